This is an optimization exercise on Yosys and OpenROAD, whose aim is small area, not a production implementation. The RTL was checked by simulation tests, not by an equivalence proof against the original design. Order is by start time. A run may have started before the one above it ended, and the first run may already hold edits. Not every run is shown, and edits may drop behaviour that the tests do not exercise. No driver is modelled on the clock port, so clocking that relies on it looks cheaper here than on a real chip. Power is estimated from default activity; no workload was simulated.

**flow/config.mk**
```make
export PLATFORM = sky130hd
export DESIGN_NAME = multi_adc_processing
export DESIGN_NICKNAME = multi_adc_processing
export VERILOG_FILES = /design/flow/design.v
export SDC_FILE = /design/flow/constraint.sdc
export NUM_CORES = 4
export LEC_CHECK = 0
export CAP_MARGIN = 20
export CORE_MARGIN = 2
export CORE_UTILIZATION = 45
export PLACE_DENSITY = 0.6
export SLEW_MARGIN = 20
```
**flow/constraint.sdc**
```tcl
create_clock -name core_clock -period 10.0 [get_ports {clk}]
set_input_delay 2.0000 -clock core_clock [delete_from_list [all_inputs] [get_ports {clk}]]
set_output_delay 2.0000 -clock core_clock [all_outputs]
set_load 0.01 [all_outputs]
```
**flow/design.v**
```verilog
package adc_proc_pkg;
   function automatic int log2(input int v);
      log2 = 0;
      for (int i = 0; i < 31; i++) begin
         if ((1 << i) < v) log2 = i + 1;
      end
   endfunction
   function automatic int ptr_w(input int n);
      ptr_w = (n > 1) ? log2(n) : 1;
   endfunction
endpackage
module rr_arbiter
#(
   parameter int N = 3
) (
   input  logic         clk,
   input  logic         reset,
   input  logic [N-1:0] req,
   output logic [N-1:0] grant
);
   logic [N-1:0] start_q;    
   logic         found;
   always_comb begin
      grant = '0;
      found = 1'b0;
      for (int k = 0; k < N; k++) begin
         for (int c = 0; c < N; c++) begin
            if (!found && req[c] && start_q[(c - k + N) % N]) begin
               found    = 1'b1;
               grant[c] = 1'b1;
            end
         end
      end
   end
   always_ff @(posedge clk) begin
      if (reset)     start_q <= N'(1);
      else if (|req) start_q <= {grant[N-2:0], grant[N-1]};
   end
endmodule
module multi_adc_processing
#(
   parameter int          N_CH           = 3,
   parameter int          DATA_W         = 16,
   parameter int          DEPTH          = 16,
   parameter int unsigned SCALING_FACTOR = 310866,
   parameter int          SCALE_W        = 20,
   parameter int          SHIFT_FACTOR   = 19,
   parameter int unsigned OFFSET         = 0
) (
   input  logic                   clk,
   input  logic                   reset,
   input  logic [N_CH-1:0]        sample_valid,
   input  logic [N_CH*DATA_W-1:0] sample_data,
   input  logic                   clear_overrun,
   output logic [N_CH*DATA_W-1:0] ave_data,
   output logic [N_CH*DATA_W-1:0] scaled_data,
   output logic [N_CH-1:0]        update_valid,
   output logic [N_CH-1:0]        primed,
   output logic [N_CH-1:0]        overrun
);
   localparam int LOG_D  = adc_proc_pkg::log2(DEPTH);
   localparam int SUM_W  = DATA_W + LOG_D;
   localparam int PROD_W = DATA_W + SCALE_W;
   localparam int CNT_W  = adc_proc_pkg::ptr_w(DEPTH);
   localparam logic [SCALE_W-1:0] SCALE   = SCALE_W'(SCALING_FACTOR);
   localparam logic [PROD_W-1:0]  OFS     = PROD_W'(OFFSET);
   localparam logic [PROD_W-1:0]  SAT_MAX = PROD_W'({DATA_W{1'b1}});
   logic [DATA_W-1:0] hold_q   [N_CH];
   logic [DATA_W-1:0] win_q    [N_CH][DEPTH];
   logic [SUM_W-1:0]  sum_q    [N_CH];
   logic [CNT_W-1:0]  cnt_q    [N_CH];
   logic [DATA_W-1:0] scaled_q [N_CH];
   logic [N_CH-1:0]   pending_q, overrun_q, primed_q, upd_q;
   logic [N_CH-1:0]   grant;
   logic [N_CH-1:0]   t1_q, t2_q, t3_q;
   logic [DATA_W-1:0] d1_q, d2_q, d3_q;
   logic              f2_q, f3_q;
   logic [DATA_W-1:0] hold_sel, old_sel, ave_new, scaled_new;
   logic [SUM_W-1:0]  sum_sel, sum_new;
   logic [PROD_W-1:0] prod, sh, sh_ofs;
   rr_arbiter #(.N(N_CH)) u_arb (
      .clk   (clk),
      .reset (reset),
      .req   (pending_q),
      .grant (grant)
   );
   always_comb begin
      hold_sel = '0;
      sum_sel  = '0;
      old_sel  = '0;
      for (int i = 0; i < N_CH; i++) begin
         if (grant[i]) hold_sel = hold_sel | hold_q[i];
         if (t3_q[i])  sum_sel  = sum_sel  | sum_q[i];
         if (t3_q[i])  old_sel  = old_sel  | win_q[i][DEPTH-1];
      end
      sum_new    = sum_sel - (f3_q ? SUM_W'(old_sel) : '0) + SUM_W'(d3_q);
      ave_new    = DATA_W'(sum_new >> LOG_D);
      prod       = (PROD_W'(ave_new) << 18) + (PROD_W'(ave_new) << 16) - (PROD_W'(ave_new) << 14)
                 - (PROD_W'(ave_new) << 9) + (PROD_W'(ave_new) << 6) + (PROD_W'(ave_new) << 4)
                 + (PROD_W'(ave_new) << 1);
      sh         = prod >> SHIFT_FACTOR;
      sh_ofs     = (sh < OFS) ? '0 : sh - OFS;
      scaled_new = (sh_ofs > SAT_MAX) ? {DATA_W{1'b1}} : DATA_W'(sh_ofs);
   end
   always_ff @(posedge clk) begin
      d1_q <= hold_sel;
      d2_q <= d1_q;
      d3_q <= d2_q;
      f2_q <= |(t1_q & primed_q);
      f3_q <= f2_q;
      for (int i = 0; i < N_CH; i++) begin
         if (sample_valid[i]) hold_q[i] <= sample_data[i*DATA_W +: DATA_W];
         if (t3_q[i]) begin
            win_q[i][0] <= d3_q;
            for (int j = 1; j < DEPTH; j++) win_q[i][j] <= win_q[i][j-1];
         end
      end
   end
   always_ff @(posedge clk) begin
      if (reset) begin
         pending_q <= '0;
         overrun_q <= '0;
         primed_q  <= '0;
         upd_q     <= '0;
         t1_q      <= '0;
         t2_q      <= '0;
         t3_q      <= '0;
         for (int i = 0; i < N_CH; i++) begin
            sum_q[i]    <= '0;
            cnt_q[i]    <= '0;
            scaled_q[i] <= '0;
         end
      end else begin
         pending_q <= (pending_q & ~grant) | sample_valid;
         overrun_q <= (clear_overrun ? '0 : overrun_q) | (sample_valid & pending_q & ~grant);
         t1_q      <= grant;
         t2_q      <= t1_q;
         t3_q      <= t2_q;
         upd_q     <= t3_q;
         for (int i = 0; i < N_CH; i++) begin
            if (t1_q[i]) begin
               cnt_q[i] <= cnt_q[i] + CNT_W'(1);
               if (cnt_q[i] == CNT_W'(DEPTH - 1)) primed_q[i] <= 1'b1;
            end
            if (t3_q[i]) begin
               sum_q[i]    <= sum_new;
               scaled_q[i] <= scaled_new;
            end
         end
      end
   end
   always_comb begin
      for (int i = 0; i < N_CH; i++) begin
         ave_data[i*DATA_W +: DATA_W]    = DATA_W'(sum_q[i] >> LOG_D);
         scaled_data[i*DATA_W +: DATA_W] = scaled_q[i];
      end
      update_valid = upd_q;
      primed       = primed_q;
      overrun      = overrun_q;
   end
endmodule
```
**flow/run.sh**
```bash
#!/bin/bash
# synth_recipe.tcl (not shown) runs the flow's synth.tcl, then flattens the netlist and writes it again
# the make line also repeats each setting of config.mk as NAME=value (left out here)
make -C /OpenROAD-flow-scripts/flow DESIGN_CONFIG=/design/flow/config.mk WORK_HOME=/design/flow/orfs CLKGATE_MAP_FILE= SYNTH_SCRIPT=/design/flow/synth_recipe.tcl finish
```
==> flow_summary.ini, run 1 <==
[status]
status = complete, no violations

[sta]
fin_skew_ns = 0.0273
fin_tns_setup_ns = 0
slew_violations = 0
rsz0062_at_grt = no
setup_viol = 0
hold_viol_final = 0
maxSlewHeadroom_pct = 31.4
fmax_ghz = 0.109
fin_crit_sh_pct = 91.6
worstMarginPinSlew_ns = 1.02
fin_crit_ns = 9.16

[synth]
synth_top_area_share_pct = 66.7
synth_area_leaders = edfxtp_1 (67%), dfxtp_1 (11%), ha_1 (3.2%)
synth_fp_nets = 2371
yosysTopAreaCell = edfxtp_1
synthCells = 2165
yosysMostFrequentCell = edfxtp_1
synth_edf_count = 816
yosys.cell_types.count = 70
synth_area_mm2 = 0.0367
synth_common_cells = edfxtp_1 (816), dfxtp_1 (194), inv_1 (181)
synthFlopType = edfxtp_1
async_flop_share_pct = 0
ys_seq_elements = 1010
yosysWarnings = 7
syn-mean-instance-area_um2 = 17.0
ys_seq_area_share_pct = 77.3

[place]
gp_congestion = 0.886
hpwl_um = 42600
portBuffers = 158

[cells_and_area]
drive_gt1_share_pct = 9.03
nets = 2554
area_delta_synth_final_pct = 16.3

[routing]
wl_met2_um = 30100
num_vias = 17800
wl_met3_um = 3070
drc_errors = 0
routed_wl_um = 65600
final_antenna_net_count = 0
drt_iter0_markers = 1403
post_drt_wl_per_cell_um = 18.8
top_layer = met4
drtPass1Iterations = 7
vias_per_cell = 5.09
wl_met1_um = 30900

[grt]
grt_pass1_vias = 18100
gr-total-overflow = 0
grt_start_max_net_pins = 92
track_usage_pct = 15.7
antenna_found_initial = 0
grt_pass1_wl_um = 103000

[floorplanning]
die_y_um = 290
die_w_um = 290
core_mm2 = 0.0807
start_util_pct = 45.5
num_rows = 104
die-area_mm2 = 0.0839
io_pins = 159

[clock_network]
postCtsHoldBufs = 0
post_cts_buffers = 0
cts_root_buf = clkbuf_16
cts_buffer_depth = 3
cts_htree_levels = 3
clkTransAtPathRegs_ns = 0.06
clkSinkCount = 1010
clk_latency_ns = 0.65
cts_tree = done
cts_buffers = 99
cts-resized-gates = 0

[hold_path]
min_from = d1_q[15]$_DFF_P_
hp-class = reg2reg

[critical_path]
crit_fanout = 74
end_kind = register
path_class = reg2reg
crit_start = t3_q[0]$_SDFF_PP0_
arrival_ns = 9.69
critPathSlowestCell = dfxtp_4
slowest_delay_ns = 0.95
start_kind = register
worstReg2RegStart = t3_q[0]$_SDFF_PP0_
cp.required_ns = 10.54

[run]
maxCapViolations = 0
[state kept, by name, summed over array words and instances, names as in the netlist, 12 cells and up]
register / flops
d1_q: 16
d2_q: 16
cnt_q: 12
sum_q: 60
hold_q: 48
win_q: 768
scaled_q: 48
d3_q: 16
[final timing paths]
kind                                 endpoint  cells after the start  slack (ns)
setup / recovery  scaled_q[2][7]$_SDFFE_PP0P_                     29        0.84
hold / removal               d2_q[15]$_DFF_P_                      0        0.32
setup reg to reg  scaled_q[2][7]$_SDFFE_PP0P_                     29        0.84
hold reg to reg              d2_q[15]$_DFF_P_                      0        0.32
[layout by cell type, fill, tap and decap left out, types with 9 or more instances in the layout]
cell type,instances
a21o_1,22
a21oi_1,49
clkbuf_1,19
clkbuf_16,103
fa_1,57
mux2i_1,57
edfxtp_1,816
clkinvlp_4,9
a222oi_1,53
nor2b_1,25
o21bai_1,18
dfxtp_1,191
bufinv_16,10
clkdlybuf4s50_1,157
a311oi_1,12
xnor2_1,32
nand2b_1,10
nand4_1,9
nand2_1,53
o21ai_0,26
clkinv_2,21
nor2_1,163
buf_4,35
xor2_1,25
nand3_1,9
inv_1,181
ha_1,95
a211oi_1,42
[layer usage]
metal / global-route usage [%] / vias up
met5: 0 / -
met4: 5.28 / 0
met3: 2.81 / 93
met2: 24.0 / 416
met1: 22.9 / 8911
li1: - / 8364
[critical path: cells and delay by family, from the launching register on]
kind                     cells  cell delay (ns)
buffers and inverters        6             1.11
adder cells (fa/ha/maj)      6             2.73
flip-flops                   1             0.95
AO/OA/AOI/OAI                9             2.43
XOR/XNOR                     2             0.32
AND/OR/NAND/NOR              6             1.39
[final cells by class]
type	instances	area (µm²)
fill	6505	38000
sequential	1010	28400
multi-input combinational	863	7050
clock buffer	128	2730
timing repair buffer	193	1850
tap	1060	1330
inverter	181	679
clock inverter	60	659
antenna	1	2.50
[logic make-up after synthesis]
kind of cell,synth area share [%]
flip-flops,77.3
AND/OR/NAND/NOR,3.95
buffers and inverters,3.53
AO/OA/AOI/OAI,5.91
adder cells (fa/ha/maj),6.34
XOR/XNOR,1.40
multiplexers,1.59
[per-stage QoR]
stage / hold WS [ns] / util [%] / setup WS [ns] / std cells / instance area [µm²]
finish: 0.323 / 52.9 / 0.841 / 3496 / 42700
global route: 0.329 / 52.9 / 0.304 / 3495 / 42700
CTS: 0.323 / 52.9 / 0.893 / 3495 / 42700
detailed placement: 0.312 / 48.7 / 0.954 / 3307 / 39300
global placement: 0.310 / 48.7 / 1.29 / 3307 / 39300
floorplan: 0.310 / - / 0.0627 / 2165 / 36700
Power of run 1 is not shown: default switching activity piles up to over one toggle a cycle in this logic, so the estimate is an artifact.
==> inputs of run 2 (changes only) <==
--- a/flow/config.mk
+++ b/flow/config.mk
@@ -7,6 +7,6 @@
 export LEC_CHECK = 0
 export CAP_MARGIN = 20
 export CORE_MARGIN = 2
-export CORE_UTILIZATION = 45
-export PLACE_DENSITY = 0.6
+export CORE_UTILIZATION = 70
+export PLACE_DENSITY = 0.8
 export SLEW_MARGIN = 20
==> run 2 against run 1 <==
Net effect: core utilization increased by 28 points; cell count decreased by 11%; count of clock-buffer cells in the layout decreased by 13; worst hold slack improved by 0.0056 ns; flip-flop and latch count unchanged; worst setup slack got worse by 0.64 ns; critical endpoint is now scaled_q[0][15]$_SDFFE_PP0P_.
==> flow_summary.ini, run 2 <==
[sta]
rsz0062_at_grt = no
fin_crit_ns = 9.79
worst_slack_ns = 0.206
fin_tns_setup_ns = 0
setup_viol = 0
fin_crit_sh_pct = 97.9
fin_skew_ns = 0.0599
slew_violations = 0
worstMarginPinSlew_ns = 1.09
hold_viol_final = 0
maxSlewHeadroom_pct = 27.4
fmax_ghz = 0.102

[clock_network]
cts_buffer_depth = 3
cts_buffers = 93
cts_root_buf = clkbuf_16
clkTransAtPathRegs_ns = 0.08
cts_tree = done
clk_latency_ns = 0.68
cts_htree_levels = 3
clkSinkCount = 1010

[cells_and_area]
fillers = 2322
layout_common_cells = edfxtp_1 (816), dfxtp_1 (191), inv_1 (181)
largestRegisters = win_q: 768 flops, sum_q: 60 flops
utilization_pct = 81.3
nets = 2551
regMostFlops = win_q
final_area_mm2 = 0.0420
largest_register_ffs = 768
drive_gt1_share_pct = 8.33
diodes = 0
area_delta_synth_final_pct = 14.3
layout_commonest_cell = edfxtp_1

[synth]
synthSimpleGateAreaFrac_pct = 3.95
synthFlopType = edfxtp_1
synth_fp_nets = 2371
synth-xor-area-share_pct = 1.40
yosys.cell_types.count = 70
syn-mean-instance-area_um2 = 17.0
yosysTopAreaCell = edfxtp_1
ys_seq_elements = 1010
yosysWarnings = 7
synth_fa_ha_area_share_pct = 6.34
synthCells = 2165
synth_common_cells = edfxtp_1 (816), dfxtp_1 (194), inv_1 (181)
yosysMostFrequentCell = edfxtp_1
async_flop_share_pct = 0
synth_top_area_share_pct = 66.7
synth_area_mm2 = 0.0367
ys_seq_area_share_pct = 77.3
synth_compound_area_share_pct = 5.91
synth_edf_count = 816
synthMuxAreaShare_pct = 1.59
synth_comb_area_leader = adder cells
synth_area_leaders = edfxtp_1 (67%), dfxtp_1 (11%), ha_1 (3.2%)

[floorplanning]
die-area_mm2 = 0.0543
io_pins = 159
die_y_um = 233
die_w_um = 233
start_util_pct = 71.2
num_rows = 83
core_mm2 = 0.0516

[routing]
vias_per_cell = 6.54
drc_errors = 0
num_vias = 20300
drt_iter0_markers = 2795
final_antenna_net_count = 0
post_drt_wl_per_cell_um = 29.9
routed_wl_um = 92700
drtPass1Iterations = 9

[grt]
antenna_found_initial = 2
gr-max-usage-layer = met2
track_usage_pct = 35.1
use_met2_pct = 58.1
grt_start_max_net_pins = 115
gr-total-overflow = 0
met1_usage_pct = 42.6
use_met3_pct = 8.44
grt_pass1_wl_um = 136000
grt_pass1_vias = 20700

[critical_path]
r2r_end = scaled_q[0][15]$_SDFFE_PP0P_
path_class = reg2reg
start_kind = register
r2r_slack_ns = 0.21
critPathSlowestCell = a222oi_1
arrival_ns = 10.39
slowest_delay_ns = 0.76
rr_worst_depth = 29
cpMostUsedCell = a21o_1
worstReg2RegStart = t3_q[0]$_SDFF_PP0_
cp.required_ns = 10.60
crit_fanout = 62
end_kind = register

[hold_path]
hold_path_depth = 0
hp-class = reg2reg
hold_end = d2_q[9]$_DFF_P_
min_from = d1_q[9]$_DFF_P_

[place]
place_ws_ns = 1.28
dpl_cell_area_mm2 = 0.0389
portBuffers = 158
hpwl_um = 48600
gp_congestion = 0.884

[status]
status = complete, no violations

[run]
maxCapViolations = 0
-- run 2: cell count changes in the layout (fill, tap and decap cells not counted), sizes merged --
cell / change
bufinv: -3
clkinvlp: -1
inv: -4
clkbuf: -13
clkinv: +8
buf: +3
diode: -1
-- run 2: what timing repair did --
item / CTS / global route
hold buffers: 0 / 0
gates resized for setup: 0 / 1
endpoints found under the setup margin: 0 / 45
setup buffers: 0 / 0
-- run 2: area by class of cell --
cell class                 instances  area (µm²)  share of cell area [%]
multi-input combinational        863        7070                    16.8
inverter                         181         679                    1.62
clock inverter                    60         642                    1.53
tap                              680         851                    2.03
sequential                      1010       28400                    67.7
clock buffer                     115        2460                    5.86
timing repair buffer             196        1870                    4.46
-- run 2: cells by family after synthesis --
family | count (synthesis)
DFF | 1010
and+or+nand+nor | 315
buffers and inverters | 292
AOI/OAI and AO/OA | 280
adders and majority gates | 152
xor gates and xnor gates | 58
muxes | 58
-- run 2: metrics by stage --
stage / hold slack (ns) / std cells
after global routing: 0.330 / 3105
after CTS: 0.321 / 3105
final: 0.328 / 3105
after global placement: 0.311 / 2930
after floorplan: 0.310 / 2165
after detailed placement: 0.312 / 2930
-- run 2: worst max-delay path: cells and delay by family (launching register included) --
family	cells	cell delay [ns]
AOI/OAI and AO/OA	12	3.56
xor gates and xnor gates	2	0.73
adders and majority gates	6	2.72
buffers and inverters	4	0.54
DFF	1	0.60
and+or+nand+nor	5	1.50
-- run 2: layer usage --
metal | vias to the layer above | part of all wire (%)
li1 | 8331 | -
met1 | 9896 | 34
met2 | 1642 | 49
met3 | 436 | 9.7
met4 | 2 | 6.7
met5 | - | 0.019
-- run 2: worst max path at each step --
stage	slack [ns]	depth (start not counted)	endpoint	start
after floorplan	0.06	31	scaled_q[0][14]$_SDFFE_PP0P_	t3_q[1]$_SDFF_PP0_
after global placement	1.07	29	scaled_q[0][1]$_SDFFE_PP0P_	t3_q[0]$_SDFF_PP0_
after detailed placement	1.28	29	scaled_q[2][11]$_SDFFE_PP0P_	t3_q[0]$_SDFF_PP0_
after CTS	0.57	29	scaled_q[0][15]$_SDFFE_PP0P_	t3_q[0]$_SDFF_PP0_
after global routing	0.02	29	scaled_q[2][1]$_SDFFE_PP0P_	t3_q[0]$_SDFF_PP0_
final	0.21	29	scaled_q[0][15]$_SDFFE_PP0P_	t3_q[0]$_SDFF_PP0_
Power of run 2 is left out for the same reason.
==> inputs of run 3 (changes only) <==
--- a/flow/design.v
+++ b/flow/design.v
@@ -62,9 +62,10 @@
    localparam int SUM_W  = DATA_W + LOG_D;
    localparam int PROD_W = DATA_W + SCALE_W;
    localparam int CNT_W  = adc_proc_pkg::ptr_w(DEPTH);
-   localparam logic [SCALE_W-1:0] SCALE   = SCALE_W'(SCALING_FACTOR);
-   localparam logic [PROD_W-1:0]  OFS     = PROD_W'(OFFSET);
-   localparam logic [PROD_W-1:0]  SAT_MAX = PROD_W'({DATA_W{1'b1}});
+   localparam logic [PROD_W-1:0] OFS     = PROD_W'(OFFSET);
+   localparam logic [PROD_W-1:0] SAT_MAX = PROD_W'({DATA_W{1'b1}});
+   localparam int MW = 34;
+   localparam logic [MW-1:0] NEG_C = 34'h3_df00_2100;
    logic [DATA_W-1:0] hold_q   [N_CH];
    logic [DATA_W-1:0] win_q    [N_CH][DEPTH];
    logic [SUM_W-1:0]  sum_q    [N_CH];
@@ -73,11 +74,36 @@
    logic [N_CH-1:0]   pending_q, overrun_q, primed_q, upd_q;
    logic [N_CH-1:0]   grant;
    logic [N_CH-1:0]   t1_q, t2_q, t3_q;
-   logic [DATA_W-1:0] d1_q, d2_q, d3_q;
-   logic              f2_q, f3_q;
-   logic [DATA_W-1:0] hold_sel, old_sel, ave_new, scaled_new;
-   logic [SUM_W-1:0]  sum_sel, sum_new;
+   logic [DATA_W-1:0] d1_q, d2_q;
+   logic              f2_q;
+   logic [SUM_W-1:0]  s3_q;
+   logic [DATA_W-1:0] hold_sel, old_sel, ave3, nave, scaled_new;
+   logic [SUM_W-1:0]  sum_sel, sum_new, old_n, d_ext, ss, sc;
    logic [PROD_W-1:0] prod, sh, sh_ofs;
+   logic [MW-1:0]     p34, r0, r1, r2, r3, r4, r5, r6;
+   logic [MW-1:0]     s1, c1, s2, c2, s3, c3, s4, c4, s5, c5, s6, c6;
+   function automatic logic [2*MW-1:0] csa(input logic [MW-1:0] a, input logic [MW-1:0] b,
+                                           input logic [MW-1:0] c);
+      csa = {a ^ b ^ c, MW'(((a & b) | (a & c) | (b & c)) << 1)};
+   endfunction
+   function automatic logic [MW-1:0] rca(input logic [MW-1:0] a, input logic [MW-1:0] b,
+                                         input logic cin);
+      logic cy;
+      cy = cin;
+      for (int k = 0; k < MW; k++) begin
+         rca[k] = a[k] ^ b[k] ^ cy;
+         cy     = (a[k] & b[k]) | (a[k] & cy) | (b[k] & cy);
+      end
+   endfunction
+   function automatic logic [SUM_W-1:0] rca_s(input logic [SUM_W-1:0] a, input logic [SUM_W-1:0] b,
+                                              input logic cin);
+      logic cy;
+      cy = cin;
+      for (int k = 0; k < SUM_W; k++) begin
+         rca_s[k] = a[k] ^ b[k] ^ cy;
+         cy       = (a[k] & b[k]) | (a[k] & cy) | (b[k] & cy);
+      end
+   endfunction
    rr_arbiter #(.N(N_CH)) u_arb (
       .clk   (clk),
       .reset (reset),
@@ -90,14 +116,32 @@
       old_sel  = '0;
       for (int i = 0; i < N_CH; i++) begin
          if (grant[i]) hold_sel = hold_sel | hold_q[i];
-         if (t3_q[i])  sum_sel  = sum_sel  | sum_q[i];
-         if (t3_q[i])  old_sel  = old_sel  | win_q[i][DEPTH-1];
-      end
-      sum_new    = sum_sel - (f3_q ? SUM_W'(old_sel) : '0) + SUM_W'(d3_q);
-      ave_new    = DATA_W'(sum_new >> LOG_D);
-      prod       = (PROD_W'(ave_new) << 18) + (PROD_W'(ave_new) << 16) - (PROD_W'(ave_new) << 14)
-                 - (PROD_W'(ave_new) << 9) + (PROD_W'(ave_new) << 6) + (PROD_W'(ave_new) << 4)
-                 + (PROD_W'(ave_new) << 1);
+         if (t2_q[i])  sum_sel  = sum_sel  | sum_q[i];
+         if (t2_q[i])  old_sel  = old_sel  | win_q[i][DEPTH-1];
+      end
+      if (|(t2_q & t3_q)) sum_sel = s3_q;
+      old_n   = ~(f2_q ? SUM_W'(old_sel) : '0);
+      d_ext   = SUM_W'(d2_q);
+      ss      = sum_sel ^ old_n ^ d_ext;
+      sc      = SUM_W'(((sum_sel & old_n) | (sum_sel & d_ext) | (old_n & d_ext)) << 1);
+      sum_new = rca_s(ss, sc, 1'b1);
+      ave3 = DATA_W'(s3_q >> LOG_D);
+      nave = ~ave3;
+      r0 = MW'(ave3) << 17;
+      r1 = MW'(ave3) << 15;
+      r2 = MW'(nave) << 13;
+      r3 = MW'(nave) << 8;
+      r4 = MW'(ave3) << 5;
+      r5 = MW'(ave3) << 3;
+      r6 = MW'(ave3);
+      {s1, c1} = csa(r0, r1, r2);
+      {s2, c2} = csa(r3, r4, r5);
+      {s3, c3} = csa(s1, c1, s2);
+      {s4, c4} = csa(c2, r6, NEG_C);
+      {s5, c5} = csa(s3, c3, s4);
+      {s6, c6} = csa(s5, c5, c4);
+      p34        = rca(s6, c6, 1'b0);
+      prod       = PROD_W'(p34) << 1;
       sh         = prod >> SHIFT_FACTOR;
       sh_ofs     = (sh < OFS) ? '0 : sh - OFS;
       scaled_new = (sh_ofs > SAT_MAX) ? {DATA_W{1'b1}} : DATA_W'(sh_ofs);
@@ -105,13 +149,12 @@
    always_ff @(posedge clk) begin
       d1_q <= hold_sel;
       d2_q <= d1_q;
-      d3_q <= d2_q;
       f2_q <= |(t1_q & primed_q);
-      f3_q <= f2_q;
+      s3_q <= sum_new;
       for (int i = 0; i < N_CH; i++) begin
          if (sample_valid[i]) hold_q[i] <= sample_data[i*DATA_W +: DATA_W];
-         if (t3_q[i]) begin
-            win_q[i][0] <= d3_q;
+         if (t2_q[i]) begin
+            win_q[i][0] <= d2_q;
             for (int j = 1; j < DEPTH; j++) win_q[i][j] <= win_q[i][j-1];
          end
       end
@@ -143,7 +186,7 @@
                if (cnt_q[i] == CNT_W'(DEPTH - 1)) primed_q[i] <= 1'b1;
             end
             if (t3_q[i]) begin
-               sum_q[i]    <= sum_new;
+               sum_q[i]    <= s3_q;
                scaled_q[i] <= scaled_new;
             end
          end
--- a/flow/config.mk
+++ b/flow/config.mk
@@ -7,6 +7,6 @@
 export LEC_CHECK = 0
 export CAP_MARGIN = 20
 export CORE_MARGIN = 2
-export CORE_UTILIZATION = 70
-export PLACE_DENSITY = 0.8
+export CORE_UTILIZATION = 45
+export PLACE_DENSITY = 0.6
 export SLEW_MARGIN = 20
==> run 3 against run 2 <==
Net effect: largest cell class unchanged; critical path depth rose by 2; core utilization decreased by 28 points; die area increased by 50%; non-clock buffer count rose by 35; register-to-register slack better by 0.20 ns; synthesized cell count is 11% lower; wire length down 34%; global-route usage shrank 20 points; flip-flop and latch count grew 3.
==> flow_summary.ini, run 3 <==
[synth]
synth_fp_nets = 2161
yosysTopAreaCell = edfxtp_1
ys_seq_elements = 1013
synthCells = 1932
syn-mean-instance-area_um2 = 18.4
async_flop_share_pct = 0
ys_seq_area_share_pct = 79.9
synth_edf_count = 816
yosys.cell_types.count = 43
synth_area_leaders = edfxtp_1 (69%), dfxtp_1 (11%), fa_1 (5.5%)
synth_top_area_share_pct = 68.8
synth_common_cells = edfxtp_1 (816), dfxtp_1 (197), inv_1 (187)
yosysWarnings = 7
yosysMostFrequentCell = edfxtp_1
synthFlopType = edfxtp_1
synth_area_mm2 = 0.0356

[grt]
gr-total-overflow = 0
grt_pass1_wl_um = 94300
use_met2_pct = 23.6
gr-max-usage-layer = met2
grt_start_max_net_pins = 140
grt_pass1_vias = 16300
antenna_found_initial = 1
use_met3_pct = 3.71
met1_usage_pct = 21.1
track_usage_pct = 15.1

[floorplanning]
die_w_um = 285
die-area_mm2 = 0.0814
core_mm2 = 0.0786
start_util_pct = 45.3
num_rows = 103
die_y_um = 285
io_pins = 159

[clock_network]
cts_root_buf = clkbuf_16
cts_tree = done
cts_buffer_depth = 3
clkSinkCount = 1013
clk_latency_ns = 0.65
cts_htree_levels = 3
cts_buffers = 98
clkTransAtPathRegs_ns = 0.06
postCtsHoldBufs = 0

[cells_and_area]
layout_common_cells = edfxtp_1 (816), dfxtp_1 (186), inv_1 (181)
diodes = 0
nets = 2385
multi_input_area_mm2 = 0.00597
largestRegisters = win_q: 768 flops, sum_q: 60 flops
final_area_mm2 = 0.0418
area_delta_synth_final_pct = 17.4
regArea_mm2 = 0.0285
largest_register_ffs = 768
regMostFlops = win_q
fillers = 6234
drive_gt1_share_pct = 12.4
layout_commonest_cell = edfxtp_1

[routing]
num_vias = 15900
post_drt_wl_per_cell_um = 18.7
drtPass1Iterations = 8
drt_iter0_markers = 1437
routed_wl_um = 61400
final_antenna_net_count = 0
drc_errors = 0
vias_per_cell = 4.83

[critical_path]
worstReg2RegStart = s3_q[14]$_DFF_P_
rr_worst_depth = 31
cp.required_ns = 10.47
endpoint = scaled_q[0][15]$_SDFFE_PP0P_
r2r_slack_ns = 0.40
start_kind = register
critPathSlowestCell = fa_1
r2r_end = scaled_q[0][15]$_SDFFE_PP0P_
end_kind = register
slowest_delay_ns = 0.55
path_class = reg2reg
arrival_ns = 10.07
cpMostUsedCell = fa_2
crit_fanout = 3
crit_start = s3_q[14]$_DFF_P_

[run]
maxCapViolations = 0

[sta]
setup_viol = 0
fmax_ghz = 0.104
maxSlewHeadroom_pct = 26.9
fin_skew_ns = 0.0301
fin_crit_ns = 9.60
hold_viol_final = 0
rsz0062_at_grt = no
whs_ns = 0.325
worstMarginPinSlew_ns = 1.10
worst_slack_ns = 0.403
fin_tns_setup_ns = 0
fin_crit_sh_pct = 96.0
slew_violations = 0

[place]
place_ws_ns = -0.562
portBuffers = 158
dpl_cell_area_mm2 = 0.0385
hpwl_um = 39500
gp_congestion = 0.812

[hold_path]
hp-class = reg2reg

[status]
status = complete, no violations
## run 3: changes by cell type in the layout (fill, tap and decap cells not counted), sizes merged, moves of 15 or more
cell	delta
nor2b	-15
o21ai	-23
a21oi	-24
xnor2	-26
ha	-18
fa	+41
nand2	-41
a21o	-23
o21bai	-18
xor2	-19
buf	+35
## run 3: final cells by class
cell class | count | share of cell area [%]
flip-flops and latches | 1013 | 68.1
multi-input cells | 625 | 14.3
clock buffers | 128 | 6.33
repair buffers | 231 | 5.12
well taps | 1050 | 3.14
inverters | 187 | 1.68
clock inverters | 55 | 1.34
## run 3: stage by stage
| step | cells | util [%] |
|---|---|---|
| 2_1_floorplan | 1932 | - |
| 3_3_place_gp | 3105 | 49.0 |
| 3_5_place_dp | 3105 | 49.0 |
| 4_1_cts | 3289 | 53.2 |
| 5_1_grt | 3289 | 53.2 |
| 6_report | 3289 | 53.2 |
## run 3: worst min path at each step
stage / startpoint / slack [ns] / endpoint / depth (start not counted)
4_1_cts: d1_q[1]$_DFF_P_ / 0.33 / d2_q[1]$_DFF_P_ / 0
3_3_place_gp: d1_q[1]$_DFF_P_ / 0.31 / d2_q[1]$_DFF_P_ / 0
3_5_place_dp: d1_q[1]$_DFF_P_ / 0.31 / d2_q[1]$_DFF_P_ / 0
5_1_grt: d1_q[7]$_DFF_P_ / 0.33 / d2_q[7]$_DFF_P_ / 0
2_1_floorplan: d1_q[0]$_DFF_P_ / 0.31 / d2_q[0]$_DFF_P_ / 0
6_report: d1_q[7]$_DFF_P_ / 0.33 / d2_q[7]$_DFF_P_ / 0
## run 3: metal layers
| metal | part of all wire (%) | routed length, µm |
|---|---|---|
| met2 | 46 | 28400 |
| met5 | 0.020 | 12 |
| met1 | 46 | 28200 |
| met4 | 2.5 | 1550 |
| met3 | 5.2 | 3220 |
## run 3: kinds of logic (layout without fill, tap and decap cells)
kind of cell | count (synthesis) | in the layout | share of synthesized area, %
AOI/OAI and AO/OA | 152 | 152 | 3.45
xor gates and xnor gates | 13 | 13 | 0.320
adders and majority gates | 176 | 176 | 8.24
buffers and inverters | 294 | 601 | 3.65
DFF | 1013 | 1013 | 79.9
muxes | 65 | 65 | 1.83
and+or+nand+nor | 219 | 219 | 2.61
## run 3: what timing repair did
action,in CTS,in global routing
endpoints found under the setup margin,6,3
gates resized for setup,10,2
gates cloned,0,0
setup buffers,1,0
pin swaps,5,10
## run 3: worst max-delay path, delay by kind of cell (launching register included)
family	cells	cell delay, ns
AO/OA/AOI/OAI	5	0.76
XOR/XNOR	2	0.40
adder cells (fa/ha/maj)	19	7.54
buffers and inverters	5	0.34
flip-flops	1	0.34
Power of run 3 is not shown: the default activity estimate is doubtful for this run.
==> inputs of run 4 (changes only) <==
--- a/flow/config.mk
+++ b/flow/config.mk
@@ -8,5 +8,6 @@
 export CAP_MARGIN = 20
 export CORE_MARGIN = 2
 export CORE_UTILIZATION = 45
+export CTS_BUF_LIST = sky130_fd_sc_hd__clkbuf_4
 export PLACE_DENSITY = 0.6
 export SLEW_MARGIN = 20
==> run 4 against run 3 <==
Net effect: worst setup slack lost 0.0095 ns; final area hardly changed; clock skew increased by 0.074 ns; critical path depth down 1; core utilization about the same; synthesized cell count unchanged; non-clock buffer count shrank 1; sequential share of layout area shrank 0.059 points; area after synthesis unchanged; wire length is 2.0% higher; global-route usage up 0.55 points.
==> flow_summary.ini, run 4 <==
[cells_and_area]
drive_gt1_share_pct = 21.7
largestRegisters = win_q: 768 flops, sum_q: 60 flops
area_delta_synth_final_pct = 17.5
nets = 2563
layout_commonest_cell = edfxtp_1
utilization_pct = 53.2
largest_register_ffs = 768
regMostFlops = win_q
layout_common_cells = edfxtp_1 (816), clkbuf_4 (402), dfxtp_1 (186)

[sta]
fmax_ghz = 0.104
rsz0062_at_grt = no
fin_skew_ns = 0.104
slew_violations = 0
maxSlewHeadroom_pct = 27.0
setup_viol = 0
fin_crit_sh_pct = 96.1
fin_tns_setup_ns = 0
hold_viol_final = 0
fin_crit_ns = 9.61
worstMarginPinSlew_ns = 1.09

[floorplanning]
die_w_um = 285
die_y_um = 285
io_pins = 159
num_rows = 103
start_util_pct = 45.3
die-area_mm2 = 0.0814
core_mm2 = 0.0786

[synth]
yosysWarnings = 7
synthFlopType = edfxtp_1
synth_top_area_share_pct = 68.8
synthCells = 1932
yosysMostFrequentCell = edfxtp_1
ys_seq_elements = 1013
synth_edf_count = 816
syn-mean-instance-area_um2 = 18.4
synth_area_leaders = edfxtp_1 (69%), dfxtp_1 (11%), fa_1 (5.5%)
async_flop_share_pct = 0
yosysTopAreaCell = edfxtp_1
yosys.cell_types.count = 43
synth_area_mm2 = 0.0356
synth_common_cells = edfxtp_1 (816), dfxtp_1 (197), inv_1 (187)
synth_fp_nets = 2161
ys_seq_area_share_pct = 79.9

[clock_network]
clkSinkCount = 1013
postCtsHoldBufs = 0
cts_root_buf = clkbuf_4
post_cts_buffers = 0
cts_tree = done
clk_latency_ns = 1.06
cts_buffer_depth = 4
clkTransAtPathRegs_ns = 0.06
cts_buffers = 277
cts_htree_levels = 5

[critical_path]
arrival_ns = 10.46
cpMostUsedCell = fa_2
critPathBufInv = 4
critPathSlowestCell = fa_1
start_kind = register
end_kind = register
crit_fanout = 3
cp.required_ns = 10.85
cp_top_family = adder cells
r2r_slack_ns = 0.39
path_class = reg2reg
slowest_delay_ns = 0.54

[hold_path]
hp-class = reg2reg

[grt]
grt_pass1_vias = 17800
grt_pass1_wl_um = 97200
grt_start_max_net_pins = 140
gr-total-overflow = 0
track_usage_pct = 15.7
antenna_found_initial = 2

[place]
gp_congestion = 0.812
portBuffers = 158
hpwl_um = 39500

[routing]
num_vias = 16900
drt_iter0_markers = 1363
routed_wl_um = 62600
vias_per_cell = 4.76
final_antenna_net_count = 0
drc_errors = 0
post_drt_wl_per_cell_um = 17.6
drtPass1Iterations = 9

[run]
maxCapViolations = 0

[status]
status = complete, no violations
-- run 4: stage by stage --
stage / instance area, µm² / hold slack (ns) / instances / worst slack, ns
after CTS: 41800 / 0.297 / 3555 / 0.00922
final: 41800 / 0.304 / 3556 / 0.394
after detailed placement: 38500 / 0.312 / 3105 / -0.562
after global placement: 38500 / 0.311 / 3105 / -0.375
after floorplan: 35700 / 0.310 / 1932 / -0.0271
after global routing: 41800 / 0.320 / 3556 / 0.0240
-- run 4: area by class of cell --
cell class,count,area (µm²)
repair buffers,230,2130
clock inverters,48,235
diodes,1,2.50
fillers,6378,36800
clock buffers,402,3020
well taps,1050,1310
inverters,187,702
flip-flops and latches,1013,28500
multi-input cells,625,5960
-- run 4: worst register-to-register path: cells and delay by family (launching register included) --
kind / cells / cell delay [ns]
buffers and inverters: 4 / 0.19
xor gates and xnor gates: 2 / 0.40
AOI/OAI and AO/OA: 5 / 0.89
DFF: 1 / 0.34
adders and majority gates: 19 / 7.61
-- run 4: what timing repair did --
item,4_1_cts,5_1_grt
cloned,0,0
setup endpoints to repair,6,3
endpoints found under the hold margin,0,0
pin swaps,3,8
resized for setup,10,1
-- run 4: worst paths after layout --
kind	from	to	depth (start not counted)
min	d1_q[5]$_DFF_P_	d2_q[5]$_DFF_P_	0
min reg2reg	d1_q[5]$_DFF_P_	d2_q[5]$_DFF_P_	0
max reg2reg	s3_q[14]$_DFF_P_	scaled_q[0][15]$_SDFFE_PP0P_	30
max	s3_q[14]$_DFF_P_	scaled_q[0][15]$_SDFFE_PP0P_	30
-- run 4: cell families after synthesis --
logic type / count (synthesis) / synth area share [%]
and+or+nand+nor: 219 / 2.61
AOI/OAI and AO/OA: 152 / 3.45
DFF: 1013 / 79.9
xor gates and xnor gates: 13 / 0.320
buffers and inverters: 294 / 3.65
muxes: 65 / 1.83
adders and majority gates: 176 / 8.24
-- run 4: layer usage --
metal	wire, µm	GRT usage, %	vias up
met5	12	0	-
met2	28900	23.5	509
met1	28300	20.8	8341
met3	4080	5.62	108
li1	-	-	7977
met4	1340	6.44	2
Power of run 4 is not shown: the default activity estimate is doubtful for this run.
==> inputs of run 5 (changes only) <==
--- a/flow/design.v
+++ b/flow/design.v
@@ -62,10 +62,7 @@
    localparam int SUM_W  = DATA_W + LOG_D;
    localparam int PROD_W = DATA_W + SCALE_W;
    localparam int CNT_W  = adc_proc_pkg::ptr_w(DEPTH);
-   localparam logic [PROD_W-1:0] OFS     = PROD_W'(OFFSET);
    localparam logic [PROD_W-1:0] SAT_MAX = PROD_W'({DATA_W{1'b1}});
-   localparam int MW = 34;
-   localparam logic [MW-1:0] NEG_C = 34'h3_df00_2100;
    logic [DATA_W-1:0] hold_q   [N_CH];
    logic [DATA_W-1:0] win_q    [N_CH][DEPTH];
    logic [SUM_W-1:0]  sum_q    [N_CH];
@@ -77,24 +74,8 @@
    logic [DATA_W-1:0] d1_q, d2_q;
    logic              f2_q;
    logic [SUM_W-1:0]  s3_q;
-   logic [DATA_W-1:0] hold_sel, old_sel, ave3, nave, scaled_new;
+   logic [DATA_W-1:0] hold_sel, old_sel, ave3, scaled_new;
    logic [SUM_W-1:0]  sum_sel, sum_new, old_n, d_ext, ss, sc;
-   logic [PROD_W-1:0] prod, sh, sh_ofs;
-   logic [MW-1:0]     p34, r0, r1, r2, r3, r4, r5, r6;
-   logic [MW-1:0]     s1, c1, s2, c2, s3, c3, s4, c4, s5, c5, s6, c6;
-   function automatic logic [2*MW-1:0] csa(input logic [MW-1:0] a, input logic [MW-1:0] b,
-                                           input logic [MW-1:0] c);
-      csa = {a ^ b ^ c, MW'(((a & b) | (a & c) | (b & c)) << 1)};
-   endfunction
-   function automatic logic [MW-1:0] rca(input logic [MW-1:0] a, input logic [MW-1:0] b,
-                                         input logic cin);
-      logic cy;
-      cy = cin;
-      for (int k = 0; k < MW; k++) begin
-         rca[k] = a[k] ^ b[k] ^ cy;
-         cy     = (a[k] & b[k]) | (a[k] & cy) | (b[k] & cy);
-      end
-   endfunction
    function automatic logic [SUM_W-1:0] rca_s(input logic [SUM_W-1:0] a, input logic [SUM_W-1:0] b,
                                               input logic cin);
       logic cy;
@@ -126,25 +107,240 @@
       sc      = SUM_W'(((sum_sel & old_n) | (sum_sel & d_ext) | (old_n & d_ext)) << 1);
       sum_new = rca_s(ss, sc, 1'b1);
       ave3 = DATA_W'(s3_q >> LOG_D);
-      nave = ~ave3;
-      r0 = MW'(ave3) << 17;
-      r1 = MW'(ave3) << 15;
-      r2 = MW'(nave) << 13;
-      r3 = MW'(nave) << 8;
-      r4 = MW'(ave3) << 5;
-      r5 = MW'(ave3) << 3;
-      r6 = MW'(ave3);
-      {s1, c1} = csa(r0, r1, r2);
-      {s2, c2} = csa(r3, r4, r5);
-      {s3, c3} = csa(s1, c1, s2);
-      {s4, c4} = csa(c2, r6, NEG_C);
-      {s5, c5} = csa(s3, c3, s4);
-      {s6, c6} = csa(s5, c5, c4);
-      p34        = rca(s6, c6, 1'b0);
-      prod       = PROD_W'(p34) << 1;
-      sh         = prod >> SHIFT_FACTOR;
-      sh_ofs     = (sh < OFS) ? '0 : sh - OFS;
-      scaled_new = (sh_ofs > SAT_MAX) ? {DATA_W{1'b1}} : DATA_W'(sh_ofs);
+   end
+   if (SCALING_FACTOR == 310866 && SHIFT_FACTOR == 19 && OFFSET == 0 && DATA_W == 16) begin : g_fixed
+      logic [15:0] scaled_fixed;
+      logic [15:0] na;
+      logic m_s1, m_c2, m_s3, m_c4, m_s5, m_c6, m_s7, m_c8, m_s9, m_c10, m_s11, m_c12, m_s13, m_c14, m_s15, m_c16, m_s17, m_c18, m_s19, m_c20, m_s21, m_c22, m_s23, m_c24, m_s25, m_c26, m_s27, m_c28, m_s29, m_c30, m_s31, m_c32, m_s33, m_c34, m_s35, m_c36, m_s37, m_c38, m_s39, m_c40, m_s41, m_c42, m_s43, m_c44, m_s45, m_c46, m_s47, m_c48, m_s49, m_c50, m_s51, m_c52, m_s53, m_c54, m_s55, m_c56, m_s57, m_c58, m_s59, m_c60, m_s61, m_c62, m_s63, m_c64, m_s65, m_c66, m_s67, m_c68, m_s69, m_c70, m_s71, m_c72, m_s73, m_c74, m_s75, m_c76, m_s77, m_c78, m_s79, m_c80, m_s81, m_c82, m_s83, m_c84, m_s85, m_c86, m_s87, m_c88, m_s89, m_c90, m_s91, m_c92, m_s93, m_c94, m_s95, m_c96, m_s97, m_c98, m_s99, m_c100, m_s101, m_c102, m_s103, m_c104, m_s105, m_c106, m_s107, m_c108, m_s109, m_c110, m_s111, m_c112, m_s113, m_c114, m_s115, m_c116, m_s117, m_c118, m_s119, m_c120, m_s121, m_c122, m_s123, m_c124, m_s125, m_c126, m_s127, m_c128, m_s129, m_c130, m_s131, m_c132, m_s133, m_c134, m_s135, m_c136, m_s137, m_c138, m_s139, m_c140, m_s141, m_c142, m_s143, m_c144, m_s145, m_c146, m_s147, m_c148, m_s149, m_c150, m_s151, m_c152, m_s153, m_c154, m_s155, m_c156, m_s157, m_c158, m_s159, m_c160, m_s161, m_c162, m_s163, m_c164, m_s165, m_c166, m_s167, m_c168, m_s169, m_c170, m_s171, m_c172, m_s173, m_c174, m_s175, m_c176, m_s177, m_c178, m_s179, m_c180, m_s181, m_c182, m_s183, m_c184, m_s185, m_c186, m_s187, m_c188, m_s189, m_c190, m_s191, m_c192, m_s193, m_c194, m_s195, m_c196, m_s197, m_c198, m_s199, m_c200, m_s201, m_c202, m_s203, m_c204, m_s205, m_c206, m_s207, m_c208, m_s209, m_c210, m_s211, m_c212, m_s213, m_c214, m_s215, m_c216, m_s217, m_c218;
+      assign na = ~ave3;
+      assign m_s1 = ~ave3[3];
+      assign m_c2 = ave3[3];
+      assign m_s3 = ave3[4] ^ ave3[6];
+      assign m_c4 = ave3[4] & ave3[6];
+      assign m_s5 = ave3[5] ^ ave3[7];
+      assign m_c6 = ave3[5] & ave3[7];
+      assign m_s7 = ave3[6] ^ ave3[8];
+      assign m_c8 = ave3[6] & ave3[8];
+      assign m_s9 = ave3[7] ^ ave3[9];
+      assign m_c10 = ave3[7] & ave3[9];
+      assign m_s11 = ave3[0] ^ ave3[8] ^ ave3[10];
+      assign m_c12 = (ave3[0] & ave3[8]) | (ave3[0] & ave3[10]) | (ave3[8] & ave3[10]);
+      assign m_s13 = ave3[0] ^ ave3[1] ^ ave3[9];
+      assign m_c14 = (ave3[0] & ave3[1]) | (ave3[0] & ave3[9]) | (ave3[1] & ave3[9]);
+      assign m_s15 = ave3[11] ^ ave3[14];
+      assign m_c16 = ave3[11] & ave3[14];
+      assign m_s17 = ave3[1] ^ ave3[2] ^ ave3[10];
+      assign m_c18 = (ave3[1] & ave3[2]) | (ave3[1] & ave3[10]) | (ave3[2] & ave3[10]);
+      assign m_s19 = ave3[12] ^ ave3[15] ^ na[7];
+      assign m_c20 = (ave3[12] & ave3[15]) | (ave3[12] & na[7]) | (ave3[15] & na[7]);
+      assign m_s21 = ave3[2] ^ ave3[3] ^ ave3[11];
+      assign m_c22 = (ave3[2] & ave3[3]) | (ave3[2] & ave3[11]) | (ave3[3] & ave3[11]);
+      assign m_s23 = ave3[13] ^ na[8];
+      assign m_c24 = ave3[13] & na[8];
+      assign m_s25 = ave3[0] ^ ave3[3] ^ ave3[4];
+      assign m_c26 = (ave3[0] & ave3[3]) | (ave3[0] & ave3[4]) | (ave3[3] & ave3[4]);
+      assign m_s27 = ave3[12] ^ ave3[14] ^ na[9];
+      assign m_c28 = (ave3[12] & ave3[14]) | (ave3[12] & na[9]) | (ave3[14] & na[9]);
+      assign m_s29 = ave3[1] ^ ave3[4] ^ ave3[5];
+      assign m_c30 = (ave3[1] & ave3[4]) | (ave3[1] & ave3[5]) | (ave3[4] & ave3[5]);
+      assign m_s31 = ave3[13] ^ ave3[15] ^ na[10];
+      assign m_c32 = (ave3[13] & ave3[15]) | (ave3[13] & na[10]) | (ave3[15] & na[10]);
+      assign m_s33 = ave3[2] ^ ave3[5] ^ ave3[6];
+      assign m_c34 = (ave3[2] & ave3[5]) | (ave3[2] & ave3[6]) | (ave3[5] & ave3[6]);
+      assign m_s35 = ave3[14] ^ na[11];
+      assign m_c36 = ave3[14] & na[11];
+      assign m_s37 = ave3[3] ^ ave3[6] ^ ave3[7];
+      assign m_c38 = (ave3[3] & ave3[6]) | (ave3[3] & ave3[7]) | (ave3[6] & ave3[7]);
+      assign m_s39 = ave3[15] ^ na[12];
+      assign m_c40 = ave3[15] & na[12];
+      assign m_s41 = ave3[4] ^ ave3[7] ^ ave3[8];
+      assign m_c42 = (ave3[4] & ave3[7]) | (ave3[4] & ave3[8]) | (ave3[7] & ave3[8]);
+      assign m_s43 = ave3[5] ^ ave3[8];
+      assign m_c44 = ave3[5] & ave3[8];
+      assign m_s45 = ave3[6] ^ ave3[9];
+      assign m_c46 = ave3[6] & ave3[9];
+      assign m_s47 = ~ave3[7];
+      assign m_c48 = ave3[7];
+      assign m_s49 = ~ave3[8];
+      assign m_c50 = ave3[8];
+      assign m_s51 = ~ave3[9];
+      assign m_c52 = ave3[9];
+      assign m_s53 = ~ave3[10];
+      assign m_c54 = ave3[10];
+      assign m_s55 = ~ave3[11];
+      assign m_c56 = ave3[11];
+      assign m_s57 = ave3[5] ^ ave3[8];
+      assign m_c58 = ave3[5] & ave3[8];
+      assign m_s59 = ave3[9] ^ na[1] ^ m_s3;
+      assign m_c60 = (ave3[9] & na[1]) | (ave3[9] & m_s3) | (na[1] & m_s3);
+      assign m_s61 = ave3[10] ^ na[2] ^ m_s5;
+      assign m_c62 = (ave3[10] & na[2]) | (ave3[10] & m_s5) | (na[2] & m_s5);
+      assign m_s63 = ave3[11] ^ na[3] ^ m_s7;
+      assign m_c64 = (ave3[11] & na[3]) | (ave3[11] & m_s7) | (na[3] & m_s7);
+      assign m_s65 = ave3[12] ^ na[4] ^ m_s9;
+      assign m_c66 = (ave3[12] & na[4]) | (ave3[12] & m_s9) | (na[4] & m_s9);
+      assign m_s67 = ave3[13] ^ na[5] ^ m_s11;
+      assign m_c68 = (ave3[13] & na[5]) | (ave3[13] & m_s11) | (na[5] & m_s11);
+      assign m_s69 = na[6] ^ m_s13 ^ m_s15;
+      assign m_c70 = (na[6] & m_s13) | (na[6] & m_s15) | (m_s13 & m_s15);
+      assign m_s71 = m_s17 ^ m_s19 ^ m_c14;
+      assign m_c72 = (m_s17 & m_s19) | (m_s17 & m_c14) | (m_s19 & m_c14);
+      assign m_s73 = m_s21 ^ m_s23 ^ m_c18;
+      assign m_c74 = (m_s21 & m_s23) | (m_s21 & m_c18) | (m_s23 & m_c18);
+      assign m_s75 = m_s25 ^ m_s27 ^ m_c22;
+      assign m_c76 = (m_s25 & m_s27) | (m_s25 & m_c22) | (m_s27 & m_c22);
+      assign m_s77 = m_s29 ^ m_s31 ^ m_c26;
+      assign m_c78 = (m_s29 & m_s31) | (m_s29 & m_c26) | (m_s31 & m_c26);
+      assign m_s79 = m_s33 ^ m_s35 ^ m_c30;
+      assign m_c80 = (m_s33 & m_s35) | (m_s33 & m_c30) | (m_s35 & m_c30);
+      assign m_s81 = m_s37 ^ m_s39 ^ m_c34;
+      assign m_c82 = (m_s37 & m_s39) | (m_s37 & m_c34) | (m_s39 & m_c34);
+      assign m_s83 = na[13] ^ m_s41 ^ m_c38;
+      assign m_c84 = (na[13] & m_s41) | (na[13] & m_c38) | (m_s41 & m_c38);
+      assign m_s85 = ave3[9] ^ na[14] ^ m_s43;
+      assign m_c86 = (ave3[9] & na[14]) | (ave3[9] & m_s43) | (na[14] & m_s43);
+      assign m_s87 = ave3[10] ^ na[15] ^ m_s45;
+      assign m_c88 = (ave3[10] & na[15]) | (ave3[10] & m_s45) | (na[15] & m_s45);
+      assign m_s89 = ave3[10] ^ ave3[11] ^ m_s47;
+      assign m_c90 = (ave3[10] & ave3[11]) | (ave3[10] & m_s47) | (ave3[11] & m_s47);
+      assign m_s91 = ave3[11] ^ ave3[12] ^ m_s49;
+      assign m_c92 = (ave3[11] & ave3[12]) | (ave3[11] & m_s49) | (ave3[12] & m_s49);
+      assign m_s93 = ave3[12] ^ ave3[13] ^ m_s51;
+      assign m_c94 = (ave3[12] & ave3[13]) | (ave3[12] & m_s51) | (ave3[13] & m_s51);
+      assign m_s95 = ave3[13] ^ ave3[14] ^ m_s53;
+      assign m_c96 = (ave3[13] & ave3[14]) | (ave3[13] & m_s53) | (ave3[14] & m_s53);
+      assign m_s97 = ave3[14] ^ ave3[15] ^ m_s55;
+      assign m_c98 = (ave3[14] & ave3[15]) | (ave3[14] & m_s55) | (ave3[15] & m_s55);
+      assign m_s99 = ~(ave3[12] ^ ave3[15]);
+      assign m_c100 = ave3[12] | ave3[15];
+      assign m_s101 = ave3[0] ^ ave3[2];
+      assign m_c102 = ave3[0] & ave3[2];
+      assign m_s103 = ave3[1] ^ ave3[3] ^ ave3[6];
+      assign m_c104 = (ave3[1] & ave3[3]) | (ave3[1] & ave3[6]) | (ave3[3] & ave3[6]);
+      assign m_s105 = ave3[2] ^ ave3[4] ^ ave3[7];
+      assign m_c106 = (ave3[2] & ave3[4]) | (ave3[2] & ave3[7]) | (ave3[4] & ave3[7]);
+      assign m_s107 = na[0] ^ m_s1 ^ m_s57;
+      assign m_c108 = (na[0] & m_s1) | (na[0] & m_s57) | (m_s1 & m_s57);
+      assign m_s109 = m_c2 ^ m_s59 ^ m_c58;
+      assign m_c110 = (m_c2 & m_s59) | (m_c2 & m_c58) | (m_s59 & m_c58);
+      assign m_s111 = m_c4 ^ m_s61 ^ m_c60;
+      assign m_c112 = (m_c4 & m_s61) | (m_c4 & m_c60) | (m_s61 & m_c60);
+      assign m_s113 = m_c6 ^ m_s63 ^ m_c62;
+      assign m_c114 = (m_c6 & m_s63) | (m_c6 & m_c62) | (m_s63 & m_c62);
+      assign m_s115 = m_c8 ^ m_s65 ^ m_c64;
+      assign m_c116 = (m_c8 & m_s65) | (m_c8 & m_c64) | (m_s65 & m_c64);
+      assign m_s117 = m_c10 ^ m_s67 ^ m_c66;
+      assign m_c118 = (m_c10 & m_s67) | (m_c10 & m_c66) | (m_s67 & m_c66);
+      assign m_s119 = m_c12 ^ m_s69 ^ m_c68;
+      assign m_c120 = (m_c12 & m_s69) | (m_c12 & m_c68) | (m_s69 & m_c68);
+      assign m_s121 = m_c16 ^ m_s71 ^ m_c70;
+      assign m_c122 = (m_c16 & m_s71) | (m_c16 & m_c70) | (m_s71 & m_c70);
+      assign m_s123 = m_c20 ^ m_s73 ^ m_c72;
+      assign m_c124 = (m_c20 & m_s73) | (m_c20 & m_c72) | (m_s73 & m_c72);
+      assign m_s125 = m_c24 ^ m_s75 ^ m_c74;
+      assign m_c126 = (m_c24 & m_s75) | (m_c24 & m_c74) | (m_s75 & m_c74);
+      assign m_s127 = m_c28 ^ m_s77 ^ m_c76;
+      assign m_c128 = (m_c28 & m_s77) | (m_c28 & m_c76) | (m_s77 & m_c76);
+      assign m_s129 = m_c32 ^ m_s79 ^ m_c78;
+      assign m_c130 = (m_c32 & m_s79) | (m_c32 & m_c78) | (m_s79 & m_c78);
+      assign m_s131 = m_c36 ^ m_s81 ^ m_c80;
+      assign m_c132 = (m_c36 & m_s81) | (m_c36 & m_c80) | (m_s81 & m_c80);
+      assign m_s133 = m_c40 ^ m_s83 ^ m_c82;
+      assign m_c134 = (m_c40 & m_s83) | (m_c40 & m_c82) | (m_s83 & m_c82);
+      assign m_s135 = m_c42 ^ m_s85 ^ m_c84;
+      assign m_c136 = (m_c42 & m_s85) | (m_c42 & m_c84) | (m_s85 & m_c84);
+      assign m_s137 = m_c44 ^ m_s87 ^ m_c86;
+      assign m_c138 = (m_c44 & m_s87) | (m_c44 & m_c86) | (m_s87 & m_c86);
+      assign m_s139 = m_c46 ^ m_s89 ^ m_c88;
+      assign m_c140 = (m_c46 & m_s89) | (m_c46 & m_c88) | (m_s89 & m_c88);
+      assign m_s141 = m_c48 ^ m_s91 ^ m_c90;
+      assign m_c142 = (m_c48 & m_s91) | (m_c48 & m_c90) | (m_s91 & m_c90);
+      assign m_s143 = m_c50 ^ m_s93 ^ m_c92;
+      assign m_c144 = (m_c50 & m_s93) | (m_c50 & m_c92) | (m_s93 & m_c92);
+      assign m_s145 = m_c52 ^ m_s95 ^ m_c94;
+      assign m_c146 = (m_c52 & m_s95) | (m_c52 & m_c94) | (m_s95 & m_c94);
+      assign m_s147 = m_c54 ^ m_s97 ^ m_c96;
+      assign m_c148 = (m_c54 & m_s97) | (m_c54 & m_c96) | (m_s97 & m_c96);
+      assign m_s149 = m_c56 ^ m_s99 ^ m_c98;
+      assign m_c150 = (m_c56 & m_s99) | (m_c56 & m_c98) | (m_s99 & m_c98);
+      assign m_s151 = ~(ave3[13] ^ m_c100);
+      assign m_c152 = ave3[13] | m_c100;
+      assign m_s153 = ~ave3[14];
+      assign m_c154 = ave3[14];
+      assign m_s155 = ~ave3[15];
+      assign m_c156 = ave3[15];
+      assign m_s157 = ave3[0] ^ ave3[3];
+      assign m_c158 = ave3[0] & ave3[3];
+      assign m_s159 = ave3[1] ^ ave3[4] ^ m_c158;
+      assign m_c160 = (ave3[1] & ave3[4]) | (ave3[1] & m_c158) | (ave3[4] & m_c158);
+      assign m_s161 = ave3[5] ^ m_s101 ^ m_c160;
+      assign m_c162 = (ave3[5] & m_s101) | (ave3[5] & m_c160) | (m_s101 & m_c160);
+      assign m_s163 = m_s103 ^ m_c102 ^ m_c162;
+      assign m_c164 = (m_s103 & m_c102) | (m_s103 & m_c162) | (m_c102 & m_c162);
+      assign m_s165 = m_s105 ^ m_c104 ^ m_c164;
+      assign m_c166 = (m_s105 & m_c104) | (m_s105 & m_c164) | (m_c104 & m_c164);
+      assign m_s167 = m_s107 ^ m_c106 ^ m_c166;
+      assign m_c168 = (m_s107 & m_c106) | (m_s107 & m_c166) | (m_c106 & m_c166);
+      assign m_s169 = m_s109 ^ m_c108 ^ m_c168;
+      assign m_c170 = (m_s109 & m_c108) | (m_s109 & m_c168) | (m_c108 & m_c168);
+      assign m_s171 = m_s111 ^ m_c110 ^ m_c170;
+      assign m_c172 = (m_s111 & m_c110) | (m_s111 & m_c170) | (m_c110 & m_c170);
+      assign m_s173 = m_s113 ^ m_c112 ^ m_c172;
+      assign m_c174 = (m_s113 & m_c112) | (m_s113 & m_c172) | (m_c112 & m_c172);
+      assign m_s175 = m_s115 ^ m_c114 ^ m_c174;
+      assign m_c176 = (m_s115 & m_c114) | (m_s115 & m_c174) | (m_c114 & m_c174);
+      assign m_s177 = m_s117 ^ m_c116 ^ m_c176;
+      assign m_c178 = (m_s117 & m_c116) | (m_s117 & m_c176) | (m_c116 & m_c176);
+      assign m_s179 = m_s119 ^ m_c118 ^ m_c178;
+      assign m_c180 = (m_s119 & m_c118) | (m_s119 & m_c178) | (m_c118 & m_c178);
+      assign m_s181 = m_s121 ^ m_c120 ^ m_c180;
+      assign m_c182 = (m_s121 & m_c120) | (m_s121 & m_c180) | (m_c120 & m_c180);
+      assign m_s183 = m_s123 ^ m_c122 ^ m_c182;
+      assign m_c184 = (m_s123 & m_c122) | (m_s123 & m_c182) | (m_c122 & m_c182);
+      assign m_s185 = m_s125 ^ m_c124 ^ m_c184;
+      assign m_c186 = (m_s125 & m_c124) | (m_s125 & m_c184) | (m_c124 & m_c184);
+      assign m_s187 = m_s127 ^ m_c126 ^ m_c186;
+      assign m_c188 = (m_s127 & m_c126) | (m_s127 & m_c186) | (m_c126 & m_c186);
+      assign m_s189 = m_s129 ^ m_c128 ^ m_c188;
+      assign m_c190 = (m_s129 & m_c128) | (m_s129 & m_c188) | (m_c128 & m_c188);
+      assign m_s191 = m_s131 ^ m_c130 ^ m_c190;
+      assign m_c192 = (m_s131 & m_c130) | (m_s131 & m_c190) | (m_c130 & m_c190);
+      assign m_s193 = m_s133 ^ m_c132 ^ m_c192;
+      assign m_c194 = (m_s133 & m_c132) | (m_s133 & m_c192) | (m_c132 & m_c192);
+      assign m_s195 = m_s135 ^ m_c134 ^ m_c194;
+      assign m_c196 = (m_s135 & m_c134) | (m_s135 & m_c194) | (m_c134 & m_c194);
+      assign m_s197 = m_s137 ^ m_c136 ^ m_c196;
+      assign m_c198 = (m_s137 & m_c136) | (m_s137 & m_c196) | (m_c136 & m_c196);
+      assign m_s199 = m_s139 ^ m_c138 ^ m_c198;
+      assign m_c200 = (m_s139 & m_c138) | (m_s139 & m_c198) | (m_c138 & m_c198);
+      assign m_s201 = m_s141 ^ m_c140 ^ m_c200;
+      assign m_c202 = (m_s141 & m_c140) | (m_s141 & m_c200) | (m_c140 & m_c200);
+      assign m_s203 = m_s143 ^ m_c142 ^ m_c202;
+      assign m_c204 = (m_s143 & m_c142) | (m_s143 & m_c202) | (m_c142 & m_c202);
+      assign m_s205 = m_s145 ^ m_c144 ^ m_c204;
+      assign m_c206 = (m_s145 & m_c144) | (m_s145 & m_c204) | (m_c144 & m_c204);
+      assign m_s207 = m_s147 ^ m_c146 ^ m_c206;
+      assign m_c208 = (m_s147 & m_c146) | (m_s147 & m_c206) | (m_c146 & m_c206);
+      assign m_s209 = m_s149 ^ m_c148 ^ m_c208;
+      assign m_c210 = (m_s149 & m_c148) | (m_s149 & m_c208) | (m_c148 & m_c208);
+      assign m_s211 = m_s151 ^ m_c150 ^ m_c210;
+      assign m_c212 = (m_s151 & m_c150) | (m_s151 & m_c210) | (m_c150 & m_c210);
+      assign m_s213 = m_s153 ^ m_c152 ^ m_c212;
+      assign m_c214 = (m_s153 & m_c152) | (m_s153 & m_c212) | (m_c152 & m_c212);
+      assign m_s215 = m_s155 ^ m_c154 ^ m_c214;
+      assign m_c216 = (m_s155 & m_c154) | (m_s155 & m_c214) | (m_c154 & m_c214);
+      assign m_s217 = ~(m_c156 ^ m_c216);
+      assign m_c218 = m_c156 | m_c216;
+      assign scaled_fixed = {m_s217, m_s215, m_s213, m_s211, m_s209, m_s207, m_s205, m_s203, m_s201, m_s199, m_s197, m_s195, m_s193, m_s191, m_s189, m_s187};
+      assign scaled_new = scaled_fixed;
+   end else begin : g_generic
+      logic [PROD_W-1:0] prod, sh, sh_ofs;
+      always_comb begin
+         prod       = PROD_W'(ave3) * PROD_W'(SCALING_FACTOR);
+         sh         = prod >> SHIFT_FACTOR;
+         sh_ofs     = (sh < PROD_W'(OFFSET)) ? '0 : sh - PROD_W'(OFFSET);
+         scaled_new = (sh_ofs > SAT_MAX) ? {DATA_W{1'b1}} : DATA_W'(sh_ofs);
+      end
    end
    always_ff @(posedge clk) begin
       d1_q <= hold_sel;
--- a/flow/config.mk
+++ b/flow/config.mk
@@ -8,6 +8,5 @@
 export CAP_MARGIN = 20
 export CORE_MARGIN = 2
 export CORE_UTILIZATION = 45
-export CTS_BUF_LIST = sky130_fd_sc_hd__clkbuf_4
 export PLACE_DENSITY = 0.6
 export SLEW_MARGIN = 20
==> run 5 against run 4 <==
Net effect: non-clock buffer count shrank 18; cell count shrank 13%; worst hold slack gained 0.021 ns; wire length shrank 9.9%; count of clock-buffer cells in the layout shrank 259; still clean; global-route usage shrank 1.3 points; register-to-register slack is essentially flat; first-iteration DRC count grew 2.9%.
==> flow_summary.ini, run 5 <==
[floorplanning]
core_mm2 = 0.0762
num_rows = 101
die-area_mm2 = 0.0793
die_y_um = 282
die_w_um = 282
start_util_pct = 45.5
io_pins = 159

[critical_path]
arrival_ns = 10.15
end_kind = register
critPathSlowestCell = fa_1
cp_top_family = adder cells
path_class = reg2reg
critPathBufInv = 4
slowest_delay_ns = 0.54
cp.required_ns = 10.56
crit_fanout = 3
start_kind = register

[sta]
hold_viol_final = 0
fin_crit_sh_pct = 95.9
maxSlewHeadroom_pct = 34.6
fmax_ghz = 0.104
fin_skew_ns = 0.0241
slew_violations = 0
worstMarginPinSlew_ns = 0.977
setup_viol = 0
fin_crit_ns = 9.59
rsz0062_at_grt = no
fin_tns_setup_ns = 0

[synth]
async_flop_share_pct = 0
synth_area_leaders = edfxtp_1 (71%), dfxtp_1 (11%), fa_1 (6.1%)
yosysWarnings = 7
yosys.cell_types.count = 41
synth_area_mm2 = 0.0347
synth_top_area_share_pct = 70.6
ys_seq_elements = 1013
yosysMostFrequentCell = edfxtp_1
ys_seq_area_share_pct = 82.0
synth_common_cells = edfxtp_1 (816), dfxtp_1 (197), nor2_1 (156)
synthCells = 1776
syn-mean-instance-area_um2 = 19.5
synth_edf_count = 816
synth_fp_nets = 1953
yosysTopAreaCell = edfxtp_1
synthFlopType = edfxtp_1

[cells_and_area]
area_delta_synth_final_pct = 17.0
layout_common_cells = edfxtp_1 (816), dfxtp_1 (188), clkdlybuf4s50_1 (157)
nets = 2161
utilization_pct = 53.3
largestRegisters = win_q: 768 flops, sum_q: 60 flops
largest_register_ffs = 768
diodes = 0
drive_gt1_share_pct = 11.0
layout_commonest_cell = edfxtp_1
regMostFlops = win_q
fillers = 5876

[grt]
grt_pass1_vias = 15300
grt_pass1_wl_um = 87400
gr-total-overflow = 0
gr-max-usage-layer = met2
met1_usage_pct = 21.1
use_met3_pct = 3.05
track_usage_pct = 14.4
use_met2_pct = 21.9
grt_start_max_net_pins = 115
antenna_found_initial = 1

[routing]
drtPass1Iterations = 6
drt_iter0_markers = 1402
post_drt_wl_per_cell_um = 18.2
num_vias = 15000
vias_per_cell = 4.84
final_antenna_net_count = 0
drc_errors = 0
routed_wl_um = 56400

[clock_network]
clk_latency_ns = 0.65
clkSinkCount = 1013
cts_buffers = 98
postCtsHoldBufs = 0
cts_root_buf = clkbuf_16
cts_tree = done
clkTransAtPathRegs_ns = 0.06
cts_buffer_depth = 3
cts_htree_levels = 3

[place]
hpwl_um = 34900
gp_congestion = 0.771
portBuffers = 158

[run]
maxCapViolations = 0

[power]
power_per_cell_area_mw_per_mm2 = 307
peakVddDrop_uv = 543
p_leak_nw = 13.5

[hold_path]
hp-class = reg2reg

[status]
status = complete, no violations
==> run 5: cell types whose count changed in the layout (fill, tap and decap cells not counted), sizes merged, moves of 9 or more <==
cell    delta
ha        -59
clkbuf   -259
buf       -18
a222oi    +15
a221o     -17
clkinv    -12
a211oi    -38
nor2       -9
mux2i     +38
inv       -89
==> run 5: power by group <==
group,leakage [nW],switching [W],internal [W]
Clock,1.50,0.00148,0.00198
Sequential,9.04,0.000132,0.00473
Combinational,3.01,0.00224,0.00193
Total,13.5,0.00385,0.00864
==> run 5: timing repair <==
item                       CTS  global route
gates resized for setup      8             9
pin swaps                    4             0
setup endpoints to repair    6             6
setup buffers                0             0
==> run 5: metal layers <==
metal / part of all wire [%] / wire length [µm] / up-vias
met2: 46 / 25700 / 356
li1: - / - / 6974
met4: 2.3 / 1300 / 0
met5: 0 / 0 / -
met1: 47 / 26600 / 7547
met3: 4.9 / 2760 / 97
==> run 5: kinds of logic (layout without fill, tap and decap cells) <==
logic type	after synthesis	count (layout)	synth area share [%]
buffers and inverters	201	488	2.72
xor gates and xnor gates	12	12	0.303
DFF	1013	1013	82.0
and+or+nand+nor	202	202	2.48
muxes	103	103	2.97
AOI/OAI and AO/OA	121	121	2.82
adders and majority gates	124	124	6.74
==> run 5: final cells by class <==
type	count	area [µm²]	share of cell area [%]
clock inverters	36	270	0.666
flip-flops and latches	1013	28500	70.1
multi-input cells	562	5400	13.3
well taps	1030	1290	3.17
repair buffers	212	2010	4.96
inverters	97	364	0.897
clock buffers	143	2800	6.90
==> run 5: per-stage QoR <==
stage	hold slack (ns)	setup WS [ns]	power, W	instance area, µm²	instances
2_1_floorplan	0.310	0.0252	0.00768	34800	1776
6_report	0.325	0.407	0.0125	40600	3093
5_1_grt	0.331	0.0139	0.0134	40600	3093
3_5_place_dp	0.312	-0.177	0.00900	37500	2913
4_1_cts	0.324	0.0526	0.0126	40600	3092
3_3_place_gp	0.310	-0.0921	0.00885	37500	2913
==> run 5: final timing paths <==
kind                            cells after the start  slack [ns]                      endpoint       startpoint
worst max register to register                     29        0.41  scaled_q[2][14]$_SDFFE_PP0P_  s3_q[4]$_DFF_P_
worst min-delay path                                0        0.33               d2_q[1]$_DFF_P_  d1_q[1]$_DFF_P_
worst max-delay path                               29        0.41  scaled_q[2][14]$_SDFFE_PP0P_  s3_q[4]$_DFF_P_
worst min register to register                      0        0.33               d2_q[1]$_DFF_P_  d1_q[1]$_DFF_P_
==> inputs of run 6 (changes only) <==
--- a/flow/config.mk
+++ b/flow/config.mk
@@ -8,5 +8,7 @@
 export CAP_MARGIN = 20
 export CORE_MARGIN = 2
 export CORE_UTILIZATION = 45
+export CTS_CLUSTER_DIAMETER = 100
+export CTS_CLUSTER_SIZE = 30
 export PLACE_DENSITY = 0.6
 export SLEW_MARGIN = 20
==> run 6 against run 5 <==
Net effect: still clean; clock power decreased by about 40%; sequential power about the same; largest cell class unchanged; area after synthesis unchanged; core utilization decreased by 2.3 points; worst hold slack improved by 0.0087 ns; cell count decreased by 3.4%; combinational power increased by 1%; die area unchanged; highest routed layer unchanged; sequential share of layout area increased by 3.2 points; first-iteration DRC count increased by 5.0%; final area decreased by 4.3%; register-to-register slack improved by 0.06 ns.
==> flow_summary.ini, run 6 <==
[status]
status = complete, no violations

[place]
portBuffers = 158
gp_congestion = 0.771
hpwl_um = 34900

[synth]
synth_area_mm2 = 0.0347
synthFlopType = edfxtp_1
ys_seq_area_share_pct = 82.0
synth_edf_count = 816
yosysMostFrequentCell = edfxtp_1
synth_fp_nets = 1953
ys_seq_elements = 1013
synth_area_leaders = edfxtp_1 (71%), dfxtp_1 (11%), fa_1 (6.1%)
synthCells = 1776
synth_top_area_share_pct = 70.6
synth_common_cells = edfxtp_1 (816), dfxtp_1 (197), nor2_1 (156)
yosys.cell_types.count = 41
yosysWarnings = 7
yosysTopAreaCell = edfxtp_1
async_flop_share_pct = 0
syn-mean-instance-area_um2 = 19.5

[routing]
vias_per_cell = 4.86
drtPass1Iterations = 6
final_antenna_net_count = 0
drc_errors = 0
drt_iter0_markers = 1472
num_vias = 14500
routed_wl_um = 54800
post_drt_wl_per_cell_um = 18.3

[cells_and_area]
drive_gt1_share_pct = 7.61
diodes = 0
fillers = 6044
utilization_pct = 51.0
area_delta_synth_final_pct = 11.9
regMostFlops = win_q
layout_common_cells = edfxtp_1 (816), dfxtp_1 (188), clkdlybuf4s50_1 (157)
largestRegisters = win_q: 768 flops, sum_q: 60 flops
largest_register_ffs = 768
layout_commonest_cell = edfxtp_1
nets = 2103

[clock_network]
post_cts_buffers = 0
clk_latency_ns = 0.62
clkTransAtPathRegs_ns = 0.11
cts_htree_levels = 2
postCtsHoldBufs = 0
cts_root_buf = clkbuf_16
cts_buffers = 41
cts_tree = done
cts_buffer_depth = 3
clkSinkCount = 1013

[floorplanning]
num_rows = 101
die_y_um = 282
io_pins = 159
die_w_um = 282
start_util_pct = 45.5
die-area_mm2 = 0.0793
core_mm2 = 0.0762

[critical_path]
r2r_slack_ns = 0.47
slowest_delay_ns = 0.54
worstReg2RegStart = s3_q[4]$_DFF_P_
endpoint = scaled_q[2][14]$_SDFFE_PP0P_
arrival_ns = 10.05
end_kind = register
r2r_end = scaled_q[2][14]$_SDFFE_PP0P_
cpMostUsedCell = fa_2
cp.required_ns = 10.52
start_kind = register
path_class = reg2reg
crit_start = s3_q[4]$_DFF_P_
crit_fanout = 3
critPathSlowestCell = fa_1
rr_worst_depth = 29

[sta]
fin_crit_ns = 9.53
rsz0062_at_grt = no
setup_viol = 0
fin_crit_sh_pct = 95.3
slew_violations = 0
fin_skew_ns = 0.0276
maxSlewHeadroom_pct = 29.7
fmax_ghz = 0.105
hold_viol_final = 0
worstMarginPinSlew_ns = 1.05

[power]
power_per_cell_area_mw_per_mm2 = 286
finalPower_w = 0.0111
peakVddDrop_uv = 545
p_leak_nw = 12.7

[hold_path]
hp-class = reg2reg

[grt]
gr-total-overflow = 0
grt_pass1_wl_um = 84500
grt_start_max_net_pins = 115
grt_pass1_vias = 14700
antenna_found_initial = 1
track_usage_pct = 13.9

[run]
maxCapViolations = 0
run 6: cell counts after synthesis:
Identical to the previous run, type by type.
run 6: cell type report:
type                    count  area (µm²)  share of cell area, %
clock buffers              66        1170                   3.02
clock inverters            10         150                  0.387
well taps                1030        1290                   3.32
multi-input cells         562        5410                   13.9
repair buffers            211        2000                   5.14
flip-flops and latches   1013       28500                   73.3
inverters                  97         364                  0.937
run 6: routing by layer:
metal	GRT usage, %	part of all wire [%]
met1	20.6	48
met2	21.7	46
met3	2.47	4.9
met4	2.92	1.4
met5	0	0
run 6: how the worst min path moves through the flow:
stage,from,endpoint,slack (ns),cells after the start
floorplan,d1_q[0]$_DFF_P_,d2_q[0]$_DFF_P_,0.31,0
finish,d1_q[6]$_DFF_P_,d2_q[6]$_DFF_P_,0.33,0
detailed placement,d1_q[6]$_DFF_P_,d2_q[6]$_DFF_P_,0.31,0
global placement,d1_q[2]$_DFF_P_,d2_q[2]$_DFF_P_,0.31,0
global route,d1_q[3]$_DFF_P_,d2_q[3]$_DFF_P_,0.34,0
CTS,d1_q[6]$_DFF_P_,d2_q[6]$_DFF_P_,0.34,0
run 6: report_power, final:
part / switching [W] / internal, W / total [W] / leakage [nW]
combinational: 0.00224 / 0.00196 / 0.00421 / 3.00
clock: 0.00120 / 0.000867 / 0.00207 / 0.630
sequential: 0.000133 / 0.00472 / 0.00485 / 9.04
total: 0.00358 / 0.00755 / 0.0111 / 12.7
run 6: cell families after synthesis:
| logic type | after synthesis | synth area share (%) |
|---|---|---|
| AOI/OAI and AO/OA | 121 | 2.82 |
| xor gates and xnor gates | 12 | 0.303 |
| adders and majority gates | 124 | 6.74 |
| buffers and inverters | 201 | 2.72 |
| DFF | 1013 | 82.0 |
| muxes | 103 | 2.97 |
| and+or+nand+nor | 202 | 2.48 |
run 6: per-stage QoR:
stage | hold slack, ns | instance area (µm²) | TNS, ns | setup slack (ns) | cells
2_1_floorplan | 0.310 | 34800 | 0 | 0.0252 | 1776
3_3_place_gp | 0.310 | 37500 | -0.269 | -0.0921 | 2913
3_5_place_dp | 0.312 | 37500 | -0.644 | -0.177 | 2913
4_1_cts | 0.336 | 38800 | 0 | 0.0149 | 2989
5_1_grt | 0.342 | 38800 | 0 | 0.0606 | 2989
6_report | 0.334 | 38800 | 0 | 0.470 | 2989
run 6: critical path, delay by kind of cell, from the launching register on:
family                     cells  cell delay, ns
adders and majority gates     18            7.51
DFF                            1            0.36
buffers and inverters          4            0.27
and+or+nand+nor                2            0.31
AOI/OAI and AO/OA              5            1.00
run 6: timing repair:
action	CTS	global route
setup endpoints to repair	6	9
gates resized for setup	9	11
pin swaps	4	0
==> inputs of run 7 (changes only) <==
--- a/flow/design.v
+++ b/flow/design.v
@@ -75,6 +75,8 @@
    logic              f2_q;
    logic [SUM_W-1:0]  s3_q;
    logic [DATA_W-1:0] hold_sel, old_sel, ave3, scaled_new;
+   logic [SUM_W-1:0]  sum_ld;
+   logic [DATA_W-1:0] scaled_ld;
    logic [SUM_W-1:0]  sum_sel, sum_new, old_n, d_ext, ss, sc;
    function automatic logic [SUM_W-1:0] rca_s(input logic [SUM_W-1:0] a, input logic [SUM_W-1:0] b,
                                               input logic cin);
@@ -365,9 +367,7 @@
          t2_q      <= '0;
          t3_q      <= '0;
          for (int i = 0; i < N_CH; i++) begin
-            sum_q[i]    <= '0;
             cnt_q[i]    <= '0;
-            scaled_q[i] <= '0;
          end
       end else begin
          pending_q <= (pending_q & ~grant) | sample_valid;
@@ -381,10 +381,18 @@
                cnt_q[i] <= cnt_q[i] + CNT_W'(1);
                if (cnt_q[i] == CNT_W'(DEPTH - 1)) primed_q[i] <= 1'b1;
             end
-            if (t3_q[i]) begin
-               sum_q[i]    <= s3_q;
-               scaled_q[i] <= scaled_new;
-            end
+         end
+      end
+   end
+   always_comb begin
+      sum_ld    = reset ? '0 : s3_q;
+      scaled_ld = reset ? '0 : scaled_new;
+   end
+   always_ff @(posedge clk) begin
+      for (int i = 0; i < N_CH; i++) begin
+         if (reset || t3_q[i]) begin
+            sum_q[i]    <= sum_ld;
+            scaled_q[i] <= scaled_ld;
          end
       end
    end
==> run 7 against run 6 <==
Net effect: first-iteration DRC count shrank 9.3%; non-clock buffer count grew 10; clock skew grew 0.013 ns; register-to-register slack lost 0.13 ns; largest power group unchanged; global-route usage grew 0.41 points; cell count shrank 7.3%; sequential power grew 12%; still clean on timing, DRC and antenna.
==> flow_summary.ini, run 7 <==
[run]
maxCapViolations = 0

[critical_path]
end_kind = register
rr_worst_depth = 29
critPathBufInv = 5
critPathSlowestCell = fa_1
slowest_delay_ns = 0.51
cp.required_ns = 10.31
cp_top_family = adder cells
r2r_end = scaled_q[2][14]$_DFFE_PP_
worstReg2RegStart = s3_q[16]$_DFF_P_
cpMostUsedCell = fa_1
r2r_slack_ns = 0.34
path_class = reg2reg
arrival_ns = 9.98
start_kind = register
crit_fanout = 3

[synth]
ys_seq_elements = 1013
synth_area_leaders = edfxtp_1 (81%), fa_1 (6.1%), dfxtp_1 (5.2%)
ys_seq_area_share_pct = 85.7
synth_common_cells = edfxtp_1 (924), fa_1 (105), inv_1 (103)
synth_top_area_share_pct = 80.5
yosys.cell_types.count = 40
synthFlopType = edfxtp_1
yosysWarnings = 7
synth_fp_nets = 1761
syn-mean-instance-area_um2 = 21.8
synth_edf_count = 924
async_flop_share_pct = 0
yosysTopAreaCell = edfxtp_1
synthCells = 1584
synth_area_mm2 = 0.0345
yosysMostFrequentCell = edfxtp_1

[hold_path]
hold_end = d2_q[6]$_DFF_P_
hp-class = reg2reg
min_from = d1_q[6]$_DFF_P_
hold_path_depth = 0

[clock_network]
postCtsHoldBufs = 0
cts_buffers = 40
clkSinkCount = 1013
cts_buffer_depth = 3
cts_tree = done
clkTransAtPathRegs_ns = 0.12
cts_htree_levels = 2
clk_latency_ns = 0.63
cts_root_buf = clkbuf_16

[floorplanning]
die-area_mm2 = 0.0788
die_w_um = 281
start_util_pct = 45.4
core_mm2 = 0.0758
num_rows = 101
io_pins = 159
die_y_um = 281

[routing]
drt_iter0_markers = 1335
num_vias = 13600
drtPass1Iterations = 8
final_antenna_net_count = 0
routed_wl_um = 56400
drc_errors = 0
post_drt_wl_per_cell_um = 20.4
vias_per_cell = 4.92

[sta]
maxSlewHeadroom_pct = 30.4
slew_violations = 0
fin_skew_ns = 0.0409
worstMarginPinSlew_ns = 1.04
fin_crit_sh_pct = 96.6
hold_viol_final = 0
fin_crit_ns = 9.66
setup_viol = 0
fmax_ghz = 0.103

[cells_and_area]
final_area_mm2 = 0.0385
nets = 1944
diodes = 0
drive_gt1_share_pct = 8.48
layout_common_cells = edfxtp_1 (924), clkdlybuf4s50_1 (157), inv_1 (103)
largest_register_ffs = 768
regMostFlops = win_q
utilization_pct = 50.8
layout_commonest_cell = edfxtp_1
area_delta_synth_final_pct = 11.8
largestRegisters = win_q: 768 flops, sum_q: 60 flops

[place]
gp_congestion = 0.752
hpwl_um = 36000
dpl_cell_area_mm2 = 0.0373
portBuffers = 158

[power]
finalPower_w = 0.0118
power_per_cell_area_mw_per_mm2 = 307
peakVddDrop_uv = 329
p_leak_nw = 12.7

[grt]
grt_pass1_vias = 13700
grt_start_max_net_pins = 96
track_usage_pct = 14.3
grt_pass1_wl_um = 84200
gr-total-overflow = 0
antenna_found_initial = 7

[status]
status = complete, no violations
-- run 7: metrics by stage --
step / hold WS, ns / setup TNS (ns) / setup slack, ns / cells
2_1_floorplan: 0.310 / 0 / 0.00111 / 1584
3_3_place_gp: 0.311 / -1.38 / -0.232 / 2703
3_5_place_dp: 0.312 / -1.36 / -0.241 / 2703
4_1_cts: 0.338 / 0 / 0.00505 / 2770
5_1_grt: 0.343 / -0.00106 / -0.00106 / 2770
6_report: 0.336 / 0 / 0.337 / 2770
-- run 7: final cells by class --
type | count | area (µm²)
Timing Repair Buffer | 221 | 2090
Sequential cell | 1013 | 29500
Tap cell | 978 | 1220
Fill cell | 6016 | 37300
Clock inverter | 7 | 88.8
Clock buffer | 60 | 1080
Multi-Input combinational cell | 388 | 4130
Inverter | 103 | 387
-- run 7: timing repair --
action                                  in CTS  in global routing
gates cloned                                 0                  0
pin swaps                                    1                  0
endpoints found under the setup margin       6                  6
gates resized for setup                      7                 10
setup buffers                                0                  0
-- run 7: per-layer routing --
metal  GRT usage (%)  up-vias  part of all wire, %
met4            2.82        2                  1.4
met2            21.3      292                   45
met5               0        -                0.021
li1                -     6249                    -
met3            2.85       53                  5.2
met1            21.9     7043                   49
-- run 7: how the worst max path moves through the flow --
stage                             from                         to  slack (ns)  depth (start not counted)
global route          s3_q[16]$_DFF_P_  scaled_q[2][15]$_DFFE_PP_      -0.001                         30
finish                s3_q[16]$_DFF_P_  scaled_q[2][14]$_DFFE_PP_        0.34                         29
floorplan           t2_q[0]$_SDFF_PP0_           s3_q[18]$_DFF_P_       0.001                         26
CTS                    s3_q[4]$_DFF_P_  scaled_q[2][15]$_DFFE_PP_       0.005                         29
global placement      s3_q[11]$_DFF_P_  scaled_q[0][15]$_DFFE_PP_       -0.23                         29
detailed placement    s3_q[11]$_DFF_P_  scaled_q[1][15]$_DFFE_PP_       -0.24                         29
-- run 7: worst register-to-register path, delay by kind of cell, from the launching register on --
kind / cells / cell delay, ns
flops: 1 / 0.36
fa+ha+maj: 18 / 7.75
compound gates: 4 / 0.48
buf+inv: 5 / 0.41
simple gates: 2 / 0.32
-- run 7: cells by family after synthesis --
logic type	after synthesis	share of synthesized area [%]
XOR/XNOR	12	0.305
adder cells (fa/ha/maj)	124	6.78
AO/OA/AOI/OAI	114	2.68
flip-flops	1013	85.7
multiplexers	3	0.0872
buffers and inverters	183	2.53
AND/OR/NAND/NOR	135	1.92
-- run 7: where the power goes --
group          switching, W  internal (W)
combinational       0.00238       0.00209
sequential         0.000154       0.00526
clock               0.00118      0.000776
==> inputs of run 8 (changes only) <==
==> flow/flow/run.sh (new file) <==
#!/bin/bash
# Layout: the standard flow (standard.sh, standard synthesis included), with
# two ORFS arguments changed:
#  - buffer_ports gives every input and output port the smallest buffer, buf_1;
#  - clock_tree_synthesis clusters up to 30 sinks within 100 um per leaf buffer
#    and adds no dummy loads.
# make's full output goes to standard.log in the work folder; ORFS's own step
# logs are under orfs/logs/.
set -euo pipefail
export BUFFER_PORTS_ARGS="-buffer_cell sky130_fd_sc_hd__buf_1"
export CTS_ARGS="-sink_clustering_enable -repair_clock_nets -sink_clustering_size 30 -sink_clustering_max_diameter 100 -dont_use_dummy_load"
bash standard.sh > standard.log 2>&1
==> flow/standard.sh (new file) <==
#!/bin/bash
# synth_recipe.tcl (not shown) runs the flow's synth.tcl, then flattens the netlist and writes it again
# the make line also repeats each setting of config.mk as NAME=value (left out here)
make -C /OpenROAD-flow-scripts/flow DESIGN_CONFIG=/design/flow/config.mk WORK_HOME=/design/flow/orfs CLKGATE_MAP_FILE= SYNTH_SCRIPT=/design/flow/synth_recipe.tcl "${@:-finish}"
removed: flow/run.sh
==> run 8 against run 7 <==
Net effect: largest power group unchanged; flip-flop and latch count stayed put; count of clock-buffer cells in the layout is 20 lower; power is 3.3% lower; combinational power is 6.5% lower; via count is 0.30% lower; worst setup slack better by 0.042 ns; final area is 3.0% lower; first-iteration DRC count is 4.3% lower; clock skew is 0.041 ns higher; fmax is 0.43% higher; still clean on timing, DRC and antenna; largest cell class unchanged; sequential power hardly changed.
==> flow_summary.ini, run 8 <==
[status]
status = complete, no violations

[clock_network]
post_cts_buffers = 0
clkTransAtPathRegs_ns = 0.10
cts_buffers = 40
clk_latency_ns = 0.62
cts_tree = done
clkSinkCount = 1013

[sta]
maxSlewHeadroom_pct = 20.3
fin_crit_ns = 9.62
fin_skew_ns = 0.0816
worstMarginPinSlew_ns = 1.20
worst_slack_ns = 0.378
fin_crit_sh_pct = 96.2
fmax_ghz = 0.104
hold_viol_final = 0
setup_viol = 0
slew_violations = 0
fin_tns_setup_ns = 0

[critical_path]
arrival_ns = 9.90
end_kind = register
slowest_delay_ns = 0.54
cpMostUsedCell = fa_1
path_class = reg2reg
critPathBufInv = 4
cp.required_ns = 10.28
start_kind = register
worstReg2RegStart = s3_q[5]$_DFF_P_
crit_start = s3_q[5]$_DFF_P_
critPathSlowestCell = fa_1
crit_fanout = 4
cp_top_family = adder cells

[floorplanning]
start_util_pct = 45.4
num_rows = 101
die-area_mm2 = 0.0788
core_mm2 = 0.0758
die_y_um = 281
io_pins = 159
die_w_um = 281

[synth]
synth_compound_area_share_pct = 2.68
synth_area_leaders = edfxtp_1 (81%), fa_1 (6.1%), dfxtp_1 (5.2%)
synth_edf_count = 924
synth_common_cells = edfxtp_1 (924), fa_1 (105), inv_1 (103)
synthFlopType = edfxtp_1
synthSimpleGateAreaFrac_pct = 1.92
syn-mean-instance-area_um2 = 21.8
synthMuxAreaShare_pct = 0.0871
ys_seq_elements = 1013
ys_seq_area_share_pct = 85.7
yosysTopAreaCell = edfxtp_1
synthCells = 1584
synth_comb_area_leader = adder cells
async_flop_share_pct = 0
yosysWarnings = 7
synth_top_area_share_pct = 80.5
yosysMostFrequentCell = edfxtp_1
synth_area_mm2 = 0.0345
synth_fp_nets = 1761
synth-xor-area-share_pct = 0.305
synth_fa_ha_area_share_pct = 6.78
yosys.cell_types.count = 40

[place]
gp_congestion = 0.792
hpwl_um = 35100
place_ws_ns = -0.217
portBuffers = 158

[routing]
post_drt_wl_per_cell_um = 20.1
drc_errors = 0
vias_per_cell = 4.96
final_antenna_net_count = 0
drt_iter0_markers = 1278
num_vias = 13600
routed_wl_um = 55200
drtPass1Iterations = 6

[cells_and_area]
largestRegisters = win_q: 768 flops, sum_q: 60 flops
layout_common_cells = edfxtp_1 (924), buf_1 (157), inv_1 (103)
regMostFlops = win_q
layout_commonest_cell = edfxtp_1
nets = 1943
drive_gt1_share_pct = 8.28
largest_register_ffs = 768
area_delta_synth_final_pct = 8.52

[grt]
track_usage_pct = 14.1
grt_pass1_wl_um = 83600
antenna_found_initial = 7
gr-total-overflow = 0
grt_pass1_vias = 13800
grt_start_max_net_pins = 120

[run]
maxCapViolations = 0

[power]
peakVddDrop_uv = 352
p_leak_nw = 12.2
power_per_cell_area_mw_per_mm2 = 306

[hold_path]
hp-class = reg2reg
min_from = d1_q[8]$_DFF_P_
-- run 8: worst reg2reg max path, cell delays in order (launching register included) --
cell	delay [ns]
dfxtp_1	0.38
buf_4	0.16
fa_1	0.49
inv_1	0.05
fa_1	0.47
fa_1	0.54
a21oi_1	0.13
o211ai_1	0.15
a31o_2	0.19
o311ai_2	0.15
fa_2	0.43
fa_1	0.47
fa_2	0.42
fa_2	0.41
fa_2	0.41
fa_2	0.42
fa_1	0.48
fa_1	0.47
fa_1	0.47
fa_2	0.42
fa_1	0.46
fa_1	0.46
fa_1	0.42
inv_1	0.08
fa_1	0.16
inv_1	0.05
fa_1	0.42
nor2b_2	0.18
-- run 8: final cells by class --
type	instances	area, µm²
timing repair buffer	220	1100
inverter	103	387
sequential	1013	29500
tap	978	1220
fill	6120	38400
clock buffer	40	1000
antenna	1	2.50
multi-input combinational	388	4140
-- run 8: through the flow --
step           util, %  total power [W]  cells  hold WS [ns]  instance area [µm²]
2_1_floorplan        -          0.00808   1584         0.310                34500
3_3_place_gp      47.9          0.00957   2702         0.311                36300
3_5_place_dp      47.9          0.00951   2702         0.312                36300
4_1_cts           49.3           0.0116   2742         0.333                37400
5_1_grt           49.3           0.0123   2742         0.344                37400
6_report          49.3           0.0114   2743         0.334                37400
-- run 8: final timing paths --
kind / cells after the start / to / slack [ns]
setup reg to reg: 27 / scaled_q[2][14]$_DFFE_PP_ / 0.38
hold reg to reg: 0 / d2_q[8]$_DFF_P_ / 0.33
setup / recovery: 27 / scaled_q[2][14]$_DFFE_PP_ / 0.38
hold / removal: 0 / d2_q[8]$_DFF_P_ / 0.33
-- run 8: what timing repair did --
action                                  in CTS  in global routing
endpoints found under the setup margin       6                  6
gates resized for setup                     12                  6
pin swaps                                    1                  1
hold buffers                                 0                  0
cloned                                       0                  0
hold endpoints to repair                     0                  0
-- run 8: kinds of logic (layout without fill, tap and decap cells) --
kind of cell	Yosys count	after routing
fa+ha+maj	124	124
compound gates	114	114
flops	1013	1013
buf+inv	183	363
other cells	0	1
mux	3	3
simple gates	135	135
xor+xnor	12	12
-- run 8: report_power, final --
group / leakage (nW) / internal [W] / switching, W
clock network: 0.493 / 0.000724 / 0.00113
logic: 2.46 / 0.00185 / 0.00233
registers: 9.27 / 0.00526 / 0.000156
total: 12.2 / 0.00783 / 0.00361
-- run 8: metal layers --
layer  routed length (µm)  up-vias  GRT usage [%]
met5                   13        -              0
met4                  953        2           3.06
li1                     -     6225              -
met1                26100     6966           21.3
met2                24600      335           21.2
met3                 3480       70           3.22
==> inputs of run 9 (changes only) <==
==> flow/run.sh (new file) <==
#!/bin/bash
# synth_recipe.tcl (not shown) runs the flow's synth.tcl, then flattens the netlist and writes it again
# the make line also repeats each setting of config.mk as NAME=value (left out here)
make -C /OpenROAD-flow-scripts/flow DESIGN_CONFIG=/design/flow/config.mk WORK_HOME=/design/flow/orfs CLKGATE_MAP_FILE= SYNTH_SCRIPT=/design/flow/synth_recipe.tcl finish
--- a/flow/config.mk
+++ b/flow/config.mk
@@ -8,7 +8,7 @@
 export CAP_MARGIN = 20
 export CORE_MARGIN = 2
 export CORE_UTILIZATION = 45
-export CTS_CLUSTER_DIAMETER = 100
-export CTS_CLUSTER_SIZE = 30
+export CTS_CLUSTER_DIAMETER = 80
+export CTS_CLUSTER_SIZE = 25
 export PLACE_DENSITY = 0.6
 export SLEW_MARGIN = 20
removed: flow/flow/run.sh
removed: flow/standard.sh
==> run 9 against run 8 <==
Net effect: flip-flop and latch count unchanged; still clean; power increased by 5.4%; critical path depth decreased by 1.
==> flow_summary.ini, run 9 <==
[status]
status = complete, no violations

[routing]
post_drt_wl_per_cell_um = 20.3
vias_per_cell = 4.91
num_vias = 13700
final_antenna_net_count = 0
drc_errors = 0
routed_wl_um = 56700
drtPass1Iterations = 8
drt_iter0_markers = 1288

[sta]
fin_crit_ns = 9.65
fin_tns_setup_ns = 0
slew_violations = 0
worst_slack_ns = 0.355
setup_viol = 0
maxSlewHeadroom_pct = 31.8
fin_crit_sh_pct = 96.5
fmax_ghz = 0.104
fin_skew_ns = 0.0268
worstMarginPinSlew_ns = 1.02
hold_viol_final = 0
rsz0062_at_grt = no

[clock_network]
postCtsHoldBufs = 0
clkSinkCount = 1013
cts_buffer_depth = 3
cts_htree_levels = 2
cts_buffers = 49
cts_root_buf = clkbuf_16
clkTransAtPathRegs_ns = 0.09
clk_latency_ns = 0.63
cts_tree = done

[floorplanning]
num_rows = 101
start_util_pct = 45.4
die_w_um = 281
core_mm2 = 0.0758
die-area_mm2 = 0.0788
die_y_um = 281
io_pins = 159

[critical_path]
r2r_end = scaled_q[1][14]$_DFFE_PP_
worstReg2RegStart = s3_q[4]$_DFF_P_
crit_fanout = 3
rr_worst_depth = 26
critPathSlowestCell = fa_1
r2r_slack_ns = 0.35
endpoint = scaled_q[1][14]$_DFFE_PP_
start_kind = register
end_kind = register
cpMostUsedCell = fa_1
critPathBufInv = 3
arrival_ns = 9.98
path_class = reg2reg
crit_cells = 26
crit_start = s3_q[4]$_DFF_P_
cp.required_ns = 10.34
slowest_delay_ns = 0.57
cp_top_family = adder cells

[synth]
synth_area_leaders = edfxtp_1 (81%), fa_1 (6.1%), dfxtp_1 (5.2%)
synth_edf_count = 924
ys_seq_area_share_pct = 85.7
synthCells = 1584
synthFlopType = edfxtp_1
yosysMostFrequentCell = edfxtp_1
yosys.cell_types.count = 40
async_flop_share_pct = 0
ys_seq_elements = 1013
synth_fp_nets = 1761
synth_top_area_share_pct = 80.5
syn-mean-instance-area_um2 = 21.8
yosysTopAreaCell = edfxtp_1
synth_common_cells = edfxtp_1 (924), fa_1 (105), inv_1 (103)
synth_area_mm2 = 0.0345
yosysWarnings = 7

[grt]
gr-total-overflow = 0
antenna_found_initial = 8
grt_pass1_vias = 13800
track_usage_pct = 14.3
grt_pass1_wl_um = 84500
grt_start_max_net_pins = 96

[cells_and_area]
layout_common_cells = edfxtp_1 (924), clkdlybuf4s50_1 (157), inv_1 (103)
nets = 1953
utilization_pct = 51.3
regMostFlops = win_q
drive_gt1_share_pct = 9.25
area_delta_synth_final_pct = 12.9
largestRegisters = win_q: 768 flops, sum_q: 60 flops
largest_register_ffs = 768
layout_commonest_cell = edfxtp_1

[run]
maxCapViolations = 0

[power]
peakVddDrop_uv = 328
power_per_cell_area_mw_per_mm2 = 310
p_leak_nw = 12.9

[place]
gp_congestion = 0.752
place_ws_ns = -0.241
hpwl_um = 36000
portBuffers = 158

[hold_path]
hold_path_depth = 0
hp-class = reg2reg
min_from = d1_q[4]$_DFF_P_
-- run 9: cell count changes in the layout (fill, tap and decap cells not counted), moves of 2 or more --
cell	change
clkinvlp_4	+2
clkinv_2	+2
fa_2	-2
clkdlybuf4s50_1	+157
fa_1	+2
clkinv_4	+2
dfxtp_2	+3
clkbuf_1	+28
buf_1	-157
clkinv_8	+2
dfxtp_1	-2
clkbuf_16	+10
-- run 9: cells by family after synthesis --
group | Yosys count | synth area share (%)
adders and majority gates | 124 | 6.78
muxes | 3 | 0.0872
buffers and inverters | 183 | 2.53
AOI/OAI and AO/OA | 114 | 2.68
xor gates and xnor gates | 12 | 0.305
DFF | 1013 | 85.7
and+or+nand+nor | 135 | 1.92
-- run 9: area by class of cell --
| class | instances | area [µm²] |
|---|---|---|
| clock inverters | 14 | 179 |
| multi-input cells | 388 | 4120 |
| clock buffers | 78 | 1360 |
| flip-flops and latches | 1013 | 29500 |
| fillers | 5965 | 36900 |
| repair buffers | 221 | 2090 |
| diodes | 2 | 5.00 |
| well taps | 978 | 1220 |
| inverters | 103 | 387 |
-- run 9: worst min path at each step --
stage                           end
finish              d2_q[4]$_DFF_P_
global route        d2_q[4]$_DFF_P_
CTS                 d2_q[4]$_DFF_P_
detailed placement  d2_q[6]$_DFF_P_
global placement    d2_q[4]$_DFF_P_
floorplan           d2_q[0]$_DFF_P_
-- run 9: per-layer routing --
metal	wire, µm	GRT usage, %
met1	27400	21.9
met2	25200	21.3
met3	3250	3.09
met4	804	3.02
met5	12	0
-- run 9: per-stage QoR --
step / area, µm² / instances / total power (W) / hold WS [ns]
after floorplan: 34500 / 1584 / 0.00808 / 0.310
after detailed placement: 37300 / 2703 / 0.00984 / 0.312
after CTS: 38900 / 2795 / 0.0122 / 0.328
after global placement: 37300 / 2703 / 0.00985 / 0.311
final: 38900 / 2797 / 0.0121 / 0.322
after global routing: 38900 / 2795 / 0.0129 / 0.334
-- run 9: repair_timing --
item | 4_1_cts | 5_1_grt
setup endpoints to repair | 6 | 6
pin swaps | 0 | 1
resized for setup | 6 | 9
gates cloned | 0 | 0
setup buffers | 0 | 0
-- run 9: where the power goes --
group	internal (W)	leakage, nW	switching, W
registers	0.00526	9.27	0.000154
logic	0.00206	2.88	0.00235
clock network	0.000992	0.727	0.00125
total	0.00832	12.9	0.00375
-- run 9: worst reg2reg max path, stage by stage (launching register included) --
cell      delay (ns)
dfxtp_1         0.37
fa_1            0.57
fa_1            0.44
fa_1            0.52
o22ai_1         0.19
a21oi_1         0.09
a211oi_1        0.26
o311ai_1        0.20
buf_4           0.19
fa_1            0.45
fa_2            0.42
fa_1            0.46
fa_2            0.41
fa_2            0.41
fa_2            0.43
fa_2            0.41
fa_2            0.40
fa_1            0.46
fa_1            0.46
fa_1            0.46
fa_1            0.46
fa_1            0.42
inv_1           0.08
fa_1            0.16
inv_1           0.04
fa_1            0.43
nor2b_2         0.18
==> inputs of run 10 (changes only) <==
==> flow/flow/run.sh (new file) <==
#!/bin/bash
# Layout: the standard flow (standard.sh, standard synthesis included), with
# two ORFS arguments changed:
#  - buffer_ports gives every input and output port the smallest buffer, buf_1;
#  - clock_tree_synthesis clusters up to 30 sinks within 100 um per leaf buffer
#    and adds no dummy loads.
# make's full output goes to standard.log in the work folder; ORFS's own step
# logs are under orfs/logs/.
set -euo pipefail
export BUFFER_PORTS_ARGS="-buffer_cell sky130_fd_sc_hd__buf_1"
export CTS_ARGS="-sink_clustering_enable -repair_clock_nets -sink_clustering_size 20 -sink_clustering_max_diameter 70 -buf_list sky130_fd_sc_hd__clkbuf_8 -dont_use_dummy_load"
bash standard.sh > standard.log 2>&1
==> flow/standard.sh (new file) <==
#!/bin/bash
# synth_recipe.tcl (not shown) runs the flow's synth.tcl, then flattens the netlist and writes it again
# the make line also repeats each setting of config.mk as NAME=value (left out here)
make -C /OpenROAD-flow-scripts/flow DESIGN_CONFIG=/design/flow/config.mk WORK_HOME=/design/flow/orfs CLKGATE_MAP_FILE= SYNTH_SCRIPT=/design/flow/synth_recipe.tcl "${@:-finish}"
--- a/flow/config.mk
+++ b/flow/config.mk
@@ -8,7 +8,7 @@
 export CAP_MARGIN = 20
 export CORE_MARGIN = 2
 export CORE_UTILIZATION = 45
-export CTS_CLUSTER_DIAMETER = 80
-export CTS_CLUSTER_SIZE = 25
+export CTS_CLUSTER_DIAMETER = 100
+export CTS_CLUSTER_SIZE = 30
 export PLACE_DENSITY = 0.6
 export SLEW_MARGIN = 20
removed: flow/run.sh
==> run 10 against run 9 <==
Net effect: register-to-register slack improved by 0.04 ns; fmax rose by 0.42%; critical path type unchanged; flip-flop and latch count did not move; still clean.
==> flow_summary.ini, run 10 <==
[status]
status = complete, no violations

[cells_and_area]
fillers = 6165
nets = 1962
layout_common_cells = edfxtp_1 (924), buf_1 (157), inv_1 (103)
drive_gt1_share_pct = 9.09
largestRegisters = win_q: 768 flops, sum_q: 60 flops
largest_register_ffs = 768
finalNonFillerCells = 2763
area_delta_synth_final_pct = 7.96
layout_commonest_cell = edfxtp_1
regMostFlops = win_q
regArea_mm2 = 0.0295
multi_input_area_mm2 = 0.00413

[synth]
ys_seq_elements = 1013
synth_edf_count = 924
yosys.cell_types.count = 40
yosysMostFrequentCell = edfxtp_1
synthCells = 1584
async_flop_share_pct = 0
synth_area_mm2 = 0.0345
yosysTopAreaCell = edfxtp_1
synth_top_area_share_pct = 80.5
synthFlopType = edfxtp_1
yosysWarnings = 7
synth_fp_nets = 1761
syn-mean-instance-area_um2 = 21.8
synth_common_cells = edfxtp_1 (924), fa_1 (105), inv_1 (103)
ys_seq_area_share_pct = 85.7
synth_area_leaders = edfxtp_1 (81%), fa_1 (6.1%), dfxtp_1 (5.2%)

[grt]
grt_start_max_net_pins = 120
gr-total-overflow = 0
antenna_found_initial = 7
grt_pass1_vias = 14000
track_usage_pct = 14.2
grt_pass1_wl_um = 84000

[clock_network]
cts_tree = done
cts-resized-gates = 10
clkTransAtPathRegs_ns = 0.12
postCtsHoldBufs = 0
post_cts_buffers = 0
cts_buffers = 59
clk_latency_ns = 0.71
clkSinkCount = 1013

[hold_path]
hp-class = reg2reg

[routing]
post_drt_wl_per_cell_um = 20.0
num_vias = 13700
wl_met1_um = 26500
final_antenna_net_count = 0
routed_wl_um = 55400
top_layer = met5
drc_errors = 0
drt_iter0_markers = 1206
drtPass1Iterations = 6
vias_per_cell = 4.94
wl_met2_um = 24700
wl_met3_um = 2990

[sta]
setup_viol = 0
slew_violations = 0
hold_viol_final = 0
fin_skew_ns = 0.111
rsz0062_at_grt = no
fin_crit_sh_pct = 96.0
whs_ns = 0.331
fin_crit_ns = 9.60
worst_slack_ns = 0.395
worstMarginPinSlew_ns = 1.09
fmax_ghz = 0.104
maxSlewHeadroom_pct = 27.3

[power]
p_leak_nw = 12.2
peakVddDrop_uv = 356
finalPower_w = 0.0112
power_per_cell_area_mw_per_mm2 = 302

[run]
maxCapViolations = 0

[place]
place_ws_ns = -0.217
gp_congestion = 0.792
hpwl_um = 35100
portBuffers = 158
place_inst = 2702

[floorplanning]
die_w_um = 281
die_y_um = 281
num_rows = 101
die-area_mm2 = 0.0788
io_pins = 159
core_mm2 = 0.0758
start_util_pct = 45.4

[critical_path]
start_kind = register
cp.required_ns = 10.38
end_kind = register
arrival_ns = 9.98
crit_fanout = 4
path_class = reg2reg
[run 10: cell types whose count changed in the layout (fill, tap and decap cells not counted), moves of 2 or more]
cell | previous run | this run
clkbuf_16 | 50 | 0
clkbuf_1 | 28 | 0
clkinv_2 | 2 | 0
dfxtp_2 | 5 | 1
clkinv_8 | 2 | 0
dfxtp_1 | 81 | 84
clkbuf_8 | 0 | 59
clkdlybuf4s50_1 | 157 | 0
buf_1 | 0 | 157
clkinvlp_4 | 2 | 0
clkinv_4 | 2 | 0
[run 10: worst max-delay path: stages, from the launching register on]
cell      delay, ns
dfxtp_1        0.36
buf_4          0.16
fa_1           0.49
inv_1          0.05
fa_1           0.47
fa_1           0.54
o21ai_0        0.18
a211oi_2       0.27
o311ai_2       0.18
fa_2           0.43
fa_1           0.47
fa_2           0.42
fa_2           0.41
fa_2           0.41
fa_2           0.42
fa_1           0.48
fa_1           0.47
fa_1           0.47
fa_2           0.42
fa_1           0.46
fa_1           0.46
fa_1           0.42
inv_1          0.08
fa_1           0.16
inv_1          0.05
fa_1           0.37
xor2_1         0.14
nor2_1         0.08
[run 10: cell families (layout without fill, tap and decap cells)]
logic type	Yosys count	in the layout	synth area share (%)
AND/OR/NAND/NOR	135	135	1.92
flip-flops	1013	1013	85.7
XOR/XNOR	12	12	0.305
AO/OA/AOI/OAI	114	114	2.68
other	0	2	0
buffers and inverters	183	382	2.53
adder cells (fa/ha/maj)	124	124	6.78
multiplexers	3	3	0.0872
[run 10: worst paths after layout]
| path | slack, ns | to | depth (start not counted) | startpoint |
|---|---|---|---|---|
| worst max-delay path | 0.40 | scaled_q[2][15]$_DFFE_PP_ | 27 | s3_q[5]$_DFF_P_ |
| worst min-delay path | 0.33 | d2_q[8]$_DFF_P_ | 0 | d1_q[8]$_DFF_P_ |
| worst max register to register | 0.40 | scaled_q[2][15]$_DFFE_PP_ | 27 | s3_q[5]$_DFF_P_ |
| worst min register to register | 0.33 | d2_q[8]$_DFF_P_ | 0 | d1_q[8]$_DFF_P_ |
[run 10: area by class of cell]
| class | count | share of cell area [%] |
|---|---|---|
| Sequential cell | 1013 | 79.4 |
| Multi-Input combinational cell | 388 | 11.1 |
| Tap cell | 978 | 3.29 |
| Timing Repair Buffer | 220 | 2.95 |
| Clock buffer | 59 | 2.18 |
| Inverter | 103 | 1.04 |
| Antenna cell | 2 | 0.0135 |
[run 10: power by group]
part,total (W),leakage [nW],internal [W],switching (W)
clock,0.00164,0.424,0.000530,0.00111
sequential,0.00541,9.27,0.00526,0.000154
combinational,0.00417,2.46,0.00184,0.00233
[run 10: through the flow]
step	utilization [%]	instance area, µm²	setup TNS [ns]
floorplan	-	34500	0
global placement	47.9	36300	-1.13
detailed placement	47.9	36300	-1.25
CTS	49.0	37200	0
global route	49.1	37200	0
finish	49.1	37200	0
[run 10: per-layer routing]
metal | global-route usage (%) | vias up
met5 | 0 | -
met4 | 3.51 | 2
met3 | 3.14 | 79
met2 | 21.2 | 306
met1 | 21.3 | 7017
li1 | - | 6253
==> inputs of run 11 (changes only) <==
--- a/flow/flow/run.sh
+++ b/flow/flow/run.sh
@@ -8,5 +8,5 @@
 # logs are under orfs/logs/.
 set -euo pipefail
 export BUFFER_PORTS_ARGS="-buffer_cell sky130_fd_sc_hd__buf_1"
-export CTS_ARGS="-sink_clustering_enable -repair_clock_nets -sink_clustering_size 20 -sink_clustering_max_diameter 70 -buf_list sky130_fd_sc_hd__clkbuf_8 -dont_use_dummy_load"
+export CTS_ARGS="-sink_clustering_enable -repair_clock_nets -sink_clustering_size 16 -sink_clustering_max_diameter 60 -buf_list sky130_fd_sc_hd__clkbuf_8 -dont_use_dummy_load"
 bash standard.sh > standard.log 2>&1
==> run 11 against run 10 <==
Net effect: sequential power hardly changed; register-to-register slack worse by 0.04 ns; worst setup slack worse by 0.039 ns; count of clock-buffer cells in the layout is 20 higher; highest routed layer unchanged; worst hold slack better by 0.0027 ns.
==> flow_summary.ini, run 11 <==
[sta]
fin_crit_ns = 9.64
hold_viol_final = 0
maxSlewHeadroom_pct = 26.2
fmax_ghz = 0.104
slew_violations = 0
worstMarginPinSlew_ns = 1.11
fin_skew_ns = 0.101
setup_viol = 0
fin_crit_sh_pct = 96.4
rsz0062_at_grt = no

[synth]
synth_fa_ha_area_share_pct = 6.78
synth_fp_nets = 1761
synth_compound_area_share_pct = 2.68
syn-mean-instance-area_um2 = 21.8
synthFlopType = edfxtp_1
synth_area_mm2 = 0.0345
synth_comb_area_leader = adder cells
ys_seq_elements = 1013
synthCells = 1584
synth_common_cells = edfxtp_1 (924), fa_1 (105), inv_1 (103)
yosysTopAreaCell = edfxtp_1
yosysWarnings = 7
async_flop_share_pct = 0
ys_seq_area_share_pct = 85.7
synth_edf_count = 924
synth-xor-area-share_pct = 0.305
synthSimpleGateAreaFrac_pct = 1.92
yosysMostFrequentCell = edfxtp_1
synth_area_leaders = edfxtp_1 (81%), fa_1 (6.1%), dfxtp_1 (5.2%)
yosys.cell_types.count = 40
synth_top_area_share_pct = 80.5
synthMuxAreaShare_pct = 0.0871

[grt]
grt_start_max_net_pins = 120
antenna_found_initial = 8
grt_pass1_wl_um = 84900
grt_pass1_vias = 14200
track_usage_pct = 14.4
gr-total-overflow = 0

[power]
finalPower_w = 0.0115
power_per_cell_area_mw_per_mm2 = 306
p_leak_nw = 12.3
peakVddDrop_uv = 367

[status]
status = complete, no violations

[floorplanning]
io_pins = 159
die_w_um = 281
start_util_pct = 45.4
die-area_mm2 = 0.0788
num_rows = 101
die_y_um = 281
core_mm2 = 0.0758

[cells_and_area]
drive_gt1_share_pct = 10.0
layout_commonest_cell = edfxtp_1
largest_register_ffs = 768
regMostFlops = win_q
nets = 1982
fillers = 6150
final_area_mm2 = 0.0375
finalNonFillerCells = 2784
multi_input_area_mm2 = 0.00413
area_delta_synth_final_pct = 8.77
regArea_mm2 = 0.0295
largestRegisters = win_q: 768 flops, sum_q: 60 flops
layout_common_cells = edfxtp_1 (924), buf_1 (157), inv_1 (103)

[clock_network]
post_cts_buffers = 0
clkTransAtPathRegs_ns = 0.10
postCtsHoldBufs = 0
cts_buffers = 79
clk_latency_ns = 0.69
cts_tree = done
clkSinkCount = 1013

[hold_path]
hp-class = reg2reg

[routing]
routed_wl_um = 56000
post_drt_wl_per_cell_um = 20.1
vias_per_cell = 4.95
drtPass1Iterations = 8
drc_errors = 0
drt_iter0_markers = 1250
final_antenna_net_count = 0
num_vias = 13800

[critical_path]
arrival_ns = 10.03
path_class = reg2reg
crit_fanout = 4
end_kind = register
cp.required_ns = 10.39
start_kind = register

[place]
gp_congestion = 0.792
dpl_cell_area_mm2 = 0.0363
portBuffers = 158
place_inst = 2702
hpwl_um = 35100

[run]
maxCapViolations = 0
[run 11: repair_timing]
| action | 4_1_cts | 5_1_grt |
|---|---|---|
| pin swaps | 0 | 1 |
| resized for setup | 8 | 7 |
| setup endpoints to repair | 6 | 9 |
[run 11: worst paths after layout]
check,start,end,slack (ns),depth (start not counted)
max,s3_q[10]$_DFF_P_,scaled_q[1][14]$_DFFE_PP_,0.36,26
min reg2reg,d1_q[4]$_DFF_P_,d2_q[4]$_DFF_P_,0.33,0
min,d1_q[4]$_DFF_P_,d2_q[4]$_DFF_P_,0.33,0
max reg2reg,s3_q[10]$_DFF_P_,scaled_q[1][14]$_DFFE_PP_,0.36,26
[run 11: worst max-delay path, stage by stage, from the launching register on]
cell and delay (ns):
dfxtp_1 0.42, ha_1 0.27, fa_1 0.46, fa_1 0.51, nor2_1 0.17, a21oi_1 0.09
or2_2 0.31, a211oi_2 0.25, o311ai_2 0.18, fa_2 0.43, fa_1 0.46, fa_1 0.48
fa_2 0.42, fa_2 0.41, fa_2 0.42, fa_1 0.48, fa_1 0.47, fa_1 0.47
fa_2 0.42, fa_1 0.46, fa_1 0.46, fa_1 0.42, inv_1 0.08, fa_1 0.16
inv_1 0.05, fa_1 0.42, nor2b_2 0.18
[run 11: layout make-up]
class,instances,area share (%)
sequential,1013,78.8
inverter,103,1.03
multi-input combinational,388,11.0
antenna,3,0.0200
timing repair buffer,220,2.93
tap,978,3.27
clock buffer,79,2.90
[run 11: kinds of logic (layout without fill, tap and decap cells)]
kind of cell | count (synthesis) | after routing
compound gates | 114 | 114
xor+xnor | 12 | 12
flops | 1013 | 1013
fa+ha+maj | 124 | 124
other cells | 0 | 3
simple gates | 135 | 135
buf+inv | 183 | 402
mux | 3 | 3
[run 11: routing by layer]
metal	share of wire [%]	track usage (%)	vias to the layer above	wire length, µm
li1	-	-	6286	-
met1	47	21.4	7039	26300
met2	45	21.4	358	25000
met3	6.1	3.14	96	3440
met4	2.1	4.55	2	1200
met5	0.023	0	-	13
[run 11: where the power goes]
group	internal (W)	switching, W	leakage [nW]
sequential	0.00526	0.000155	9.27
combinational	0.00183	0.00233	2.47
clock	0.000708	0.00117	0.568
[run 11: stage by stage]
stage | hold slack (ns) | utilization, % | setup TNS (ns) | setup WS [ns]
after global routing | 0.337 | 49.4 | 0 | 0.00424
after detailed placement | 0.312 | 47.9 | -1.25 | -0.217
after floorplan | 0.310 | - | 0 | 0.00111
final | 0.334 | 49.4 | 0 | 0.356
after CTS | 0.321 | 49.4 | 0 | 0.00482
after global placement | 0.311 | 47.9 | -1.13 | -0.192
==> inputs of run 12 (changes only) <==
--- a/flow/flow/run.sh
+++ b/flow/flow/run.sh
@@ -8,5 +8,5 @@
 # logs are under orfs/logs/.
 set -euo pipefail
 export BUFFER_PORTS_ARGS="-buffer_cell sky130_fd_sc_hd__buf_1"
-export CTS_ARGS="-sink_clustering_enable -repair_clock_nets -sink_clustering_size 16 -sink_clustering_max_diameter 60 -buf_list sky130_fd_sc_hd__clkbuf_8 -dont_use_dummy_load"
+export CTS_ARGS="-sink_clustering_enable -repair_clock_nets -sink_clustering_size 24 -sink_clustering_max_diameter 80 -buf_list {sky130_fd_sc_hd__clkbuf_8 sky130_fd_sc_hd__clkbuf_16} -dont_use_dummy_load"
 bash standard.sh > standard.log 2>&1
==> run 12 against run 11 <==
Net effect: area after synthesis is the same; fmax barely moved; worst hold slack got worse by 0.00077 ns; via count shrank 0.59%; non-clock buffer count unchanged; largest power group unchanged.
==> flow_summary.ini, run 12 <==
[run]
maxCapViolations = 0

[critical_path]
cp_top_family = adder cells
arrival_ns = 9.92
worstReg2RegStart = s3_q[10]$_DFF_P_
critPathSlowestCell = fa_1
start_kind = register
rr_worst_depth = 26
cp.required_ns = 10.27
path_class = reg2reg
slowest_delay_ns = 0.51
r2r_end = scaled_q[1][14]$_DFFE_PP_
end_kind = register
cpMostUsedCell = fa_1
critPathBufInv = 2
crit_start = s3_q[10]$_DFF_P_
crit_fanout = 4
r2r_slack_ns = 0.35

[status]
status = complete, no violations

[sta]
setup_viol = 0
worstMarginPinSlew_ns = 1.10
fin_crit_sh_pct = 96.5
fmax_ghz = 0.104
maxSlewHeadroom_pct = 26.6
slew_violations = 0
rsz0062_at_grt = no
fin_skew_ns = 0.0969
fin_crit_ns = 9.65
whs_ns = 0.333
hold_viol_final = 0
fin_tns_setup_ns = 0

[synth]
async_flop_share_pct = 0
syn-mean-instance-area_um2 = 21.8
synthFlopType = edfxtp_1
yosys.cell_types.count = 40
synth_common_cells = edfxtp_1 (924), fa_1 (105), inv_1 (103)
synth_fp_nets = 1761
synth_area_mm2 = 0.0345
synth_area_leaders = edfxtp_1 (81%), fa_1 (6.1%), dfxtp_1 (5.2%)
synth_top_area_share_pct = 80.5
ys_seq_elements = 1013
synthCells = 1584
ys_seq_area_share_pct = 85.7
synth_edf_count = 924
yosysTopAreaCell = edfxtp_1
yosysMostFrequentCell = edfxtp_1
yosysWarnings = 7

[power]
pwr-share-seq_pct = 46.5
combPwrFrac_pct = 35.9
power_per_cell_area_mw_per_mm2 = 309
p_leak_nw = 12.3
p_switching_w = 0.00365
netSwitchingFraction_pct = 31.3
peakVddDrop_uv = 357
p_int_w = 0.00801
pwr-share-clk_pct = 17.6

[routing]
drtPass1Iterations = 6
drc_errors = 0
vias_per_cell = 4.98
post_drt_wl_per_cell_um = 20.0
num_vias = 13700
final_antenna_net_count = 0
routed_wl_um = 55100
drt_iter0_markers = 1427

[place]
hpwl_um = 35100
gp_congestion = 0.792
portBuffers = 158
place_inst = 2702

[cells_and_area]
layout_commonest_cell = edfxtp_1
largestRegisters = win_q: 768 flops, sum_q: 60 flops
area_delta_synth_final_pct = 9.26
layout_common_cells = edfxtp_1 (924), buf_1 (157), inv_1 (103)
nets = 1953
drive_gt1_share_pct = 8.85
largest_register_ffs = 768
finalNonFillerCells = 2753
regMostFlops = win_q

[floorplanning]
num_rows = 101
die-area_mm2 = 0.0788
die_y_um = 281
start_util_pct = 45.4
die_w_um = 281
core_mm2 = 0.0758
io_pins = 159

[grt]
antenna_found_initial = 8
track_usage_pct = 14.2
grt_start_max_net_pins = 120
grt_pass1_vias = 13900
grt_pass1_wl_um = 84000
gr-total-overflow = 0

[hold_path]
min_from = d1_q[0]$_DFF_P_
hold_end = d2_q[0]$_DFF_P_
hold_path_depth = 0
hp-class = reg2reg

[clock_network]
clk_latency_ns = 0.64
post_cts_buffers = 0
postCtsHoldBufs = 0
cts_buffers = 50
clkSinkCount = 1013
cts_tree = done
clkTransAtPathRegs_ns = 0.09
==> run 12: cell counts after synthesis <==
No cell type changed its count.
==> run 12: metrics by stage <==
stage                     cell area (µm²)  total power [W]  util [%]  worst slack, ns
after floorplan                     34500          0.00808         -          0.00111
after global routing                37600           0.0125      49.6           0.0211
after global placement              36300          0.00957      47.9           -0.192
final                               37600           0.0117      49.7            0.351
after detailed placement            36300          0.00951      47.9           -0.217
after CTS                           37600           0.0118      49.6           0.0570
==> run 12: per-layer routing <==
metal / wire (µm) / global-route usage, %
met5: 13 / 0
met4: 937 / 3.14
met3: 3280 / 3.03
met2: 24600 / 21.2
met1: 26300 / 21.5
==> run 12: cell type report <==
cell class / instances / area (µm²)
antenna: 1 / 2.50
multi-input combinational: 388 / 4140
timing repair buffer: 220 / 1100
inverter: 103 / 387
sequential: 1013 / 29500
fill: 6107 / 38200
tap: 978 / 1220
clock buffer: 50 / 1250
==> run 12: how the worst max path moves through the flow <==
stage	end	depth (start not counted)
after global placement	scaled_q[0][15]$_DFFE_PP_	28
after global routing	scaled_q[1][14]$_DFFE_PP_	27
after CTS	scaled_q[1][14]$_DFFE_PP_	26
final	scaled_q[1][14]$_DFFE_PP_	26
after floorplan	s3_q[18]$_DFF_P_	26
after detailed placement	scaled_q[0][15]$_DFFE_PP_	28
==> run 12: logic make-up (layout without fill, tap and decap cells) <==
logic type / Yosys count / in the layout / share of synthesized area (%)
adders and majority gates: 124 / 124 / 6.78
other: 0 / 1 / 0
AOI/OAI and AO/OA: 114 / 114 / 2.68
muxes: 3 / 3 / 0.0872
xor gates and xnor gates: 12 / 12 / 0.305
and+or+nand+nor: 135 / 135 / 1.92
DFF: 1013 / 1013 / 85.7
buffers and inverters: 183 / 373 / 2.53
==> run 12: power by group through the flow <==
stage | Combinational [W] | Clock (W) | Sequential (W)
after floorplan | 0.00250 | 0 | 0.00558
after global placement | 0.00407 | 0 | 0.00550
after detailed placement | 0.00400 | 0 | 0.00552
after CTS | 0.00422 | 0.00214 | 0.00542
after global routing | 0.00479 | 0.00228 | 0.00545
final | 0.00419 | 0.00205 | 0.00542
==> run 12: worst reg2reg max path, cell delays in order (launching register included) <==
cell      delay [ns]
dfxtp_2         0.35
ha_1            0.31
fa_1            0.46
fa_1            0.51
nor2_1          0.17
a21oi_1         0.09
or2_2           0.32
a211oi_2        0.25
o311ai_2        0.18
fa_2            0.43
fa_1            0.47
fa_2            0.42
fa_2            0.41
fa_2            0.41
fa_2            0.42
fa_1            0.48
fa_1            0.47
fa_1            0.47
fa_2            0.42
fa_1            0.46
fa_1            0.46
fa_1            0.42
inv_1           0.08
fa_1            0.16
inv_1           0.05
fa_1            0.42
nor2b_2         0.18
==> run 12: what timing repair did <==
item | 4_1_cts | 5_1_grt
gates cloned | 0 | 0
pin swaps | 0 | 1
endpoints found under the setup margin | 9 | 6
hold endpoints to repair | 0 | 0
resized for setup | 14 | 6
==> inputs of run 13 (changes only) <==
--- a/flow/design.v
+++ b/flow/design.v
@@ -18,14 +18,15 @@
    input  logic [N-1:0] req,
    output logic [N-1:0] grant
 );
-   logic [N-1:0] start_q;    
-   logic         found;
+   localparam int IW = adc_proc_pkg::ptr_w(N);
+   logic [IW-1:0] ptr_q;
+   logic          found;
    always_comb begin
       grant = '0;
       found = 1'b0;
       for (int k = 0; k < N; k++) begin
          for (int c = 0; c < N; c++) begin
-            if (!found && req[c] && start_q[(c - k + N) % N]) begin
+            if (!found && req[c] && ptr_q == IW'((c - k + N) % N)) begin
                found    = 1'b1;
                grant[c] = 1'b1;
             end
@@ -33,8 +34,11 @@
       end
    end
    always_ff @(posedge clk) begin
-      if (reset)     start_q <= N'(1);
-      else if (|req) start_q <= {grant[N-2:0], grant[N-1]};
+      if (reset) ptr_q <= '0;
+      else begin
+         for (int c = 0; c < N; c++)
+            if (grant[c]) ptr_q <= IW'((c + 1) % N);
+      end
    end
 endmodule
 module multi_adc_processing
--- a/flow/flow/run.sh
+++ b/flow/flow/run.sh
@@ -8,5 +8,5 @@
 # logs are under orfs/logs/.
 set -euo pipefail
 export BUFFER_PORTS_ARGS="-buffer_cell sky130_fd_sc_hd__buf_1"
-export CTS_ARGS="-sink_clustering_enable -repair_clock_nets -sink_clustering_size 24 -sink_clustering_max_diameter 80 -buf_list {sky130_fd_sc_hd__clkbuf_8 sky130_fd_sc_hd__clkbuf_16} -dont_use_dummy_load"
+export CTS_ARGS="-sink_clustering_enable -repair_clock_nets -sink_clustering_size 30 -sink_clustering_max_diameter 100 -dont_use_dummy_load"
 bash standard.sh > standard.log 2>&1
--- a/flow/config.mk
+++ b/flow/config.mk
@@ -7,8 +7,6 @@
 export LEC_CHECK = 0
 export CAP_MARGIN = 20
 export CORE_MARGIN = 2
-export CORE_UTILIZATION = 45
-export CTS_CLUSTER_DIAMETER = 100
-export CTS_CLUSTER_SIZE = 30
-export PLACE_DENSITY = 0.6
+export CORE_UTILIZATION = 60
+export PLACE_DENSITY = 0.7
 export SLEW_MARGIN = 20
==> run 13 against run 12 <==
Net effect: count of clock-buffer cells in the layout decreased by 10; global-route usage up 4.3 points; clock power down 11%; final area down 1.7%; area after synthesis decreased by 0.12%; worst setup slack better by 0.083 ns; die area decreased by 25%; first-iteration DRC count down 12%; synthesized cell count fell by 0.25%; flip-flop and latch count is 1 lower; cell count is 8.9% lower; critical path type unchanged; critical endpoint is now scaled_q[1][15]$_DFFE_PP_; largest cell class unchanged.
==> flow_summary.ini, run 13 <==
[place]
portBuffers = 158
gp_congestion = 0.816
hpwl_um = 35200
place_ws_ns = -0.0184

[floorplanning]
num_rows = 87
start_util_pct = 60.8
die_w_um = 244
die-area_mm2 = 0.0593
io_pins = 159
core_mm2 = 0.0566
die_y_um = 244

[synth]
synthCells = 1580
synth_top_area_share_pct = 80.6
synth_fp_nets = 1757
async_flop_share_pct = 0
synth_edf_count = 924
yosysWarnings = 7
synth_area_mm2 = 0.0344
syn-mean-instance-area_um2 = 21.8
synth_area_leaders = edfxtp_1 (81%), fa_1 (6.1%), dfxtp_1 (5.1%)
yosysTopAreaCell = edfxtp_1
synth_common_cells = edfxtp_1 (924), fa_1 (105), inv_1 (102)
ys_seq_area_share_pct = 85.7
yosys.cell_types.count = 38
synthFlopType = edfxtp_1
yosysMostFrequentCell = edfxtp_1
ys_seq_elements = 1012

[routing]
final_antenna_net_count = 0
post_drt_wl_per_cell_um = 21.5
drt_iter0_markers = 1261
num_vias = 13700
drc_errors = 0
drtPass1Iterations = 6
vias_per_cell = 5.45
routed_wl_um = 54000

[clock_network]
postCtsHoldBufs = 0
clk_latency_ns = 0.60
clkSinkCount = 1012
clkTransAtPathRegs_ns = 0.11
cts_tree = done
cts_buffers = 40

[power]
p_switching_w = 0.00363
combPwrFrac_pct = 36.7
finalPower_w = 0.0115
p_int_w = 0.00782
netSwitchingFraction_pct = 31.7
pwr-share-clk_pct = 15.8
peakVddDrop_uv = 467
power_per_cell_area_mw_per_mm2 = 310
p_leak_nw = 12.2
pwr-share-seq_pct = 47.5

[cells_and_area]
nets = 1930
layout_commonest_cell = edfxtp_1
regMostFlops = win_q
largest_register_ffs = 768
fillers = 3724
drive_gt1_share_pct = 7.48
layout_common_cells = edfxtp_1 (924), buf_1 (157), inv_1 (102)
largestRegisters = win_q: 768 flops, sum_q: 60 flops
area_delta_synth_final_pct = 7.54

[sta]
fmax_ghz = 0.105
hold_viol_final = 0
rsz0062_at_grt = no
worstMarginPinSlew_ns = 1.22
setup_viol = 0
slew_violations = 0
fin_skew_ns = 0.0706
maxSlewHeadroom_pct = 18.7
fin_crit_sh_pct = 95.7
fin_crit_ns = 9.57
worst_slack_ns = 0.433

[critical_path]
cp.required_ns = 10.28
critPathSlowestCell = dfxtp_1
crit_start = s3_q[8]$_DFF_P_
crit_fanout = 5
worstReg2RegStart = s3_q[8]$_DFF_P_
cpMostUsedCell = fa_1
end_kind = register
start_kind = register
arrival_ns = 9.85
slowest_delay_ns = 0.55
path_class = reg2reg

[run]
maxCapViolations = 0

[hold_path]
hp-class = reg2reg
min_from = d1_q[1]$_DFF_P_

[grt]
gr-total-overflow = 0
track_usage_pct = 18.5
antenna_found_initial = 4
grt_start_max_net_pins = 114
grt_pass1_wl_um = 81900
grt_pass1_vias = 13900

[status]
status = complete, no violations
## run 13: cell types whose count changed after synthesis, sizes merged, moves of 2 or more
| cell | delta |
|---|---|
| a211oi | -2 |
| buf | -2 |
| clkbuf | +3 |
| nand2 | -2 |
| nor2 | -2 |
## run 13: power groups by stage
| stage | registers (W) | logic, W | clock network (W) |
|---|---|---|---|
| after floorplan | 0.00559 | 0.00249 | 0 |
| after global placement | 0.00552 | 0.00403 | 0 |
| after detailed placement | 0.00554 | 0.00407 | 0 |
| after CTS | 0.00545 | 0.00410 | 0.00189 |
| after global routing | 0.00548 | 0.00480 | 0.00202 |
| final | 0.00544 | 0.00420 | 0.00182 |
## run 13: cell families (layout without fill, tap and decap cells)
| logic type | after synthesis | count (layout) | share of synthesized area [%] |
|---|---|---|---|
| DFF | 1012 | 1012 | 85.7 |
| buffers and inverters | 183 | 354 | 2.56 |
| and+or+nand+nor | 137 | 137 | 1.97 |
| adders and majority gates | 124 | 124 | 6.79 |
| AOI/OAI and AO/OA | 109 | 109 | 2.54 |
| xor gates and xnor gates | 12 | 12 | 0.305 |
| muxes | 3 | 3 | 0.0873 |
| other | 0 | 1 | 0 |
## run 13: path summary, 6_finish.rpt
path | cells past startpoint | slack (ns) | end
worst max register to register | 28 | 0.43 | scaled_q[1][15]$_DFFE_PP_
worst max-delay path | 28 | 0.43 | scaled_q[1][15]$_DFFE_PP_
worst min-delay path | 0 | 0.33 | d2_q[1]$_DFF_P_
worst min register to register | 0 | 0.33 | d2_q[1]$_DFF_P_
## run 13: area by class of cell
class	instances	area, µm²	area share [%]
Multi-Input combinational cell	385	4110	11.1
Sequential cell	1012	29500	79.8
Inverter	102	383	1.03
Clock buffer	40	1000	2.70
Tap cell	756	946	2.56
Antenna cell	1	2.50	0.00676
Timing Repair Buffer	212	1050	2.84
## run 13: critical path, delay by kind of cell, from the launching register on
family / cells / cell delay, ns
fa+ha+maj: 18 / 7.54
compound gates: 4 / 0.68
flops: 1 / 0.55
buf+inv: 3 / 0.19
simple gates: 2 / 0.19
xor+xnor: 1 / 0.14
## run 13: per-layer routing
| layer | GRT usage (%) | vias to the layer above | share of wire (%) |
|---|---|---|---|
| met1 | 28.2 | 7024 | 46 |
| li1 | - | 6197 | - |
| met3 | 4.15 | 58 | 7.0 |
| met4 | 4.00 | 0 | 1.8 |
| met5 | 0 | - | 0 |
| met2 | 28.2 | 385 | 45 |
## run 13: what timing repair did
item                                    in CTS  in global routing
resized for setup                            2                 13
setup buffers                                0                  0
pin swaps                                    0                  3
endpoints found under the setup margin       6                  9
## run 13: through the flow
step           cell area, µm²  TNS (ns)  std cells  hold WS (ns)  util [%]
2_1_floorplan           34500         0       1580         0.310         -
3_3_place_gp            36000         0       2467         0.310      63.5
3_5_place_dp            36000   -0.0551       2467         0.312      63.5
4_1_cts                 37000         0       2507         0.337      65.3
5_1_grt                 37000         0       2507         0.341      65.4
6_report                37000         0       2508         0.335      65.4
==> inputs of run 14 (changes only) <==
--- a/flow/config.mk
+++ b/flow/config.mk
@@ -7,6 +7,6 @@
 export LEC_CHECK = 0
 export CAP_MARGIN = 20
 export CORE_MARGIN = 2
-export CORE_UTILIZATION = 60
-export PLACE_DENSITY = 0.7
+export CORE_UTILIZATION = 45
+export PLACE_DENSITY = 0.6
 export SLEW_MARGIN = 20
==> run 14 against run 13 <==
Net effect: largest power group unchanged; count of clock-buffer cells in the layout unchanged; still clean on timing, DRC and antenna; critical path depth is the same; largest cell class unchanged; die area up 33%.
==> flow_summary.ini, run 14 <==
[routing]
drc_errors = 0
vias_per_cell = 5.01
drt_iter0_markers = 1239
final_antenna_net_count = 0
post_drt_wl_per_cell_um = 20.1
num_vias = 13600
drtPass1Iterations = 6
routed_wl_um = 54800

[power]
p_leak_nw = 12.2
power_per_cell_area_mw_per_mm2 = 303
peakVddDrop_uv = 354
finalPower_w = 0.0113

[cells_and_area]
regMostFlops = win_q
fillers = 6118
area_delta_synth_final_pct = 8.22
layout_common_cells = edfxtp_1 (924), buf_1 (155), inv_1 (102)
largestRegisters = win_q: 768 flops, sum_q: 60 flops
diodes = 0
regArea_mm2 = 0.0295
multi_input_area_mm2 = 0.00408
drive_gt1_share_pct = 7.38
largest_register_ffs = 768
layout_commonest_cell = edfxtp_1
nets = 1926
finalNonFillerCells = 2725
utilization_pct = 49.1

[synth]
synth_fp_nets = 1757
synth_area_leaders = edfxtp_1 (81%), fa_1 (6.1%), dfxtp_1 (5.1%)
yosys.cell_types.count = 38
ys_seq_area_share_pct = 85.7
synth_fa_ha_area_share_pct = 6.79
synth_common_cells = edfxtp_1 (924), fa_1 (105), inv_1 (102)
yosysTopAreaCell = edfxtp_1
yosysWarnings = 7
synth_comb_area_leader = adder cells
synthCells = 1580
yosysMostFrequentCell = edfxtp_1
synth_area_mm2 = 0.0344
synth_edf_count = 924
synthMuxAreaShare_pct = 0.0873
ys_seq_elements = 1012
syn-mean-instance-area_um2 = 21.8
synthFlopType = edfxtp_1
synth-xor-area-share_pct = 0.305
synth_compound_area_share_pct = 2.54
async_flop_share_pct = 0
synth_top_area_share_pct = 80.6
synthSimpleGateAreaFrac_pct = 1.97

[grt]
met1_usage_pct = 21.5
use_met3_pct = 2.39
gr-max-usage-layer = met2
gr-total-overflow = 0
grt_pass1_vias = 13900
grt_start_max_net_pins = 101
track_usage_pct = 14.0
grt_pass1_wl_um = 83600
antenna_found_initial = 3
use_met2_pct = 21.5

[sta]
fin_skew_ns = 0.0720
hold_viol_final = 0
setup_viol = 0
maxSlewHeadroom_pct = 41.4
fin_crit_ns = 9.55
fin_tns_setup_ns = 0
worstMarginPinSlew_ns = 0.880
worst_slack_ns = 0.452
slew_violations = 0
fmax_ghz = 0.105
fin_crit_sh_pct = 95.5
rsz0062_at_grt = no

[critical_path]
cp.required_ns = 10.27
arrival_ns = 9.82
start_kind = register
crit_fanout = 6
path_class = reg2reg
worstReg2RegStart = s3_q[4]$_DFF_P_
slowest_delay_ns = 0.56
rr_worst_depth = 28
critPathSlowestCell = fa_1
end_kind = register
crit_start = s3_q[4]$_DFF_P_
cpMostUsedCell = fa_1

[floorplanning]
die_w_um = 281
die_y_um = 281
core_mm2 = 0.0758
die-area_mm2 = 0.0787
num_rows = 101
start_util_pct = 45.4
io_pins = 159

[place]
portBuffers = 158
place_ws_ns = -0.108
place_inst = 2685
gp_congestion = 0.787
hpwl_um = 35500

[clock_network]
postCtsHoldBufs = 0
clk_latency_ns = 0.62
clkTransAtPathRegs_ns = 0.11
cts_buffers = 40
clkSinkCount = 1012
post_cts_buffers = 0
cts_tree = done

[run]
maxCapViolations = 0

[hold_path]
hold_path_depth = 0
hp-class = reg2reg
min_from = d1_q[9]$_DFF_P_

[status]
status = complete, no violations
-- run 14: cell counts after synthesis --
No cell type changed its count.
-- run 14: worst paths after layout --
path / end / slack (ns)
setup / recovery: scaled_q[2][15]$_DFFE_PP_ / 0.45
hold reg to reg: d2_q[9]$_DFF_P_ / 0.34
hold / removal: d2_q[9]$_DFF_P_ / 0.34
setup reg to reg: scaled_q[2][15]$_DFFE_PP_ / 0.45
-- run 14: cell families (layout without fill, tap and decap cells) --
kind of cell / count (synthesis) / in the layout
AOI/OAI and AO/OA: 109 / 109
adders and majority gates: 124 / 124
and+or+nand+nor: 137 / 137
DFF: 1012 / 1012
xor gates and xnor gates: 12 / 12
muxes: 3 / 3
buffers and inverters: 183 / 350
-- run 14: repair_timing --
item / CTS / global route
endpoints found under the hold margin: 0 / 0
gates cloned: 0 / 0
gates resized for setup: 3 / 11
endpoints found under the setup margin: 6 / 6
-- run 14: layout make-up --
type                    instances  area share [%]
well taps                     978            3.29
inverters                     102            1.03
clock buffers                  40            2.69
multi-input cells             385            11.0
flip-flops and latches       1012            79.3
repair buffers                208            2.75
-- run 14: critical path: cells and delay by family (launching register included) --
| kind | cells | cell delay, ns |
|---|---|---|
| adder cells (fa/ha/maj) | 18 | 7.81 |
| flip-flops | 1 | 0.37 |
| AND/OR/NAND/NOR | 2 | 0.14 |
| XOR/XNOR | 1 | 0.14 |
| buffers and inverters | 4 | 0.36 |
| AO/OA/AOI/OAI | 3 | 0.41 |
-- run 14: layer usage --
layer  vias to the layer above  wire (µm)
met5                         -          0
met2                       271      25300
met1                      7145      26500
met4                         0        729
li1                       6185          -
met3                        48       2360
-- run 14: where the power goes --
group / total (W) / leakage (nW) / internal (W) / switching (W)
sequential: 0.00544 / 9.28 / 0.00527 / 0.000176
clock: 0.00185 / 0.493 / 0.000724 / 0.00113
combinational: 0.00398 / 2.41 / 0.00177 / 0.00220
-- run 14: per-stage QoR --
step           hold slack (ns)  instance area, µm²
2_1_floorplan            0.310               34500
3_5_place_dp             0.314               36200
4_1_cts                  0.340               37200
6_report                 0.339               37200
5_1_grt                  0.344               37200
3_3_place_gp             0.311               36200
==> inputs of run 15 (changes only) <==
--- a/flow/flow/run.sh
+++ b/flow/flow/run.sh
@@ -8,5 +8,5 @@
 # logs are under orfs/logs/.
 set -euo pipefail
 export BUFFER_PORTS_ARGS="-buffer_cell sky130_fd_sc_hd__buf_1"
-export CTS_ARGS="-sink_clustering_enable -repair_clock_nets -sink_clustering_size 30 -sink_clustering_max_diameter 100 -dont_use_dummy_load"
+export CTS_ARGS="-sink_clustering_enable -repair_clock_nets -sink_clustering_size 18 -sink_clustering_max_diameter 60 -buf_list sky130_fd_sc_hd__clkbuf_8 -dont_use_dummy_load"
 bash standard.sh > standard.log 2>&1
==> run 15 against run 14 <==
Net effect: fmax shrank 0.23%; die area is the same; clock skew grew 0.024 ns; worst setup slack lost 0.022 ns; critical path depth shrank 1; sequential share of layout area is essentially flat; register-to-register slack lost 0.02 ns; cell count grew 1.3%; core utilization is essentially flat; critical endpoint is now scaled_q[1][14]$_DFFE_PP_; largest cell class unchanged.
==> flow_summary.ini, run 15 <==
[synth]
syn-mean-instance-area_um2 = 21.8
async_flop_share_pct = 0
synth-xor-area-share_pct = 0.305
synthFlopType = edfxtp_1
yosysWarnings = 7
synthSimpleGateAreaFrac_pct = 1.97
synth_fp_nets = 1757
synth_common_cells = edfxtp_1 (924), fa_1 (105), inv_1 (102)
synth_area_leaders = edfxtp_1 (81%), fa_1 (6.1%), dfxtp_1 (5.1%)
synth_top_area_share_pct = 80.6
ys_seq_elements = 1012
yosys.cell_types.count = 38
synthMuxAreaShare_pct = 0.0873
synthCells = 1580
yosysMostFrequentCell = edfxtp_1
synth_edf_count = 924
synth_area_mm2 = 0.0344
synth_comb_area_leader = adder cells
synth_compound_area_share_pct = 2.54
synth_fa_ha_area_share_pct = 6.79
ys_seq_area_share_pct = 85.7
yosysTopAreaCell = edfxtp_1

[sta]
fmax_ghz = 0.104
hold_viol_final = 0
fin_crit_ns = 9.57
maxSlewHeadroom_pct = 40.2
fin_skew_ns = 0.0965
slew_violations = 0
fin_crit_sh_pct = 95.7
worstMarginPinSlew_ns = 0.896
worst_slack_ns = 0.430
setup_viol = 0
rsz0062_at_grt = no

[cells_and_area]
layout_commonest_cell = edfxtp_1
multi_input_area_mm2 = 0.00408
drive_gt1_share_pct = 9.04
fillers = 6134
area_delta_synth_final_pct = 8.27
final_area_mm2 = 0.0373
largest_register_ffs = 768
nets = 1960
regArea_mm2 = 0.0295
largestRegisters = win_q: 768 flops, sum_q: 60 flops
regMostFlops = win_q
layout_common_cells = edfxtp_1 (924), buf_1 (155), inv_1 (102)

[power]
combPwrFrac_pct = 35.4
peakVddDrop_uv = 363
netSwitchingFraction_pct = 31.5
p_switching_w = 0.00354
pwr-share-seq_pct = 48.4
p_leak_nw = 12.2
power_per_cell_area_mw_per_mm2 = 302
p_int_w = 0.00771
pwr-share-clk_pct = 16.2

[routing]
drc_errors = 0
drt_iter0_markers = 1231
num_vias = 13700
post_drt_wl_per_cell_um = 20.1
vias_per_cell = 4.98
final_antenna_net_count = 0
drtPass1Iterations = 6
routed_wl_um = 55600

[critical_path]
critPathSlowestCell = fa_1
end_kind = register
cp_top_family = adder cells
slowest_delay_ns = 0.56
arrival_ns = 9.89
cp.required_ns = 10.32
rr_worst_depth = 27
crit_fanout = 6
crit_cells = 27
start_kind = register
critPathBufInv = 4
cpMostUsedCell = fa_1
path_class = reg2reg
r2r_slack_ns = 0.43

[floorplanning]
die-area_mm2 = 0.0787
start_util_pct = 45.4
die_y_um = 281
io_pins = 159
core_mm2 = 0.0758
die_w_um = 281
num_rows = 101

[status]
status = complete, no violations

[place]
portBuffers = 158
dpl_cell_area_mm2 = 0.0362
gp_congestion = 0.787
hpwl_um = 35500
place_ws_ns = -0.108

[grt]
grt_pass1_wl_um = 84600
use_met3_pct = 2.97
grt_pass1_vias = 14300
gr-total-overflow = 0
antenna_found_initial = 4
use_met2_pct = 21.6
grt_start_max_net_pins = 101
gr-max-usage-layer = met2
track_usage_pct = 14.3
met1_usage_pct = 21.3

[hold_path]
hp-class = reg2reg
hold_path_depth = 0

[clock_network]
clkTransAtPathRegs_ns = 0.07
clkSinkCount = 1012
clk_latency_ns = 0.68
cts_tree = done
cts_buffers = 74
postCtsHoldBufs = 0

[run]
maxCapViolations = 0
## run 15: kinds of logic (layout without fill, tap and decap cells)
kind of cell / Yosys count / in the layout
muxes: 3 / 3
xor gates and xnor gates: 12 / 12
adders and majority gates: 124 / 124
AOI/OAI and AO/OA: 109 / 109
buffers and inverters: 183 / 384
and+or+nand+nor: 137 / 137
DFF: 1012 / 1012
other: 0 / 1
## run 15: area by class of cell
class | instances | area share (%)
Antenna cell | 1 | 0.00672
Clock buffer | 74 | 2.73
Inverter | 102 | 1.03
Multi-Input combinational cell | 385 | 11.0
Sequential cell | 1012 | 79.2
Tap cell | 978 | 3.28
Timing Repair Buffer | 208 | 2.75
## run 15: metal layers
layer	share of wire, %	routed length, µm
met3	5.0	2770
met4	2.0	1090
met1	47	26300
met5	0	0
met2	46	25400
## run 15: path summary, 6_finish.rpt
path	start	to
worst max-delay path	s3_q[4]$_DFF_P_	scaled_q[1][14]$_DFFE_PP_
worst min-delay path	d1_q[9]$_DFF_P_	d2_q[9]$_DFF_P_
worst max register to register	s3_q[4]$_DFF_P_	scaled_q[1][14]$_DFFE_PP_
worst min register to register	d1_q[9]$_DFF_P_	d2_q[9]$_DFF_P_
## run 15: power groups by stage
| stage | Combinational [W] | Sequential [W] | Clock [W] |
|---|---|---|---|
| 2_1_floorplan | 0.00249 | 0.00559 | 0 |
| 3_5_place_dp | 0.00403 | 0.00554 | 0 |
| 6_report | 0.00398 | 0.00544 | 0.00182 |
| 3_3_place_gp | 0.00399 | 0.00553 | 0 |
| 5_1_grt | 0.00462 | 0.00548 | 0.00205 |
| 4_1_cts | 0.00408 | 0.00545 | 0.00192 |
## run 15: metrics by stage
step           hold WS, ns  utilization, %  cells  total power, W  TNS (ns)
2_1_floorplan        0.310               -   1580         0.00809         0
3_3_place_gp         0.311            47.7   2684         0.00952    -0.421
3_5_place_dp         0.314            47.8   2685         0.00958    -0.616
4_1_cts              0.332            49.1   2759          0.0115         0
5_1_grt              0.334            49.1   2760          0.0122         0
6_report             0.329            49.1   2760          0.0112         0
## run 15: timing repair
action / CTS / global route
endpoints found under the setup margin: 6 / 6
hold endpoints to repair: 0 / 0
gates resized for setup: 6 / 6
gates cloned: 0 / 0
setup buffers: 0 / 0
==> inputs of run 16 (changes only) <==
--- a/flow/flow/run.sh
+++ b/flow/flow/run.sh
@@ -8,5 +8,5 @@
 # logs are under orfs/logs/.
 set -euo pipefail
 export BUFFER_PORTS_ARGS="-buffer_cell sky130_fd_sc_hd__buf_1"
-export CTS_ARGS="-sink_clustering_enable -repair_clock_nets -sink_clustering_size 18 -sink_clustering_max_diameter 60 -buf_list sky130_fd_sc_hd__clkbuf_8 -dont_use_dummy_load"
+export CTS_ARGS="-sink_clustering_enable -repair_clock_nets -sink_clustering_size 20 -sink_clustering_max_diameter 70 -buf_list sky130_fd_sc_hd__clkbuf_8 -dont_use_dummy_load"
 bash standard.sh > standard.log 2>&1
==> run 16 against run 15 <==
Net effect: still clean on timing, DRC and antenna; global-route usage is 0.21 points lower; synthesized cell count stayed put; worst setup slack worse by 0.0057 ns; area after synthesis stayed put; register-to-register slack hardly changed; combinational power hardly changed; wire length is 1.2% lower; non-clock buffer count stayed put; final area is 0.56% lower; largest power group unchanged; highest routed layer unchanged.
==> flow_summary.ini, run 16 <==
[power]
finalPower_w = 0.0111
p_int_w = 0.00757
combPwrFrac_pct = 36.0
pwr-share-clk_pct = 14.8
p_leak_nw = 12.1
pwr-share-seq_pct = 49.2
netSwitchingFraction_pct = 31.6
p_switching_w = 0.00350
peakVddDrop_uv = 363
power_per_cell_area_mw_per_mm2 = 299

[sta]
slew_violations = 0
fin_crit_sh_pct = 95.8
maxSlewHeadroom_pct = 42.2
fin_tns_setup_ns = 0
fin_crit_ns = 9.58
whs_ns = 0.288
hold_viol_final = 0
worstMarginPinSlew_ns = 0.867
rsz0062_at_grt = no
fmax_ghz = 0.104
setup_viol = 0
fin_skew_ns = 0.130

[clock_network]
clkSinkCount = 1012
post_cts_buffers = 0
clk_latency_ns = 0.73
cts_tree = done
clkTransAtPathRegs_ns = 0.12
cts_buffers = 59

[grt]
track_usage_pct = 14.1
grt_pass1_wl_um = 84000
gr-max-usage-layer = met2
use_met3_pct = 2.73
antenna_found_initial = 4
grt_pass1_vias = 14100
gr-total-overflow = 0
met1_usage_pct = 21.3
grt_start_max_net_pins = 101
use_met2_pct = 21.5

[critical_path]
rr_worst_depth = 27
cp.required_ns = 10.34
crit_start = s3_q[15]$_DFF_P_
r2r_slack_ns = 0.42
path_class = reg2reg
crit_fanout = 5
r2r_end = scaled_q[1][15]$_DFFE_PP_
end_kind = register
start_kind = register
worstReg2RegStart = s3_q[15]$_DFF_P_
arrival_ns = 9.92

[synth]
synth_area_leaders = edfxtp_1 (81%), fa_1 (6.1%), dfxtp_1 (5.1%)
synth_top_area_share_pct = 80.6
synthFlopType = edfxtp_1
async_flop_share_pct = 0
yosys.cell_types.count = 38
syn-mean-instance-area_um2 = 21.8
ys_seq_area_share_pct = 85.7
ys_seq_elements = 1012
yosysMostFrequentCell = edfxtp_1
synthCells = 1580
yosysTopAreaCell = edfxtp_1
synth_common_cells = edfxtp_1 (924), fa_1 (105), inv_1 (102)
yosysWarnings = 7
synth_fp_nets = 1757
synth_area_mm2 = 0.0344
synth_edf_count = 924

[floorplanning]
die-area_mm2 = 0.0787
die_w_um = 281
num_rows = 101
core_mm2 = 0.0758
io_pins = 159
start_util_pct = 45.4
die_y_um = 281

[cells_and_area]
area_delta_synth_final_pct = 7.66
layout_common_cells = edfxtp_1 (924), buf_1 (155), inv_1 (102)
nets = 1945
largest_register_ffs = 768
regMostFlops = win_q
largestRegisters = win_q: 768 flops, sum_q: 60 flops
layout_commonest_cell = edfxtp_1
drive_gt1_share_pct = 8.10

[routing]
routed_wl_um = 55000
drt_iter0_markers = 1312
vias_per_cell = 4.96
final_antenna_net_count = 0
post_drt_wl_per_cell_um = 20.0
drc_errors = 0
num_vias = 13600
drtPass1Iterations = 5

[run]
maxCapViolations = 0

[hold_path]
hold_end = win_q[33][11]$_DFFE_PP_
min_from = win_q[32][11]$_DFFE_PP_
hp-class = reg2reg
hold_path_depth = 0

[place]
gp_congestion = 0.787
hpwl_um = 35500
portBuffers = 158

[status]
status = complete, no violations
[run 16: cell counts after synthesis]
No cell type changed its count.
[run 16: how the worst max path moves through the flow]
| stage | cells past startpoint | end | slack, ns |
|---|---|---|---|
| detailed placement | 27 | scaled_q[2][15]$_DFFE_PP_ | -0.11 |
| global route | 28 | scaled_q[0][14]$_DFFE_PP_ | 0.04 |
| CTS | 28 | scaled_q[1][15]$_DFFE_PP_ | 0.09 |
| finish | 27 | scaled_q[1][15]$_DFFE_PP_ | 0.42 |
| floorplan | 26 | s3_q[18]$_DFF_P_ | 0.03 |
| global placement | 27 | scaled_q[0][15]$_DFFE_PP_ | -0.08 |
[run 16: cell type report]
type                            instances  area [µm²]
Fill cell                            6128       38800
Clock buffer                           59         812
Timing Repair Buffer                  208        1030
Tap cell                              978        1220
Sequential cell                      1012       29500
Antenna cell                            1        2.50
Inverter                              102         383
Multi-Input combinational cell        385        4080
[run 16: routing by layer]
| metal | part of all wire (%) | wire [µm] |
|---|---|---|
| met5 | 0 | 0 |
| met4 | 1.6 | 859 |
| met3 | 4.9 | 2710 |
| met2 | 46 | 25300 |
| met1 | 48 | 26100 |
[run 16: worst max-delay path, stage by stage, from the launching register on]
cell and delay (ns):
dfxtp_1 0.56, fa_1 0.49, inv_1 0.08, fa_1 0.43, fa_1 0.52, inv_1 0.05
o21ai_0 0.28, a31o_2 0.15, o311ai_1 0.13, fa_2 0.43, fa_1 0.45, fa_1 0.47
fa_2 0.42, fa_2 0.40, fa_1 0.46, fa_2 0.42, fa_1 0.46, fa_2 0.41
fa_1 0.45, fa_1 0.46, fa_1 0.46, fa_1 0.42, inv_1 0.08, fa_1 0.17
inv_1 0.05, fa_1 0.38, xor2_1 0.14, nor2_1 0.08
[run 16: per-stage QoR]
| stage | instance area [µm²] | cells | utilization [%] | setup slack [ns] |
|---|---|---|---|---|
| finish | 37100 | 2745 | 48.9 | 0.424 |
| floorplan | 34500 | 1580 | - | 0.0325 |
| global route | 37100 | 2745 | 48.9 | 0.0449 |
| CTS | 37000 | 2744 | 48.8 | 0.0946 |
| global placement | 36200 | 2684 | 47.7 | -0.0826 |
| detailed placement | 36200 | 2685 | 47.8 | -0.108 |
[run 16: cell families (layout without fill, tap and decap cells)]
family / count (synthesis) / count (layout) / share of synthesized area (%)
DFF: 1012 / 1012 / 85.7
buffers and inverters: 183 / 369 / 2.56
adders and majority gates: 124 / 124 / 6.79
muxes: 3 / 3 / 0.0873
AOI/OAI and AO/OA: 109 / 109 / 2.54
xor gates and xnor gates: 12 / 12 / 0.305
other: 0 / 1 / 0
and+or+nand+nor: 137 / 137 / 1.97
[run 16: what timing repair did]
item | in CTS | in global routing
hold buffers | 0 | 0
endpoints found under the setup margin | 6 | 6
gates resized for setup | 4 | 5
[run 16: power by group through the flow]
stage | sequential (W) | clock, W | combinational (W)
global route | 0.00548 | 0.00187 | 0.00462
finish | 0.00544 | 0.00164 | 0.00399
CTS | 0.00545 | 0.00174 | 0.00408
floorplan | 0.00559 | 0 | 0.00249
detailed placement | 0.00554 | 0 | 0.00403
global placement | 0.00553 | 0 | 0.00399
==> inputs of run 17 (changes only) <==
==> flow/flow/run.sh (replaced) <==
#!/bin/bash
# Layout: the standard flow (standard.sh), with these changes:
#  - after the standard synthesis, flow/polfix.py re-balances inverter polarity
#    around the full adders (fa(~a,~b,~c) = ~fa(a,b,c)), leaving every register
#    and all logic functions as synthesis made them, with fewer inverters;
#  - buffer_ports gives every input and output port the smallest buffer, buf_1;
#  - clock_tree_synthesis uses clkbuf_8, clusters up to 20 sinks within 70 um
#    per leaf buffer, and adds no dummy loads.
# Each step's full output goes to its own log in the work folder (synth.log,
# polfix.log, standard.log); ORFS's own step logs are under orfs/logs/.
set -euo pipefail
export BUFFER_PORTS_ARGS="-buffer_cell sky130_fd_sc_hd__buf_1"
export CTS_ARGS="-sink_clustering_enable -repair_clock_nets -sink_clustering_size 20 -sink_clustering_max_diameter 70 -buf_list sky130_fd_sc_hd__clkbuf_8 -dont_use_dummy_load"
bash standard.sh synth > synth.log 2>&1
R=orfs/results/${FLOW_PLATFORM}/multi_adc_processing/base
if python3 flow/polfix.py "$R/1_2_yosys.v" "$R/1_2_yosys_pol.v" > polfix.log 2>&1; then
   cp "$R/1_2_yosys.v" "$R/1_2_yosys_std.v"
   # newer than 1_synth.odb, so make reloads the netlist before floorplan
   cp "$R/1_2_yosys_pol.v" "$R/1_2_yosys.v"
fi
bash standard.sh > standard.log 2>&1
==> flow/flow/polfix.py (new file) <==
#!/usr/bin/env python3
"""Re-balance inverter polarity around full adders in a Yosys netlist.

sky130's full adder is self-dual: fa(~a, ~b, ~c) = (~sum, ~cout). Synthesis leaves
inverters between full adders that cancel once some adders are read in the other
polarity. This script removes the netlist's plain inverters (inv_*), picks for
each full adder whether to use it inverted so that fewest inverters are needed,
and puts back one inverter per net that still needs its complement.

usage: polfix.py IN.v OUT.v
"""
import re, sys, collections

src = open(sys.argv[1]).read()
OUT = {'X', 'Y', 'Q', 'Q_N', 'SUM', 'COUT', 'HI', 'LO'}
inst_re = re.compile(r'^(\s*)(sky130_fd_sc_hd__(\w+))\s+(\S+)\s*\((.*?)\);\n', re.S | re.M)
pin_re = re.compile(r'\.(\w+)\(([^()]*)\)')

m_ports = re.search(r'module\s+\w+\s*\(([^)]*)\)', src)
ports = {p.strip() for p in m_ports.group(1).split(',')}

def base(n):
    n = n.strip()
    if n.startswith('\\'):
        n = n[1:]
    return re.sub(r'\s*\[\d+\]$', '', n).strip()

cells = []          # (name, type, [(pin, net)])
for m in inst_re.finditer(src):
    pins = [(p, n.strip()) for p, n in pin_re.findall(m.group(5))]
    cells.append((m.group(4), m.group(3), pins))

drv = {}
for name, typ, pins in cells:
    for p, n in pins:
        if p in OUT:
            drv[n] = name
ctype = {name: typ for name, typ, _ in cells}
cpins = {name: dict(pins) for name, typ, pins in cells}

def is_port(n):
    return base(n) in ports

elig = {name for name, typ, pins in cells
        if typ.startswith('inv_') and not is_port(cpins[name]['Y'])}

def root(n):
    par = 0
    while n in drv and drv[n] in elig:
        n = cpins[drv[n]]['A']
        par ^= 1
    return n, par

edges = []          # (root net, consumer cell, pin, parity)
for name, typ, pins in cells:
    if name in elig:
        continue
    for p, n in pins:
        if p in OUT or p == 'CLK':
            continue
        r, par = root(n)
        edges.append((r, name, p, par))

fas = [name for name, typ, pins in cells if typ.startswith('fa_')
       and not any(is_port(n) for p, n in pins if p in OUT)]
flip = {}
by_cell = collections.defaultdict(list)
for e in edges:
    by_cell[e[1]].append(e)
    d = drv.get(e[0])
    if d:
        by_cell[d].append(e)

def need(r):
    # does net r need an inverted copy?
    return any(par ^ flip.get(c, 0) ^ flip.get(drv.get(r), 0)
               for (rr, c, p, par) in by_root[r])
by_root = collections.defaultdict(list)
for e in edges:
    by_root[e[0]].append(e)

def local_cost(f):
    nets = {e[0] for e in by_cell[f]}
    return sum(1 for r in nets if need(r))

improved = True
while improved:
    improved = False
    for f in fas:
        before = local_cost(f)
        flip[f] = 1 - flip.get(f, 0)
        if local_cost(f) < before:
            improved = True
        else:
            flip[f] = 1 - flip.get(f, 0)

# rebuild
invnet = {}
newcells = []
def inv_of(r):
    if r not in invnet:
        k = len(invnet)
        invnet[r] = f'polinv_{k}_y'
        ra = r + ' ' if r.startswith('\\') else r
        newcells.append(f'  sky130_fd_sc_hd__inv_1 polinv_{k} (\n    .A({ra}),\n    .Y(polinv_{k}_y)\n  );\n')
    return invnet[r]

conn = {}
for r, c, p, par in edges:
    if par ^ flip.get(c, 0) ^ flip.get(drv.get(r), 0):
        conn[(c, p)] = inv_of(r)
    else:
        conn[(c, p)] = r

def rewrite(m):
    name = m.group(4)
    if name in elig:
        return ''
    body = m.group(5)
    def rp(pm):
        key = (name, pm.group(1))
        if key in conn:
            n = conn[key]
            return f'.{pm.group(1)}({n} )' if n.startswith('\\') else f'.{pm.group(1)}({n})'
        return pm.group(0)
    return m.group(1) + m.group(2) + ' ' + name + ' (' + pin_re.sub(rp, body) + ');\n'

out = inst_re.sub(rewrite, src)
decl = ''.join(f'  wire {w};\n' for w in invnet.values())
out = out.replace('\nendmodule', '\n' + decl + ''.join(newcells) + 'endmodule', 1)
open(sys.argv[2], 'w').write(out)
sys.stderr.write(f'inverters: {len([c for c in cells if c[1].startswith("inv_")])} -> '
                 f'{len(invnet) + len([c for c in cells if c[1].startswith("inv_")]) - len(elig)}, '
                 f'full adders used inverted: {sum(flip.values())}\n')
==> run 17 against run 16 <==
Net effect: still clean; wire length is 6.7% higher; area after synthesis is 0.45% lower; clock power hardly changed; count of clock-buffer cells in the layout is 1 higher; global-route usage is 0.93 points higher; clock skew is 0.0022 ns lower; core utilization hardly changed; synthesized cell count is 2.6% lower; sequential share of layout area is 0.14 points higher; worst hold slack worse by 0.016 ns; critical endpoint is now scaled_q[1][14]$_DFFE_PP_; largest power group unchanged.
==> flow_summary.ini, run 17 <==
[critical_path]
crit_fanout = 4
start_kind = register
r2r_slack_ns = 0.44
rr_worst_depth = 27
cp.required_ns = 10.39
worstReg2RegStart = s3_q[10]$_DFF_P_
arrival_ns = 9.95
r2r_end = scaled_q[1][14]$_DFFE_PP_
path_class = reg2reg
end_kind = register

[cells_and_area]
layout_common_cells = edfxtp_1 (924), buf_1 (157), fa_1 (84)
drive_gt1_share_pct = 9.49
final_area_mm2 = 0.0370
fillers = 6056
layout_commonest_cell = edfxtp_1
nets = 1917
largest_register_ffs = 768
regMostFlops = win_q
largestRegisters = win_q: 768 flops, sum_q: 60 flops
area_delta_synth_final_pct = 7.97
diodes = 0

[power]
netSwitchingFraction_pct = 31.6
p_switching_w = 0.00352
power_per_cell_area_mw_per_mm2 = 301
p_int_w = 0.00762
peakVddDrop_uv = 368
pwr-share-seq_pct = 48.8
combPwrFrac_pct = 36.2
p_leak_nw = 12.0
pwr-share-clk_pct = 15.0

[place]
place_ws_ns = -0.140
dpl_cell_area_mm2 = 0.0361
gp_congestion = 0.768
portBuffers = 158
hpwl_um = 37600

[run]
maxCapViolations = 0

[clock_network]
clkTransAtPathRegs_ns = 0.12
cts_tree = done
cts_buffers = 60
clk_latency_ns = 0.76
clkSinkCount = 1012

[routing]
post_drt_wl_per_cell_um = 21.6
routed_wl_um = 58600
drtPass1Iterations = 8
final_antenna_net_count = 0
num_vias = 13700
drc_errors = 0
drt_iter0_markers = 1341
vias_per_cell = 5.04

[hold_path]
min_from = d1_q[15]$_DFF_P_
hold_end = d2_q[15]$_DFF_P_
hold_path_depth = 0
hp-class = reg2reg

[sta]
fin_crit_ns = 9.56
rsz0062_at_grt = no
fmax_ghz = 0.105
maxSlewHeadroom_pct = 26.4
fin_crit_sh_pct = 95.6
setup_viol = 0
worstMarginPinSlew_ns = 1.10
hold_viol_final = 0
worst_slack_ns = 0.440
slew_violations = 0
fin_skew_ns = 0.128

[floorplanning]
num_rows = 101
start_util_pct = 45.3
die_w_um = 280
io_pins = 159
core_mm2 = 0.0757
die_y_um = 280
die-area_mm2 = 0.0784

[synth]
synth_fp_nets = 1716
synth_area_mm2 = 0.0343
syn-mean-instance-area_um2 = 22.3
yosysWarnings = 7
synthCells = 1539

[grt]
antenna_found_initial = 2
grt_pass1_vias = 13900
grt_pass1_wl_um = 87400
grt_start_max_net_pins = 83
gr-total-overflow = 0
track_usage_pct = 15.0

[status]
status = complete, no violations
[run 17: area by class of cell]
cell class	instances	area, µm²	area share, %
inverter	61	229	0.619
clock buffer	60	826	2.23
multi-input combinational	385	4110	11.1
timing repair buffer	220	1080	2.92
sequential	1012	29500	79.8
tap	978	1220	3.31
[run 17: repair_timing]
item                       CTS  global route
resized for setup            2            15
hold buffers                 0             0
pin swaps                    0             2
cloned                       0             0
setup buffers                0             1
setup endpoints to repair    6             9
[run 17: worst max-delay path, stage by stage (launching register included)]
cell and delay [ns]:
dfxtp_2 0.36, ha_1 0.29, fa_1 0.50, inv_1 0.06, fa_1 0.54, or2_2 0.12, o311ai_0 0.19, o211ai_1 0.24
a31o_2 0.19, o311ai_2 0.14, fa_2 0.42, fa_1 0.46, fa_2 0.41, fa_2 0.40, fa_2 0.40, fa_1 0.47
fa_2 0.41, fa_1 0.45, fa_1 0.46, fa_1 0.46, fa_1 0.46, fa_1 0.46, fa_1 0.42, inv_1 0.08
fa_1 0.17, inv_1 0.05, fa_1 0.43, nor2b_1 0.17
[run 17: worst max-delay path by stage]
stage,startpoint,to,slack (ns),cells past startpoint
after floorplan,t2_q[0]$_SDFF_PP0_,s3_q[18]$_DFF_P_,0.008,26
after global placement,s3_q[13]$_DFF_P_,scaled_q[0][15]$_DFFE_PP_,-0.13,28
after detailed placement,s3_q[13]$_DFF_P_,scaled_q[1][14]$_DFFE_PP_,-0.14,27
after CTS,s3_q[13]$_DFF_P_,scaled_q[1][14]$_DFFE_PP_,0.007,27
after global routing,s3_q[10]$_DFF_P_,scaled_q[0][15]$_DFFE_PP_,0.06,28
final,s3_q[10]$_DFF_P_,scaled_q[1][14]$_DFFE_PP_,0.44,27
[run 17: power by group through the flow]
stage,registers (W),logic [W],clock network (W)
3_5_place_dp,0.00553,0.00398,0
2_1_floorplan,0.00559,0.00246,0
4_1_cts,0.00544,0.00402,0.00176
5_1_grt,0.00548,0.00471,0.00190
6_report,0.00543,0.00404,0.00167
3_3_place_gp,0.00552,0.00398,0
[run 17: routing by layer]
layer / track usage (%) / up-vias / part of all wire, %
met3: 3.54 / 70 / 6.3
met4: 3.48 / 0 / 1.9
met1: 22.8 / 7101 / 47
li1: - / 6149 / -
met5: 0 / - / 0
met2: 22.2 / 366 / 44
[run 17: through the flow]
| step | util, % | total power, W | TNS [ns] | std cells | hold slack (ns) |
|---|---|---|---|---|---|
| 2_1_floorplan | - | 0.00805 | 0 | 1539 | 0.310 |
| 3_3_place_gp | 47.7 | 0.00950 | -0.717 | 2653 | 0.311 |
| 3_5_place_dp | 47.7 | 0.00951 | -0.825 | 2654 | 0.312 |
| 4_1_cts | 48.8 | 0.0112 | 0 | 2714 | 0.267 |
| 5_1_grt | 48.9 | 0.0121 | 0 | 2716 | 0.239 |
| 6_report | 48.9 | 0.0111 | 0 | 2716 | 0.273 |
==> inputs of run 18 (changes only) <==
--- a/flow/config.mk
+++ b/flow/config.mk
@@ -8,5 +8,7 @@
 export CAP_MARGIN = 20
 export CORE_MARGIN = 2
 export CORE_UTILIZATION = 45
+export GPL_ROUTABILITY_DRIVEN = 0
+export GPL_TIMING_DRIVEN = 0
 export PLACE_DENSITY = 0.6
 export SLEW_MARGIN = 20
==> run 18 against run 17 <==
Net effect: critical path type unchanged; non-clock buffer count up 37; core utilization increased by 0.63 points; still clean; power decreased by 2.0%; synthesized cell count did not move; count of clock-buffer cells in the layout is 2 lower.
==> flow_summary.ini, run 18 <==
[power]
power_per_cell_area_mw_per_mm2 = 291
p_leak_nw = 12.1
peakVddDrop_uv = 330
finalPower_w = 0.0109

[cells_and_area]
largest_register_ffs = 768
final_area_mm2 = 0.0375
layout_commonest_cell = edfxtp_1
largestRegisters = win_q: 768 flops, sum_q: 60 flops
drive_gt1_share_pct = 10.8
regMostFlops = win_q
fillers = 6055
layout_common_cells = edfxtp_1 (924), buf_1 (158), fa_1 (82)
regArea_mm2 = 0.0296
multi_input_area_mm2 = 0.00413
nets = 1952
area_delta_synth_final_pct = 9.36

[place]
hpwl_um = 37000
place_ws_ns = -0.613
portBuffers = 157
dpl_cell_area_mm2 = 0.0365

[critical_path]
arrival_ns = 10.21
cp.required_ns = 10.61
slowest_delay_ns = 0.82
cpMostUsedCell = fa_2
start_kind = register
critPathSlowestCell = dfxtp_4
path_class = reg2reg
end_kind = register
crit_fanout = 66

[synth]
synth_fp_nets = 1716
yosysWarnings = 7
synth_area_mm2 = 0.0343
synthCells = 1539
syn-mean-instance-area_um2 = 22.3

[status]
status = complete, no violations

[sta]
slew_violations = 0
maxSlewHeadroom_pct = 27.6
worstMarginPinSlew_ns = 1.09
fin_skew_ns = 0.0706
hold_viol_final = 0
worst_slack_ns = 0.401
fin_crit_ns = 9.60
rsz0062_at_grt = no
fin_crit_sh_pct = 96.0
fmax_ghz = 0.104
fin_tns_setup_ns = 0
setup_viol = 0

[floorplanning]
io_pins = 159
core_mm2 = 0.0757
die-area_mm2 = 0.0784
num_rows = 101
start_util_pct = 45.3
die_w_um = 280
die_y_um = 280

[run]
maxCapViolations = 0

[clock_network]
clkSinkCount = 1012
cts_buffers = 58
clkTransAtPathRegs_ns = 0.12
cts_tree = done
clk_latency_ns = 0.70

[grt]
gr-total-overflow = 0
grt_start_max_net_pins = 67
grt_pass1_vias = 14100
grt_pass1_wl_um = 85900
track_usage_pct = 14.5
antenna_found_initial = 2

[routing]
drc_errors = 0
num_vias = 13800
routed_wl_um = 56400
drtPass1Iterations = 7
vias_per_cell = 5.02
post_drt_wl_per_cell_um = 20.5
final_antenna_net_count = 0
drt_iter0_markers = 1451

[hold_path]
hp-class = reg2reg
[run 18: critical path: cells and delay by family (launching register included)]
kind	cells	cell delay, ns
fa+ha+maj	19	6.98
flops	1	0.82
compound gates	2	0.45
buf+inv	4	1.20
[run 18: final timing paths]
check	cells past startpoint	endpoint	slack [ns]	startpoint
worst max-delay path	25	s3_q[18]$_DFF_P_	0.40	t2_q[1]$_SDFF_PP0_
worst min-delay path	0	d2_q[7]$_DFF_P_	0.33	d1_q[7]$_DFF_P_
worst max register to register	25	s3_q[18]$_DFF_P_	0.40	t2_q[1]$_SDFF_PP0_
worst min register to register	0	d2_q[7]$_DFF_P_	0.33	d1_q[7]$_DFF_P_
[run 18: cell type report]
cell class | count | share of cell area, %
sequential | 1012 | 78.9
multi-input combinational | 385 | 11.0
tap | 978 | 3.27
timing repair buffer | 179 | 2.72
clock buffer | 58 | 2.13
buffer | 78 | 1.34
inverter | 61 | 0.621
antenna | 3 | 0.0200
[run 18: stage by stage]
step / util, % / std cells / hold slack [ns]
after floorplan: - / 1539 / 0.310
after global placement: 47.8 / 2674 / 0.311
after detailed placement: 48.2 / 2688 / 0.312
after CTS: 49.4 / 2749 / 0.327
after global routing: 49.5 / 2752 / 0.332
final: 49.5 / 2754 / 0.328
[run 18: per-layer routing]
| layer | part of all wire [%] | global-route usage [%] |
|---|---|---|
| met2 | 45 | 22.1 |
| met3 | 6.7 | 3.26 |
| met1 | 47 | 21.5 |
| met4 | 1.8 | 3.50 |
| met5 | 0 | 0 |
[run 18: where the power goes]
group          switching (W)  total (W)  internal, W
Combinational        0.00207    0.00376      0.00168
Sequential          0.000244    0.00552      0.00528
Clock                0.00111    0.00163     0.000521
[run 18: repair_timing]
item | CTS | global route
gates resized for setup | 26 | 13
pin swaps | 0 | 1
hold buffers | 0 | 0
setup buffers | 5 | 3
endpoints found under the setup margin | 14 | 10
gates cloned | 0 | 0
==> inputs of run 19 (changes only) <==
--- a/flow/config.mk
+++ b/flow/config.mk
@@ -8,7 +8,5 @@
 export CAP_MARGIN = 20
 export CORE_MARGIN = 2
 export CORE_UTILIZATION = 45
-export GPL_ROUTABILITY_DRIVEN = 0
-export GPL_TIMING_DRIVEN = 0
-export PLACE_DENSITY = 0.6
+export PLACE_DENSITY = 0.75
 export SLEW_MARGIN = 20
==> run 19 against run 18 <==
Net effect: still clean; synthesized cell count stayed put; register-to-register slack better by 0.04 ns; core utilization is 0.80 points lower; flip-flop and latch count stayed put; final area is 1.6% lower; fmax is 0.46% higher; power is 1.5% higher; cell count is 1.9% lower; critical path depth is 3 higher; wire length is 0.66% lower; critical endpoint is now scaled_q[0][15]$_DFFE_PP_.
==> flow_summary.ini, run 19 <==
[hold_path]
hold_path_depth = 0
hp-class = reg2reg
min_from = d1_q[12]$_DFF_P_
hold_end = d2_q[12]$_DFF_P_

[grt]
grt_pass1_vias = 14100
antenna_found_initial = 6
grt_start_max_net_pins = 128
gr-total-overflow = 0
grt_pass1_wl_um = 84200
track_usage_pct = 14.3

[floorplanning]
start_util_pct = 45.3
die_w_um = 280
io_pins = 159
num_rows = 101
die-area_mm2 = 0.0784
die_y_um = 280
core_mm2 = 0.0757

[critical_path]
r2r_slack_ns = 0.44
critPathSlowestCell = fa_1
slowest_delay_ns = 0.56
cpMostUsedCell = fa_1
r2r_end = scaled_q[0][15]$_DFFE_PP_
arrival_ns = 9.91
cp.required_ns = 10.35
path_class = reg2reg
end_kind = register
start_kind = register
worstReg2RegStart = s3_q[11]$_DFF_P_
rr_worst_depth = 28
crit_fanout = 5

[clock_network]
post_cts_buffers = 0
clkTransAtPathRegs_ns = 0.12
clkSinkCount = 1012
clk_latency_ns = 0.73
cts_buffers = 59
cts_tree = done

[routing]
routed_wl_um = 56000
drt_iter0_markers = 1362
final_antenna_net_count = 0
vias_per_cell = 5.04
num_vias = 13600
post_drt_wl_per_cell_um = 20.7
drc_errors = 0
drtPass1Iterations = 8

[power]
finalPower_w = 0.0111
p_leak_nw = 11.9
power_per_cell_area_mw_per_mm2 = 301
peakVddDrop_uv = 464

[cells_and_area]
nets = 1901
layout_commonest_cell = edfxtp_1
largestRegisters = win_q: 768 flops, sum_q: 60 flops
drive_gt1_share_pct = 8.48
largest_register_ffs = 768
layout_common_cells = edfxtp_1 (924), buf_1 (157), fa_1 (82)
regMostFlops = win_q
finalNonFillerCells = 2701
utilization_pct = 48.7
area_delta_synth_final_pct = 7.59

[synth]
synth_area_mm2 = 0.0343
yosysWarnings = 7
synthCells = 1539
synth_fp_nets = 1716
syn-mean-instance-area_um2 = 22.3

[sta]
fin_crit_ns = 9.56
worstMarginPinSlew_ns = 1.21
maxSlewHeadroom_pct = 19.3
whs_ns = 0.333
slew_violations = 0
rsz0062_at_grt = no
fmax_ghz = 0.105
fin_skew_ns = 0.139
setup_viol = 0
fin_crit_sh_pct = 95.6
hold_viol_final = 0
worst_slack_ns = 0.445

[place]
place_inst = 2640
portBuffers = 158
hpwl_um = 36800
gp_congestion = 0.827
place_ws_ns = -0.123

[status]
status = complete, no violations

[run]
maxCapViolations = 0
-- run 19: metal layers --
metal  wire [µm]  track usage [%]  share of wire (%)  vias to the layer above
met2       25700             22.3                 46                      474
met5          20                0              0.036                        -
li1            -                -                  -                     6125
met4        1140             3.44                2.0                        2
met1       25100             20.6                 45                     6921
met3        4110             3.34                7.3                       82
-- run 19: metrics by stage --
stage               TNS, ns  cell area [µm²]
CTS                       0            36800
detailed placement   -0.615            36000
global placement    -0.0279            36000
finish                    0            36900
global route              0            36900
floorplan                 0            34300
-- run 19: final cells by class --
| type | count | area [µm²] |
|---|---|---|
| diodes | 1 | 2.50 |
| fillers | 5933 | 38800 |
| multi-input cells | 385 | 4090 |
| well taps | 978 | 1220 |
| repair buffers | 205 | 976 |
| inverters | 61 | 229 |
| clock buffers | 59 | 812 |
| flip-flops and latches | 1012 | 29500 |
-- run 19: power breakdown --
| part | internal, W | switching (W) |
|---|---|---|
| clock | 0.000529 | 0.00110 |
| sequential | 0.00527 | 0.000172 |
| combinational | 0.00177 | 0.00224 |
| total | 0.00757 | 0.00351 |
-- run 19: how the worst max path moves through the flow --
stage	from	endpoint	slack [ns]	cells after the start
2_1_floorplan	t2_q[0]$_SDFF_PP0_	s3_q[18]$_DFF_P_	0.008	26
3_3_place_gp	s3_q[11]$_DFF_P_	scaled_q[0][15]$_DFFE_PP_	-0.009	28
3_5_place_dp	s3_q[11]$_DFF_P_	scaled_q[1][15]$_DFFE_PP_	-0.12	28
4_1_cts	s3_q[13]$_DFF_P_	scaled_q[1][15]$_DFFE_PP_	0.02	28
5_1_grt	s3_q[11]$_DFF_P_	scaled_q[1][15]$_DFFE_PP_	0.01	28
6_report	s3_q[11]$_DFF_P_	scaled_q[0][15]$_DFFE_PP_	0.44	28
-- run 19: repair_timing --
item	CTS	global route
hold buffers	0	0
resized for setup	3	10
cloned	0	0
hold endpoints to repair	0	0
pin swaps	0	0
setup endpoints to repair	6	9
-- run 19: critical path: cells and delay by family (launching register included) --
kind,cells,cell delay [ns]
XOR/XNOR,1,0.18
flip-flops,1,0.40
adder cells (fa/ha/maj),18,7.69
AND/OR/NAND/NOR,2,0.24
buffers and inverters,3,0.22
AO/OA/AOI/OAI,4,0.47
==> inputs of run 20 (changes only) <==
--- a/flow/flow/polfix.py
+++ b/flow/flow/polfix.py
@@ -9,7 +9,7 @@
 
 usage: polfix.py IN.v OUT.v
 """
-import re, sys, collections
+import re, sys, collections, random
 
 src = open(sys.argv[1]).read()
 OUT = {'X', 'Y', 'Q', 'Q_N', 'SUM', 'COUT', 'HI', 'LO'}
@@ -83,16 +83,38 @@
     nets = {e[0] for e in by_cell[f]}
     return sum(1 for r in nets if need(r))
 
-improved = True
-while improved:
-    improved = False
+def descend(order):
+    improved = True
+    while improved:
+        improved = False
+        for f in order:
+            before = local_cost(f)
+            flip[f] = 1 - flip.get(f, 0)
+            if local_cost(f) < before:
+                improved = True
+            else:
+                flip[f] = 1 - flip.get(f, 0)
+
+def total():
+    return sum(1 for r in by_root if need(r))
+
+# local search from the synthesized polarity, then from fixed-seed random starts
+rng = random.Random(1)
+descend(fas)
+best, best_flip = total(), dict(flip)
+for trial in range(40):
+    flip.clear()
     for f in fas:
-        before = local_cost(f)
-        flip[f] = 1 - flip.get(f, 0)
-        if local_cost(f) < before:
-            improved = True
-        else:
-            flip[f] = 1 - flip.get(f, 0)
+        if rng.random() < 0.5:
+            flip[f] = 1
+    order = list(fas)
+    rng.shuffle(order)
+    descend(order)
+    t = total()
+    if t < best:
+        best, best_flip = t, dict(flip)
+flip.clear()
+flip.update(best_flip)
 
 # rebuild
 invnet = {}
==> run 20 against run 19 <==
Net effect: non-clock buffer count fell by 1; worst hold slack improved by 0.0043 ns; die area shrank 0.11%; critical path type unchanged; worst setup slack worse by 0.015 ns; combinational power up 3%; via count is 1.6% lower; wire length shrank 2.9%.
==> flow_summary.ini, run 20 <==
[status]
status = complete, no violations

[sta]
fin_crit_sh_pct = 95.7
hold_viol_final = 0
maxSlewHeadroom_pct = 34.0
fin_crit_ns = 9.57
fmax_ghz = 0.104
fin_tns_setup_ns = 0
setup_viol = 0
slew_violations = 0
rsz0062_at_grt = no
worstMarginPinSlew_ns = 0.990
whs_ns = 0.337
fin_skew_ns = 0.0870

[clock_network]
postCtsHoldBufs = 0
cts_tree = done
clk_latency_ns = 0.72
clkSinkCount = 1012
clkTransAtPathRegs_ns = 0.10
post_cts_buffers = 0
cts_buffers = 58

[place]
portBuffers = 158
place_inst = 2630
hpwl_um = 35600
gp_congestion = 0.782

[grt]
track_usage_pct = 13.9
grt_pass1_wl_um = 82300
use_met2_pct = 21.8
met1_usage_pct = 20.4
gr-total-overflow = 0
antenna_found_initial = 4
grt_pass1_vias = 13700
gr-max-usage-layer = met2
use_met3_pct = 2.69
grt_start_max_net_pins = 118

[floorplanning]
die_y_um = 280
start_util_pct = 45.3
die-area_mm2 = 0.0783
num_rows = 101
io_pins = 159
die_w_um = 280
core_mm2 = 0.0756

[routing]
vias_per_cell = 4.98
drc_errors = 0
drtPass1Iterations = 6
final_antenna_net_count = 0
routed_wl_um = 54400
drt_iter0_markers = 1375
num_vias = 13400
post_drt_wl_per_cell_um = 20.2

[hold_path]
hold_end = d2_q[3]$_DFF_P_
hold_path_depth = 0
hp-class = reg2reg
min_from = d1_q[3]$_DFF_P_

[critical_path]
cp.required_ns = 10.40
end_kind = register
rr_worst_depth = 28
critPathSlowestCell = fa_1
crit_fanout = 6
start_kind = register
slowest_delay_ns = 0.61
crit_start = s3_q[4]$_DFF_P_
cpMostUsedCell = fa_1
r2r_end = scaled_q[0][15]$_DFFE_PP_
arrival_ns = 9.97
r2r_slack_ns = 0.43
worstReg2RegStart = s3_q[4]$_DFF_P_
path_class = reg2reg

[power]
power_per_cell_area_mw_per_mm2 = 304
peakVddDrop_uv = 393
p_leak_nw = 11.8
finalPower_w = 0.0112

[synth]
synthCells = 1529
synth_area_mm2 = 0.0342
synth_fp_nets = 1706
syn-mean-instance-area_um2 = 22.4
yosysWarnings = 7

[cells_and_area]
area_delta_synth_final_pct = 7.68
layout_common_cells = edfxtp_1 (924), buf_1 (157), fa_1 (84)
nets = 1889
finalNonFillerCells = 2689
regMostFlops = win_q
largest_register_ffs = 768
largestRegisters = win_q: 768 flops, sum_q: 60 flops
layout_commonest_cell = edfxtp_1
drive_gt1_share_pct = 8.83

[run]
maxCapViolations = 0
[run 20: area by class of cell]
class	instances	area (µm²)
fill	5882	38700
timing repair buffer	204	990
sequential	1012	29500
tap	978	1220
antenna	1	2.50
inverter	51	191
clock buffer	58	798
multi-input combinational	385	4110
[run 20: where the power goes]
group          internal, W  switching, W  total [W]
clock network     0.000521       0.00108    0.00160
logic              0.00186       0.00229    0.00415
registers          0.00527      0.000171    0.00544
[run 20: timing repair]
action / CTS / global route
gates resized for setup: 2 / 18
pin swaps: 0 / 2
gates cloned: 0 / 0
setup endpoints to repair: 6 / 9
[run 20: critical path: cells and delay by family, from the launching register on]
family                     cells  cell delay (ns)
and+or+nand+nor                2             0.12
buffers and inverters          4             0.39
AOI/OAI and AO/OA              3             0.44
xor gates and xnor gates       1             0.17
adders and majority gates     18             7.85
DFF                            1             0.36
[run 20: worst max-delay path by stage]
| stage | endpoint | depth (start not counted) |
|---|---|---|
| after floorplan | s3_q[19]$_DFF_P_ | 26 |
| after global placement | scaled_q[0][15]$_DFFE_PP_ | 27 |
| after detailed placement | scaled_q[0][15]$_DFFE_PP_ | 28 |
| after CTS | scaled_q[0][15]$_DFFE_PP_ | 27 |
| after global routing | scaled_q[0][15]$_DFFE_PP_ | 28 |
| final | scaled_q[0][15]$_DFFE_PP_ | 28 |
[run 20: per-stage QoR]
step / cell area [µm²] / worst slack (ns) / utilization [%]
floorplan: 34300 / -0.00560 / -
global placement: 36000 / 0.0109 / 47.6
detailed placement: 36000 / -0.0520 / 47.6
CTS: 36800 / 0.00521 / 48.7
global route: 36900 / 0.0675 / 48.8
finish: 36900 / 0.430 / 48.8
[run 20: metal layers]
layer | up-vias | share of wire [%] | wire (µm)
met5 | - | 0 | 0
met4 | 0 | 1.5 | 816
met3 | 61 | 6.4 | 3490
met2 | 383 | 47 | 25400
met1 | 6852 | 45 | 24700
li1 | 6091 | - | -
==> inputs of run 21 (changes only) <==
--- a/flow/flow/run.sh
+++ b/flow/flow/run.sh
@@ -4,13 +4,13 @@
 #    around the full adders (fa(~a,~b,~c) = ~fa(a,b,c)), leaving every register
 #    and all logic functions as synthesis made them, with fewer inverters;
 #  - buffer_ports gives every input and output port the smallest buffer, buf_1;
-#  - clock_tree_synthesis uses clkbuf_8, clusters up to 20 sinks within 70 um
+#  - clock_tree_synthesis uses clkbuf_8, clusters up to 18 sinks within 65 um
 #    per leaf buffer, and adds no dummy loads.
 # Each step's full output goes to its own log in the work folder (synth.log,
 # polfix.log, standard.log); ORFS's own step logs are under orfs/logs/.
 set -euo pipefail
 export BUFFER_PORTS_ARGS="-buffer_cell sky130_fd_sc_hd__buf_1"
-export CTS_ARGS="-sink_clustering_enable -repair_clock_nets -sink_clustering_size 20 -sink_clustering_max_diameter 70 -buf_list sky130_fd_sc_hd__clkbuf_8 -dont_use_dummy_load"
+export CTS_ARGS="-sink_clustering_enable -repair_clock_nets -sink_clustering_size 18 -sink_clustering_max_diameter 65 -buf_list sky130_fd_sc_hd__clkbuf_8 -dont_use_dummy_load"
 bash standard.sh synth > synth.log 2>&1
 R=orfs/results/${FLOW_PLATFORM}/multi_adc_processing/base
 if python3 flow/polfix.py "$R/1_2_yosys.v" "$R/1_2_yosys_pol.v" > polfix.log 2>&1; then
==> run 21 against run 20 <==
Net effect: still clean on timing, DRC and antenna; wire length grew 1.5%; fmax shrank 0.40%; global-route usage grew 0.23 points; critical path type unchanged; critical endpoint unchanged.
==> flow_summary.ini, run 21 <==
[floorplanning]
die_y_um = 280
die_w_um = 280
start_util_pct = 45.3
die-area_mm2 = 0.0783
io_pins = 159
core_mm2 = 0.0756
num_rows = 101

[critical_path]
r2r_slack_ns = 0.39
arrival_ns = 10.00
rr_worst_depth = 27
end_kind = register
start_kind = register
cp.required_ns = 10.40
path_class = reg2reg
crit_fanout = 5

[cells_and_area]
regArea_mm2 = 0.0295
multi_input_area_mm2 = 0.00411
finalNonFillerCells = 2699
utilization_pct = 49.0
largestRegisters = win_q: 768 flops, sum_q: 60 flops
diodes = 0
largest_register_ffs = 768
drive_gt1_share_pct = 9.36
fillers = 5878
layout_commonest_cell = edfxtp_1
nets = 1900
regMostFlops = win_q
layout_common_cells = edfxtp_1 (924), buf_1 (157), fa_1 (86)
area_delta_synth_final_pct = 8.11

[sta]
whs_ns = 0.334
setup_viol = 0
worst_slack_ns = 0.391
fin_crit_sh_pct = 96.1
fmax_ghz = 0.104
slew_violations = 0
fin_crit_ns = 9.61
hold_viol_final = 0
worstMarginPinSlew_ns = 1.00
fin_skew_ns = 0.0852
maxSlewHeadroom_pct = 33.1

[clock_network]
postCtsHoldBufs = 0
clk_latency_ns = 0.68
cts_tree = done
post_cts_buffers = 0
clkSinkCount = 1012
clkTransAtPathRegs_ns = 0.11
cts_buffers = 69

[hold_path]
hold_path_depth = 0
hp-class = reg2reg

[grt]
antenna_found_initial = 7
gr-total-overflow = 0
grt_pass1_vias = 13900
grt_pass1_wl_um = 83100
track_usage_pct = 14.1
grt_start_max_net_pins = 118

[routing]
drtPass1Iterations = 6
drc_errors = 0
vias_per_cell = 5.03
routed_wl_um = 55200
drt_iter0_markers = 1271
post_drt_wl_per_cell_um = 20.5
final_antenna_net_count = 0
num_vias = 13600

[place]
place_ws_ns = -0.0520
gp_congestion = 0.782
place_inst = 2630
hpwl_um = 35600
portBuffers = 158

[synth]
synth_area_mm2 = 0.0342
synth_fp_nets = 1706
synthCells = 1529
syn-mean-instance-area_um2 = 22.4
yosysWarnings = 7

[power]
power_per_cell_area_mw_per_mm2 = 308
p_leak_nw = 11.9
peakVddDrop_uv = 384

[run]
maxCapViolations = 0

[status]
status = complete, no violations
[run 21: cell type report]
| class | count | area share, % |
|---|---|---|
| inverters | 51 | 0.517 |
| well taps | 978 | 3.31 |
| multi-input cells | 385 | 11.1 |
| repair buffers | 204 | 2.67 |
| clock buffers | 69 | 2.57 |
| flip-flops and latches | 1012 | 79.8 |
[run 21: worst max-delay path: stages (launching register included)]
cell	delay, ns
dfxtp_2	0.37
ha_1	0.31
fa_1	0.50
fa_1	0.45
nor2_2	0.15
a21oi_1	0.07
or2_2	0.30
a211oi_2	0.25
o311ai_2	0.16
fa_2	0.43
fa_1	0.46
fa_1	0.48
fa_2	0.41
fa_1	0.46
fa_1	0.46
fa_1	0.46
fa_1	0.46
fa_1	0.46
fa_1	0.46
fa_1	0.46
fa_1	0.46
fa_1	0.43
inv_1	0.08
fa_1	0.17
inv_1	0.05
fa_1	0.36
xor2_1	0.17
nor2_2	0.07
[run 21: final timing paths]
path                    start                         to
max          s3_q[10]$_DFF_P_  scaled_q[0][15]$_DFFE_PP_
min           d1_q[3]$_DFF_P_            d2_q[3]$_DFF_P_
max reg2reg  s3_q[10]$_DFF_P_  scaled_q[0][15]$_DFFE_PP_
min reg2reg   d1_q[3]$_DFF_P_            d2_q[3]$_DFF_P_
[run 21: routing by layer]
layer	global-route usage [%]	part of all wire, %	up-vias
li1	-	-	6119
met1	20.6	45	6973
met2	22.0	47	401
met3	3.01	6.1	73
met4	3.29	1.5	0
met5	0	0	-
[run 21: what timing repair did]
action	CTS	global route
endpoints found under the setup margin	6	6
pin swaps	0	2
resized for setup	2	17
cloned	0	0
[run 21: stage by stage]
stage	power, W	setup TNS [ns]	cell area (µm²)
global placement	0.00955	0	36000
finish	0.0114	0	37000
floorplan	0.00804	-0.00560	34300
CTS	0.0114	0	37000
detailed placement	0.00961	-0.281	36000
global route	0.0121	-0.00508	37000
[run 21: report_power, final]
part | leakage [nW] | internal [W] | switching [W]
Combinational | 2.12 | 0.00186 | 0.00234
Sequential | 9.28 | 0.00527 | 0.000172
Clock | 0.496 | 0.000623 | 0.00112
Total | 11.9 | 0.00776 | 0.00363
==> inputs of run 22 (changes only) <==
--- a/flow/flow/run.sh
+++ b/flow/flow/run.sh
@@ -4,13 +4,13 @@
 #    around the full adders (fa(~a,~b,~c) = ~fa(a,b,c)), leaving every register
 #    and all logic functions as synthesis made them, with fewer inverters;
 #  - buffer_ports gives every input and output port the smallest buffer, buf_1;
-#  - clock_tree_synthesis uses clkbuf_8, clusters up to 18 sinks within 65 um
+#  - clock_tree_synthesis uses clkbuf_8, clusters up to 20 sinks within 70 um
 #    per leaf buffer, and adds no dummy loads.
 # Each step's full output goes to its own log in the work folder (synth.log,
 # polfix.log, standard.log); ORFS's own step logs are under orfs/logs/.
 set -euo pipefail
 export BUFFER_PORTS_ARGS="-buffer_cell sky130_fd_sc_hd__buf_1"
-export CTS_ARGS="-sink_clustering_enable -repair_clock_nets -sink_clustering_size 18 -sink_clustering_max_diameter 65 -buf_list sky130_fd_sc_hd__clkbuf_8 -dont_use_dummy_load"
+export CTS_ARGS="-sink_clustering_enable -repair_clock_nets -sink_clustering_size 20 -sink_clustering_max_diameter 70 -buf_list sky130_fd_sc_hd__clkbuf_8 -dont_use_dummy_load"
 bash standard.sh synth > synth.log 2>&1
 R=orfs/results/${FLOW_PLATFORM}/multi_adc_processing/base
 if python3 flow/polfix.py "$R/1_2_yosys.v" "$R/1_2_yosys_pol.v" > polfix.log 2>&1; then
--- a/flow/config.mk
+++ b/flow/config.mk
@@ -8,5 +8,5 @@
 export CAP_MARGIN = 20
 export CORE_MARGIN = 2
 export CORE_UTILIZATION = 45
-export PLACE_DENSITY = 0.75
+export PLACE_DENSITY = 0.85
 export SLEW_MARGIN = 20
==> run 22 against run 21 <==
Net effect: count of clock-buffer cells in the layout down 9; final area down 0.20%; via count up 2.1%; largest cell class unchanged.
==> flow_summary.ini, run 22 <==
[cells_and_area]
drive_gt1_share_pct = 9.45
area_delta_synth_final_pct = 7.89
nets = 1904
layout_common_cells = edfxtp_1 (924), buf_1 (157), fa_1 (84)
regMostFlops = win_q
finalNonFillerCells = 2704
largest_register_ffs = 768
largestRegisters = win_q: 768 flops, sum_q: 60 flops
layout_commonest_cell = edfxtp_1
utilization_pct = 48.9

[status]
status = complete, no violations

[clock_network]
cts_tree = done
postCtsHoldBufs = 0
clkTransAtPathRegs_ns = 0.11
clkSinkCount = 1012
clk_latency_ns = 0.77
post_cts_buffers = 0
cts_buffers = 60

[sta]
maxSlewHeadroom_pct = 27.0
fin_crit_sh_pct = 95.8
worstMarginPinSlew_ns = 1.09
whs_ns = 0.337
rsz0062_at_grt = no
slew_violations = 0
fin_skew_ns = 0.170
hold_viol_final = 0
fin_tns_setup_ns = 0
fmax_ghz = 0.104
setup_viol = 0
fin_crit_ns = 9.58

[synth]
syn-mean-instance-area_um2 = 22.4
yosysWarnings = 7
synth_area_mm2 = 0.0342
synthCells = 1529
synth_fp_nets = 1706

[grt]
grt_pass1_wl_um = 85900
antenna_found_initial = 2
track_usage_pct = 14.7
grt_pass1_vias = 14300
gr-total-overflow = 0
grt_start_max_net_pins = 76

[critical_path]
cpMostUsedCell = fa_1
critPathBufInv = 2
critPathSlowestCell = fa_1
path_class = reg2reg
slowest_delay_ns = 0.50
r2r_slack_ns = 0.42
worstReg2RegStart = s3_q[10]$_DFF_P_
end_kind = register
cp_top_family = adder cells
rr_worst_depth = 27
r2r_end = scaled_q[0][15]$_DFFE_PP_
arrival_ns = 10.01
cp.required_ns = 10.43
crit_fanout = 4
start_kind = register

[power]
peakVddDrop_uv = 379
finalPower_w = 0.0115
p_leak_nw = 11.9
power_per_cell_area_mw_per_mm2 = 312

[hold_path]
hp-class = reg2reg
hold_end = d2_q[5]$_DFF_P_
min_from = d1_q[5]$_DFF_P_
hold_path_depth = 0

[place]
hpwl_um = 39100
place_inst = 2642
portBuffers = 158
gp_congestion = 0.846

[floorplanning]
start_util_pct = 45.3
core_mm2 = 0.0756
die-area_mm2 = 0.0783
io_pins = 159
num_rows = 101
die_w_um = 280
die_y_um = 280

[routing]
final_antenna_net_count = 0
drtPass1Iterations = 6
drc_errors = 0
post_drt_wl_per_cell_um = 21.5
drt_iter0_markers = 1580
vias_per_cell = 5.12
routed_wl_um = 58100
num_vias = 13800

[run]
maxCapViolations = 0
run 22: power breakdown:
group | switching (W) | internal [W]
sequential | 0.000193 | 0.00527
clock | 0.00110 | 0.000537
combinational | 0.00244 | 0.00199
total | 0.00373 | 0.00780
run 22: worst max path at each step:
stage	depth (start not counted)	slack, ns	start	to
CTS	26	0.02	s3_q[4]$_DFF_P_	scaled_q[0][15]$_DFFE_PP_
global route	27	0.05	s3_q[10]$_DFF_P_	scaled_q[0][15]$_DFFE_PP_
global placement	28	-0.07	s3_q[11]$_DFF_P_	scaled_q[1][15]$_DFFE_PP_
floorplan	26	-0.006	t2_q[0]$_SDFF_PP0_	s3_q[19]$_DFF_P_
finish	27	0.42	s3_q[10]$_DFF_P_	scaled_q[0][15]$_DFFE_PP_
detailed placement	28	-0.21	s3_q[11]$_DFF_P_	scaled_q[0][15]$_DFFE_PP_
run 22: metrics by stage:
step / worst slack (ns) / instance area (µm²)
floorplan: -0.00560 / 34300
global placement: -0.0669 / 36000
detailed placement: -0.209 / 36000
CTS: 0.0232 / 36900
global route: 0.0497 / 36900
finish: 0.416 / 36900
run 22: layout make-up:
type | instances | area, µm²
multi-input combinational | 385 | 4110
timing repair buffer | 217 | 1040
sequential | 1012 | 29500
fill | 5809 | 38600
clock buffer | 60 | 826
tap | 978 | 1220
antenna | 1 | 2.50
inverter | 51 | 191
run 22: what timing repair did:
| action | in CTS | in global routing |
|---|---|---|
| pin swaps | 0 | 4 |
| resized for setup | 3 | 15 |
| gates cloned | 0 | 0 |
| setup endpoints to repair | 6 | 8 |
run 22: routing by layer:
layer  GRT usage [%]  up-vias  routed length [µm]
met2            22.6      564               26600
met5               0        -                  22
met4            3.85        4                1220
met3            4.64       88                5610
li1                -     6128                   -
met1            20.4     7065               24700

-- what the ideal ports hide --
No port has a modelled driver above. Below, the same layouts with a new extraction and two added sets of constraints. Step 1 (the two cells are an assumption about what drives the block):
set clk [get_ports {clk}]
set_driving_cell -lib_cell sky130_fd_sc_hd__clkbuf_16 $clk
set_driving_cell -lib_cell sky130_fd_sc_hd__buf_2 [delete_from_list [all_inputs] $clk]
Step 2 times the ports against the registers' clock, not the clock port: input delays grow and output delays shrink by t, the midpoint of the rising clock arrivals with the driver on. Slacks: no drivers / after step 1 / after step 2; pairs: no drivers / after step 1.
run	t (ns)	slack for setup (ns)	worst setup path at the end	slew at the worst register clock pin (ns)
run 1	0.703	0.841 / 0.841 / 0.841	register to register	0.06 / 0.06
run 2	0.716	0.206 / 0.206 / 0.206	register to register	0.08 / 0.08
run 3	0.688	0.403 / 0.403 / 0.403	register to register	0.07 / 0.07
run 4	1.065	0.394 / 0.394 / 0.394	register to register	0.07 / 0.07
run 5	0.691	0.407 / 0.407 / 0.407	register to register	0.06 / 0.06
run 6	0.669	0.470 / 0.470 / 0.470	register to register	0.11 / 0.11
run 7	0.668	0.337 / 0.337 / 0.337	register to register	0.12 / 0.12
run 8	0.645	0.378 / 0.378 / 0.378	register to register	0.11 / 0.11
run 9	0.676	0.355 / 0.355 / 0.355	register to register	0.10 / 0.10
run 10	0.718	0.395 / 0.395 / 0.395	register to register	0.12 / 0.12
run 11	0.707	0.356 / 0.356 / 0.356	register to register	0.10 / 0.10
run 12	0.653	0.351 / 0.351 / 0.351	register to register	0.10 / 0.10
run 13	0.629	0.433 / 0.433 / 0.433	register to register	0.12 / 0.12
run 14	0.645	0.452 / 0.452 / 0.452	register to register	0.11 / 0.11
run 15	0.700	0.430 / 0.430 / 0.430	register to register	0.11 / 0.11
run 16	0.731	0.424 / 0.424 / 0.424	register to register	0.12 / 0.12
run 17	0.746	0.440 / 0.440 / 0.440	register to register	0.12 / 0.12
run 18	0.724	0.401 / 0.401 / 0.401	register to register	0.12 / 0.12
run 19	0.719	0.445 / 0.445 / 0.445	register to register	0.12 / 0.12
run 20	0.730	0.430 / 0.430 / 0.430	register to register	0.12 / 0.12
run 21	0.690	0.391 / 0.391 / 0.391	register to register	0.11 / 0.11
run 22	0.724	0.416 / 0.416 / 0.416	register to register	0.12 / 0.12
After both steps every run listed still meets setup and hold.
